This is an optimization exercise on Yosys and OpenROAD, whose aim is small area and a short achievable clock period, not a production implementation.
Where RTL was checked, it was by simulation tests only, not by an equivalence proof against the original.
Order is by start time. A run may have started before the one above it ended, and the first run may already hold edits.
Some runs may be left out. An edit can pass the tests and still lose a function that they never use.
For runs 2, 4 to 7, 10 to 12, 24, 25 and 30 to 33, only the layout was checked, not whether the RTL still works.
No activity file was given, so power comes from the tool's default toggle rates.

==> design.v <==
module pdl_ctrl #(
   parameter int N       = 32,
   parameter int OUT_NUM = 8
) (
   input  logic                 clk,
   input  logic                 reset,
   input  logic                 cfg_valid,
   output logic                 cfg_ready,
   input  logic [7:0]           cfg_addr,
   input  logic [N-1:0]         cfg_data,
   output logic                 cfg_err,
   input  logic                 commit,
   input  logic                 arm,
   input  logic                 abort,
   input  logic                 ext_trigger,
   output logic [OUT_NUM-1:0]   ch_trigger,
   output logic [OUT_NUM*N-1:0] ch_dl,
   output logic [OUT_NUM*N-1:0] ch_wb,
   output logic                 busy,
   output logic                 commit_pending,
   output logic                 done
);
   typedef enum logic [1:0] {
      S_IDLE,
      S_WAIT_TRIG,
      S_ON,
      S_OFF
   } state_t;
   state_t state, state_next;
   logic [N-1:0]       sh_dl  [OUT_NUM];
   logic [N-1:0]       sh_wb  [OUT_NUM];
   logic [OUT_NUM-1:0] sh_mask;
   logic [N-1:0]       sh_on, sh_off, sh_shots;
   logic [N-1:0]       act_dl [OUT_NUM];
   logic [N-1:0]       act_wb [OUT_NUM];
   logic [OUT_NUM-1:0] act_mask;
   logic [N-1:0]       act_on, act_off, act_shots;
   logic [N-1:0] timer, timer_next;
   logic [N-1:0] shot, shot_next;
   logic         done_next;
   logic         do_copy;
   logic         sync1, sync2, rise;
   logic wr_en, idx_ok, hit_dl, hit_wb, hit_mask, hit_on, hit_off, hit_shots, hit_any;
   localparam logic [N-1:0] ONE = {{(N-1){1'b0}}, 1'b1};
   function automatic logic [N-1:0] clamp1(input logic [N-1:0] v);
      clamp1 = (v == {N{1'b0}}) ? ONE : v;
   endfunction
   always_comb begin
      wr_en     = cfg_valid & cfg_ready;
      idx_ok    = {1'b0, cfg_addr[5:0]} < 7'(OUT_NUM);
      hit_dl    = (cfg_addr[7:6] == 2'b00) && idx_ok;
      hit_wb    = (cfg_addr[7:6] == 2'b01) && idx_ok;
      hit_mask  = (cfg_addr == 8'h80);
      hit_on    = (cfg_addr == 8'h81);
      hit_off   = (cfg_addr == 8'h82);
      hit_shots = (cfg_addr == 8'h83);
      hit_any   = hit_dl | hit_wb | hit_mask | hit_on | hit_off | hit_shots;
   end
   always_ff @(posedge clk) begin
      if (reset) begin
         cfg_ready <= 1'b0;
         cfg_err   <= 1'b0;
      end else begin
         cfg_ready <= 1'b1;
         cfg_err   <= wr_en & ~hit_any;
      end
   end
   always_ff @(posedge clk) begin
      if (reset) begin
         for (int k = 0; k < OUT_NUM; k++) begin
            sh_dl[k] <= '0;
            sh_wb[k] <= '0;
         end
         sh_mask  <= '0;
         sh_on    <= ONE;
         sh_off   <= ONE;
         sh_shots <= ONE;
      end else if (wr_en) begin
         for (int k = 0; k < OUT_NUM; k++) begin
            if (hit_dl && cfg_addr[5:0] == 6'(k)) sh_dl[k] <= cfg_data;
            if (hit_wb && cfg_addr[5:0] == 6'(k)) sh_wb[k] <= cfg_data;
         end
         if (hit_mask) begin
            sh_mask <= '0;
            for (int i = 0; i < OUT_NUM && i < N; i++) sh_mask[i] <= cfg_data[i];
         end
         if (hit_on)    sh_on    <= cfg_data;
         if (hit_off)   sh_off   <= cfg_data;
         if (hit_shots) sh_shots <= cfg_data;
      end
   end
   assign do_copy = (state == S_IDLE) ? commit
                                      : ((commit | commit_pending) && state_next == S_IDLE);
   always_ff @(posedge clk) begin
      if (reset) begin
         for (int k = 0; k < OUT_NUM; k++) begin
            act_dl[k] <= '0;
            act_wb[k] <= '0;
         end
         act_mask       <= '0;
         act_on         <= ONE;
         act_off        <= ONE;
         act_shots      <= ONE;
         commit_pending <= 1'b0;
      end else begin
         if (do_copy) begin
            for (int k = 0; k < OUT_NUM; k++) begin
               act_dl[k] <= sh_dl[k];
               act_wb[k] <= sh_wb[k];
            end
            act_mask  <= sh_mask;
            act_on    <= sh_on;
            act_off   <= sh_off;
            act_shots <= sh_shots;
         end
         if (do_copy)     commit_pending <= 1'b0;
         else if (commit) commit_pending <= 1'b1;
      end
   end
   always_ff @(posedge clk) begin
      if (reset) begin
         sync1 <= 1'b0;
         sync2 <= 1'b0;
      end else begin
         sync1 <= ext_trigger;
         sync2 <= sync1;
      end
   end
   assign rise = sync1 & ~sync2;
   always_comb begin
      state_next = state;
      timer_next = timer;
      shot_next  = shot;
      done_next  = 1'b0;
      if (abort) begin
         state_next = S_IDLE;
      end else begin
         unique case (state)
            S_IDLE: begin
               if (arm) begin
                  if (act_mask == '0) done_next  = 1'b1;
                  else                state_next = S_WAIT_TRIG;
               end
            end
            S_WAIT_TRIG: begin
               if (rise) begin
                  state_next = S_ON;
                  shot_next  = clamp1(act_shots);
                  timer_next = clamp1(act_on);
               end
            end
            S_ON: begin
               if (timer == ONE) begin
                  if (shot == ONE) begin
                     state_next = S_IDLE;
                     done_next  = 1'b1;
                  end else begin
                     state_next = S_OFF;
                     timer_next = clamp1(act_off);
                  end
               end else begin
                  timer_next = timer - ONE;
               end
            end
            S_OFF: begin
               if (timer == ONE) begin
                  state_next = S_ON;
                  shot_next  = shot - ONE;
                  timer_next = clamp1(act_on);
               end else begin
                  timer_next = timer - ONE;
               end
            end
            default: state_next = S_IDLE;
         endcase
      end
   end
   always_ff @(posedge clk) begin
      if (reset) begin
         state      <= S_IDLE;
         timer      <= '0;
         shot       <= '0;
         done       <= 1'b0;
         ch_trigger <= '0;
      end else begin
         state      <= state_next;
         timer      <= timer_next;
         shot       <= shot_next;
         done       <= done_next;
         ch_trigger <= (state_next == S_ON) ? act_mask : '0;
      end
   end
   assign busy = (state != S_IDLE);
   for (genvar k = 0; k < OUT_NUM; k++) begin : g_pack
      assign ch_dl[k*N +: N] = act_dl[k];
      assign ch_wb[k*N +: N] = act_wb[k];
   end
endmodule
==> run.sh <==
#!/bin/bash
# synth_recipe.tcl (not shown) runs the flow's synth.tcl, then flattens the netlist and writes it again
# the make line also repeats each setting of config.mk as NAME=value (left out here)
make -C /OpenROAD-flow-scripts/flow DESIGN_CONFIG=/design/flow/config.mk WORK_HOME=/design/flow/orfs CLKGATE_MAP_FILE= SYNTH_SCRIPT=/design/flow/synth_recipe.tcl finish
==> config.mk <==
export PLATFORM = sky130hd
export DESIGN_NAME = pdl_ctrl
export DESIGN_NICKNAME = pdl_ctrl
export VERILOG_FILES = /design/flow/design.v
export SDC_FILE = /design/flow/constraint.sdc
export NUM_CORES = 4
export LEC_CHECK = 0
export CAP_MARGIN = 20
export CORE_MARGIN = 2
export CORE_UTILIZATION = 40
export SLEW_MARGIN = 20
==> constraint.sdc <==
create_clock -name core_clock -period 3.4 [get_ports {clk}]
set_input_delay 0.6800 -clock core_clock [delete_from_list [all_inputs] [get_ports {clk}]]
set_output_delay 0.6800 -clock core_clock [all_outputs]
set_load 0.01 [all_outputs]
==> results of run 1 <==
==> cell usage after synthesis (all sizes together), types with 5 or more instances <==
master,instances,area share (%)
or3,8,0.099
a211oi,14,0.21
nand2,2532,19
buf,70,1.1
inv,17,0.13
nor3b,12,0.18
o22ai,8,0.099
nand3,33,0.33
o41ai,5,0.086
mux2i,617,12
dfxtp,1312,52
a31oi,11,0.14
a22o,6,0.10
nand4,27,0.33
clkbuf,455,3.4
nor2,78,0.58
a22oi,9,0.13
nand2b,6,0.074
and2,10,0.12
and3,9,0.11
or4,11,0.17
nor2b,8,0.099
o21ai,68,0.67
o32ai,10,0.17
or2,9,0.11
xor2,7,0.12
xnor2,6,0.10
a221oi,6,0.10
nor3,26,0.26
a21oi,678,6.7
nor4,60,0.76
==> what timing repair did <==
action,4_1_cts,5_1_grt
endpoints found under the setup margin,0,31
setup buffers,0,0
resized for setup,0,5
==> critical path, delay by kind of cell, from the launching register on <==
kind | cells | cell delay [ns]
and+or+nand+nor | 4 | 1.62
AOI/OAI and AO/OA | 1 | 0.22
buffers and inverters | 3 | 0.72
muxes | 1 | 0.23
DFF | 1 | 0.31
==> through the flow <==
step                hold WS [ns]  total power, W  setup WS (ns)
finish                    0.2518         0.03279         0.1455
global route              0.2296         0.03365        0.07540
CTS                       0.2044         0.03298        0.09034
detailed placement        0.4447         0.01709         0.1021
global placement          0.4414         0.01709         0.1151
floorplan                 0.4297         0.01649         0.3915
==> power groups by stage <==
stage	registers [W]	logic, W	clock network, W
2_1_floorplan	0.0157	0.000759	0
3_3_place_gp	0.0157	0.00136	0
3_5_place_dp	0.0157	0.00136	0
4_1_cts	0.0154	0.00136	0.0162
5_1_grt	0.0154	0.00142	0.0169
6_report	0.0154	0.00138	0.0160
==> final timing paths <==
kind,to,cells past startpoint
worst max-delay path,act_wb[2][14],9
worst min-delay path,sh_wb[1][20],3
worst max register to register,act_wb[2][14],9
worst min register to register,act_shots[29],2
==> layout make-up <==
class / count / area share [%]
Antenna cell: 5 / 0.01971
Clock buffer: 203 / 6.482
Clock inverter: 56 / 1.186
Inverter: 18 / 0.1183
Multi-Input combinational cell: 4327 / 34.98
Sequential cell: 1312 / 41.37
Tap cell: 1650 / 3.252
Timing Repair Buffer: 765 / 12.59
==> kinds of logic (layout without fill, tap and decap cells) <==
kind of cell / Yosys count / in the layout / share of synthesized area (%)
multiplexers: 617 / 617 / 12.17
buffers and inverters: 543 / 1042 / 4.607
other: 0 / 5 / 0
XOR/XNOR: 13 / 13 / 0.2243
flip-flops: 1312 / 1312 / 51.74
adder cells (fa/ha/maj): 4 / 4 / 0.09860
AO/OA/AOI/OAI: 852 / 852 / 9.012
AND/OR/NAND/NOR: 2841 / 2841 / 22.15
==> sequential cells by signal (all words and copies together) (netlist names), 8 cells and up <==
| signal | cells |
|---|---|
| sh_shots | 32 |
| timer | 32 |
| sh_mask | 8 |
| sh_on | 32 |
| act_wb | 256 |
| sh_off | 32 |
| sh_wb | 256 |
| ch_trigger | 8 |
| act_on | 32 |
| sh_dl | 256 |
| shot | 32 |
| act_mask | 8 |
| act_off | 32 |
| act_dl | 256 |
| act_shots | 32 |
==> routing by layer <==
layer	up-vias	wire length, um	global-route usage (%)
met3	314	12920	4.333
li1	20970	-	-
met5	-	0	0
met2	1650	82710	42.48
met4	0	6605	10.01
met1	21320	82820	38.49
==> impl_results.md, run 1 <==
- Status: finished clean
- Pwr Density: 516.4 nW/um2
- Critical-path cell list: or4_4, or3_1, or4_4, o21a_1, nor3_2, buf_4, buf_12, buf_12, mux2i_1
- Global-route wire length before repair: approximately 270000 um
- Core area: 125700 um2
- GPL Wtd Cong: 0.9224
- Hold_buf cts: 0
- CTS tree: built
- DRT iter0 DRCs: between 4k and 5k
- Synth Area per Inst: 8.211 um2
- Synth unique cells: 65
- Synth warn: 5
- Worst hold-check path type: primary input to register
- Cells after Synth: 6182
- Layout cell share with drive strength beyond 1: 7.304%
- Fmax: 307.3 MHz
- Leakage: 22.56 nW
- Design Area, Final: roughly 63000 um2
- CTS buffer count: 144
- Worst hold start: cfg_data[20]
- Minimum clock period: 3.255 ns
- Port buffer count: 571
- Final Max Slew Viols: 0
- Final Non-Filler Cells: 8336
- Sequential power share: 46.9%
- Fin util: about half
- Switching power: 0.007765 W
- Post-synth ARST share: 0%
- Row count: 130
- DPL Wire Length: 114600 um
- Placed instance area: between 50000 and 60000 um2
- Pre-antenna DRT Iters: 6
- Seq cells post-synth: 1312
- Worst setup path class: register to register
- Largest buffer count on any clock path: 3
- Initial antenna violation count: 9
- Die W: roughly 360 um
- Slew HR: 19.14%
- Clock power share: 48.9%
- Initial Util: 40.37%
- CP arrival: approximately 4 ns
- R2r startpoint: shot[12]
- Clk Latency, worst-skew pair: 0.79 ns
- Logic pwr share: 4.2%
- Full die area: 129800 um2
- VDD IR max: 0.3978 mV
- Pin count of the biggest net entering global routing: between 150 and 200
- Final global-route overflow total: 0
- Routed wire length: 185100 um
- Commonest non-fill, non-tap cell in the layout: nand2_1
- Mapped Nets: between 6k and 7k
- Worst Setup End Kind: register
- RSZ-0062 raised after global routing: false
- DR vias: 44.25k
- Crit-path max cell delay: 0.57 ns
- P_int: about 0.025 W
- Setup_tns: 0 ns
- Fill cell count: 11.76k
- Seq/Total Area, Yosys: 51.74%
- Worst Tran Pin Value: 1.213 ns
- Startpoint Class: register
- Flop-to-flop setup slack: 0.15 ns
- Setup violators final: 0
- Slowest cell on crit path: or4_4
- Mapped Area: 50760 um2
- Synth Flop Type: dfxtp_1
- Total GRT Usage: between 20% and 30%
- # DRC: 0
- Vias in the first global route: between 40k and 50k
- I/O pin count: ~570
- Die extent in y: 360.2 um
- Worst-path clk slew: approximately 0.060 ns
- Worst endpoint required time: 4.08 ns
- Number of flops mapped to enable cells by yosys: 0
- H-tree Lvls: 4
- Placed cells: 8071
- Area grow syn2layout: 25.07%
- DR WL/cell: roughly 22 um
- Root buffer cell: clkbuf_16
- Switching share of power: 23.68%
- Tcrit/Tclk final: 95.72%
- Sink Count: 1312
- Worst Skew: approximately 0.047 ns
- Crit Path Max Fanout: 32
- Final-stage net count: 6619
- # Max-Cap Violations: 0
- Area taken by multi-input logic gates: about 22000 um2
- CP startpoint: shot[12]
- FF+latch area: roughly 26000 um2
- Final Hold Viols: 0
- DRT antenna net count: 0
- Via density: 5.309
- Most frequent cells in the layout: nand2_1, dfxtp_1, a21oi_1
==> run 2: changes to the inputs <==
==> design.v (replaced) <==
module pdl_ctrl #(
   parameter int N       = 32,
   parameter int OUT_NUM = 8
) (
   input  logic                 clk,
   input  logic                 reset,
   input  logic                 cfg_valid,
   output logic                 cfg_ready,
   input  logic [7:0]           cfg_addr,
   input  logic [N-1:0]         cfg_data,
   output logic                 cfg_err,
   input  logic                 commit,
   input  logic                 arm,
   input  logic                 abort,
   input  logic                 ext_trigger,
   output logic [OUT_NUM-1:0]   ch_trigger,
   output logic [OUT_NUM*N-1:0] ch_dl,
   output logic [OUT_NUM*N-1:0] ch_wb,
   output logic                 busy,
   output logic                 commit_pending,
   output logic                 done
);
   logic                wr_en;
   logic                addr_lo;         
   logic [OUT_NUM-1:0]  hit_dl, hit_wb;
   logic                hit_mask, hit_on, hit_off, hit_shots, hit_any;
   always_comb begin
      wr_en     = cfg_valid & cfg_ready;
      addr_lo   = (cfg_addr[5:3] == 3'b000);
      for (int k = 0; k < OUT_NUM; k++) begin
         hit_dl[k] = wr_en & (cfg_addr[7:6] == 2'b00) & addr_lo & (cfg_addr[2:0] == 3'(k));
         hit_wb[k] = wr_en & (cfg_addr[7:6] == 2'b01) & addr_lo & (cfg_addr[2:0] == 3'(k));
      end
      hit_mask  = wr_en & (cfg_addr == 8'h80);
      hit_on    = wr_en & (cfg_addr == 8'h81);
      hit_off   = wr_en & (cfg_addr == 8'h82);
      hit_shots = wr_en & (cfg_addr == 8'h83);
      hit_any   = (|hit_dl) | (|hit_wb) | hit_mask | hit_on | hit_off | hit_shots;
   end
   always_ff @(posedge clk) begin
      cfg_ready <= ~reset;
      cfg_err   <= ~reset & wr_en & ~hit_any;
   end
   logic [N-1:0]       sh_dl  [OUT_NUM];
   logic [N-1:0]       sh_wb  [OUT_NUM];
   logic [OUT_NUM-1:0] sh_mask;
   logic [N-1:0]       sh_on, sh_off, sh_shots;
   logic [OUT_NUM-1:0] ld_dl, ld_wb, kp_dl, kp_wb;
   logic               ld_mask, ld_on, ld_off, ld_shots;
   logic               kp_mask, kp_on, kp_off, kp_shots;
   always_comb begin
      ld_dl    = hit_dl & {OUT_NUM{~reset}};
      ld_wb    = hit_wb & {OUT_NUM{~reset}};
      ld_mask  = hit_mask  & ~reset;
      ld_on    = hit_on    & ~reset;
      ld_off   = hit_off   & ~reset;
      ld_shots = hit_shots & ~reset;
      kp_dl    = ~hit_dl & {OUT_NUM{~reset}};
      kp_wb    = ~hit_wb & {OUT_NUM{~reset}};
      kp_mask  = ~hit_mask  & ~reset;
      kp_on    = ~hit_on    & ~reset;
      kp_off   = ~hit_off   & ~reset;
      kp_shots = ~hit_shots & ~reset;
   end
   always_ff @(posedge clk) begin
      for (int k = 0; k < OUT_NUM; k++) begin
         sh_dl[k] <= ({N{ld_dl[k]}} & cfg_data) | ({N{kp_dl[k]}} & sh_dl[k]);
         sh_wb[k] <= ({N{ld_wb[k]}} & cfg_data) | ({N{kp_wb[k]}} & sh_wb[k]);
      end
      sh_mask  <= ({OUT_NUM{ld_mask}} & cfg_data[OUT_NUM-1:0]) | ({OUT_NUM{kp_mask}} & sh_mask);
      sh_on    <= ({N{ld_on}}    & cfg_data) | ({N{kp_on}}    & sh_on);
      sh_off   <= ({N{ld_off}}   & cfg_data) | ({N{kp_off}}   & sh_off);
      sh_shots <= ({N{ld_shots}} & cfg_data) | ({N{kp_shots}} & sh_shots);
   end
   logic st_wait, st_on, st_off;
   logic idle;
   logic timer_one, shot_one;            
   logic last;                           
   logic to_idle;                        
   logic do_copy;
   logic cp, hd;                         
   assign idle    = ~busy;
   assign last    = st_on & timer_one & shot_one;
   assign to_idle = abort | last;
   assign do_copy = idle ? commit : ((commit | commit_pending) & to_idle);
   assign cp      = do_copy & ~reset;
   assign hd      = ~do_copy & ~reset;
   logic [N-1:0]       act_dl [OUT_NUM];
   logic [N-1:0]       act_wb [OUT_NUM];
   logic [OUT_NUM-1:0] act_mask;
   logic [N-1:0]       act_on, act_off, act_shots;
   always_ff @(posedge clk) begin
      for (int k = 0; k < OUT_NUM; k++) begin
         act_dl[k] <= ({N{cp}} & sh_dl[k]) | ({N{hd}} & act_dl[k]);
         act_wb[k] <= ({N{cp}} & sh_wb[k]) | ({N{hd}} & act_wb[k]);
      end
      act_mask  <= ({OUT_NUM{cp}} & sh_mask)  | ({OUT_NUM{hd}} & act_mask);
      act_on    <= ({N{cp}} & sh_on)    | ({N{hd}} & act_on);
      act_off   <= ({N{cp}} & sh_off)   | ({N{hd}} & act_off);
      act_shots <= ({N{cp}} & sh_shots) | ({N{hd}} & act_shots);
   end
   always_ff @(posedge clk) begin
      commit_pending <= ~reset & ~do_copy & (commit | commit_pending);
   end
   logic sync1, sync2, rise;
   always_ff @(posedge clk) begin
      sync1 <= ~reset & ext_trigger;
      sync2 <= ~reset & sync1;
   end
   assign rise = sync1 & ~sync2;
   logic [N-1:0] timer, shot;
   logic [N-1:0] on_v, off_v, shots_v;   
   logic         on_one, off_one, shots_one;
   always_comb begin
      on_one    = (act_on[N-1:1]    == '0);
      off_one   = (act_off[N-1:1]   == '0);
      shots_one = (act_shots[N-1:1] == '0);
      on_v      = {act_on[N-1:1],    act_on[0]    | on_one};
      off_v     = {act_off[N-1:1],   act_off[0]   | off_one};
      shots_v   = {act_shots[N-1:1], act_shots[0] | shots_one};
   end
   logic run;                            
   logic tload;                          
   assign run   = st_on | st_off;
   assign tload = ~run | timer_one;
   always_ff @(posedge clk) begin
      if (tload) begin
         timer     <= st_on ? off_v : on_v;
         timer_one <= st_on ? off_one : on_one;
      end else begin
         timer     <= timer - 1'b1;
         timer_one <= (timer == 2);
      end
   end
   always_ff @(posedge clk) begin
      if (~run) begin
         shot     <= shots_v;
         shot_one <= shots_one;
      end else if (st_off & timer_one) begin
         shot     <= shot - 1'b1;
         shot_one <= (shot == 2);
      end
   end
   logic mask_nz;
   assign mask_nz = |act_mask;
   always_ff @(posedge clk) begin
      if (reset | abort) begin
         st_wait    <= 1'b0;
         st_on      <= 1'b0;
         st_off     <= 1'b0;
         busy       <= 1'b0;
         done       <= 1'b0;
         ch_trigger <= '0;
      end else begin
         st_wait    <= (idle & arm & mask_nz) | (st_wait & ~rise);
         st_on      <= (st_wait & rise) | (st_on & ~timer_one) | (st_off & timer_one);
         st_off     <= (st_on & timer_one & ~shot_one) | (st_off & ~timer_one);
         busy       <= (idle & arm & mask_nz) | st_wait | st_off | (st_on & ~last);
         done       <= (idle & arm & ~mask_nz) | last;
         ch_trigger <= ((st_wait & rise) | (st_on & ~timer_one) | (st_off & timer_one))
                       ? act_mask : '0;
      end
   end
   for (genvar k = 0; k < OUT_NUM; k++) begin : g_pack
      assign ch_dl[k*N +: N] = act_dl[k];
      assign ch_wb[k*N +: N] = act_wb[k];
   end
endmodule
==> run 2 against run 1 <==
  * Critical endpoint is now ch_dl[223]
  * Still clean
  * Cell area shrank 16%
  * Register-to-register slack gained 0.74 ns
  * Worst hold slack better by 0.20 ns
  * Maximum frequency up 28%
  * First-iteration DRC count decreased by 26%
  * Critical path type is now register to output pin
  * Count of clock-buffer cells in the layout rose by 6
  * Largest cell class unchanged
==> impl_results.md, run 2 <==
- CTS resizes: 0
- Worst Setup End Kind: output pin
- Yosys top cell area share: approximately 61%
- Clk Latency, worst-skew pair: roughly 0.74 ns
- Area taken by multi-input logic gates: 14070 um2
- Cell family with most CP delay: buffers and inverters
- FF+latch area: 26680 um2
- CP arrival: 1.87 ns
- Synth top area cells: dfxtp_1, a22o_1, edfxtp_1, clkbuf_1, buf_2
- Core area: about 100000 um2
- Pin count of the biggest net entering global routing: just over 90
- Full die area: between 100000 and 150000 um2
- Initial antenna violation count: 2
- Mapped Area: 42070 um2
- Synth Area per Inst: 12.40 um2
- Crit-path max cell delay: 0.71 ns
- Setup violators final: 0
- I/O pin count: 572
- DRT antenna net count: 0
- Seq cells post-synth: 1316
- Worst Skew: 0.03404 ns
- Worst hold-check path type: register to register
- Cells after Synth: 3393
- Worst endpoint required time: 2.72 ns
- Synth unique cells: 55
- Critical-path cell list: clkdlybuf4s50_1
- Slew HR: 23.03%
- Design Area, Final: 53580 um2
- Commonest non-fill, non-tap cell in the layout: dfxtp_1
- Routed wire length: roughly 150000 um
- Hold_buf cts: 0
- Slowest cell on crit path: clkdlybuf4s50_1
- VDD IR max: 0.3886 mV
- Tcrit/Tclk final: 75.06%
- Mapped Nets: 3444
- Status: finished clean
- Port buffer count: 571
- Pwr Density: between 500 and 600 nW/um2
- Root buffer cell: clkbuf_16
- Crit Path Max Fanout: 2
- Number of flops mapped to enable cells by yosys: 33
- Leakage: 20.52 nW
- Final-stage net count: just under 4k
- Layout cell share with drive strength beyond 1: 9.795%
- Area grow syn2layout: 27.36%
- Global-route wire length before repair: 208000 um
- Die W: roughly 330 um
- Row count: 118
- Fill cell count: ~9.1k
- Startpoint Class: register
- Final global-route overflow total: 0
- Worst Tran Pin Value: 1.155 ns
- CP Buf/Inv Count: 1
- Most instantiated library cell after synthesis: dfxtp_1
- DR vias: 30.69k
- Synth Flop Type: dfxtp_1
- Die extent in y: 328.3 um
- Placed instance area: 49160 um2
- Setup_tns: 0 ns
- Top cells by count, synth: dfxtp_1, a22o_1, clkbuf_1
- CTS buffer count: approximately 140
- Initial Util: 40.48%
- Worst-path clk slew: ~0.060 ns
- Via density: between 5 and 6
- Fmax: 391.9 MHz
- Minimum clock period: about 2.6 ns
- Total GRT Usage: approximately a quarter
- DPL Wire Length: roughly 90000 um
- Final Hold Viols: 0
- Post-synth ARST share: 0%
- Sink Count: between 1k and 1.5k
- Seq/Total Area, Yosys: 63.41%
- GPL Wtd Cong: 0.8054
- # DRC: 0
- CTS tree: built
- Final Max Slew Viols: 0
- H-tree Lvls: 4
- Synth warn: 5
- Top cell type by total area after synthesis: dfxtp_1
- Pre-antenna DRT Iters: 5
- Vias in the first global route: 29.22k
- Most frequent cells in the layout: dfxtp_1, a22o_1, clkdlybuf4s50_1
- RSZ-0062 raised after global routing: false
- Largest buffer count on any clock path: 3
- Worst setup path class: register to output pin
- DRT iter0 DRCs: between 3k and 4k
- DR WL/cell: ~27 um
- Post-CTS setup buffer count: 0
- # Max-Cap Violations: 0
- Final hold slack: approximately 0.45 ns
## run 2: where the power goes
part | internal, W | total, W | switching, W
clock network | 0.00837 | 0.0146 | 0.00626
registers | 0.0155 | 0.0155 | 0.00000679
logic | 0.000154 | 0.000990 | 0.000837
total | 0.0240 | 0.0311 | 0.00710
## run 2: path summary, 6_finish.rpt
kind / from / to / slack [ns] / cells after the start
setup / recovery: act_dl[6][31] / ch_dl[223] / 0.85 / 1
hold reg to reg: sh_dl[4][28] / act_dl[4][28] / 0.45 / 1
hold / removal: sh_dl[4][28] / act_dl[4][28] / 0.45 / 1
setup reg to reg: shot[8] / shot[18] / 0.89 / 5
## run 2: through the flow
step	setup slack (ns)	util (%)	instances	power, W
detailed placement	0.2419	47.30	5088	0.01681
global placement	0.2512	47.30	5088	0.01681
CTS	0.8159	51.52	5330	0.03131
floorplan	1.189	-	3393	0.01628
global route	0.6883	51.55	5331	0.03197
finish	0.8480	51.55	5332	0.03111
## run 2: area by class of cell
type,count,share of cell area (%)
antenna,1,0.004670
clock buffer,209,7.505
clock inverter,33,0.6935
inverter,9,0.06305
multi-input combinational,1715,26.26
sequential,1316,49.79
tap,1380,3.222
timing repair buffer,669,12.46
## run 2: cells by family after synthesis
| kind of cell | Yosys count | synth area share, % |
|---|---|---|
| xor+xnor | 56 | 1.166 |
| simple gates | 308 | 4.366 |
| fa+ha+maj | 4 | 0.1190 |
| buf+inv | 362 | 3.593 |
| flops | 1316 | 63.41 |
| compound gates | 1340 | 27.18 |
| mux | 7 | 0.1666 |
## run 2: layer usage
metal  wire [um]  vias up  track usage [%]
met2       64440     1053            38.91
met5           0        -                0
met1       63040    15530            35.05
met4        6148        0            11.49
li1            -    13870                -
met3       11980      232            7.689
## run 2: worst reg2reg max path, cell delays in order, from the launching register on
cell	delay [ns]
edfxtp_1	0.44
or4_4	0.59
nor4b_4	0.74
nand3b_1	0.20
xor2_1	0.21
o21ai_0	0.09
==> run 3: changes to the inputs <==
--- a/design.v
+++ b/design.v
@@ -77,11 +77,8 @@
    logic timer_one, shot_one;            
    logic last;                           
-   logic to_idle;                        
    logic do_copy;
    logic cp, hd;                         
    assign idle    = ~busy;
-   assign last    = st_on & timer_one & shot_one;
-   assign to_idle = abort | last;
-   assign do_copy = idle ? commit : ((commit | commit_pending) & to_idle);
+   assign do_copy = (commit & (idle | abort | last)) | (commit_pending & (abort | last));
    assign cp      = do_copy & ~reset;
    assign hd      = ~do_copy & ~reset;
@@ -150,4 +147,5 @@
          st_off     <= 1'b0;
          busy       <= 1'b0;
+         last       <= 1'b0;
          done       <= 1'b0;
          ch_trigger <= '0;
@@ -158,4 +156,7 @@
          busy       <= (idle & arm & mask_nz) | st_wait | st_off | (st_on & ~last);
          done       <= (idle & arm & ~mask_nz) | last;
+         last       <= (st_wait & rise & on_one & shots_one)
+                     | (st_on & ~timer_one & (timer == 2) & shot_one)
+                     | (st_off & timer_one & on_one & (shot == 2));
          ch_trigger <= ((st_wait & rise) | (st_on & ~timer_one) | (st_off & timer_one))
                        ? act_mask : '0;
==> flow/run.sh (new file) <==
#!/bin/bash
# The standard layout, except that buffer_ports uses plain buf_2 cells
# for the port buffers instead of the delay cells it picks by default.
# The make output goes to standard.log in the work folder; ORFS's own
# per-step logs stay under orfs/logs/.
set -euo pipefail
cat >> config.mk <<'EOF'
export BUFFER_PORTS_ARGS = -buffer_cell sky130_fd_sc_hd__buf_2
EOF
bash standard.sh > standard.log 2>&1
==> standard.sh (new file) <==
#!/bin/bash
# synth_recipe.tcl (not shown) runs the flow's synth.tcl, then flattens the netlist and writes it again
# the make line also repeats each setting of config.mk as NAME=value (left out here)
make -C /OpenROAD-flow-scripts/flow DESIGN_CONFIG=/design/flow/config.mk WORK_HOME=/design/flow/orfs CLKGATE_MAP_FILE= SYNTH_SCRIPT=/design/flow/synth_recipe.tcl "${@:-finish}"
--- a/config.mk
+++ b/config.mk
@@ -8,4 +8,8 @@
 export CAP_MARGIN = 20
 export CORE_MARGIN = 2
-export CORE_UTILIZATION = 40
+export CORE_UTILIZATION = 60
+export CTS_CLUSTER_DIAMETER = 100
+export CTS_CLUSTER_SIZE = 30
+export SETUP_SLACK_MARGIN = 1.3
 export SLEW_MARGIN = 20
+export BUFFER_PORTS_ARGS = -buffer_cell sky130_fd_sc_hd__buf_2
removed: run.sh
==> run 3 against run 2 <==
  * Routed wire length shrank 8.5%
  * Cell count is 12% lower
  * Cell area fell by 11%
  * Synthesized area grew 0.49%
  * Combinational power decreased by 4.2%
  * Worst setup slack better by 0.40 ns
  * Via count up 0.79%
  * Sequential cell count increased by 1
  * Non-clock buffer count rose by 5
  * Largest power group unchanged
  * Highest routed layer is now met5
==> impl_results.md, run 3 <==
- Total GRT Usage: 34.74%
- Commonest non-fill, non-tap cell in the layout: dfxtp_1
- Synth Area per Inst: between 10 and 15 um2
- Synth Flop Type: dfxtp_1
- Seq cells post-synth: ~1.3k
- Vias in the first global route: 29.47k
- Worst reg-to-reg path cell count: 8
- Pre-antenna DRT Iters: 6
- R2r startpoint: shot[0]
- Port buffer count: 571
- CP startpoint: shot[0]
- Seq/Total Area, Yosys: between 60% and 70%
- Tcrit/Tclk final: 63.34%
- Yosys top cell area share: between 60% and 70%
- # Max-Cap Violations: 0
- Cells on Worst Hold Path: 2
- DRT antenna net count: 0
- DRT iter0 DRCs: 3095
- DR vias: 30.93k
- CTS tree: built
- Crit Path Max Fanout: 7
- Initial antenna violation count: 5
- Placed instance area: 45650 um2
- Final Max Slew Viols: 0
- Final Hold Viols: 0
- Routed wire length: roughly 130000 um
- Status: finished clean
- Largest buffer count on any clock path: 3
- Synth top area cells: dfxtp_1, a22o_1, edfxtp_1, clkbuf_1, buf_4
- Area taken by multi-input logic gates: 14430 um2
- Fill cell count: 5256
- Pwr Density: 495.6 nW/um2
- Worst setup path class: register to register
- Mapped Nets: 3435
- Core area: 69910 um2
- Setup_tns: 0 ns
- RSZ-0062 raised after global routing: true
- Design Area, Final: 47660 um2
- Critical-path cell list: inv_1, ha_1, nor3b_4, nand4_4, buf_6, nor4_4, xnor2_1, o21ai_1
- Root buffer cell: clkbuf_16
- Slew HR: 25.25%
- Crit Reg-Reg Endpoint: shot[22]
- Most instantiated library cell after synthesis: dfxtp_1
- Top cells by count, synth: dfxtp_1, a22o_1, clkbuf_1
- VDD IR max: 0.5226 mV
- Layout cell share with drive strength beyond 1: 21.92%
- Initial Util: about three fifths
- Setup WS pre-CTS: ~0.58 ns
- Final global-route overflow total: 0
- WHS Endpoint: sync1
- DR WL/cell: 28.27 um
- CP arrival: 2.55 ns
- Leakage: 20.15 nW
- Worst endpoint required time: 3.80 ns
- Slowest cell on crit path: edfxtp_1
- Number of flops mapped to enable cells by yosys: 33
- DPL Wire Length: ~81000 um
- Hold_buf cts: 0
- Final-stage net count: 3819
- Mapped Area: 42280 um2
- I/O pin count: 572
- Worst hold-check path type: primary input to register
- Worst-path clk slew: 0.11 ns
- Startpoint Class: register
- H-tree Lvls: 2
- CP Buf/Inv Count: 2
- Row count: 97
- Worst Skew: approximately 0.029 ns
- Synth warn: 5
- Flop-to-flop setup slack: 1.25 ns
- Placed cells: 4613
- Full die area: 72600 um2
- Sink Count: 1317
- Area grow syn2layout: 12.73%
- Worst Setup End Kind: register
- Clk Latency, worst-skew pair: 0.66 ns
- Cells after Synth: 3384
- Minimum clock period: 2.154 ns
- Pin count of the biggest net entering global routing: 135
- Cell family with most CP delay: simple AND/OR/NAND/NOR gates
- Die W: between 200 and 300 um
- FF+latch area: about 27000 um2
- Fmax: roughly 460 MHz
- Fin worst setup slack: 1.247 ns
- Via density: 6.562
- Setup violators final: 0
- Most frequent cells in the layout: dfxtp_1, a22o_1, buf_2
- Crit-path max cell delay: approximately 0.50 ns
- Worst hold start: ext_trigger
- Worst Tran Pin Value: 1.121 ns
- CTS buffer count: 49
- Synth unique cells: a little over 60
- Final Non-Filler Cells: 4713
- Global-route wire length before repair: roughly 190000 um
- Post-synth ARST share: 0%
- GPL Wtd Cong: between 0.8 and 0.9
- # DRC: 0
- Top cell type by total area after synthesis: dfxtp_1
- Die extent in y: 269.5 um
==> run 3: layout make-up <==
cell class | count | area share, %
Sequential cell | 1317 | 56.01
Multi-Input combinational cell | 1719 | 30.27
Timing Repair Buffer | 674 | 8.542
Clock buffer | 52 | 2.596
Tap cell | 940 | 2.468
Inverter | 7 | 0.05513
Clock inverter | 3 | 0.04725
Antenna cell | 1 | 0.005250
==> run 3: metal layers <==
layer / routed length [um] / vias to the layer above / GRT usage (%)
met1: 53430 / 15670 / 45.97
met2: 61280 / 1393 / 55.09
met5: 7 / - / 0
li1: - / 13570 / -
met4: 5930 / 2 / 13.49
met3: 12580 / 290 / 8.576
==> run 3: per-stage QoR <==
| stage | hold slack, ns | utilization (%) | total power [W] |
|---|---|---|---|
| after floorplan | 0.4415 | - | 0.01633 |
| after detailed placement | 0.4519 | 65.30 | 0.01674 |
| after global placement | 0.4507 | 65.30 | 0.01673 |
| final | 0.2565 | 68.18 | 0.02362 |
| after global routing | 0.2811 | 68.18 | 0.02422 |
| after CTS | 0.2368 | 67.50 | 0.02362 |
==> run 3: power breakdown <==
| part | total (W) | switching (W) | internal [W] |
|---|---|---|---|
| logic | 0.000948 | 0.000812 | 0.000136 |
| registers | 0.0155 | 0.00000886 | 0.0155 |
| clock network | 0.00718 | 0.00454 | 0.00264 |
| total | 0.0236 | 0.00536 | 0.0183 |
==> run 3: worst register-to-register path, cell delays in order, from the launching register on <==
cell,delay (ns)
edfxtp_1,0.50
inv_1,0.13
ha_1,0.20
nor3b_4,0.25
nand4_4,0.22
buf_6,0.19
nor4_4,0.21
xnor2_1,0.15
o21ai_1,0.07
==> run 3: timing repair <==
action / 4_1_cts / 5_1_grt
gates cloned: 0 / 2
setup buffers: 17 / 22
endpoints found under the setup margin: 116 / 673
pin swaps: 14 / 18
gates resized for setup: 15 / 44
==> run 3: how the worst max path moves through the flow <==
| stage | endpoint | slack (ns) | cells past startpoint |
|---|---|---|---|
| 2_1_floorplan | sh_dl[5][10] | 1.27 | 6 |
| 3_3_place_gp | sh_dl[4][16] | 0.63 | 7 |
| 3_5_place_dp | sh_dl[4][2] | 0.58 | 6 |
| 4_1_cts | shot[20] | 1.25 | 7 |
| 5_1_grt | shot[20] | 1.16 | 8 |
| 6_report | shot[22] | 1.25 | 8 |
==> run 3: kinds of logic after synthesis <==
| logic type | share of synthesized area (%) |
|---|---|
| mux | 0.2131 |
| xor+xnor | 1.036 |
| fa+ha+maj | 0.1184 |
| buf+inv | 3.705 |
| simple gates | 4.410 |
| compound gates | 27.38 |
| flops | 63.14 |
==> run 4: changes to the inputs <==
--- a/design.v
+++ b/design.v
@@ -130,11 +130,28 @@
       end
    end
+   logic       shot_two, z8, z16, z24;
+   logic [N-1:0] shot_dec;
+   always_comb begin
+      for (int i = 0; i < N; i++) begin
+         logic brw;
+         brw = 1'b1;
+         for (int j = (i / 8) * 8; j < i; j++) brw = brw & ~shot[j];
+         if (i >= 8)  brw = brw & z8;
+         if (i >= 16) brw = brw & z16;
+         if (i >= 24) brw = brw & z24;
+         shot_dec[i] = shot[i] ^ brw;
+      end
+   end
    always_ff @(posedge clk) begin
+      shot_two <= (shot == 2);
+      z8       <= (shot[7:0]  == '0);
+      z16      <= (shot[15:0] == '0);
+      z24      <= (shot[23:0] == '0);
       if (~run) begin
          shot     <= shots_v;
          shot_one <= shots_one;
       end else if (st_off & timer_one) begin
-         shot     <= shot - 1'b1;
-         shot_one <= (shot == 2);
+         shot     <= shot_dec;
+         shot_one <= shot_two;
       end
    end
@@ -158,5 +175,5 @@
          last       <= (st_wait & rise & on_one & shots_one)
                      | (st_on & ~timer_one & (timer == 2) & shot_one)
-                     | (st_off & timer_one & on_one & (shot == 2));
+                     | (st_off & timer_one & on_one & shot_two);
          ch_trigger <= ((st_wait & rise) | (st_on & ~timer_one) | (st_off & timer_one))
                        ? act_mask : '0;
--- a/config.mk
+++ b/config.mk
@@ -10,6 +10,6 @@
 export CORE_UTILIZATION = 60
 export CTS_CLUSTER_DIAMETER = 100
-export CTS_CLUSTER_SIZE = 30
-export SETUP_SLACK_MARGIN = 1.3
+export CTS_CLUSTER_SIZE = 25
+export SETUP_SLACK_MARGIN = 1.4
 export SLEW_MARGIN = 20
 export BUFFER_PORTS_ARGS = -buffer_cell sky130_fd_sc_hd__buf_2
==> run 4 against run 3 <==
  * Synthesized cell count is 0.30% higher
  * Routed wire length up 12%
  * Global-route usage up 2.9 points
  * Cell count is 2.4% higher
  * Critical endpoint is now sh_dl[3][17]
  * Highest routed layer unchanged
==> impl_results.md, run 4 <==
- Status: finished clean
- VDD IR max: 0.4540 mV
- Tcrit/Tclk final: 66.48%
- Clock power share: 32.5%
- Levels on crit path: 10
- Minimum clock period: 2.260 ns
- Cell family with most CP delay: simple AND/OR/NAND/NOR gates
- Metal-1 WL: about 58000 um
- Synth top area cells: dfxtp_1, a22o_1, edfxtp_1, clkbuf_1, a21oi_1
- Top routing layer in use: met5
- Slew HR: 27.39%
- Worst hold-check path type: primary input to register
- I/O pin count: 572
- DPL Wire Length: 84200 um
- DRT iter0 DRCs: about 4.2k
- Setup WS pre-CTS: 0.3488 ns
- Via density: between 6 and 7
- DR WL met3: 15650 um
- H-tree Lvls: 2
- Yosys top cell area share: 61.14%
- Setup violators final: 0
- Sequential power share: 63.1%
- Worst-path clk slew: 0.10 ns
- Routed wire length: roughly 150000 um
- Die W: 269.1 um
- CP Buf/Inv Count: 6
- Flop-to-flop setup slack: 1.21 ns
- Initial antenna violation count: 3
- Pwr Density: 491.0 nW/um2
- Mapped Nets: 3451
- Sink Count: 1321
- # Max-Cap Violations: 0
- Worst setup path class: primary input to register
- Final Max Slew Viols: 0
- Seq cells post-synth: 1321
- Pre-antenna DRT Iters: 6
- Synth warn: 5
- CP arrival: 2.89 ns
- Row count: 97
- DR WL/cell: 30.98 um
- Commonest non-fill, non-tap cell in the layout: dfxtp_1
- Post-synth ARST share: 0%
- GPL Wtd Cong: 0.9218
- Crit-path max cell delay: approximately 0.54 ns
- Synth Area per Inst: 12.43 um2
- Worst Skew: 0.04571 ns
- Layout cell share with drive strength beyond 1: 23.87%
- Final Non-Filler Cells: 4828
- Worst endpoint required time: approximately 4.0 ns
- Synth Flop Type: dfxtp_1
- Mapped Area: 42180 um2
- RSZ-0062 raised after global routing: true
- Startpoint Class: primary input
- Worst Setup End Kind: register
- CTS buffer count: 58
- Logic pwr share: 4.4%
- Seq/Total Area, Yosys: 63.49%
- Worst reg-to-reg path cell count: 9
- Total design power: between 0.02 and 0.025 W
- Crit Reg-Reg Endpoint: sh_dl[3][17]
- Synth unique cells: 56
- Switching share of power: 23.17%
- Most frequent cells in the layout: dfxtp_1, a22o_1, buf_2
- Critical-path cell list: buf_6, or4_4, buf_6, or3_4, buf_12, buf_6, nor3_4, buf_6, clkbuf_16, a22o_1
- Global-route wire length before repair: 208400 um
- Largest buffer count on any clock path: 3
- Placed cells: 4633
- CTS tree: built
- Number of flops mapped to enable cells by yosys: 33
- Pin count of the biggest net entering global routing: 99
- # DRC: 0
- Total GRT Usage: 37.66%
- CP dominant cell by count: buf_6
- Slowest cell on crit path: or4_4
- Cells after Synth: 3394
- Met2 wire len: between 60000 and 70000 um
- Worst Tran Pin Value: 1.087 ns
- Full die area: around 72000 um2
- Root buffer cell: clkbuf_16
- R2r startpoint: cfg_ready
- Crit Path Max Fanout: 10
- Leakage: 21.37 nW
- Core area: 69790 um2
- Clk Latency, worst-skew pair: 0.71 ns
- Fin worst setup slack: between 1 and 1.5 ns
- Most instantiated library cell after synthesis: dfxtp_1
- Final-stage net count: 3937
- Final global-route overflow total: 0
- Initial Util: approximately three fifths
- DRT antenna net count: 0
- Final Hold Viols: 0
- P_int: ~0.019 W
- Fmax: 442.4 MHz
- Die extent in y: 269.1 um
- Top cells by count, synth: dfxtp_1, a22o_1, clkbuf_1
- Worst hold start: cfg_addr[7]
- WHS Endpoint: cfg_err
- Area grow syn2layout: 18.96%
- DR vias: 32.66k
- Vias in the first global route: 31.01k
- Cells on Worst Hold Path: 2
- Top cell type by total area after synthesis: dfxtp_1
- Switching power: roughly 0.0057 W
- Port buffer count: 571
[run 4: layout make-up]
class	count	area [um2]
well taps	940	1176
diodes	1	2.502
multi-input cells	1711	14480
repair buffers	768	6102
inverters	20	78.83
clock buffers	64	1495
flip-flops and latches	1321	26780
clock inverters	3	62.56
fillers	4877	19610
[run 4: cells by family after synthesis]
group                    Yosys count  synth area share (%)
AO/OA/AOI/OAI                   1387                 27.91
flip-flops                      1321                 63.49
buffers and inverters            371                 3.696
AND/OR/NAND/NOR                  270                 3.863
XOR/XNOR                          28                0.5815
adder cells (fa/ha/maj)           10                0.2967
multiplexers                       7                0.1661
[run 4: power by group through the flow]
| stage | clock network [W] | logic, W | registers, W |
|---|---|---|---|
| after floorplan | 0 | 0.000490 | 0.0159 |
| after global placement | 0 | 0.000915 | 0.0159 |
| after detailed placement | 0 | 0.000930 | 0.0159 |
| after CTS | 0.00798 | 0.00101 | 0.0155 |
| after global routing | 0.00853 | 0.00109 | 0.0155 |
| final | 0.00801 | 0.00109 | 0.0155 |
[run 4: worst register-to-register path, cell delays in order, from the launching register on]
cell       delay [ns]
dfxtp_1          0.38
nand2_2          0.12
buf_4            0.20
or3_4            0.43
buf_12           0.17
buf_6            0.12
nor3_4           0.20
buf_6            0.21
clkbuf_16        0.20
a22o_1           0.13
[run 4: through the flow]
step                TNS [ns]  hold WS, ns  cell area [um2]  util, %
floorplan                  0       0.4192            42370        -
finish                     0       0.2292            50170    71.89
global route               0       0.2389            50170    71.89
detailed placement         0       0.4508            45830    65.67
CTS                        0       0.2014            48800    69.92
global placement      -41.42       0.4416            45790    65.61
[run 4: timing repair]
item / 4_1_cts / 5_1_grt
setup endpoints to repair: 1109 / 816
gates resized for setup: 109 / 75
cloned: 24 / 33
setup buffers: 38 / 32
hold buffers: 0 / 0
pin swaps: 15 / 11
[run 4: per-layer routing]
layer	vias up	track usage, %
li1	13900	-
met1	16510	49.69
met2	1888	58.79
met3	361	8.941
met4	2	17.51
met5	-	0
[run 4: how the worst max path moves through the flow]
stage / end / slack (ns) / from
after floorplan: sh_dl[6][1] / 0.91 / cfg_addr[3]
after global placement: sh_dl[1][20] / -0.37 / cfg_addr[3]
after detailed placement: sh_dl[4][5] / 0.35 / cfg_addr[3]
after CTS: sh_dl[1][0] / 1.25 / cfg_addr[3]
after global routing: sh_dl[3][12] / 1.14 / cfg_addr[3]
final: sh_dl[3][17] / 1.14 / cfg_addr[3]
==> run 5: changes to the inputs <==
--- a/config.mk
+++ b/config.mk
@@ -8,5 +8,5 @@
 export CAP_MARGIN = 20
 export CORE_MARGIN = 2
-export CORE_UTILIZATION = 60
+export CORE_UTILIZATION = 70
 export CTS_CLUSTER_DIAMETER = 100
 export CTS_CLUSTER_SIZE = 25
==> run 5 against run 4 <==
  * Worst hold slack better by 0.0064 ns
  * First-iteration DRC count is 14% higher
  * Via count is 2.9% higher
  * Clock skew is 0.010 ns lower
  * Highest routed layer unchanged
  * Worst setup slack worse by 0.022 ns
  * Sequential power hardly changed
  * Die area is 14% lower
  * Core utilization is 12 points higher
  * Cell area is 1.3% lower
  * Total power is 0.67% lower
  * Non-clock buffer count is 6 lower
==> impl_results.md, run 5 <==
- Status: finished clean
- Slowest cell on crit path: or4_4
- Routed wire length: 146200 um
- Layout cell share with drive strength beyond 1: 23.51%
- Port buffer count: 571
- Mapped Nets: 3451
- Worst setup path class: primary input to register
- DR vias: approximately 34k
- Complex-gate fraction of the synthesized area: 27.91%
- Die extent in y: between 200 and 250 um
- Slew HR: 26.88%
- Final Non-Filler Cells: 4653
- Worst hold-check path type: primary input to register
- Seq cells post-synth: 1321
- CP arrival: 2.90 ns
- # DRC: 0
- Simple-gate portion of the synthesized area: under 10%
- Most instantiated library cell after synthesis: dfxtp_1
- Full die area: 62230 um2
- Pwr Density: 493.9 nW/um2
- CP dominant cell by count: buf_12
- Synth unique cells: 56
- Area grow syn2layout: 17.47%
- Core area: 59240 um2
- Yosys top cell area share: 61.14%
- Mapped Area: 42180 um2
- Worst-path clk slew: 0.09 ns
- Worst endpoint required time: 4.01 ns
- DRT antenna net count: 0
- Setup_tns: 0 ns
- Tcrit/Tclk final: about two thirds
- Startpoint Class: primary input
- Worst Tran Pin Value: 1.094 ns
- Final-stage net count: 3928
- Clk Latency, worst-skew pair: around 0.69 ns
- Commonest non-fill, non-tap cell in the layout: dfxtp_1
- Setup violators final: 0
- DPL Wire Length: 81010 um
- Via density: 7.222
- Placed cells: 4467
- Final Max Slew Viols: 0
- DR WL/cell: 31.41 um
- Pin count of the biggest net entering global routing: roughly 120
- # Max-Cap Violations: 0
- Number of flops mapped to enable cells by yosys: 33
- Mux contribution to synthesized area: 0.1661%
- CTS buffer count: 58
- Initial antenna violation count: 3
- Most frequent cells in the layout: dfxtp_1, a22o_1, buf_2
- Cells after Synth: 3394
- Root buffer cell: clkbuf_16
- Fin worst setup slack: 1.118 ns
- CTS tree: built
- Row count: 89
- Largest buffer count on any clock path: 3
- Synth Area per Inst: 12.43 um2
- Seq/Total Area, Yosys: 63.49%
- Global-route wire length before repair: 201400 um
- Worst Setup End Kind: register
- Fill cell count: 3208
- Initial Util: 71.19%
- Critical-path cell list: buf_2, or4_4, or3_4, buf_12, buf_12, buf_4, nor3_4, buf_6, clkbuf_16, a22o_1
- Top cells by count, synth: dfxtp_1, a22o_1, clkbuf_1
- Leakage: roughly 21 nW
- Crit-path max cell delay: 0.59 ns
- Total design power: 0.02447 W
- VDD IR max: 0.4430 mV
- Synth top area cells: dfxtp_1, a22o_1, edfxtp_1, clkbuf_1, a21oi_1
- DRT iter0 DRCs: about 4.8k
- Post-synth ARST share: 0%
- H-tree Lvls: 2
- Vias in the first global route: 31.74k
- Main combinational cell family by area after synthesis: compound AO/OA/AOI/OAI gates
- Pre-antenna DRT Iters: 6
- Worst Skew: 0.03571 ns
- Post-synthesis xor/xnor area fraction: less than 1%
- Die W: 249.5 um
- Setup WS pre-CTS: 0.4186 ns
- Synth Flop Type: dfxtp_1
- Fmax: approximately 440 MHz
- Synth warn: 5
- Sink Count: 1321
- Total GRT Usage: 42.25%
- Adder-cell share of the synthesized area: less than 1%
- Final global-route overflow total: 0
- I/O pin count: 572
- Crit Path Max Fanout: 7
- Top cell type by total area after synthesis: dfxtp_1
- Final Hold Viols: 0
- RSZ-0062 raised after global routing: true
- GPL Wtd Cong: 0.9005
- Minimum clock period: 2.282 ns
## run 5: critical path: cells and delay by family
kind,cells,cell delay [ns]
AND/OR/NAND/NOR,3,1.17
AO/OA/AOI/OAI,1,0.12
buffers and inverters,6,0.92
## run 5: logic make-up (layout without fill, tap and decap cells)
logic type	count (synthesis)	count (layout)
muxes	7	7
xor gates and xnor gates	28	28
DFF	1321	1321
other	0	1
buffers and inverters	371	850
adders and majority gates	10	10
and+or+nand+nor	270	270
AOI/OAI and AO/OA	1387	1393
## run 5: path summary, 6_finish.rpt
kind	from	slack (ns)	end	cells past startpoint
setup reg to reg	cfg_ready	1.22	sh_wb[2][15]	9
setup / recovery	cfg_addr[5]	1.12	sh_wb[2][15]	10
hold reg to reg	sh_dl[3][5]	0.48	act_dl[3][5]	1
hold / removal	cfg_addr[7]	0.24	cfg_err	2
## run 5: timing repair
item | 4_1_cts | 5_1_grt
setup endpoints to repair | 803 | 998
hold buffers | 0 | 0
pin swaps | 10 | 16
hold endpoints to repair | 0 | 0
cloned | 20 | 29
resized for setup | 69 | 77
setup buffers | 37 | 30
## run 5: layout make-up
type / count / area (um2) / share of cell area [%]
diodes: 1 / 2.502 / 0.005051
multi-input cells: 1708 / 14380 / 29.02
repair buffers: 762 / 5804 / 11.72
flip-flops and latches: 1321 / 26780 / 54.05
well taps: 773 / 967.2 / 1.952
inverters: 20 / 75.07 / 0.1515
clock inverters: 4 / 63.81 / 0.1288
clock buffers: 64 / 1474 / 2.975
## run 5: per-layer routing
layer	share of wire, %	wire (um)	vias to the layer above	track usage (%)
met2	45	65060	2557	63.96
met4	7.4	10870	4	26.20
met3	12	17860	601	11.96
met1	36	52350	16560	53.78
met5	0.015	22	-	0
li1	-	-	13890	-
## run 5: power breakdown
group          switching, W  total (W)  internal [W]
sequential       0.00000772     0.0155        0.0155
combinational      0.000863    0.00102      0.000160
clock               0.00474    0.00791       0.00317
## run 5: through the flow
stage,hold slack (ns),util (%),instance area [um2]
finish,0.2356,83.63,49540
floorplan,0.4192,-,42370
detailed placement,0.4526,77.14,45700
global placement,0.4481,77.11,45680
CTS,0.2154,81.64,48370
global route,0.2332,83.63,49540
==> run 6: changes to the inputs <==
--- a/design.v
+++ b/design.v
@@ -21,24 +21,13 @@
    output logic                 done
 );
-   logic                wr_en;
-   logic                addr_lo;         
-   logic [OUT_NUM-1:0]  hit_dl, hit_wb;
-   logic                hit_mask, hit_on, hit_off, hit_shots, hit_any;
-   always_comb begin
-      wr_en     = cfg_valid & cfg_ready;
-      addr_lo   = (cfg_addr[5:3] == 3'b000);
-      for (int k = 0; k < OUT_NUM; k++) begin
-         hit_dl[k] = wr_en & (cfg_addr[7:6] == 2'b00) & addr_lo & (cfg_addr[2:0] == 3'(k));
-         hit_wb[k] = wr_en & (cfg_addr[7:6] == 2'b01) & addr_lo & (cfg_addr[2:0] == 3'(k));
-      end
-      hit_mask  = wr_en & (cfg_addr == 8'h80);
-      hit_on    = wr_en & (cfg_addr == 8'h81);
-      hit_off   = wr_en & (cfg_addr == 8'h82);
-      hit_shots = wr_en & (cfg_addr == 8'h83);
-      hit_any   = (|hit_dl) | (|hit_wb) | hit_mask | hit_on | hit_off | hit_shots;
-   end
+   logic [19:0] ld, kp;
+   logic        err_d;
+   pdl_decode u_decode (
+      .cfg_valid(cfg_valid), .cfg_ready(cfg_ready), .cfg_addr(cfg_addr),
+      .reset(reset), .ld(ld), .kp(kp), .err(err_d)
+   );
    always_ff @(posedge clk) begin
       cfg_ready <= ~reset;
-      cfg_err   <= ~reset & wr_en & ~hit_any;
+      cfg_err   <= err_d;
    end
    logic [N-1:0]       sh_dl  [OUT_NUM];
@@ -50,16 +39,16 @@
    logic               kp_mask, kp_on, kp_off, kp_shots;
    always_comb begin
-      ld_dl    = hit_dl & {OUT_NUM{~reset}};
-      ld_wb    = hit_wb & {OUT_NUM{~reset}};
-      ld_mask  = hit_mask  & ~reset;
-      ld_on    = hit_on    & ~reset;
-      ld_off   = hit_off   & ~reset;
-      ld_shots = hit_shots & ~reset;
-      kp_dl    = ~hit_dl & {OUT_NUM{~reset}};
-      kp_wb    = ~hit_wb & {OUT_NUM{~reset}};
-      kp_mask  = ~hit_mask  & ~reset;
-      kp_on    = ~hit_on    & ~reset;
-      kp_off   = ~hit_off   & ~reset;
-      kp_shots = ~hit_shots & ~reset;
+      ld_dl    = ld[7:0];
+      ld_wb    = ld[15:8];
+      ld_mask  = ld[16];
+      ld_on    = ld[17];
+      ld_off   = ld[18];
+      ld_shots = ld[19];
+      kp_dl    = kp[7:0];
+      kp_wb    = kp[15:8];
+      kp_mask  = kp[16];
+      kp_on    = kp[17];
+      kp_off   = kp[18];
+      kp_shots = kp[19];
    end
    always_ff @(posedge clk) begin
@@ -109,8 +98,17 @@
    logic [N-1:0] on_v, off_v, shots_v;   
    logic         on_one, off_one, shots_one;
-   always_comb begin
-      on_one    = (act_on[N-1:1]    == '0);
-      off_one   = (act_off[N-1:1]   == '0);
-      shots_one = (act_shots[N-1:1] == '0);
+   logic         on_hz, off_hz, shots_hz, timer_hz, shot_hz;   
+   logic         timer_two, shot_is2;
+   pdl_hz u_on_hz    (.v(act_on),    .z(on_hz));
+   pdl_hz u_off_hz   (.v(act_off),   .z(off_hz));
+   pdl_hz u_shots_hz (.v(act_shots), .z(shots_hz));
+   pdl_hz u_timer_hz (.v(timer),     .z(timer_hz));
+   pdl_hz u_shot_hz  (.v(shot),      .z(shot_hz));
+   assign timer_two = timer_hz & timer[1] & ~timer[0];
+   assign shot_is2  = shot_hz  & shot[1]  & ~shot[0];
+   always_comb begin
+      on_one    = on_hz    & ~act_on[1];
+      off_one   = off_hz   & ~act_off[1];
+      shots_one = shots_hz & ~act_shots[1];
       on_v      = {act_on[N-1:1],    act_on[0]    | on_one};
       off_v     = {act_off[N-1:1],   act_off[0]   | off_one};
@@ -121,14 +119,36 @@
    assign run   = st_on | st_off;
    assign tload = ~run | timer_one;
+   logic [N-1:0] tld, timer_dec;
+   logic         tz8, tz16, tz24;
+   assign tld = st_on ? off_v : on_v;
+   always_comb begin
+      for (int i = 0; i < N; i++) begin
+         logic brw;
+         brw = 1'b1;
+         for (int j = (i / 8) * 8; j < i; j++) brw = brw & ~timer[j];
+         if (i >= 8  && i < 16) brw = brw & tz8;
+         if (i >= 16 && i < 24) brw = brw & tz16;
+         if (i >= 24)           brw = brw & tz24;
+         timer_dec[i] = timer[i] ^ brw;
+      end
+   end
    always_ff @(posedge clk) begin
       if (tload) begin
-         timer     <= st_on ? off_v : on_v;
+         timer     <= tld;
          timer_one <= st_on ? off_one : on_one;
+         tz8       <= (tld[7:0]  == '0);
+         tz16      <= (tld[15:0] == '0);
+         tz24      <= (tld[23:0] == '0);
       end else begin
-         timer     <= timer - 1'b1;
-         timer_one <= (timer == 2);
+         timer     <= timer_dec;
+         timer_one <= timer_two;
+         tz8       <= (timer[7:0]  == 8'd1);
+         tz16      <= (timer[15:0] == 16'd1);
+         tz24      <= (timer[23:0] == 24'd1);
       end
    end
    logic       shot_two, z8, z16, z24;
+   logic       lz8, lz16, lz24;
+   pdl_lowz u_lowz (.v(shot[23:0]), .z8(lz8), .z16(lz16), .z24(lz24));
    logic [N-1:0] shot_dec;
    always_comb begin
@@ -144,8 +164,8 @@
    end
    always_ff @(posedge clk) begin
-      shot_two <= (shot == 2);
-      z8       <= (shot[7:0]  == '0);
-      z16      <= (shot[15:0] == '0);
-      z24      <= (shot[23:0] == '0);
+      shot_two <= shot_is2;
+      z8       <= lz8;
+      z16      <= lz16;
+      z24      <= lz24;
       if (~run) begin
          shot     <= shots_v;
@@ -174,5 +194,5 @@
          done       <= (idle & arm & ~mask_nz) | last;
          last       <= (st_wait & rise & on_one & shots_one)
-                     | (st_on & ~timer_one & (timer == 2) & shot_one)
+                     | (st_on & ~timer_one & timer_two & shot_one)
                      | (st_off & timer_one & on_one & shot_two);
          ch_trigger <= ((st_wait & rise) | (st_on & ~timer_one) | (st_off & timer_one))
@@ -185,2 +205,50 @@
    end
 endmodule
+module pdl_hz (
+   input  logic [31:0] v,
+   output logic        z
+);
+   assign z = ~|v[31:2];
+endmodule
+module pdl_lowz (
+   input  logic [23:0] v,
+   output logic        z8,
+   output logic        z16,
+   output logic        z24
+);
+   logic a, b, c;
+   assign a   = ~|v[7:0];
+   assign b   = ~|v[15:8];
+   assign c   = ~|v[23:16];
+   assign z8  = a;
+   assign z16 = a & b;
+   assign z24 = a & b & c;
+endmodule
+module pdl_decode (
+   input  logic        cfg_valid,
+   input  logic        cfg_ready,
+   input  logic [7:0]  cfg_addr,
+   input  logic        reset,
+   output logic [19:0] ld,
+   output logic [19:0] kp,
+   output logic        err
+);
+   logic       wr_en, g_dl, g_wb, g_cf;
+   logic [7:0] lo;
+   logic [19:0] hit;
+   always_comb begin
+      wr_en = cfg_valid & cfg_ready;
+      g_dl  = wr_en & (cfg_addr[7:3] == 5'b00000);
+      g_wb  = wr_en & (cfg_addr[7:3] == 5'b01000);
+      g_cf  = wr_en & (cfg_addr[7:3] == 5'b10000) & ~cfg_addr[2];
+      for (int k = 0; k < 8; k++) lo[k] = (cfg_addr[2:0] == 3'(k));
+      for (int k = 0; k < 8; k++) begin
+         hit[k]     = g_dl & lo[k];
+         hit[8 + k] = g_wb & lo[k];
+      end
+      for (int k = 0; k < 4; k++) hit[16 + k] = g_cf & lo[k];
+      ld  = hit & {20{~reset}};
+      kp  = ~hit & {20{~reset}};
+      err = ~reset & wr_en & ~(g_dl | g_wb | g_cf);
+   end
+endmodule
--- a/config.mk
+++ b/config.mk
@@ -8,8 +8,9 @@
 export CAP_MARGIN = 20
 export CORE_MARGIN = 2
-export CORE_UTILIZATION = 70
+export CORE_UTILIZATION = 60
 export CTS_CLUSTER_DIAMETER = 100
 export CTS_CLUSTER_SIZE = 25
-export SETUP_SLACK_MARGIN = 1.4
+export SETUP_SLACK_MARGIN = 1.35
 export SLEW_MARGIN = 20
+export SYNTH_HIERARCHICAL = 1
 export BUFFER_PORTS_ARGS = -buffer_cell sky130_fd_sc_hd__buf_2
==> run 6 against run 5 <==
  * Clock skew decreased by 0.013 ns
  * Still clean
  * Total power shrank 0.33%
  * Largest power group unchanged
  * Global-route usage is 6.5 points lower
==> impl_results.md, run 6 <==
- Status: finished clean
- Number of flops mapped to enable cells by yosys: 33
- Core area: 69910 um2
- DR WL/cell: 29.89 um
- Final global-route overflow total: 0
- Slew HR: 23.21%
- Mapped Nets: 3485
- Die W: 269.7 um
- Tcrit/Tclk final: 63.11%
- GPL Wtd Cong: 0.8835
- Initial antenna violation count: 3
- Port buffer count: 571
- Final Hold Viols: 0
- Most frequent cells in the layout: dfxtp_1, a22o_1, buf_2
- Most instantiated library cell after synthesis: dfxtp_1
- CP arrival: 2.71 ns
- Pre-antenna DRT Iters: 8
- Total GRT Usage: 35.78%
- Row count: between 90 and 100
- H-tree Lvls: 2
- Top cell type by total area after synthesis: dfxtp_1
- Worst-path clk slew: ~0.1 ns
- Via density: 6.665
- Pwr Density: approximately 500 nW/um2
- Worst hold-check path type: primary input to register
- Commonest non-fill, non-tap cell in the layout: dfxtp_1
- Largest buffer count on any clock path: 3
- Initial Util: 60.59%
- Yosys top cell area share: 61.02%
- Worst setup path class: primary input to register
- Pin count of the biggest net entering global routing: 156
- Post-synth ARST share: 0%
- Crit Reg-Reg Endpoint: sh_on[26]
- Fmax: 466.0 MHz
- Synth unique cells: 60
- Crit Path Max Fanout: 16
- Synth top area cells: dfxtp_1, a22o_1, edfxtp_1, clkbuf_1, buf_2
- RSZ-0062 raised after global routing: true
- CTS tree: built
- Final-stage net count: 3878
- DPL Wire Length: 84110 um
- Worst Skew: about 0.023 ns
- Leakage: 20.53 nW
- Worst reg-to-reg path cell count: 7
- Synth Flop Type: dfxtp_1
- DRT antenna net count: 0
- Vias in the first global route: 30.35k
- Clk Latency, worst-skew pair: 0.68 ns
- Worst endpoint required time: 3.97 ns
- Full die area: roughly 73000 um2
- Setup WS pre-CTS: 0.4611 ns
- Fin worst setup slack: 1.254 ns
- Setup_tns: 0 ns
- Routed wire length: 142400 um
- WHS Endpoint: commit_pending
- Layout cell share with drive strength beyond 1: 22.20%
- Flop-to-flop setup slack: 1.27 ns
- R2r startpoint: cfg_ready
- Top cells by count, synth: dfxtp_1, a22o_1, clkbuf_1
- Total design power: 0.02439 W
- Worst hold start: commit
- DR vias: roughly 32k
- Worst Setup End Kind: register
- Area grow syn2layout: 14.94%
- Die extent in y: around 270 um
- # Max-Cap Violations: 0
- Startpoint Class: primary input
- CTS buffer count: between 50 and 60
- # DRC: 0
- I/O pin count: 572
- Seq/Total Area, Yosys: 63.36%
- DRT iter0 DRCs: around 3.5k
- Worst Tran Pin Value: 1.152 ns
- Cells on Worst Hold Path: 2
- Synth warn: 12
- Mapped Area: 42360 um2
- Seq cells post-synth: 1324
- Setup violators final: 0
- Minimum clock period: 2.146 ns
- Final Max Slew Viols: 0
- Sink Count: 1324
- Synth Area per Inst: 12.38 um2
- VDD IR max: 0.4110 mV
- Root buffer cell: clkbuf_16
- Cells after Synth: around 3.4k
- Global-route wire length before repair: 200700 um
-- run 6: cell types whose count changed in the layout (fill, tap and decap cells not counted), moves of 19 or more --
cell	delta
nor2b_1	-22
buf_6	-26
a211oi_1	-26
mux2_2	+22
nand2_1	+48
a21oi_1	-19
buf_4	-33
o21ai_0	+32
-- run 6: critical path, stage by stage --
cell      delay [ns]
buf_2           0.37
nand2b_1        0.25
nor2_1          0.69
a21oi_4         0.39
a22o_1          0.30
-- run 6: routing by layer --
| metal | global-route usage [%] | wire (um) |
|---|---|---|
| met5 | 0 | 11 |
| met4 | 14.09 | 6544 |
| met3 | 9.155 | 14410 |
| met2 | 56.02 | 65070 |
| met1 | 47.61 | 56370 |
-- run 6: cell type report --
| type | instances | area, um2 |
|---|---|---|
| flip-flops and latches | 1324 | 26840 |
| fillers | 5020 | 21220 |
| repair buffers | 670 | 4489 |
| clock inverters | 1 | 8.758 |
| inverters | 23 | 86.33 |
| well taps | 940 | 1176 |
| multi-input cells | 1737 | 14570 |
| clock buffers | 65 | 1499 |
| diodes | 4 | 10.01 |
-- run 6: stage by stage --
step | std cells | hold slack [ns] | utilization [%] | cell area (um2)
2_1_floorplan | 3421 | 0.4192 | - | 42850
3_3_place_gp | 4636 | 0.4509 | 65.54 | 45820
3_5_place_dp | 4638 | 0.4507 | 65.62 | 45880
4_1_cts | 4719 | 0.2377 | 68.25 | 47710
5_1_grt | 4760 | 0.2550 | 69.63 | 48670
6_report | 4764 | 0.2675 | 69.64 | 48680
-- run 6: power by group --
group	leakage, nW	internal [W]	switching, W	total [W]
combinational	9.00	0.000148	0.000843	0.000992
sequential	10.8	0.0156	0.00000692	0.0156
clock	0.739	0.00313	0.00470	0.00783
-- run 6: Yosys stat by module, one instance, submodules excluded --
module      times used  cells inside  flip-flops and latches
pdl_ctrl             1          3274                    1324
pdl_lowz             1             9                       0
pdl_hz               5            11                       0
pdl_decode           1            83                       0
-- run 6: worst max-delay path by stage --
stage,startpoint,endpoint,slack (ns),depth (start not counted)
global placement,cfg_addr[5],sh_wb[6][17],0.48,6
CTS,cfg_ready,sh_shots[30],1.30,5
floorplan,cfg_addr[5],sh_wb[3][10],1.22,6
detailed placement,cfg_addr[5],sh_wb[6][4],0.46,6
finish,cfg_addr[1],sh_wb[2][27],1.25,5
global route,cfg_ready,sh_on[26],1.25,7
-- run 6: repair_timing --
item | CTS | global route
endpoints found under the hold margin | 0 | 0
hold buffers | 0 | 0
endpoints found under the setup margin | 645 | 783
cloned | 6 | 25
gates resized for setup | 39 | 73
pin swaps | 8 | 19
setup buffers | 9 | 16
-- run 6: logic make-up (layout without fill, tap and decap cells) --
logic type               after synthesis  in the layout  synth area share (%)
AND/OR/NAND/NOR                      299            300                 3.923
flip-flops                          1324           1324                 63.36
multiplexers                          33             33                0.8448
XOR/XNOR                              29             29                0.5996
buffers and inverters                371            759                 3.757
AO/OA/AOI/OAI                       1348           1358                 27.02
adder cells (fa/ha/maj)               17             17                0.5022
other                                  0              4                     0
==> run 7: changes to the inputs <==
--- a/config.mk
+++ b/config.mk
@@ -11,5 +11,5 @@
 export CTS_CLUSTER_DIAMETER = 100
 export CTS_CLUSTER_SIZE = 25
-export SETUP_SLACK_MARGIN = 1.35
+export SETUP_SLACK_MARGIN = 1.2
 export SLEW_MARGIN = 20
 export SYNTH_HIERARCHICAL = 1
==> run 7 against run 6 <==
  * Core utilization decreased by 1.6 points
  * Clock skew increased by 0.0048 ns
  * Synthesized area unchanged
  * Combinational power decreased by 3.3%
  * Sequential share of layout area increased by 1.3 points
  * Sequential cell count unchanged
  * Clock power about the same
  * Cell area decreased by 2.3%
  * Worst setup slack got worse by 0.055 ns
  * Global-route usage decreased by 0.29 points
  * Sequential power about the same
==> impl_results.md, run 7 <==
- Placed cells: 4655
- Final-stage net count: between 3k and 4k
- Pin count of the biggest net entering global routing: between 150 and 200
- Routed wire length: 133700 um
- CP Buf/Inv Count: 1
- Status: finished clean
- Setup violators final: 0
- # diodes: 0
- DRT antenna net count: 0
- CTS buffer count: 58
- Crit Path Max Fanout: 32
- Crit-path max cell delay: 0.64 ns
- CP arrival: 2.79 ns
- Clock power share: 32.1%
- Sequential power share: 63.9%
- Sink Count: 1324
- P_int: roughly 0.019 W
- Full die area: 72740 um2
- Most frequent cells in the layout: dfxtp_1, a22o_1, buf_2
- Via density: 6.524
- Synth warn: 12
- Total GRT Usage: 35.48%
- Final global-route overflow total: 0
- Port buffer count: 571
- Core area: roughly 70000 um2
- Leakage: about 20 nW
- CTS tree: built
- Largest buffer count on any clock path: 3
- Mapped Nets: 3485
- Switching power: 0.005495 W
- Tcrit/Tclk final: 64.73%
- Number of flops mapped to enable cells by yosys: 33
- Pre-antenna DRT Iters: 6
- DRT iter0 DRCs: approximately 3.4k
- Commonest non-fill, non-tap cell in the layout: dfxtp_1
- Die extent in y: roughly 270 um
- Synth top area cells: dfxtp_1, a22o_1, edfxtp_1, clkbuf_1, buf_2
- Synth Area per Inst: ~12 um2
- Top cell type by total area after synthesis: dfxtp_1
- Worst endpoint required time: about 4 ns
- Fill cell count: about 5.3k
- Worst setup path class: register to register
- Die W: about 270 um
- H-tree Lvls: 2
- Top cells by count, synth: dfxtp_1, a22o_1, clkbuf_1
- RSZ-0062 raised after global routing: true
- I/O pin count: 572
- Hold_buf cts: 0
- Worst-path clk slew: 0.09 ns
- Area grow syn2layout: 12.25%
- Mapped Area: 42360 um2
- VDD IR max: 0.4575 mV
- Layout cell share with drive strength beyond 1: 21.00%
- Worst Setup End Kind: register
- Cells after Synth: 3421
- Switching share of power: between 20% and 30%
- Most instantiated library cell after synthesis: dfxtp_1
- Critical-path cell list: nand4bb_4, or4_4, nor3_2, buf_6, a22o_1
- Final Hold Viols: 0
- Row count: between 90 and 100
- Root buffer cell: clkbuf_16
- # DRC: 0
- Synth unique cells: 60
- Worst hold-check path type: primary input to register
- DPL Wire Length: 83220 um
- Fmax: 454.4 MHz
- Yosys top cell area share: 61.02%
- DR WL/cell: 28.29 um
- Clk Latency, worst-skew pair: 0.67 ns
- Logic pwr share: 3.9%
- GPL Wtd Cong: 0.9415
- Synth Flop Type: dfxtp_1
- Final Non-Filler Cells: 4726
- Final Max Slew Viols: 0
- Pwr Density: 512.0 nW/um2
- Seq cells post-synth: 1324
- Startpoint Class: register
- Initial antenna violation count: 7
- Minimum clock period: 2.201 ns
- Slew HR: 24.73%
- Global-route wire length before repair: 198200 um
- Worst Tran Pin Value: 1.129 ns
- # Max-Cap Violations: 0
- Initial Util: 60.59%
- Setup_tns: 0 ns
- Seq/Total Area, Yosys: 63.36%
- Post-synth ARST share: 0%
- DR vias: 30.83k
- Cell family with most CP delay: simple AND/OR/NAND/NOR gates
- Worst Skew: 0.02798 ns
- Vias in the first global route: 29.92k
- Slowest cell on crit path: or4_4
==> run 7: cell counts after synthesis <==
No cell type changed its count.
==> run 7: path summary, 6_finish.rpt <==
| check | from | to | slack, ns | depth (start not counted) |
|---|---|---|---|---|
| max | cfg_ready | sh_shots[30] | 1.20 | 5 |
| min reg2reg | sh_dl[2][0] | act_dl[2][0] | 0.47 | 1 |
| min | ext_trigger | sync1 | 0.26 | 2 |
| max reg2reg | cfg_ready | sh_shots[30] | 1.20 | 5 |
==> run 7: per-module statistics from Yosys (local to each module, per instance) <==
module      area, um2  cells inside
pdl_decode      452.9            83
pdl_hz          70.07            11
pdl_ctrl        41480          3274
pdl_lowz        72.57             9
==> run 7: cells by family (layout without fill, tap and decap cells) <==
family	after synthesis	after routing	share of synthesized area [%]
AOI/OAI and AO/OA	1348	1348	27.02
xor gates and xnor gates	29	29	0.5996
adders and majority gates	17	17	0.5022
buffers and inverters	371	736	3.757
DFF	1324	1324	63.36
muxes	33	33	0.8448
and+or+nand+nor	299	299	3.923
==> run 7: area by class of cell <==
cell class | instances | area [um2] | area share (%)
clock buffer | 66 | 1503 | 3.161
clock inverter | 2 | 32.53 | 0.06842
inverter | 23 | 86.33 | 0.1816
multi-input combinational | 1726 | 14210 | 29.89
sequential | 1324 | 26840 | 56.44
tap | 940 | 1176 | 2.474
timing repair buffer | 645 | 3697 | 7.776
==> run 7: repair_timing <==
item / in CTS / in global routing
setup buffers: 0 / 1
hold endpoints to repair: 0 / 0
setup endpoints to repair: 288 / 347
gates resized for setup: 2 / 17
==> run 7: worst reg2reg max path, stage by stage (launching register included) <==
cell	delay, ns
dfxtp_1	0.43
nand4bb_4	0.23
or4_4	0.64
nor3_2	0.32
buf_6	0.32
a22o_1	0.20
==> run 7: metal layers <==
metal	up-vias	global-route usage, %	wire length, um
li1	13620	-	-
met1	15580	47.62	54760
met2	1370	55.49	60890
met3	261	8.701	12180
met4	2	13.77	5862
met5	-	0	8
==> run 7: stage by stage <==
stage	hold WS, ns	instance area (um2)	worst slack [ns]	utilization, %	total power [W]
floorplan	0.4192	42430	1.107	-	0.01644
global placement	0.4487	45850	0.5810	65.58	0.01683
detailed placement	0.4420	45880	0.5609	65.62	0.01685
CTS	0.2177	47420	1.197	67.83	0.02439
global route	0.2703	47550	1.146	68.01	0.02498
finish	0.2570	47550	1.199	68.01	0.02434
==> run 7: power groups by stage <==
| stage | sequential, W | combinational (W) | clock [W] |
|---|---|---|---|
| finish | 0.0156 | 0.000959 | 0.00782 |
| global route | 0.0156 | 0.000978 | 0.00843 |
| CTS | 0.0156 | 0.000924 | 0.00790 |
| detailed placement | 0.0159 | 0.000922 | 0 |
| global placement | 0.0159 | 0.000905 | 0 |
| floorplan | 0.0159 | 0.000509 | 0 |
==> run 8: changes to the inputs <==
--- a/design.v
+++ b/design.v
@@ -23,10 +23,12 @@
    logic [19:0] ld, kp;
    logic        err_d;
+   logic        rst_q;
    pdl_decode u_decode (
-      .cfg_valid(cfg_valid), .cfg_ready(cfg_ready), .cfg_addr(cfg_addr),
+      .cfg_valid(cfg_valid), .rst_q(rst_q), .cfg_addr(cfg_addr),
       .reset(reset), .ld(ld), .kp(kp), .err(err_d)
    );
    always_ff @(posedge clk) begin
       cfg_ready <= ~reset;
+      rst_q     <= reset;
       cfg_err   <= err_d;
    end
@@ -227,5 +229,5 @@
 module pdl_decode (
    input  logic        cfg_valid,
-   input  logic        cfg_ready,
+   input  logic        rst_q,
    input  logic [7:0]  cfg_addr,
    input  logic        reset,
@@ -238,5 +240,5 @@
    logic [19:0] hit;
    always_comb begin
-      wr_en = cfg_valid & cfg_ready;
+      wr_en = cfg_valid & ~rst_q;
       g_dl  = wr_en & (cfg_addr[7:3] == 5'b00000);
       g_wb  = wr_en & (cfg_addr[7:3] == 5'b01000);
==> flow/run.sh (replaced) <==
#!/bin/bash
# The standard layout with two changes, both made through config.mk:
#  - buffer_ports uses plain buf_2 cells for the port buffers instead of
#    the delay cells it picks by default;
#  - the slow OR3/OR4 cells are kept out of the combinational logic (they
#    are added to DONT_USE_CELLS; no register cell is affected).
# The make output goes to standard.log in the work folder; ORFS's own
# per-step logs stay under orfs/logs/.
set -euo pipefail
cat >> config.mk <<'EOF'
export BUFFER_PORTS_ARGS = -buffer_cell sky130_fd_sc_hd__buf_2
export DONT_USE_CELLS += sky130_fd_sc_hd__or3_1 sky130_fd_sc_hd__or3_2 sky130_fd_sc_hd__or3_4 sky130_fd_sc_hd__or4_1 sky130_fd_sc_hd__or4_2 sky130_fd_sc_hd__or4_4 sky130_fd_sc_hd__or3b_1 sky130_fd_sc_hd__or3b_2 sky130_fd_sc_hd__or3b_4 sky130_fd_sc_hd__or4b_1 sky130_fd_sc_hd__or4b_2 sky130_fd_sc_hd__or4b_4 sky130_fd_sc_hd__or4bb_1 sky130_fd_sc_hd__or4bb_2 sky130_fd_sc_hd__or4bb_4
EOF
bash standard.sh > standard.log 2>&1
--- a/config.mk
+++ b/config.mk
@@ -15,2 +15,3 @@
 export SYNTH_HIERARCHICAL = 1
 export BUFFER_PORTS_ARGS = -buffer_cell sky130_fd_sc_hd__buf_2
+export DONT_USE_CELLS += sky130_fd_sc_hd__or3_1 sky130_fd_sc_hd__or3_2 sky130_fd_sc_hd__or3_4 sky130_fd_sc_hd__or4_1 sky130_fd_sc_hd__or4_2 sky130_fd_sc_hd__or4_4 sky130_fd_sc_hd__or3b_1 sky130_fd_sc_hd__or3b_2 sky130_fd_sc_hd__or3b_4 sky130_fd_sc_hd__or4b_1 sky130_fd_sc_hd__or4b_2 sky130_fd_sc_hd__or4b_4 sky130_fd_sc_hd__or4bb_1 sky130_fd_sc_hd__or4bb_2 sky130_fd_sc_hd__or4bb_4
==> run 8 against run 7 <==
  * Still clean
  * Sequential power is essentially flat
  * Routed wire length grew 0.19%
  * Die area grew 0.43%
  * Via count grew 1.5%
  * Sequential cell count grew 1
  * First-iteration DRC count shrank 2.9%
  * Clock skew shrank 0.0052 ns
  * Highest routed layer is now met4
  * Clock power is essentially flat
  * Register-to-register slack gained 0.09 ns
==> impl_results.md, run 8 <==
- Most instantiated library cell after synthesis: dfxtp_1
- CP dominant cell by count: buf_12
- Routed wire length: 133900 um
- Worst Tran Pin Value: around 1.1 ns
- Worst hold-check path type: primary input to register
- Design Area, Final: 47510 um2
- Pin count of the biggest net entering global routing: about 150
- DRT iter0 DRCs: 3281
- Global-route wire length before repair: 197100 um
- Via density: 6.606
- Synth top area cells: dfxtp_1, a22o_1, edfxtp_1, clkbuf_1, buf_6
- Pwr Density: between 500 and 600 nW/um2
- DRT antenna net count: 0
- Cells after Synth: 3431
- Layout cell share with drive strength beyond 1: around a fifth
- Final-stage net count: 3852
- Full die area: 73050 um2
- Final Hold Viols: 0
- Tcrit/Tclk final: 61.96%
- GPL Wtd Cong: 0.8998
- Minimum clock period: 2.107 ns
- Setup_tns: 0 ns
- Worst setup path class: register to register
- Largest buffer count on any clock path: 3
- Row count: 97
- Synth unique cells: 54
- Mapped Nets: 3495
- CTS tree: built
- Startpoint Class: register
- Seq cells post-synth: 1325
- Area taken by multi-input logic gates: 14240 um2
- Synth warn: 12
- Top cells by count, synth: dfxtp_1, a22o_1, clkbuf_1
- Crit-path max cell delay: 0.52 ns
- I/O pin count: 572
- Slew HR: between 20 and 30%
- Worst Skew: about 0.023 ns
- CP arrival: 2.73 ns
- Vias in the first global route: 30.36k
- CTS buffer count: 58
- Worst endpoint required time: between 4 and 5 ns
- Slowest cell on crit path: o21ai_1
- Synth Flop Type: dfxtp_1
- Seq/Total Area, Yosys: 63.13%
- Setup violators final: 0
- Root buffer cell: clkbuf_16
- Commonest non-fill, non-tap cell in the layout: dfxtp_1
- Final Max Slew Viols: 0
- FF+latch area: 26860 um2
- Total GRT Usage: between 30% and 40%
- Crit Path Max Fanout: 82
- Area grow syn2layout: 11.69%
- DR vias: 31.29k
- Mapped Area: 42540 um2
- # DRC: 0
- Critical-path cell list: o21ai_1, and2_4, buf_12, buf_12, a22o_1
- Fill cell count: 5260
- Post-synth ARST share: 0%
- Final global-route overflow total: 0
- Pre-antenna DRT Iters: 6
- Port buffer count: 571
- Top cell type by total area after synthesis: dfxtp_1
- Worst Setup End Kind: register
- RSZ-0062 raised after global routing: true
- DR WL/cell: 28.28 um
- Most frequent cells in the layout: dfxtp_1, a22o_1, buf_2
- Placed instance area: 45850 um2
- Fmax: 474.7 MHz
- DPL Wire Length: 82560 um
- Worst-path clk slew: ~0.09 ns
- Initial antenna violation count: 6
- VDD IR max: approximately 0.52 mV
- Yosys top cell area share: 60.80%
- H-tree Lvls: 2
- Core area: 70150 um2
- Die extent in y: about 270 um
- Die W: 270.3 um
- Leakage: 20.07 nW
- Initial Util: 60.64%
- # Max-Cap Violations: 0
- Sink Count: between 1k and 1.5k
- Status: finished clean
- Synth Area per Inst: about 12 um2
- Clk Latency, worst-skew pair: between 0.6 and 0.7 ns
- Number of flops mapped to enable cells by yosys: 33
run 8: area by class of cell:
class | count | area share (%)
Inverter | 25 | 0.1975
Timing Repair Buffer | 642 | 7.663
Clock inverter | 3 | 0.07110
Multi-Input combinational cell | 1736 | 29.97
Clock buffer | 62 | 3.086
Antenna cell | 3 | 0.01580
Tap cell | 940 | 2.475
Sequential cell | 1325 | 56.53
run 8: path summary, 6_finish.rpt:
check / cells after the start / to / slack [ns] / startpoint
hold / removal: 2 / sync1 / 0.26 / ext_trigger
hold reg to reg: 2 / sync2 / 0.46 / sync1
setup reg to reg: 5 / act_wb[1][18] / 1.29 / busy
setup / recovery: 5 / act_wb[1][18] / 1.29 / busy
run 8: Yosys stat by module (local to each module, per instance):
module | copies in the design | cell area, um2 | flops+latches | cells
pdl_ctrl | 1 | 41640 | 1325 | 3280
pdl_decode | 1 | 479.2 | 0 | 87
pdl_hz | 5 | 70.07 | 0 | 11
pdl_lowz | 1 | 72.57 | 0 | 9
run 8: metal layers:
layer,track usage [%],vias up,routed length [um]
li1,-,13690,-
met1,45.78,15810,53150
met2,55.64,1492,61830
met3,7.477,301,12010
met4,16.56,0,6965
met5,0,-,0
run 8: where the power goes:
| group | switching (W) | internal, W |
|---|---|---|
| Sequential | 0.00000744 | 0.0156 |
| Combinational | 0.000799 | 0.000148 |
| Clock | 0.00470 | 0.00309 |
run 8: repair_timing:
action	in CTS	in global routing
cloned	1	2
setup endpoints to repair	274	87
setup buffers	1	6
hold buffers	0	0
resized for setup	6	2
pin swaps	2	1
run 8: worst max-delay path, delay by kind of cell (launching register included):
family / cells / cell delay (ns)
buffers and inverters: 2 / 0.52
and+or+nand+nor: 1 / 0.32
DFF: 1 / 0.40
AOI/OAI and AO/OA: 2 / 0.72
run 8: kinds of logic after synthesis:
| family | count (synthesis) | share of synthesized area (%) |
|---|---|---|
| flops | 1325 | 63.13 |
| buf+inv | 373 | 4.138 |
| xor+xnor | 22 | 0.4529 |
| mux | 15 | 0.3559 |
| simple gates | 309 | 4.180 |
| fa+ha+maj | 17 | 0.5000 |
| compound gates | 1370 | 27.24 |
run 8: metrics by stage:
stage,power [W],setup slack [ns],instances,hold slack [ns],util [%]
2_1_floorplan,0.01648,1.298,3431,0.4192,-
3_3_place_gp,0.01683,0.5374,4658,0.4423,65.36
3_5_place_dp,0.01684,0.4489,4658,0.4423,65.36
4_1_cts,0.02434,1.232,4725,0.2253,67.56
5_1_grt,0.02495,1.196,4736,0.2693,67.73
6_report,0.02431,1.293,4736,0.2617,67.73
==> run 9: changes to the inputs <==
--- a/config.mk
+++ b/config.mk
@@ -11,5 +11,5 @@
 export CTS_CLUSTER_DIAMETER = 100
 export CTS_CLUSTER_SIZE = 25
-export SETUP_SLACK_MARGIN = 1.2
+export SETUP_SLACK_MARGIN = 1.35
 export SLEW_MARGIN = 20
 export SYNTH_HIERARCHICAL = 1
==> run 9 against run 8 <==
  * Cell count is 0.32% higher
  * Clock skew increased by 0.011 ns
  * Die area stayed put
  * First-iteration DRC count increased by 6.9%
  * Synthesized area unchanged
  * Cell area is 0.79% higher
  * Global-route usage up 0.28 points
  * Critical path type unchanged
  * Largest cell class unchanged
==> impl_results.md, run 9 <==
- Status: finished clean
- Crit-path max cell delay: around 0.43 ns
- Synth Flop Type: dfxtp_1
- Switching power: 0.005549 W
- Most instantiated library cell after synthesis: dfxtp_1
- Top cells by count, synth: dfxtp_1, a22o_1, clkbuf_1
- Setup WS pre-CTS: between 0.6 and 0.7 ns
- Top cell type by total area after synthesis: dfxtp_1
- Clk Latency, worst-skew pair: 0.69 ns
- Main combinational cell family by area after synthesis: compound AO/OA/AOI/OAI gates
- DRT antenna net count: 0
- Mux contribution to synthesized area: less than 1%
- Largest buffer count on any clock path: 3
- Total GRT Usage: a little over a third
- Simple-gate portion of the synthesized area: 4.180%
- Switching share of power: 22.72%
- Tcrit/Tclk final: 62.39%
- Synth Area per Inst: 12.40 um2
- Worst Tran Pin Value: 1.075 ns
- Slew HR: 28.16%
- Initial antenna violation count: 2
- Post-synthesis xor/xnor area fraction: 0.4530%
- Mapped Area: 42540 um2
- Final Hold Viols: 0
- Via density: ~6.6
- Sequential power share: 63.8%
- Pre-antenna DRT Iters: 6
- Global-route wire length before repair: 198300 um
- CTS buffer count: 58
- Full die area: 73050 um2
- Die extent in y: 270.3 um
- Critical-path cell list: nor4b_4, buf_4, and4b_4, a31oi_4, clkbuf_16, a22o_1
- Fmax: 471.4 MHz
- CP arrival: 2.68 ns
- Root buffer cell: clkbuf_16
- Worst Setup End Kind: register
- Sink Count: 1325
- Initial Util: 60.64%
- VDD IR max: between 0.5 and 0.6 mV
- Cells after Synth: 3431
- Worst-path clk slew: 0.10 ns
- Worst hold-check path type: primary input to register
- Number of flops mapped to enable cells by yosys: 33
- Final global-route overflow total: 0
- Worst Skew: 0.03387 ns
- Synth top area cells: dfxtp_1, a22o_1, edfxtp_1, clkbuf_1, buf_6
- CTS tree: built
- Final Non-Filler Cells: 4751
- Synth warn: 12
- # Max-Cap Violations: 0
- Die W: between 200 and 300 um
- CP Buf/Inv Count: 2
- Most frequent cells in the layout: dfxtp_1, a22o_1, buf_2
- Logic pwr share: 4.0%
- Fin worst setup slack: approximately 1.3 ns
- Commonest non-fill, non-tap cell in the layout: dfxtp_1
- GPL Wtd Cong: 0.8755
- I/O pin count: 572
- Row count: 97
- Final-stage net count: ~3.9k
- Slowest cell on crit path: nor4b_4
- Vias in the first global route: 30.06k
- Worst endpoint required time: slightly below 4 ns
- Routed wire length: 134800 um
- Startpoint Class: register
- Seq cells post-synth: around 1.3k
- DR WL/cell: 28.37 um
- Pwr Density: 509.9 nW/um2
- H-tree Lvls: 2
- Crit Path Max Fanout: 8
- Worst setup path class: register to register
- RSZ-0062 raised after global routing: true
- Port buffer count: 571
- Post-synth ARST share: 0%
- Area grow syn2layout: 12.58%
- DR vias: 31.19k
- DPL Wire Length: 82790 um
- Yosys top cell area share: 60.80%
- Flop-to-flop setup slack: ~1.3 ns
- Minimum clock period: 2.121 ns
- Synth unique cells: 54
- Cell family with most CP delay: simple AND/OR/NAND/NOR gates
- # DRC: 0
- Pin count of the biggest net entering global routing: 124
- Setup violators final: 0
- Adder-cell share of the synthesized area: 0.5000%
- Layout cell share with drive strength beyond 1: 20.94%
- Complex-gate fraction of the synthesized area: between 20% and 30%
- Leakage: 20.24 nW
- Final Max Slew Viols: 0
- Core area: 70150 um2
- Mapped Nets: 3495
- Seq/Total Area, Yosys: 63.13%
- DRT iter0 DRCs: 3506
- Clock power share: 32.2%
- Placed cells: 4666
- P_int: 0.01887 W
- Setup_tns: 0 ns
## run 9: power by group through the flow
| stage | clock network (W) | registers [W] | logic (W) |
|---|---|---|---|
| 3_3_place_gp | 0 | 0.0159 | 0.000890 |
| 3_5_place_dp | 0 | 0.0159 | 0.000904 |
| 5_1_grt | 0.00847 | 0.0156 | 0.000991 |
| 6_report | 0.00787 | 0.0156 | 0.000973 |
| 4_1_cts | 0.00792 | 0.0156 | 0.000915 |
| 2_1_floorplan | 0 | 0.0159 | 0.000541 |
## run 9: kinds of logic (layout without fill, tap and decap cells)
group,after synthesis,count (layout)
mux,15,15
compound gates,1370,1372
simple gates,309,310
flops,1325,1325
xor+xnor,22,22
fa+ha+maj,17,17
buf+inv,373,749
other cells,0,1
## run 9: area by class of cell
class	instances	area (um2)
Sequential cell	1325	26860
Fill cell	5230	22260
Multi-Input combinational cell	1736	14320
Timing Repair Buffer	658	3910
Clock buffer	64	1495
Tap cell	940	1176
Inverter	25	93.84
Clock inverter	2	28.78
Antenna cell	1	2.502
## run 9: final timing paths
kind / from / end / cells after the start
worst max register to register: rst_q / sh_shots[10] / 6
worst max-delay path: rst_q / sh_shots[10] / 6
worst min-delay path: commit / commit_pending / 2
worst min register to register: rst_q / cfg_err / 1
## run 9: per-module statistics from Yosys (local to each module, per instance)
module      cells inside  area (um2)
pdl_hz                11       70.07
pdl_decode            87       479.2
pdl_ctrl            3280       41640
pdl_lowz               9       72.57
## run 9: timing repair
item / in CTS / in global routing
gates cloned: 2 / 5
hold buffers: 0 / 0
pin swaps: 3 / 37
setup buffers: 3 / 8
gates resized for setup: 22 / 38
endpoints found under the setup margin: 632 / 544
## run 9: metrics by stage
stage	hold slack, ns	instance area [um2]	total power, W	utilization, %
2_1_floorplan	0.4192	42600	0.01648	-
3_3_place_gp	0.4403	45910	0.01683	65.45
3_5_place_dp	0.4473	45910	0.01684	65.45
4_1_cts	0.2175	47570	0.02441	67.81
5_1_grt	0.2598	47890	0.02504	68.27
6_report	0.2575	47890	0.02442	68.27
## run 9: layer usage
layer	GRT usage [%]	wire [um]	vias to the layer above	share of wire, %
met4	14.06	5760	0	4.3
met3	7.815	11430	238	8.5
met5	0	0	-	0
met1	45.82	53920	15850	40
li1	-	-	13730	-
met2	57.46	63660	1371	47
==> run 10: changes to the inputs <==
--- a/design.v
+++ b/design.v
@@ -236,12 +236,22 @@
    output logic        err
 );
-   logic       wr_en, g_dl, g_wb, g_cf;
+   logic [19:0] hit;
+   logic        miss;
+   pdl_adec u_adec (.cfg_valid(cfg_valid), .cfg_addr(cfg_addr), .hit(hit), .miss(miss));
+   pdl_sel  u_sel  (.hit(hit), .miss(miss), .rst_q(rst_q), .reset(reset),
+                    .ld(ld), .kp(kp), .err(err));
+endmodule
+module pdl_adec (
+   input  logic        cfg_valid,
+   input  logic [7:0]  cfg_addr,
+   output logic [19:0] hit,
+   output logic        miss
+);
+   logic       g_dl, g_wb, g_cf;
    logic [7:0] lo;
-   logic [19:0] hit;
-   always_comb begin
-      wr_en = cfg_valid & ~rst_q;
-      g_dl  = wr_en & (cfg_addr[7:3] == 5'b00000);
-      g_wb  = wr_en & (cfg_addr[7:3] == 5'b01000);
-      g_cf  = wr_en & (cfg_addr[7:3] == 5'b10000) & ~cfg_addr[2];
+   always_comb begin
+      g_dl = cfg_valid & (cfg_addr[7:3] == 5'b00000);
+      g_wb = cfg_valid & (cfg_addr[7:3] == 5'b01000);
+      g_cf = cfg_valid & (cfg_addr[7:3] == 5'b10000) & ~cfg_addr[2];
       for (int k = 0; k < 8; k++) lo[k] = (cfg_addr[2:0] == 3'(k));
       for (int k = 0; k < 8; k++) begin
@@ -250,7 +260,20 @@
       end
       for (int k = 0; k < 4; k++) hit[16 + k] = g_cf & lo[k];
-      ld  = hit & {20{~reset}};
-      kp  = ~hit & {20{~reset}};
-      err = ~reset & wr_en & ~(g_dl | g_wb | g_cf);
-   end
-endmodule
+      miss = cfg_valid & ~(g_dl | g_wb | g_cf);
+   end
+endmodule
+module pdl_sel (
+   input  logic [19:0] hit,
+   input  logic        miss,
+   input  logic        rst_q,
+   input  logic        reset,
+   output logic [19:0] ld,
+   output logic [19:0] kp,
+   output logic        err
+);
+   always_comb begin
+      ld  = hit & {20{~rst_q & ~reset}};
+      kp  = ~(hit & {20{~rst_q}}) & {20{~reset}};
+      err = miss & ~rst_q & ~reset;
+   end
+endmodule
==> run 10 against run 9 <==
  * Sequential power about the same
  * Core utilization down 0.33 points
  * Cell area down 0.49%
  * Via count about the same
  * Combinational power about the same
  * Synthesized cell count about the same
  * Global-route usage down 0.24 points
  * Clock skew down 0.0063 ns
  * Worst hold slack worse by 0.0044 ns
  * Register-to-register slack about the same
==> impl_results.md, run 10 <==
- Most frequent cells in the layout: dfxtp_1, a22o_1, buf_2
- Slew HR: 17.98%
- Leakage: 20.28 nW
- DRT iter0 DRCs: 3099
- Post-synth ARST share: 0%
- DPL Wire Length: 84080 um
- Area grow syn2layout: 11.89%
- Die extent in y: between 200 and 300 um
- Crit-path max cell delay: 1.03 ns
- Placed cells: 4669
- Busiest grt layer: met2
- Vias in the first global route: 30.21k
- Most instantiated library cell after synthesis: dfxtp_1
- Met3 GRT Util: ~8.5%
- GPL Wtd Cong: about 0.86
- DR vias: 31.18k
- Worst endpoint required time: 4.01 ns
- Met2 usage: between 50% and 60%
- Die W: approximately 270 um
- DR WL/cell: 28.32 um
- Via density: 6.562
- CP arrival: around 2.7 ns
- Worst Tran Pin Value: between 1 and 1.5 ns
- Pin count of the biggest net entering global routing: 122
- Critical-path cell list: inv_2, a21oi_2, a22o_1
- Minimum clock period: 2.128 ns
- Worst hold start: ext_trigger
- Startpoint Class: register
- Total design power: 0.02437 W
- Number of flops mapped to enable cells by yosys: 33
- Row count: 97
- H-tree Lvls: 2
- Worst setup path class: register to register
- Layout cell share with drive strength beyond 1: 20.28%
- Total GRT Usage: 35.06%
- Met1 capacity usage during global routing: between 40 and 50%
- Pre-antenna DRT Iters: 5
- VDD IR max: 0.4929 mV
- Final Non-Filler Cells: 4752
- Flop-to-flop setup slack: 1.27 ns
- Mapped Nets: 3492
- Worst hold-check path type: primary input to register
- DRT antenna net count: 0
- RSZ-0062 raised after global routing: true
- Fmax: roughly 470 MHz
- Setup violators final: 0
- Synth top area cells: dfxtp_1, a22o_1, edfxtp_1, clkbuf_1, buf_2
- Final Hold Viols: 0
- Seq/Total Area, Yosys: 63.06%
- Global-route wire length before repair: about 200000 um
- Worst Skew: 0.02755 ns
- Yosys top cell area share: 60.73%
- Worst-path clk slew: 0.10 ns
- I/O pin count: 572
- Worst Setup End Kind: register
- Slowest cell on crit path: a21oi_2
- Synth Flop Type: dfxtp_1
- Sink Count: between 1k and 1.5k
- Final global-route overflow total: 0
- Cell family with most CP delay: compound AO/OA/AOI/OAI gates
- Seq cells post-synth: 1325
- Initial Util: 60.71%
- Fill cell count: 5361
- Mapped Area: between 40000 and 50000 um2
- Crit Reg-Reg Endpoint: sh_dl[0][27]
- Commonest non-fill, non-tap cell in the layout: dfxtp_1
- WHS Endpoint: sync1
- Setup WS pre-CTS: 0.9219 ns
- Top cells by count, synth: dfxtp_1, a22o_1, clkbuf_1
- Final Max Slew Viols: 0
- CTS buffer count: 58
- Cells after Synth: between 3k and 4k
- Status: finished clean
- Clk Latency, worst-skew pair: 0.67 ns
- CTS tree: built
- Largest buffer count on any clock path: 3
- Worst reg-to-reg path cell count: 3
- Final hold slack: 0.2530 ns
- Initial antenna violation count: 7
- Synth unique cells: 56
- Pwr Density: 511.4 nW/um2
- Crit Path Max Fanout: 22
- Tcrit/Tclk final: 62.58%
- # DRC: 0
- Cells on Worst Hold Path: 2
- Port buffer count: 571
- Routed wire length: 134600 um
- Synth Area per Inst: approximately 12 um2
- Final-stage net count: 3865
- CP Buf/Inv Count: 1
- Setup_tns: 0 ns
- Full die area: 73130 um2
- Synth warn: 13
- Top cell type by total area after synthesis: dfxtp_1
- # Max-Cap Violations: 0
- Fin worst setup slack: 1.272 ns
- R2r startpoint: rst_q
- Core area: 70150 um2
- Root buffer cell: clkbuf_16
run 10: cell count changes in the layout (fill, tap and decap cells not counted), sizes merged, moves of 5 or more:
cell,before,now
and2,13,34
nor2,66,45
and3,5,22
nand2,57,49
nor3,17,11
diode,1,6
run 10: power by group:
group | switching [W] | leakage [nW] | internal (W)
clock network | 0.00470 | 0.738 | 0.00312
logic | 0.000804 | 8.74 | 0.000169
registers | 0.00000842 | 10.8 | 0.0156
total | 0.00551 | 20.3 | 0.0189
run 10: cell type report:
class	count	area, um2	share of cell area (%)
sequential	1325	26860	56.36
multi-input combinational	1734	14200	29.80
timing repair buffer	657	3806	7.987
clock buffer	64	1495	3.137
tap	940	1176	2.468
inverter	25	93.84	0.1969
antenna	6	15.01	0.03151
clock inverter	1	8.758	0.01838
run 10: modules after synthesis, one instance, submodules excluded, excerpt:
module,cell area (um2),cells inside,copies in the design,flops+latches
pdl_lowz,72.57,9,1,0
pdl_sel,270.3,49,1,0
pdl_ctrl,41640,3280,1,1325
pdl_hz,70.07,11,5,0
pdl_adec,260.2,35,1,0
run 10: worst register-to-register path, cell delays in order (launching register included):
cell and delay [ns]:
dfxtp_1 0.43, inv_2 0.35, a21oi_2 1.04, a22o_1 0.26
run 10: logic make-up (layout without fill, tap and decap cells):
| group | count (synthesis) | count (layout) | synth area share, % |
|---|---|---|---|
| compound gates | 1371 | 1373 | 27.22 |
| flops | 1325 | 1325 | 63.06 |
| buf+inv | 372 | 747 | 4.130 |
| simple gates | 306 | 307 | 4.283 |
| xor+xnor | 22 | 22 | 0.4524 |
| fa+ha+maj | 17 | 17 | 0.4994 |
| mux | 15 | 15 | 0.3555 |
| other cells | 0 | 6 | 0 |
run 10: through the flow:
stage | cell area (um2) | util, %
after floorplan | 42600 | -
after global placement | 45970 | 65.53
after detailed placement | 45970 | 65.53
after CTS | 47490 | 67.70
after global routing | 47650 | 67.93
final | 47660 | 67.94
run 10: timing repair:
action,in CTS,in global routing
pin swaps,0,6
resized for setup,3,9
endpoints found under the setup margin,36,240
cloned,0,4
hold buffers,0,0
setup buffers,1,7
run 10: how the worst max path moves through the flow:
stage / cells after the start / startpoint / slack [ns] / end
finish: 3 / rst_q / 1.27 / sh_dl[0][27]
global placement: 6 / commit / 0.94 / act_dl[5][11]
CTS: 9 / shot[1] / 1.35 / shot[7]
global route: 3 / rst_q / 1.26 / sh_dl[0][24]
floorplan: 6 / cfg_addr[4] / 1.41 / sh_on[31]
detailed placement: 6 / commit / 0.92 / act_dl[5][3]
run 10: routing by layer:
layer / vias to the layer above / routed length [um]
li1: 13730 / -
met1: 15820 / 54200
met2: 1388 / 62650
met3: 245 / 12180
met4: 2 / 5510
met5: - / 10
==> run 11: changes to the inputs <==
--- a/config.mk
+++ b/config.mk
@@ -6,5 +6,5 @@
 export NUM_CORES = 4
 export LEC_CHECK = 0
-export CAP_MARGIN = 20
+export CAP_MARGIN = 40
 export CORE_MARGIN = 2
 export CORE_UTILIZATION = 60
@@ -12,5 +12,5 @@
 export CTS_CLUSTER_SIZE = 25
 export SETUP_SLACK_MARGIN = 1.35
-export SLEW_MARGIN = 20
+export SLEW_MARGIN = 40
 export SYNTH_HIERARCHICAL = 1
 export BUFFER_PORTS_ARGS = -buffer_cell sky130_fd_sc_hd__buf_2
==> run 11 against run 10 <==
  * Non-clock buffer count is 2 lower
  * Combinational power is 1% lower
  * Sequential cell count stayed put
  * Total power hardly changed
  * Sequential power hardly changed
  * Critical path type unchanged
  * Still clean
  * Critical path depth is 3 higher
  * Worst hold slack worse by 0.0059 ns
  * Core utilization hardly changed
  * Die area stayed put
  * Critical endpoint is now act_dl[7][1]
  * Synthesized cell count stayed put
==> impl_results.md, run 11 <==
- Minimum clock period: 2.073 ns
- Final-stage net count: between 3k and 4k
- DR WL/cell: 28.11 um
- Simple-gate portion of the synthesized area: under 10%
- Setup WS pre-CTS: 0.9370 ns
- H-tree Lvls: 2
- Final global-route overflow total: 0
- Crit-path max cell delay: 0.41 ns
- Total design power: 0.02437 W
- Adder-cell share of the synthesized area: 0.4994%
- Placed instance area: 46070 um2
- CP dominant cell by count: buf_12
- Pin count of the biggest net entering global routing: 122
- Mux contribution to synthesized area: 0.3555%
- CTS tree: built
- Initial antenna violation count: 9
- DR vias: between 30k and 40k
- DRT iter0 DRCs: 3165
- Root buffer cell: clkbuf_16
- Post-synth ARST share: 0%
- Setup violators final: 0
- Top cells by count, synth: dfxtp_1, a22o_1, clkbuf_1
- Port buffer count: 571
- # Max-Cap Violations: 0
- Clk Latency, worst-skew pair: 0.67 ns
- Synth Area per Inst: 12.42 um2
- CTS buffer count: 58
- GPL Wtd Cong: between 0.8 and 0.9
- Cells after Synth: 3428
- Seq cells post-synth: 1325
- Total GRT Usage: 35.23%
- Worst Skew: around 0.017 ns
- Synth warn: 13
- Final Max Slew Viols: 0
- Vias in the first global route: 30.49k
- Slew HR: 37.23%
- CP Buf/Inv Count: 2
- DRT antenna net count: 0
- Setup_tns: 0 ns
- Worst setup path class: register to register
- Full die area: 73130 um2
- Mapped Area: about 43000 um2
- Pwr Density: 511.3 nW/um2
- Post-synthesis xor/xnor area fraction: 0.4524%
- Worst endpoint required time: 4.00 ns
- # DRC: 0
- Seq/Total Area, Yosys: 63.06%
- Yosys top cell area share: 60.73%
- Top cell type by total area after synthesis: dfxtp_1
- I/O pin count: 572
- CP arrival: 2.68 ns
- Mapped Nets: 3492
- Fmax: 482.4 MHz
- Core area: 70150 um2
- Most frequent cells in the layout: dfxtp_1, a22o_1, buf_2
- Worst-path clk slew: 0.10 ns
- Die W: 270.4 um
- DPL Wire Length: 84270 um
- Layout cell share with drive strength beyond 1: roughly a fifth
- Initial Util: 60.71%
- Most instantiated library cell after synthesis: dfxtp_1
- Fin util: 67.94%
- Row count: slightly below 100
- Cell family with most CP delay: buffers and inverters
- Crit Path Max Fanout: 121
- Synth Flop Type: dfxtp_1
- Critical-path cell list: o22ai_1, o21ai_1, nor2_4, buf_12, buf_12, a22o_1
- Sink Count: 1325
- Routed wire length: around 130000 um
- Slowest cell on crit path: buf_12
- Leakage: 20.27 nW
- RSZ-0062 raised after global routing: true
- Global-route wire length before repair: 198800 um
- Via density: 6.583
- Die extent in y: 270.4 um
- Final Hold Viols: 0
- Tcrit/Tclk final: 60.96%
- Complex-gate fraction of the synthesized area: 27.22%
- Area grow syn2layout: 11.91%
- Commonest non-fill, non-tap cell in the layout: dfxtp_1
- Startpoint Class: register
- Status: finished clean
- VDD IR max: 0.4613 mV
- Synth top area cells: dfxtp_1, a22o_1, edfxtp_1, clkbuf_1, buf_2
- Worst Tran Pin Value: 0.9416 ns
- Fin worst setup slack: about 1.3 ns
- Worst hold-check path type: primary input to register
- Main combinational cell family by area after synthesis: compound AO/OA/AOI/OAI gates
- Number of flops mapped to enable cells by yosys: 33
- Hold_buf cts: 0
- Design Area, Final: between 40000 and 50000 um2
- Largest buffer count on any clock path: 3
- Pre-antenna DRT Iters: 5
- Worst Setup End Kind: register
- Synth unique cells: between 50 and 60
==> run 11: cell counts after synthesis <==
Identical to the previous run, type by type.
==> run 11: per-layer routing <==
layer  share of wire (%)  vias to the layer above  GRT usage, %
li1                    -                    13720             -
met1                  40                    15850         46.19
met2                  46                     1395         55.57
met3                 8.9                      275         8.188
met4                 4.6                        2         15.99
met5              0.0067                        -             0
==> run 11: cells by family after synthesis <==
family          Yosys count
fa+ha+maj                17
buf+inv                 372
xor+xnor                 22
flops                  1325
simple gates            306
mux                      15
compound gates         1371
==> run 11: area by class of cell <==
cell class,instances,area [um2]
sequential,1325,26860
fill,5359,22490
multi-input combinational,1731,14190
timing repair buffer,655,3825
clock buffer,64,1495
tap,940,1176
inverter,25,93.84
antenna,6,15.01
clock inverter,1,8.758
==> run 11: Yosys stat by module, one instance, submodules excluded, a selection <==
module    cells inside  flops+latches  times used
pdl_ctrl          3280           1325           1
pdl_sel             49              0           1
pdl_adec            35              0           1
pdl_lowz             9              0           1
pdl_hz              11              0           5
==> run 11: through the flow <==
step | hold slack [ns] | std cells
after floorplan | 0.4192 | 3428
after global placement | 0.4405 | 4669
after detailed placement | 0.4484 | 4672
after CTS | 0.2380 | 4739
after global routing | 0.2564 | 4745
final | 0.2472 | 4747
==> run 11: path summary, 6_finish.rpt <==
check | start | slack, ns | end | cells after the start
worst max-delay path | last | 1.33 | act_dl[7][1] | 6
worst min-delay path | ext_trigger | 0.25 | sync1 | 2
worst max register to register | last | 1.33 | act_dl[7][1] | 6
worst min register to register | sync1 | 0.46 | sync2 | 2
==> run 11: power by group <==
group          internal, W  switching (W)  total [W]  leakage (nW)
clock              0.00313        0.00470    0.00783         0.738
combinational     0.000168       0.000793   0.000961          8.74
sequential          0.0156     0.00000833     0.0156          10.8
total               0.0189        0.00550     0.0244          20.3
==> run 11: worst reg2reg max path, stage by stage, from the launching register on <==
cell and delay, ns:
dfxtp_1 0.36, o22ai_1 0.18, o21ai_1 0.15, nor2_4 0.14, buf_12 0.30, buf_12 0.45, a22o_1 0.45
==> run 11: repair_timing <==
item                       4_1_cts  5_1_grt
gates resized for setup          3       11
setup endpoints to repair       36      193
setup buffers                    2        2
pin swaps                        0        3
==> run 12: changes to the inputs <==
--- a/config.mk
+++ b/config.mk
@@ -6,11 +6,11 @@
 export NUM_CORES = 4
 export LEC_CHECK = 0
-export CAP_MARGIN = 40
+export CAP_MARGIN = 20
 export CORE_MARGIN = 2
-export CORE_UTILIZATION = 60
+export CORE_UTILIZATION = 70
 export CTS_CLUSTER_DIAMETER = 100
 export CTS_CLUSTER_SIZE = 25
 export SETUP_SLACK_MARGIN = 1.35
-export SLEW_MARGIN = 40
+export SLEW_MARGIN = 20
 export SYNTH_HIERARCHICAL = 1
 export BUFFER_PORTS_ARGS = -buffer_cell sky130_fd_sc_hd__buf_2
==> run 12 against run 11 <==
  * Still clean
  * Combinational power shrank 2.1%
  * Core utilization grew 11 points
  * Routed wire length shrank 2.4%
  * Worst hold slack gained 0.0045 ns
  * Cell area shrank 0.65%
  * Synthesized cell count is the same
  * Worst setup slack lost 0.0098 ns
  * Total power shrank 0.58%
  * Sequential share of layout area grew 0.37 points
  * First-iteration DRC count grew 11%
  * Cell count shrank 3.5%
  * Sequential power is essentially flat
  * Critical endpoint is now sh_dl[1][1]
==> impl_results.md, run 12 <==
- Seq/Total Area, Yosys: between 60% and 70%
- Worst setup path class: register to register
- Commonest non-fill, non-tap cell in the layout: dfxtp_1
- Die W: 250.7 um
- Minimum clock period: 2.083 ns
- Pin count of the biggest net entering global routing: 117
- Initial antenna violation count: 8
- Die extent in y: 250.7 um
- Synth Flop Type: dfxtp_1
- CP startpoint: rst_q
- GPL Wtd Cong: 0.9303
- DRT iter0 DRCs: 3523
- Clk Latency, worst-skew pair: 0.67 ns
- CP arrival: roughly 2.7 ns
- Cells after Synth: 3428
- Leakage: 20.20 nW
- Vias in the first global route: 30.33k
- Worst endpoint required time: 3.99 ns
- Final Non-Filler Cells: around 4.6k
- Seq cells post-synth: roughly 1.3k
- Worst Setup EP: sh_dl[1][1]
- Startpoint Class: register
- Sink Count: 1325
- Final global-route overflow total: 0
- Full die area: roughly 63000 um2
- Clock power share: 31.8%
- Slew HR: between 20% and 30%
- Switching share of power: 22.24%
- P_int: 0.01884 W
- Mapped Nets: 3492
- Largest buffer count on any clock path: 3
- Top cells by count, synth: dfxtp_1, a22o_1, clkbuf_1
- Final Max Slew Viols: 0
- Worst hold-check path type: primary input to register
- Routed wire length: 130200 um
- DPL Wire Length: about 80000 um
- Synth Area per Inst: 12.42 um2
- Number of flops mapped to enable cells by yosys: 33
- I/O pin count: 572
- Global-route wire length before repair: between 150000 and 200000 um
- Fill cell count: between 3k and 4k
- Setup_tns: 0 ns
- # DRC: 0
- DR vias: 31.37k
- H-tree Lvls: 2
- Synth top area cells: dfxtp_1, a22o_1, edfxtp_1, clkbuf_1, buf_2
- # Max-Cap Violations: 0
- Fin worst setup slack: about 1.3 ns
- DR WL/cell: 28.44 um
- Root buffer cell: clkbuf_16
- Pwr Density: 511.6 nW/um2
- Total GRT Usage: 39.63%
- Area grow syn2layout: 11.18%
- Pre-antenna DRT Iters: 5
- RSZ-0062 raised after global routing: true
- Port buffer count: 571
- CTS buffer count: 58
- Worst reg-to-reg path cell count: 3
- Mapped Area: between 40000 and 50000 um2
- Most frequent cells in the layout: dfxtp_1, a22o_1, buf_2
- Crit Reg-Reg Endpoint: sh_dl[1][1]
- Core area: ~60000 um2
- VDD IR max: around 0.41 mV
- Switching power: 0.005389 W
- Row count: 90
- Most instantiated library cell after synthesis: dfxtp_1
- Tcrit/Tclk final: about three fifths
- Yosys top cell area share: roughly 61%
- Post-synth ARST share: 0%
- Flop-to-flop setup slack: 1.32 ns
- Via density: 6.850
- Fmax: slightly below 500 MHz
- Final-stage net count: 3849
- Worst Tran Pin Value: between 1 and 1.5 ns
- Crit Path Max Fanout: 22
- Placed cells: 4504
- Worst-path clk slew: 0.10 ns
- Worst Setup End Kind: register
- Worst Skew: 0.03204 ns
- CTS tree: built
- Area taken by multi-input logic gates: 14270 um2
- Final Hold Viols: 0
- R2r startpoint: rst_q
- Status: finished clean
- Top cell type by total area after synthesis: dfxtp_1
- Setup WS pre-CTS: 0.9317 ns
- Logic pwr share: a little under 4%
- Sequential power share: 64.3%
- Synth warn: 13
- Synth unique cells: 56
- DRT antenna net count: 0
- Initial Util: a little over two thirds
- Setup violators final: 0
- Cells on Worst Hold Path: 2
- Layout cell share with drive strength beyond 1: around a fifth
- FF+latch area: 26860 um2
-- run 12: cell counts after synthesis --
No cell type changed its count.
-- run 12: critical path, cell delays in order (launching register included) --
cell	delay (ns)
dfxtp_1	0.41
inv_2	0.38
a21oi_2	0.98
a22o_1	0.24
-- run 12: power groups by stage --
stage	logic (W)	clock network, W	registers, W
2_1_floorplan	0.000539	0	0.0159
3_3_place_gp	0.000878	0	0.0159
3_5_place_dp	0.000892	0	0.0159
4_1_cts	0.000893	0.00772	0.0156
5_1_grt	0.000957	0.00822	0.0156
6_report	0.000941	0.00771	0.0156
-- run 12: logic make-up after synthesis --
group | count (synthesis) | share of synthesized area, %
xor gates and xnor gates | 22 | 0.4524
buffers and inverters | 372 | 4.130
DFF | 1325 | 63.06
adders and majority gates | 17 | 0.4994
AOI/OAI and AO/OA | 1371 | 27.22
and+or+nand+nor | 306 | 4.283
muxes | 15 | 0.3555
-- run 12: worst min-delay path by stage --
stage                       startpoint  slack (ns)             end
after floorplan                  sync1        0.42           sync2
after global placement    sh_shots[24]        0.45   act_shots[24]
after detailed placement  sh_shots[27]        0.45   act_shots[27]
after CTS                  ext_trigger        0.22           sync1
after global routing            commit        0.26  commit_pending
final                      ext_trigger        0.25           sync1
-- run 12: per-module statistics from Yosys (local to each module, per instance), a selection --
module | cell area (um2) | times used
pdl_adec | 260.2 | 1
pdl_ctrl | 41640 | 1
pdl_sel | 270.3 | 1
pdl_lowz | 72.57 | 1
pdl_hz | 70.07 | 5
-- run 12: repair_timing --
item,4_1_cts,5_1_grt
setup buffers,1,0
cloned,0,2
setup endpoints to repair,38,178
hold buffers,0,0
pin swaps,0,4
gates resized for setup,4,18
-- run 12: layout make-up --
type | count | share of cell area [%]
multi-input cells | 1733 | 30.14
repair buffers | 642 | 7.660
inverters | 25 | 0.1982
well taps | 782 | 2.066
diodes | 10 | 0.05285
clock inverters | 1 | 0.01850
flip-flops and latches | 1325 | 56.72
clock buffers | 62 | 3.142
-- run 12: per-layer routing --
metal  part of all wire (%)  GRT usage (%)  up-vias
li1                       -              -    13690
met1                     38          50.30    15690
met2                     45          60.71     1621
met3                     11          11.72      371
met4                    6.0          22.50        2
met5                  0.010              0        -
-- run 12: metrics by stage --
step                      instance area [um2]  util, %  hold slack (ns)  total power [W]
final                                   47350    78.60           0.2516          0.02423
after global placement                  45710    75.87           0.4518          0.01682
after global routing                    47340    78.58           0.2597          0.02476
after floorplan                         42600        -           0.4192          0.01648
after CTS                               47230    78.40           0.2201          0.02419
after detailed placement                45710    75.87           0.4520          0.01683
==> run 13: changes to the inputs <==
--- a/design.v
+++ b/design.v
@@ -274,5 +274,5 @@
    always_comb begin
       ld  = hit & {20{~rst_q & ~reset}};
-      kp  = ~(hit & {20{~rst_q}}) & {20{~reset}};
+      kp  = ~hit & {20{~reset}};
       err = miss & ~rst_q & ~reset;
    end
==> run 13 against run 12 <==
  * Register-to-register slack better by 0.08 ns
  * Cell area is 0.40% higher
  * Highest routed layer unchanged
  * Count of clock-buffer cells in the layout is 2 higher
  * Critical endpoint is now ch_wb[29]
  * Critical path type is now register to output pin
  * Worst setup slack better by 0.080 ns
==> impl_results.md, run 13 <==
- Setup_tns: 0 ns
- Post-synth ARST share: 0%
- Worst endpoint required time: ~2.7 ns
- R2r startpoint: commit_pending
- Sink Count: 1325
- Cell family with most CP delay: flip-flops
- Worst setup path class: register to output pin
- VDD IR max: 0.4971 mV
- Top cells by count, synth: dfxtp_1, a22o_1, clkbuf_1
- Core area: 60360 um2
- Synth Flop Type: dfxtp_1
- DR WL/cell: 28.25 um
- Crit Path Max Fanout: 2
- Worst reg-to-reg path cell count: 6
- Mapped Area: 42710 um2
- Clk Latency, worst-skew pair: 0.67 ns
- Final Hold Viols: 0
- Slowest cell on crit path: dfxtp_1
- CP Buf/Inv Count: 1
- Synth warn: 13
- Largest buffer count on any clock path: 3
- Number of flops mapped to enable cells by yosys: 33
- Full die area: 63000 um2
- WHS Endpoint: sync1
- Worst Tran Pin Value: 1.045 ns
- Pwr Density: 511.0 nW/um2
- Yosys top cell area share: between 60% and 70%
- Area grow syn2layout: 11.31%
- Leakage: between 20 and 25 nW
- Slew HR: 30.36%
- RSZ-0062 raised after global routing: true
- Worst-path clk slew: 0.10 ns
- Synth top area cells: dfxtp_1, a22o_1, edfxtp_1, clkbuf_1, buf_6
- Most instantiated library cell after synthesis: dfxtp_1
- Commonest non-fill, non-tap cell in the layout: dfxtp_1
- DR vias: 31.62k
- Status: finished clean
- Die W: 251 um
- Flop-to-flop setup slack: 1.40 ns
- Fmax: 499.3 MHz
- Critical-path cell list: buf_2
- GPL Wtd Cong: 0.9153
- Startpoint Class: register
- Mapped Nets: approximately 3.5k
- DRT antenna net count: 0
- Via density: 6.894
- Tcrit/Tclk final: 58.90%
- Worst hold start: ext_trigger
- Cells on Worst Hold Path: 2
- H-tree Lvls: 2
- Top cell type by total area after synthesis: dfxtp_1
- Initial Util: a little over two thirds
- CTS tree: built
- Total GRT Usage: 39.62%
- Seq cells post-synth: 1325
- # Max-Cap Violations: 0
- Minimum clock period: ~2.0 ns
- Final global-route overflow total: 0
- Synth unique cells: 56
- Global-route wire length before repair: 192600 um
- Vias in the first global route: approximately 31k
- Levels on crit path: 1
- CTS buffer count: 58
- Fin worst setup slack: between 1 and 1.5 ns
- Seq/Total Area, Yosys: 62.88%
- I/O pin count: 572
- Port buffer count: 571
- Setup WS pre-CTS: 0.8663 ns
- Worst Setup End Kind: output pin
- Most frequent cells in the layout: dfxtp_1, a22o_1, buf_2
- Root buffer cell: clkbuf_16
- Die extent in y: 251 um
- Crit-path max cell delay: 0.47 ns
- CP arrival: approximately 1.3 ns
- Cells after Synth: between 3k and 4k
- Layout cell share with drive strength beyond 1: around a fifth
- Crit Reg-Reg Endpoint: act_dl[1][7]
- Pin count of the biggest net entering global routing: between 100 and 150
- Setup violators final: 0
- Worst hold-check path type: primary input to register
- Final-stage net count: 3859
- # DRC: 0
- Row count: 90
- Final Max Slew Viols: 0
- Synth Area per Inst: 12.46 um2
- DRT iter0 DRCs: 3866
- DPL Wire Length: 80790 um
- Routed wire length: approximately 130000 um
- Worst Skew: around 0.017 ns
- Initial antenna violation count: 7
- Pre-antenna DRT Iters: 6
==> run 13: cell count changes after synthesis <==
cell     delta
buf_2       -2
and2_1     -20
inv_2       -1
nor2_1     +19
a21oi_1    -20
buf_6       +3
nor3b_2    +20
==> run 13: layer usage <==
| layer | track usage [%] | share of wire (%) | wire length, um | vias up |
|---|---|---|---|---|
| met4 | 19.61 | 5.4 | 7013 | 2 |
| met3 | 9.308 | 10 | 13290 | 340 |
| met5 | 0 | 0.010 | 13 | - |
| met1 | 52.90 | 39 | 50530 | 15840 |
| li1 | - | - | - | 13710 |
| met2 | 60.93 | 45 | 58740 | 1739 |
==> run 13: final cells by class <==
type / instances / area, um2
Timing Repair Buffer: 655 / 3730
Clock buffer: 64 / 1495
Sequential cell: 1325 / 26860
Inverter: 24 / 90.09
Fill cell: 3788 / 12820
Multi-Input combinational cell: 1731 / 14350
Tap cell: 782 / 978.4
Clock inverter: 2 / 28.78
Antenna cell: 4 / 10.01
==> run 13: cell families after synthesis <==
group | Yosys count | synth area share (%)
AO/OA/AOI/OAI | 1351 | 26.92
flip-flops | 1325 | 62.88
adder cells (fa/ha/maj) | 17 | 0.4980
AND/OR/NAND/NOR | 325 | 4.732
multiplexers | 15 | 0.3545
buffers and inverters | 372 | 4.166
XOR/XNOR | 22 | 0.4512
==> run 13: per-stage QoR <==
step	power (W)	area, um2	utilization, %	hold WS (ns)	instances
finish	0.02429	47540	78.76	0.2310	4587
global route	0.02483	47540	78.76	0.2558	4587
CTS	0.02425	47410	78.54	0.2199	4577
detailed placement	0.01684	45850	75.97	0.4452	4509
global placement	0.01683	45850	75.97	0.4316	4509
floorplan	0.01649	42710	-	0.4071	3427
==> run 13: what timing repair did <==
| action | in CTS | in global routing |
|---|---|---|
| setup endpoints to repair | 55 | 219 |
| cloned | 0 | 1 |
| pin swaps | 1 | 5 |
| setup buffers | 2 | 5 |
| hold buffers | 0 | 0 |
| resized for setup | 3 | 18 |
==> run 13: power breakdown <==
group	total [W]	switching (W)	internal, W
combinational	0.000935	0.000779	0.000156
sequential	0.0156	0.0000181	0.0156
clock	0.00777	0.00463	0.00314
==> run 13: worst max-delay path by stage <==
stage	endpoint	from
2_1_floorplan	sh_on[31]	cfg_addr[4]
3_3_place_gp	sh_dl[2][15]	cfg_addr[4]
3_5_place_dp	sh_dl[2][16]	cfg_addr[4]
4_1_cts	timer[13]	st_on
5_1_grt	shot[0]	st_on
6_report	ch_wb[29]	act_wb[0][29]
==> run 13: Yosys stat by module, one instance, submodules excluded, excerpt <==
| module | times used | flops+latches | cell area, um2 | cells inside |
|---|---|---|---|---|
| pdl_sel | 1 | 0 | 386.6 | 48 |
| pdl_ctrl | 1 | 1325 | 41640 | 3280 |
| pdl_lowz | 1 | 0 | 72.57 | 9 |
| pdl_hz | 5 | 0 | 70.07 | 11 |
| pdl_adec | 1 | 0 | 260.2 | 35 |
==> run 14: changes to the inputs <==
--- a/config.mk
+++ b/config.mk
@@ -8,5 +8,5 @@
 export CAP_MARGIN = 20
 export CORE_MARGIN = 2
-export CORE_UTILIZATION = 70
+export CORE_UTILIZATION = 60
 export CTS_CLUSTER_DIAMETER = 100
 export CTS_CLUSTER_SIZE = 25
==> run 14 against run 13 <==
  * Clock power barely moved
  * Register-to-register slack better by 0.02 ns
  * Sequential cell count is the same
  * Critical endpoint is now ch_wb[127]
==> impl_results.md, run 14 <==
- Post-synth ARST share: 0%
- Mapped Area: 42710 um2
- Setup violators final: 0
- Initial antenna violation count: 6
- DR WL met3: around 11000 um
- Synth top area cells: dfxtp_1, a22o_1, edfxtp_1, clkbuf_1, buf_6
- Seq/Total Area, Yosys: 62.88%
- VDD IR max: 0.5009 mV
- Switching share of power: 22.49%
- Total design power: 0.02431 W
- Yosys top cell area share: 60.56%
- CTS tree: built
- Area grow syn2layout: 11.44%
- Cell family with most CP delay: flip-flops
- DR vias: 31.08k
- Fill cell count: approximately 5.3k
- DRT antenna net count: 0
- Worst endpoint required time: 2.72 ns
- Sink Count: 1325
- Sequential power share: 64.1%
- Hold_buf cts: 0
- Final global-route overflow total: 0
- Slowest cell on crit path: dfxtp_1
- Minimum clock period: 2.036 ns
- Area taken by multi-input logic gates: 14350 um2
- Pin count of the biggest net entering global routing: 117
- Final Max Slew Viols: 0
- Port buffer count: 571
- Metal-1 WL: 53700 um
- Most frequent cells in the layout: dfxtp_1, a22o_1, buf_2
- RSZ-0062 raised after global routing: true
- Worst Setup End Kind: output pin
- Top cells by count, synth: dfxtp_1, a22o_1, clkbuf_1
- Worst Skew: 0.02678 ns
- Tcrit/Tclk final: 59.90%
- Worst hold-check path type: primary input to register
- P_int: 0.01884 W
- Vias in the first global route: 30.01k
- Synth unique cells: 56
- Setup_tns: 0 ns
- Switching power: roughly 0.0055 W
- Number of flops mapped to enable cells by yosys: 33
- Full die area: 73330 um2
- Leakage: 20.23 nW
- Total GRT Usage: approximately a third
- Critical-path cell list: buf_2
- DRT iter0 DRCs: 3235
- CP arrival: 1.36 ns
- GPL Wtd Cong: 0.8829
- Cells after Synth: 3427
- Final Hold Viols: 0
- Top routing layer in use: met4
- Crit-path max cell delay: 0.49 ns
- Final-stage net count: ~3.8k
- CTS buffer count: 58
- Clock power share: 32.0%
- Via density: between 6 and 7
- Clk Latency, worst-skew pair: 0.67 ns
- Pwr Density: roughly 510 nW/um2
- Fmax: 491.0 MHz
- Synth Flop Type: dfxtp_1
- Met2 wire len: 61540 um
- Worst setup path class: register to output pin
- Die extent in y: 270.8 um
- Most instantiated library cell after synthesis: dfxtp_1
- H-tree Lvls: 2
- Largest buffer count on any clock path: 3
- Core area: 70270 um2
- # Max-Cap Violations: 0
- Synth Area per Inst: 12.46 um2
- Startpoint Class: register
- DPL Wire Length: 81980 um
- Worst Tran Pin Value: around 1.1 ns
- Status: finished clean
- Layout cell share with drive strength beyond 1: 20.48%
- CP Buf/Inv Count: 1
- Initial Util: between 60 and 70%
- Die W: 270.8 um
- Global-route wire length before repair: 196400 um
- Routed wire length: around 130000 um
- Worst-path clk slew: 0.10 ns
- Slew HR: 27.24%
- Top cell type by total area after synthesis: dfxtp_1
- Commonest non-fill, non-tap cell in the layout: dfxtp_1
- # DRC: 0
- FF+latch area: 26860 um2
- Logic pwr share: 3.8%
- Mapped Nets: 3491
- DR WL/cell: between 20 and 30 um
- Root buffer cell: clkbuf_16
- Row count: 97
- Pre-antenna DRT Iters: 5
- I/O pin count: ~570
- Crit Path Max Fanout: 3
- Synth warn: 13
- Seq cells post-synth: 1325
[run 14: cell counts after synthesis]
Identical to the previous run, type by type.
[run 14: cell type report]
cell class                      count  share of cell area (%)
Sequential cell                  1325                   56.44
Multi-Input combinational cell   1730                   30.16
Inverter                           24                  0.1893
Clock inverter                      1                 0.01840
Timing Repair Buffer              641                   7.579
Clock buffer                       63                   3.134
Antenna cell                        2                 0.01052
Tap cell                          940                   2.471
[run 14: per-stage QoR]
step / setup slack [ns] / util [%] / hold WS [ns] / instance area, um2 / std cells
after floorplan: 1.408 / - / 0.4071 / 42710 / 3427
after global placement: 0.5513 / 65.43 / 0.4520 / 45980 / 4657
after detailed placement: 0.4986 / 65.43 / 0.4530 / 45980 / 4657
after CTS: 1.359 / 67.62 / 0.1908 / 47520 / 4724
after global routing: 1.312 / 67.72 / 0.2340 / 47590 / 4725
final: 1.364 / 67.73 / 0.2292 / 47590 / 4726
[run 14: worst paths after layout]
path | startpoint | end | slack, ns | cells after the start
worst max-delay path | act_wb[3][31] | ch_wb[127] | 1.36 | 1
worst min-delay path | ext_trigger | sync1 | 0.23 | 2
worst max register to register | timer[0] | timer[7] | 1.42 | 10
worst min register to register | sh_wb[4][7] | act_wb[4][7] | 0.46 | 1
[run 14: modules after synthesis, one instance, submodules excluded, a selection]
module | area [um2] | cells | flip-flops and latches | times used
pdl_lowz | 72.57 | 9 | 0 | 1
pdl_hz | 70.07 | 11 | 0 | 5
pdl_adec | 260.2 | 35 | 0 | 1
pdl_ctrl | 41640 | 3280 | 1325 | 1
pdl_sel | 386.6 | 48 | 0 | 1
[run 14: cell families after synthesis]
kind of cell	share of synthesized area (%)
mux	0.3545
compound gates	26.92
simple gates	4.732
xor+xnor	0.4512
buf+inv	4.166
fa+ha+maj	0.4980
flops	62.88
[run 14: layer usage]
layer | vias to the layer above | global-route usage (%)
met5 | - | 0
met1 | 15740 | 45.88
met3 | 255 | 7.917
met4 | 0 | 13.61
met2 | 1422 | 55.44
li1 | 13670 | -
[run 14: repair_timing]
action / CTS / global route
endpoints found under the setup margin: 80 / 177
gates resized for setup: 4 / 15
setup buffers: 3 / 0
pin swaps: 0 / 4
[run 14: power groups by stage]
stage	logic, W	clock network, W	registers [W]
3_5_place_dp	0.000905	0	0.0160
5_1_grt	0.000952	0.00842	0.0156
2_1_floorplan	0.000549	0	0.0159
6_report	0.000929	0.00779	0.0156
4_1_cts	0.000907	0.00786	0.0156
3_3_place_gp	0.000893	0	0.0160
==> run 15: changes to the inputs <==
--- a/config.mk
+++ b/config.mk
@@ -11,5 +11,5 @@
 export CTS_CLUSTER_DIAMETER = 100
 export CTS_CLUSTER_SIZE = 25
-export SETUP_SLACK_MARGIN = 1.35
+export SETUP_SLACK_MARGIN = 1.5
 export SLEW_MARGIN = 20
 export SYNTH_HIERARCHICAL = 1
==> run 15 against run 14 <==
  * Via count is essentially flat
  * Sequential cell count is the same
  * Still clean on timing, DRC and antenna
  * Count of clock-buffer cells in the layout grew 2
  * Critical path type unchanged
==> impl_results.md, run 15 <==
- Status: finished clean
- Pre-antenna DRT Iters: 5
- Synth top area cells: dfxtp_1, a22o_1, edfxtp_1, clkbuf_1, buf_6
- Synth unique cells: 56
- Fin worst setup slack: ~1.5 ns
- Clk Latency, worst-skew pair: 0.67 ns
- Synth Flop Type: dfxtp_1
- Setup_tns: 0 ns
- Row count: 97
- Via density: between 6 and 7
- Worst hold-check path type: primary input to register
- Final-stage net count: 3869
- Placed instance area: 46090 um2
- Design Area, Final: slightly below 50000 um2
- Hold_buf cts: 0
- Fmax: 530.2 MHz
- Most frequent cells in the layout: a22o_1, dfxtp_1, buf_2
- Pin count of the biggest net entering global routing: 140
- Area grow syn2layout: 13.52%
- H-tree Lvls: 2
- RSZ-0062 raised after global routing: true
- Layout cell share with drive strength beyond 1: 23.57%
- Final Hold Viols: 0
- DRT antenna net count: 0
- Total GRT Usage: 34.59%
- CTS tree: built
- Cells after Synth: around 3.4k
- DR vias: 31.10k
- Crit-path max cell delay: 0.38 ns
- Setup WS pre-CTS: 0.4471 ns
- Final global-route overflow total: 0
- Worst endpoint required time: 2.72 ns
- # Max-Cap Violations: 0
- I/O pin count: 572
- Most instantiated library cell after synthesis: dfxtp_1
- Final Max Slew Viols: 0
- Minimum clock period: 1.886 ns
- CTS buffer count: 58
- DPL Wire Length: 82430 um
- Initial antenna violation count: 5
- Worst Tran Pin Value: about 1.2 ns
- Seq/Total Area, Yosys: 62.88%
- Top cells by count, synth: dfxtp_1, a22o_1, clkbuf_1
- VDD IR max: ~0.45 mV
- Pwr Density: 504.9 nW/um2
- Yosys top cell area share: 60.56%
- Worst Setup End Kind: output pin
- Core area: ~70000 um2
- Worst Skew: 0.01368 ns
- DRT iter0 DRCs: 3002
- Startpoint Class: register
- Synth Area per Inst: 12.46 um2
- Worst-path clk slew: 0.10 ns
- CP arrival: 1.21 ns
- Placed cells: around 4.7k
- Crit Path Max Fanout: 2
- Setup violators final: 0
- Cell family with most CP delay: flip-flops
- Die extent in y: 270.8 um
- Tcrit/Tclk final: a little under three fifths
- Initial Util: 60.77%
- Worst setup path class: register to output pin
- Vias in the first global route: between 30k and 40k
- Root buffer cell: clkbuf_16
- Post-synth ARST share: 0%
- Critical-path cell list: buf_4
- Global-route wire length before repair: just under 200000 um
- Mapped Area: 42710 um2
- CP Buf/Inv Count: 1
- Routed wire length: 134000 um
- Leakage: approximately 20 nW
- Flop-to-flop setup slack: 1.53 ns
- # DRC: 0
- Slowest cell on crit path: dfxtp_1
- Synth warn: 13
- Final Non-Filler Cells: 4755
- Total design power: roughly 0.024 W
- Port buffer count: 571
- Number of flops mapped to enable cells by yosys: 33
- Slew HR: 22.17%
- Full die area: 73330 um2
- Sink Count: approximately 1.3k
- DR WL/cell: 28.17 um
- Seq cells post-synth: between 1k and 1.5k
- Top cell type by total area after synthesis: dfxtp_1
- Commonest non-fill, non-tap cell in the layout: a22o_1
- Mapped Nets: 3491
- GPL Wtd Cong: 0.8518
- Die W: 270.8 um
- Largest buffer count on any clock path: 3
==> run 15: cell count changes in the layout (fill, tap and decap cells not counted), moves of 6 or more <==
cell / change
nor2_2: +7
dfxtp_1: -75
buf_4: +75
buf_2: -72
dfxtp_2: +72
clkbuf_16: +6
ha_1: -8
==> run 15: kinds of logic after synthesis <==
logic type | count (synthesis) | share of synthesized area (%)
adders and majority gates | 17 | 0.4980
DFF | 1325 | 62.88
xor gates and xnor gates | 22 | 0.4512
muxes | 15 | 0.3545
and+or+nand+nor | 325 | 4.732
AOI/OAI and AO/OA | 1351 | 26.92
buffers and inverters | 372 | 4.166
==> run 15: per-module statistics from Yosys, one instance, submodules excluded, excerpt <==
module    times used  cell area (um2)  flops+latches
pdl_hz             5            70.07              0
pdl_sel            1            386.6              0
pdl_lowz           1            72.57              0
pdl_adec           1            260.2              0
pdl_ctrl           1            41640           1325
==> run 15: cell type report <==
class	count	area (um2)
antenna	5	12.51
clock buffer	65	1541
fill	5157	21790
inverter	24	90.09
multi-input combinational	1733	14530
sequential	1325	26960
tap	940	1176
timing repair buffer	663	4169
==> run 15: path summary, 6_finish.rpt <==
kind                        end  cells past startpoint          start
hold / removal            sync1                      2    ext_trigger
hold reg to reg           sync2                      2          sync1
setup reg to reg  act_wb[6][16]                      5           busy
setup / recovery     ch_dl[187]                      1  act_dl[5][27]
==> run 15: stage by stage <==
step           hold slack, ns  utilization, %
2_1_floorplan          0.4071               -
3_3_place_gp           0.4339           65.58
6_report               0.2712           68.99
4_1_cts                0.2286           68.21
5_1_grt                0.2644           68.99
3_5_place_dp           0.4515           65.58
==> run 15: timing repair <==
item | CTS | global route
cloned | 2 | 6
resized for setup | 91 | 132
pin swaps | 6 | 13
setup endpoints to repair | 853 | 681
setup buffers | 4 | 6
==> run 15: where the power goes <==
group | total (W) | internal, W | switching [W]
registers | 0.0156 | 0.0156 | 0.0000190
clock network | 0.00789 | 0.00321 | 0.00468
logic | 0.000995 | 0.000189 | 0.000807
==> run 15: layer usage <==
metal	wire [um]	up-vias	global-route usage [%]	share of wire, %
met3	11840	267	8.787	8.8
met1	53750	15710	44.87	40
met5	0	-	0	0
met4	6148	0	14.87	4.6
li1	-	13740	-	-
met2	62220	1377	54.88	46
==> run 16: changes to the inputs <==
--- a/config.mk
+++ b/config.mk
@@ -11,5 +11,5 @@
 export CTS_CLUSTER_DIAMETER = 100
 export CTS_CLUSTER_SIZE = 25
-export SETUP_SLACK_MARGIN = 1.5
+export SETUP_SLACK_MARGIN = 1.65
 export SLEW_MARGIN = 20
 export SYNTH_HIERARCHICAL = 1
==> run 16 against run 15 <==
  * Clock skew grew 0.0020 ns
  * Still clean
  * Synthesized cell count stayed put
  * Worst hold slack got worse by 0.033 ns
  * Cell area up 10%
  * Cell count is 2.4% higher
==> impl_results.md, run 16 <==
- Status: finished clean
- Vias in the first global route: 31.44k
- Cells after Synth: roughly 3.4k
- Area grow syn2layout: 25.19%
- Die extent in y: 270.8 um
- Placed instance area: 46000 um2
- DR vias: between 30k and 40k
- Design Area, Final: 53460 um2
- DRT iter0 DRCs: 3426
- Area taken by multi-input logic gates: around 15000 um2
- P_int: 0.01891 W
- Synth top area cells: dfxtp_1, a22o_1, edfxtp_1, clkbuf_1, buf_6
- GPL Wtd Cong: 0.8939
- Synth unique cells: 56
- Root buffer cell: clkbuf_16
- Leakage: 21.79 nW
- CTS tree: built
- FF+latch area: 27580 um2
- Global-route wire length before repair: 206800 um
- Worst reg-to-reg path cell count: 7
- Worst hold start: ext_trigger
- Tcrit/Tclk final: between 50 and 60%
- Setup violators final: 0
- Mapped Nets: between 3k and 4k
- Clk Latency, worst-skew pair: 0.67 ns
- Crit Path Max Fanout: 1
- Switching power: 0.005643 W
- Pre-antenna DRT Iters: 5
- DPL Wire Length: 81630 um
- Synth Area per Inst: roughly 12 um2
- Layout cell share with drive strength beyond 1: 37.59%
- Full die area: 73330 um2
- DRT antenna net count: 0
- WHS Endpoint: sync1
- Mapped Area: 42710 um2
- H-tree Lvls: 2
- Most instantiated library cell after synthesis: dfxtp_1
- Seq/Total Area, Yosys: roughly 63%
- Mux contribution to synthesized area: 0.3545%
- Final-stage net count: 3980
- Worst endpoint required time: 2.72 ns
- Row count: 97
- Startpoint Class: register
- Complex-gate fraction of the synthesized area: 26.92%
- Post-synthesis xor/xnor area fraction: 0.4512%
- Synth warn: 13
- Setup_tns: 0 ns
- Die W: 270.8 um
- Clock power share: between 30% and 40%
- Logic pwr share: between 4 and 5%
- I/O pin count: 572
- Minimum clock period: 1.851 ns
- Via density: 6.677
- Worst Setup End Kind: output pin
- Crit-path max cell delay: 0.40 ns
- Sequential power share: 63.4%
- Routed wire length: 144200 um
- Slew HR: 25.59%
- Number of flops mapped to enable cells by yosys: 33
- Fmax: 540.2 MHz
- Initial antenna violation count: 6
- Top cell type by total area after synthesis: dfxtp_1
- CTS buffer count: 58
- Worst setup path class: register to output pin
- Simple-gate portion of the synthesized area: 4.731%
- Worst-path clk slew: 0.10 ns
- Seq cells post-synth: 1325
- Final global-route overflow total: 0
- R2r startpoint: act_off[29]
- Synth Flop Type: dfxtp_1
- Worst hold-check path type: primary input to register
- # Max-Cap Violations: 0
- Commonest non-fill, non-tap cell in the layout: a22o_1
- Worst Skew: 0.01566 ns
- Flop-to-flop setup slack: 1.56 ns
- Adder-cell share of the synthesized area: 0.4981%
- CP Buf/Inv Count: 1
- Final Hold Viols: 0
- Main combinational cell family by area after synthesis: compound AO/OA/AOI/OAI gates
- Slowest cell on crit path: dfxtp_4
- DR WL/cell: 29.62 um
- Total GRT Usage: between 30% and 40%
- Initial Util: about three fifths
- Post-synth ARST share: 0%
- # DRC: 0
- Cells on Worst Hold Path: 2
- Cell family with most CP delay: flip-flops
- RSZ-0062 raised after global routing: true
- Port buffer count: 571
- Core area: around 70000 um2
- Top cells by count, synth: dfxtp_1, a22o_1, clkbuf_1
- Largest buffer count on any clock path: 3
- Sink Count: 1325
- Fill cell count: ~4.4k
- Most frequent cells in the layout: a22o_1, dfxtp_1, buf_6
- Pin count of the biggest net entering global routing: between 100 and 150
- Critical-path cell list: buf_6
- Switching share of power: 22.98%
- Final Max Slew Viols: 0
- Pwr Density: 459.3 nW/um2
- Yosys top cell area share: 60.56%
- VDD IR max: slightly below 0.5 mV
- Crit Reg-Reg Endpoint: tz24
- Worst Tran Pin Value: between 1 and 1.5 ns
- CP arrival: 1.17 ns
run 16: cell counts after synthesis:
No cell type changed its count.
run 16: how the worst max path moves through the flow:
| stage | end | depth (start not counted) | start |
|---|---|---|---|
| after CTS | cfg_err | 1 | cfg_err |
| after global placement | sh_shots[30] | 6 | cfg_addr[5] |
| final | cfg_err | 1 | cfg_err |
| after detailed placement | sh_dl[2][17] | 6 | cfg_addr[5] |
| after floorplan | sh_on[11] | 6 | cfg_addr[5] |
| after global routing | tz24 | 5 | st_on |
run 16: what timing repair did:
action | CTS | global route
hold buffers | 0 | 0
gates resized for setup | 1278 | 89
hold endpoints to repair | 0 | 0
setup buffers | 80 | 41
pin swaps | 16 | 18
endpoints found under the setup margin | 1771 | 1389
cloned | 7 | 17
run 16: power groups by stage:
stage	Clock (W)	Sequential [W]	Combinational (W)
after floorplan	0	0.0159	0.000577
after global placement	0	0.0160	0.000888
after detailed placement	0	0.0160	0.000901
after CTS	0.00788	0.0156	0.000968
after global routing	0.00845	0.0156	0.00113
final	0.00787	0.0156	0.00112
run 16: per-layer routing:
metal  track usage [%]  wire length, um  up-vias
met5                 0                0        -
met4             18.42             8292        0
met3             9.630            13210      375
met2             56.68            65640     1591
met1             47.57            57040    16540
li1                  -                -    13990
run 16: stage by stage:
stage | worst slack [ns] | total power (W) | hold WS [ns] | utilization (%) | std cells
floorplan | 1.556 | 0.01652 | 0.4071 | - | 3427
global placement | 0.7702 | 0.01684 | 0.4332 | 65.47 | 4651
detailed placement | 0.6926 | 0.01685 | 0.4390 | 65.47 | 4651
CTS | 1.513 | 0.02442 | 0.2147 | 74.59 | 4803
global route | 1.455 | 0.02515 | 0.2284 | 76.08 | 4866
finish | 1.549 | 0.02455 | 0.2379 | 76.08 | 4867
run 16: area by class of cell:
type                       count  share of cell area, %
antenna                        6                0.02808
clock buffer                  64                  2.797
clock inverter                 1                0.01638
inverter                      24                 0.1685
multi-input combinational   1737                  27.65
sequential                  1325                  51.58
tap                          940                  2.200
timing repair buffer         770                  15.56
run 16: cells by family after synthesis:
group / Yosys count
compound gates: 1351
flops: 1325
buf+inv: 372
simple gates: 325
xor+xnor: 22
fa+ha+maj: 17
mux: 15
run 16: per-module statistics from Yosys, one instance, submodules excluded, excerpt:
module / cell area (um2) / times used / flip-flops and latches / cells
pdl_adec: 260.2 / 1 / 0 / 35
pdl_sel: 386.6 / 1 / 0 / 48
pdl_hz: 70.07 / 5 / 0 / 11
pdl_lowz: 72.57 / 1 / 0 / 9
pdl_ctrl: 41640 / 1 / 1325 / 3280
==> run 17: changes to the inputs <==
--- a/config.mk
+++ b/config.mk
@@ -11,5 +11,5 @@
 export CTS_CLUSTER_DIAMETER = 100
 export CTS_CLUSTER_SIZE = 25
-export SETUP_SLACK_MARGIN = 1.65
+export SETUP_SLACK_MARGIN = 1.8
 export SLEW_MARGIN = 20
 export SYNTH_HIERARCHICAL = 1
==> run 17 against run 16 <==
  * Combinational power rose by 99%
  * Synthesized cell count did not move
  * Global-route usage rose by 6.1 points
  * Largest cell class unchanged
  * Highest routed layer is now met5
==> impl_results.md, run 17 <==
- Status: finished clean
- Layout cell share with drive strength beyond 1: 43.38%
- GPL Wtd Cong: 0.8838
- Crit-path max cell delay: 0.39 ns
- Tcrit/Tclk final: 57.55%
- Crit Path Max Fanout: 32
- Largest buffer count on any clock path: 3
- Minimum clock period: 1.957 ns
- # Max-Cap Violations: 0
- Final global-route overflow total: 0
- Busiest grt layer: met2
- Synth warn: 13
- Slew HR: 22.09%
- CTS buffer count: just under 60
- Final Hold Viols: 0
- Die W: approximately 270 um
- Slowest cell on crit path: a22o_1
- Sink Count: between 1k and 1.5k
- Met2 usage: 67.86%
- CP Buf/Inv Count: 3
- Total GRT Usage: ~43%
- Initial antenna violation count: 10
- Root buffer cell: clkbuf_16
- Synth Area per Inst: 12.46 um2
- Worst setup path class: primary input to register
- DRT antenna net count: 0
- Setup WS pre-CTS: 0.7694 ns
- Fill cell count: 3201
- Hold_buf cts: 0
- Setup_tns: 0 ns
- Cells after Synth: 3427
- Worst Tran Pin Value: ~1.2 ns
- Commonest non-fill, non-tap cell in the layout: a22o_1
- Post-synth ARST share: 0%
- R2r startpoint: shot[1]
- H-tree Lvls: 2
- Setup violators final: 0
- RSZ-0062 raised after global routing: true
- Die extent in y: 270.8 um
- Area grow syn2layout: 41.35%
- Pwr Density: 428.3 nW/um2
- Final Max Slew Viols: 0
- Number of flops mapped to enable cells by yosys: 33
- Seq cells post-synth: 1325
- Synth Flop Type: dfxtp_1
- Fin worst setup slack: 1.443 ns
- Worst hold start: ext_trigger
- I/O pin count: 572
- Leakage: between 20 and 25 nW
- Core area: 70270 um2
- DRT iter0 DRCs: 4772
- Clk Latency, worst-skew pair: just under 0.7 ns
- Full die area: 73330 um2
- Mapped Nets: between 3k and 4k
- Row count: 97
- Most instantiated library cell after synthesis: dfxtp_1
- DR WL/cell: 35.58 um
- Mapped Area: between 40000 and 50000 um2
- Worst endpoint required time: 3.96 ns
- Met1 capacity usage during global routing: 54.15%
- CP arrival: 2.51 ns
- Crit Reg-Reg Endpoint: shot[7]
- Most frequent cells in the layout: a22o_1, dfxtp_1, buf_6
- Initial Util: 60.77%
- # DRC: 0
- Yosys top cell area share: around three fifths
- DR vias: ~37k
- Top cells by count, synth: dfxtp_1, a22o_1, clkbuf_1
- Worst-path clk slew: 0.10 ns
- Worst Skew: 0.03601 ns
- Top cell type by total area after synthesis: dfxtp_1
- Cells on Worst Hold Path: 2
- Routed wire length: 185300 um
- Critical-path cell list: buf_12, buf_4, nor3_2, and3_1, nor3b_4, buf_8, a22o_1
- Cell family with most CP delay: simple AND/OR/NAND/NOR gates
- Via density: around 7.1
- Port buffer count: 571
- Synth top area cells: dfxtp_1, a22o_1, edfxtp_1, clkbuf_1, buf_6
- Worst hold-check path type: primary input to register
- VDD IR max: 0.4915 mV
- Total design power: 0.02586 W
- Synth unique cells: 56
- Met3 GRT Util: 10.55%
- Pre-antenna DRT Iters: 6
- Worst reg-to-reg path cell count: 9
- Global-route wire length before repair: 235000 um
- Vias in the first global route: 33.62k
- WHS Endpoint: sync1
- Flop-to-flop setup slack: 1.50 ns
- CTS tree: built
- Worst Setup End Kind: register
- DPL Wire Length: 85800 um
- Fmax: 511.0 MHz
- Seq/Total Area, Yosys: between 60% and 70%
- Startpoint Class: primary input
- Final-stage net count: 4320
- Pin count of the biggest net entering global routing: 60
-- run 17: modules after synthesis, one instance, submodules excluded, a selection --
module    cells inside  cell area (um2)  flip-flops and latches  times used
pdl_adec            35            260.2                       0           1
pdl_ctrl          3280            41640                    1325           1
pdl_hz              11            70.07                       0           5
pdl_lowz             9            72.57                       0           1
pdl_sel             48            386.6                       0           1
-- run 17: how the worst max path moves through the flow --
stage	startpoint	end	slack, ns	cells after the start
finish	cfg_addr[5]	sh_wb[6][21]	1.44	7
global route	act_off[3]	tz24	1.45	7
CTS	act_wb[1][31]	ch_wb[63]	1.50	1
detailed placement	cfg_addr[5]	sh_wb[3][16]	0.77	6
global placement	cfg_addr[5]	sh_wb[3][14]	0.83	6
floorplan	abort	act_dl[4][10]	1.56	8
-- run 17: layout make-up --
type	count	area (um2)	share of cell area (%)
tap	940	1176	1.948
antenna	6	15.01	0.02487
multi-input combinational	1738	15010	24.86
sequential	1325	27580	45.69
inverter	24	90.09	0.1492
clock buffer	65	1499	2.483
clock inverter	1	8.758	0.01451
timing repair buffer	1109	14990	24.83
-- run 17: routing by layer --
| layer | vias to the layer above | share of wire, % |
|---|---|---|
| met4 | 8 | 8.8 |
| met1 | 18350 | 34 |
| met2 | 3117 | 44 |
| li1 | 14740 | - |
| met3 | 864 | 13 |
| met5 | - | 0.026 |
-- run 17: repair_timing --
| action | 4_1_cts | 5_1_grt |
|---|---|---|
| setup buffers | 174 | 117 |
| endpoints found under the setup margin | 1811 | 1674 |
| cloned | 102 | 71 |
| gates resized for setup | 1568 | 170 |
| pin swaps | 125 | 308 |
-- run 17: cell families after synthesis --
| kind of cell | after synthesis | synth area share (%) |
|---|---|---|
| muxes | 15 | 0.3545 |
| and+or+nand+nor | 325 | 4.732 |
| adders and majority gates | 17 | 0.4980 |
| xor gates and xnor gates | 22 | 0.4512 |
| AOI/OAI and AO/OA | 1351 | 26.92 |
| DFF | 1325 | 62.88 |
| buffers and inverters | 372 | 4.166 |
-- run 17: metrics by stage --
| stage | utilization [%] | hold WS (ns) | std cells | instance area [um2] |
|---|---|---|---|---|
| after floorplan | - | 0.4071 | 3427 | 43590 |
| after global placement | 65.84 | 0.4265 | 4671 | 46270 |
| after detailed placement | 65.88 | 0.4398 | 4672 | 46290 |
| after CTS | 81.13 | 0.2240 | 5014 | 57010 |
| after global routing | 85.90 | 0.2889 | 5206 | 60360 |
| final | 85.91 | 0.3038 | 5208 | 60370 |
-- run 17: report_power, final --
part	internal (W)	switching (W)	total (W)
Clock	0.00313	0.00493	0.00806
Combinational	0.000949	0.00128	0.00223
Sequential	0.0156	0.0000118	0.0156
Total	0.0196	0.00622	0.0259
==> run 18: changes to the inputs <==
--- a/config.mk
+++ b/config.mk
@@ -11,5 +11,5 @@
 export CTS_CLUSTER_DIAMETER = 100
 export CTS_CLUSTER_SIZE = 25
-export SETUP_SLACK_MARGIN = 1.8
+export SETUP_SLACK_MARGIN = 1.55
 export SLEW_MARGIN = 20
 export SYNTH_HIERARCHICAL = 1
==> run 18 against run 17 <==
  * Cell area fell by 16%
  * Synthesized cell count unchanged
  * Global-route usage fell by 7.2 points
  * Routed wire length fell by 26%
  * Sequential cell count did not move
  * Maximum frequency increased by 5.1%
  * Critical path type is now register to output pin
  * Critical endpoint is now ch_wb[10]
==> impl_results.md, run 18 <==
- Final Non-Filler Cells: 4787
- Synth warn: 13
- DR WL/cell: between 20 and 30 um
- Port buffer count: between 500 and 600
- Pin count of the biggest net entering global routing: 177
- Final-stage net count: 3905
- Routed wire length: around 140000 um
- Design Area, Final: 51010 um2
- DRT antenna net count: 0
- Synth top area cells: dfxtp_1, a22o_1, edfxtp_1, clkbuf_1, buf_6
- Post-synth ARST share: 0%
- Slowest cell on crit path: dfxtp_4
- CTS tree: built
- Number of flops mapped to enable cells by yosys: 33
- Initial Util: 60.77%
- Worst Tran Pin Value: 1.199 ns
- Worst hold-check path type: primary input to register
- Pre-antenna DRT Iters: 5
- Metal-1 WL: 54050 um
- DR WL met3: 12980 um
- Die W: about 270 um
- Worst Skew: 0.01699 ns
- Status: finished clean
- Total design power: 0.02439 W
- Final Hold Viols: 0
- # Max-Cap Violations: 0
- Worst reg-to-reg path cell count: 9
- Global-route wire length before repair: approximately 200000 um
- Setup_tns: 0 ns
- Mapped Area: 42710 um2
- Leakage: 21.07 nW
- CP arrival: approximately 1.2 ns
- Placed instance area: 46090 um2
- DPL Wire Length: about 83000 um
- Critical-path cell list: buf_6
- # DRC: 0
- Cells on Worst Hold Path: 2
- Full die area: 73330 um2
- Most frequent cells in the layout: a22o_1, dfxtp_1, dfxtp_2
- Area grow syn2layout: 19.44%
- Top routing layer in use: met4
- WHS Endpoint: commit_pending
- DR vias: 31.72k
- Seq/Total Area, Yosys: 62.88%
- Via density: around 6.6
- Synth Area per Inst: between 10 and 15 um2
- Fmax: roughly 540 MHz
- Worst setup path class: register to output pin
- Mapped Nets: roughly 3.5k
- Total GRT Usage: 35.55%
- Worst Setup End Kind: output pin
- VDD IR max: 0.4764 mV
- Final Max Slew Viols: 0
- Root buffer cell: clkbuf_16
- Commonest non-fill, non-tap cell in the layout: a22o_1
- Die extent in y: 270.8 um
- R2r startpoint: shot[1]
- Worst hold start: commit
- Top cells by count, synth: dfxtp_1, a22o_1, clkbuf_1
- Core area: 70270 um2
- Placed cells: 4670
- Largest buffer count on any clock path: 3
- Final hold slack: 0.2593 ns
- H-tree Lvls: 2
- Most instantiated library cell after synthesis: dfxtp_1
- Flop-to-flop setup slack: 1.55 ns
- Crit Reg-Reg Endpoint: shot[7]
- I/O pin count: between 500 and 600
- Layout cell share with drive strength beyond 1: 35.01%
- Yosys top cell area share: 60.56%
- Top cell type by total area after synthesis: dfxtp_1
- RSZ-0062 raised after global routing: true
- Crit-path max cell delay: 0.40 ns
- Synth unique cells: 56
- Met2 wire len: ~65000 um
- Final global-route overflow total: 0
- CTS buffer count: 58
- Tcrit/Tclk final: 54.78%
- Cell family with most CP delay: flip-flops
- GPL Wtd Cong: 0.9112
- Pwr Density: 478.1 nW/um2
- Startpoint Class: register
- Initial antenna violation count: 6
- Synth Flop Type: dfxtp_1
- Worst endpoint required time: 2.72 ns
- Minimum clock period: 1.863 ns
- Clk Latency, worst-skew pair: between 0.6 and 0.7 ns
- Row count: 97
- Crit Path Max Fanout: 2
- Seq cells post-synth: 1325
- Slew HR: between 20 and 25%
- Cells after Synth: 3427
- Worst-path clk slew: 0.09 ns
- CP Buf/Inv Count: 1
- Sink Count: 1325
- DRT iter0 DRCs: ~3.3k
- Setup violators final: 0
- Vias in the first global route: about 31k
## run 18: cell counts after synthesis
Identical to the previous run, type by type.
## run 18: cells by family (layout without fill, tap and decap cells)
logic type,after synthesis,count (layout),share of synthesized area [%]
compound gates,1351,1351,26.92
flops,1325,1325,62.88
buf+inv,372,788,4.166
simple gates,325,327,4.732
xor+xnor,22,22,0.4512
fa+ha+maj,17,17,0.4980
mux,15,15,0.3545
other cells,0,2,0
## run 18: per-layer routing
layer,global-route usage (%),vias up
met5,0,-
met4,14.36,0
met3,8.929,259
met2,57.40,1512
met1,45.73,16140
li1,-,13810
## run 18: cell type report
cell class / count / area, um2
diodes: 2 / 5.005
clock buffers: 61 / 1463
clock inverters: 3 / 33.78
fillers: 4823 / 19260
inverters: 24 / 90.09
multi-input cells: 1732 / 14550
flip-flops and latches: 1325 / 27490
well taps: 940 / 1176
repair buffers: 700 / 6206
## run 18: power by group
| group | internal (W) | switching [W] |
|---|---|---|
| registers | 0.0156 | 0.0000187 |
| clock network | 0.00308 | 0.00472 |
| logic | 0.000186 | 0.000820 |
## run 18: per-module statistics from Yosys, one instance, submodules excluded, excerpt
module / cells / area, um2 / times used / flops+latches
pdl_adec: 35 / 260.2 / 1 / 0
pdl_ctrl: 3280 / 41640 / 1 / 1325
pdl_hz: 11 / 70.07 / 5 / 0
pdl_lowz: 9 / 72.57 / 1 / 0
pdl_sel: 48 / 386.6 / 1 / 0
## run 18: timing repair
item,CTS,global route
gates resized for setup,826,247
setup endpoints to repair,889,1156
setup buffers,21,24
endpoints found under the hold margin,0,0
hold buffers,0,0
pin swaps,7,13
cloned,1,5
## run 18: stage by stage
stage	setup WS (ns)	utilization, %
2_1_floorplan	1.457	-
3_3_place_gp	0.5996	65.56
3_5_place_dp	0.8108	65.58
4_1_cts	1.491	71.01
5_1_grt	1.490	72.59
6_report	1.537	72.59
## run 18: how the worst max path moves through the flow
| stage | startpoint | endpoint | slack (ns) | depth (start not counted) |
|---|---|---|---|---|
| after floorplan | cfg_addr[6] | sh_off[31] | 1.46 | 5 |
| after global placement | cfg_addr[4] | sh_wb[4][31] | 0.60 | 5 |
| after detailed placement | cfg_addr[4] | sh_dl[2][17] | 0.81 | 7 |
| after CTS | st_on | timer[14] | 1.49 | 6 |
| after global routing | shot[1] | shot[7] | 1.49 | 9 |
| final | act_wb[0][10] | ch_wb[10] | 1.54 | 1 |
==> run 19: changes to the inputs <==
--- a/config.mk
+++ b/config.mk
@@ -11,5 +11,5 @@
 export CTS_CLUSTER_DIAMETER = 100
 export CTS_CLUSTER_SIZE = 25
-export SETUP_SLACK_MARGIN = 1.55
+export SETUP_SLACK_MARGIN = 1.6
 export SLEW_MARGIN = 20
 export SYNTH_HIERARCHICAL = 1
==> run 19 against run 18 <==
  * Routed wire length is 0.14% higher
  * Worst setup slack got worse by 0.0026 ns
  * Synthesized cell count is the same
  * Critical path type unchanged
  * Critical endpoint is now ch_wb[168]
==> impl_results.md, run 19 <==
- Status: finished clean
- H-tree Lvls: 2
- Minimum clock period: ~1.9 ns
- Leakage: 21.50 nW
- Row count: between 90 and 100
- Die extent in y: 270.8 um
- Via density: between 6 and 7
- Initial Util: between 60% and 70%
- DPL Wire Length: between 80000 and 90000 um
- Top cells by count, synth: dfxtp_1, a22o_1, clkbuf_1
- Final Max Slew Viols: 0
- Number of flops mapped to enable cells by yosys: 33
- CP arrival: 1.19 ns
- Clk Latency, worst-skew pair: 0.68 ns
- Synth Flop Type: dfxtp_1
- Final global-route overflow total: 0
- Total design power: approximately 0.024 W
- Setup_tns: 0 ns
- DR WL/cell: 28.53 um
- Crit Path Max Fanout: 2
- Slowest cell on crit path: dfxtp_4
- DR vias: 31.70k
- Top cell type by total area after synthesis: dfxtp_1
- Full die area: 73330 um2
- Area grow syn2layout: 23.58%
- Layout cell share with drive strength beyond 1: between 30 and 40%
- Synth warn: 13
- Critical-path cell list: buf_6
- Final-stage net count: 3950
- Worst Tran Pin Value: 1.148 ns
- Total GRT Usage: approximately 36%
- Worst hold-check path type: primary input to register
- Slew HR: 22.76%
- Post-synth ARST share: 0%
- Root buffer cell: clkbuf_16
- Pwr Density: 462.5 nW/um2
- Seq cells post-synth: about 1.3k
- Die W: 270.8 um
- Final hold slack: ~0.22 ns
- CTS tree: built
- Tcrit/Tclk final: 54.86%
- Mapped Nets: 3491
- CP Buf/Inv Count: 1
- DRT iter0 DRCs: 3302
- Largest buffer count on any clock path: 3
- DRT antenna net count: 0
- Placed cells: 4657
- GPL Wtd Cong: approximately 0.89
- Port buffer count: 571
- Synth top area cells: dfxtp_1, a22o_1, edfxtp_1, clkbuf_1, buf_6
- VDD IR max: 0.4377 mV
- Setup violators final: 0
- Initial antenna violation count: 6
- Vias in the first global route: 30.58k
- Core area: ~70000 um2
- I/O pin count: 572
- Pin count of the biggest net entering global routing: 130
- Global-route wire length before repair: slightly above 200000 um
- RSZ-0062 raised after global routing: true
- # Max-Cap Violations: 0
- Cell family with most CP delay: flip-flops
- Synth Area per Inst: 12.46 um2
- Worst Skew: around 0.034 ns
- # DRC: 0
- Routed wire length: 137900 um
- Worst-path clk slew: 0.10 ns
- Fin util: 75.10%
- Final Non-Filler Cells: 4834
- Seq/Total Area, Yosys: 62.88%
- Sink Count: 1325
- Most frequent cells in the layout: a22o_1, dfxtp_1, buf_6
- Yosys top cell area share: 60.56%
- Most instantiated library cell after synthesis: dfxtp_1
- Worst setup path class: register to output pin
- Pre-antenna DRT Iters: 6
- Fmax: approximately 540 MHz
- Worst endpoint required time: 2.72 ns
- Synth unique cells: 56
- Crit-path max cell delay: ~0.40 ns
- Commonest non-fill, non-tap cell in the layout: a22o_1
- Startpoint Class: register
- Final Hold Viols: 0
- Mapped Area: between 40000 and 50000 um2
- Cells after Synth: 3427
- Worst Setup End Kind: output pin
- CTS buffer count: a little under 60
==> run 19: cell counts after synthesis <==
Identical to the previous run, type by type.
==> run 19: where the power goes <==
part	internal (W)	switching [W]	total, W
Sequential	0.0156	0.0000157	0.0156
Combinational	0.000172	0.000828	0.00100
Clock	0.00314	0.00470	0.00784
==> run 19: cells by family after synthesis <==
group | Yosys count | share of synthesized area, %
mux | 15 | 0.3545
compound gates | 1351 | 26.92
flops | 1325 | 62.88
simple gates | 325 | 4.732
xor+xnor | 22 | 0.4512
fa+ha+maj | 17 | 0.4980
buf+inv | 372 | 4.166
==> run 19: final timing paths <==
path                                   start         end  slack (ns)  cells after the start
worst max-delay path            act_wb[5][8]  ch_wb[168]        1.53                      1
worst min-delay path             ext_trigger       sync1        0.22                      2
worst max register to register       shot[1]     shot[7]        1.54                      9
worst min register to register         sync1       sync2        0.46                      2
==> run 19: Yosys stat by module, one instance, submodules excluded, a selection <==
module	flip-flops and latches	copies in the design	area, um2
pdl_ctrl	1325	1	41640
pdl_adec	0	1	260.2
pdl_lowz	0	1	72.57
pdl_hz	0	5	70.07
pdl_sel	0	1	386.6
==> run 19: cell type report <==
type | count | area [um2]
sequential | 1325 | 27570
fill | 4563 | 17500
multi-input combinational | 1733 | 14630
timing repair buffer | 744 | 7787
clock buffer | 64 | 1495
tap | 940 | 1176
inverter | 24 | 90.09
clock inverter | 2 | 28.78
antenna | 2 | 5.005
==> run 19: stage by stage <==
| step | instance area (um2) | setup slack (ns) |
|---|---|---|
| finish | 52780 | 1.535 |
| global route | 52770 | 1.480 |
| CTS | 52250 | 1.519 |
| detailed placement | 46020 | 0.8333 |
| global placement | 46020 | 0.9047 |
| floorplan | 43520 | 1.530 |
==> run 19: timing repair <==
item,in CTS,in global routing
gates cloned,3,4
setup buffers,75,27
endpoints found under the setup margin,1509,1284
resized for setup,1278,47
endpoints found under the hold margin,0,0
pin swaps,15,12
hold buffers,0,0
==> run 19: routing by layer <==
metal,up-vias,wire length (um),track usage [%]
li1,13910,-,-
met2,1494,63340,56.08
met4,2,7165,16.17
met5,-,13,0
met1,15980,54990,47.39
met3,316,12410,8.139
==> run 20: changes to the inputs <==
--- a/config.mk
+++ b/config.mk
@@ -8,8 +8,8 @@
 export CAP_MARGIN = 20
 export CORE_MARGIN = 2
-export CORE_UTILIZATION = 60
+export CORE_UTILIZATION = 55
 export CTS_CLUSTER_DIAMETER = 100
 export CTS_CLUSTER_SIZE = 25
-export SETUP_SLACK_MARGIN = 1.6
+export SETUP_SLACK_MARGIN = 1.5
 export SLEW_MARGIN = 20
 export SYNTH_HIERARCHICAL = 1
==> run 20 against run 19 <==
  * Via count fell by 3.0%
  * Maximum frequency fell by 0.70%
  * Combinational power barely moved
  * Cell count rose by 0.35%
  * Count of clock-buffer cells in the layout fell by 1
  * Sequential power barely moved
  * Worst setup slack got worse by 0.013 ns
  * Sequential share of layout area rose by 3.3 points
  * Clock skew rose by 0.0060 ns
==> impl_results.md, run 20 <==
- Layout cell share with drive strength beyond 1: 24.26%
- Vias in the first global route: between 20k and 30k
- Mapped Nets: 3491
- Final global-route overflow total: 0
- Number of flops mapped to enable cells by yosys: 33
- GPL Wtd Cong: around 0.86
- Worst Setup End Kind: output pin
- Top cell type by total area after synthesis: dfxtp_1
- Worst Skew: between 0.03 and 0.04 ns
- Worst reg-to-reg path cell count: 5
- I/O pin count: 572
- Tcrit/Tclk final: 55.25%
- Post-synth ARST share: 0%
- Final Hold Viols: 0
- Minimum clock period: 1.878 ns
- Largest buffer count on any clock path: 3
- Row count: 102
- Pwr Density: 502.3 nW/um2
- Cells on Worst Hold Path: 2
- DR vias: 30.75k
- Cells after Synth: 3427
- Synth top area cells: dfxtp_1, a22o_1, edfxtp_1, clkbuf_1, buf_6
- Final-stage net count: 3868
- Seq/Total Area, Yosys: between 60% and 70%
- Final hold slack: 0.2663 ns
- CP Buf/Inv Count: 1
- Setup_tns: 0 ns
- Pre-antenna DRT Iters: 6
- Met2 usage: 52.06%
- Status: finished clean
- Die W: 282.7 um
- Commonest non-fill, non-tap cell in the layout: a22o_1
- Yosys top cell area share: around 60%
- CTS buffer count: 58
- Pin count of the biggest net entering global routing: about 110
- Busiest grt layer: met2
- Slew HR: 27.41%
- Leakage: 20.46 nW
- Top cells by count, synth: dfxtp_1, a22o_1, clkbuf_1
- DR WL/cell: 27.94 um
- Synth unique cells: 56
- # Max-Cap Violations: 0
- Levels on crit path: 1
- Full die area: ~80000 um2
- Routed wire length: 135500 um
- CP arrival: approximately 1.2 ns
- # DRC: 0
- Synth Area per Inst: 12.46 um2
- Most frequent cells in the layout: a22o_1, dfxtp_1, buf_2
- DPL Wire Length: 84170 um
- Area grow syn2layout: 13.94%
- Total GRT Usage: 32.24%
- Global-route wire length before repair: slightly below 200000 um
- Initial Util: around 55%
- Worst hold-check path type: primary input to register
- Sink Count: 1325
- Final Non-Filler Cells: ~4.9k
- Core area: 77210 um2
- Met3 GRT Util: 8.557%
- Worst endpoint required time: 2.72 ns
- DRT antenna net count: 0
- Most instantiated library cell after synthesis: dfxtp_1
- Synth Flop Type: dfxtp_1
- CTS tree: built
- Clock power share: 32.1%
- Port buffer count: 571
- Worst Tran Pin Value: 1.089 ns
- Seq cells post-synth: ~1.3k
- Fmax: 532.4 MHz
- Clk Latency, worst-skew pair: 0.69 ns
- Hold_buf cts: 0
- Mapped Area: 42710 um2
- Sequential power share: 63.8%
- Initial antenna violation count: 9
- Met1 capacity usage during global routing: 41.77%
- Critical-path cell list: buf_4
- DRT iter0 DRCs: 2634
- Setup violators final: 0
- P_int: 0.01887 W
- Slowest cell on crit path: dfxtp_2
- Switching share of power: 22.79%
- Worst-path clk slew: 0.10 ns
- Crit Path Max Fanout: 2
- Final Max Slew Viols: 0
- RSZ-0062 raised after global routing: true
- Cell family with most CP delay: flip-flops
- Crit-path max cell delay: 0.37 ns
- Root buffer cell: clkbuf_16
- Worst setup path class: register to output pin
- Startpoint Class: register
- Die extent in y: 282.7 um
- Synth warn: 13
- Via density: 6.338
- VDD IR max: 0.4632 mV
- Switching power: 0.005570 W
- Placed cells: 4768
- H-tree Lvls: 2
- Logic pwr share: between 4 and 5%
-- run 20: area by class of cell --
class / instances / area [um2]
Fill cell: 6054 / 28550
Sequential cell: 1325 / 27000
Multi-Input combinational cell: 1730 / 14450
Timing Repair Buffer: 665 / 4314
Clock buffer: 63 / 1491
Tap cell: 1040 / 1301
Inverter: 24 / 90.09
Clock inverter: 1 / 8.758
Antenna cell: 3 / 7.507
-- run 20: per-stage QoR --
stage	power, W	setup WS (ns)	utilization, %	cell area [um2]
6_report	0.02444	1.522	63.02	48660
2_1_floorplan	0.01649	1.408	-	42780
3_3_place_gp	0.01688	0.6072	59.82	46190
4_1_cts	0.02447	1.495	62.22	48040
3_5_place_dp	0.01689	0.5685	59.82	46190
5_1_grt	0.02509	1.472	63.02	48660
-- run 20: Yosys stat by module (local to each module, per instance), a selection --
module | flip-flops and latches | cells inside | area [um2] | copies in the design
pdl_adec | 0 | 35 | 260.2 | 1
pdl_lowz | 0 | 9 | 72.57 | 1
pdl_hz | 0 | 11 | 70.07 | 5
pdl_ctrl | 1325 | 3280 | 41640 | 1
pdl_sel | 0 | 48 | 386.6 | 1
-- run 20: per-layer routing --
layer,share of wire (%),vias up
met5,0.0096,-
met3,8.3,228
met1,41,15630
met4,3.6,2
li1,-,13740
met2,47,1143
-- run 20: cells by family (layout without fill, tap and decap cells) --
logic type	after synthesis	after routing	synth area share, %
AOI/OAI and AO/OA	1351	1351	26.92
DFF	1325	1325	62.88
buffers and inverters	372	753	4.166
and+or+nand+nor	325	325	4.732
xor gates and xnor gates	22	22	0.4512
adders and majority gates	17	17	0.4980
muxes	15	15	0.3545
other	0	3	0
-- run 20: worst register-to-register path: cells and delay by family, from the launching register on --
kind	cells	cell delay, ns
AOI/OAI and AO/OA	3	0.65
DFF	1	0.43
buffers and inverters	1	0.40
and+or+nand+nor	1	0.32
-- run 20: power groups by stage --
stage / Clock (W) / Sequential, W / Combinational [W]
floorplan: 0 / 0.0159 / 0.000549
global placement: 0 / 0.0160 / 0.000924
detailed placement: 0 / 0.0160 / 0.000939
CTS: 0.00793 / 0.0156 / 0.000948
global route: 0.00847 / 0.0156 / 0.00103
finish: 0.00785 / 0.0156 / 0.00100
-- run 20: timing repair --
action                                  in CTS  in global routing
setup buffers                                6                  5
gates cloned                                 0                  5
pin swaps                                    4                  7
resized for setup                          123                181
endpoints found under the setup margin     905                687
-- run 20: worst paths after layout --
| kind | from | slack (ns) | end |
|---|---|---|---|
| min reg2reg | sh_dl[4][28] | 0.47 | act_dl[4][28] |
| max reg2reg | last | 1.55 | act_wb[6][24] |
| max | act_wb[0][3] | 1.52 | ch_wb[3] |
| min | commit | 0.27 | commit_pending |
==> run 21: changes to the inputs <==
--- a/config.mk
+++ b/config.mk
@@ -8,5 +8,5 @@
 export CAP_MARGIN = 20
 export CORE_MARGIN = 2
-export CORE_UTILIZATION = 55
+export CORE_UTILIZATION = 65
 export CTS_CLUSTER_DIAMETER = 100
 export CTS_CLUSTER_SIZE = 25
==> run 21 against run 20 <==
  * Still clean
  * Largest power group unchanged
  * Critical path depth unchanged
  * Count of clock-buffer cells in the layout decreased by 1
  * Core utilization increased by 11 points
  * Die area decreased by 15%
  * Worst hold slack improved by 0.0067 ns
  * Sequential power about the same
  * Worst setup slack got worse by 0.016 ns
==> impl_results.md, run 21 <==
- Complex-gate fraction of the synthesized area: approximately 27%
- Worst reg-to-reg path cell count: 9
- Crit Path Max Fanout: 2
- Layout cell share with drive strength beyond 1: 23.68%
- Switching share of power: between 20% and 30%
- Yosys top cell area share: 60.56%
- Initial Util: between 60% and 70%
- Final global-route overflow total: 0
- WHS Endpoint: commit_pending
- DRT iter0 DRCs: 3612
- DPL Wire Length: around 82000 um
- Fmax: around 530 MHz
- Crit Reg-Reg Endpoint: shot[7]
- Seq/Total Area, Yosys: 62.88%
- Synth unique cells: 56
- Core area: between 60000 and 70000 um2
- Cell family with most CP delay: flip-flops
- Via density: roughly 6.7
- Switching power: 0.005399 W
- Minimum clock period: 1.894 ns
- Cells after Synth: approximately 3.4k
- Simple-gate portion of the synthesized area: 4.731%
- Mapped Area: 42710 um2
- H-tree Lvls: 2
- Clk Latency, worst-skew pair: 0.66 ns
- Initial antenna violation count: 6
- Port buffer count: 571
- Final-stage net count: slightly below 4k
- Worst endpoint required time: approximately 2.7 ns
- Final Non-Filler Cells: about 4.7k
- Worst Skew: 0.02145 ns
- Fin util: 74.38%
- Pin count of the biggest net entering global routing: between 100 and 150
- Fill cell count: 4398
- GPL Wtd Cong: 0.8985
- Total GRT Usage: 37.16%
- Post-synthesis xor/xnor area fraction: 0.4512%
- R2r startpoint: shot[1]
- Setup_tns: 0 ns
- CTS buffer count: 58
- Worst hold-check path type: primary input to register
- Full die area: 67770 um2
- Worst setup path class: register to output pin
- Mapped Nets: 3491
- Seq cells post-synth: 1325
- Startpoint Class: register
- # Max-Cap Violations: 0
- Main combinational cell family by area after synthesis: compound AO/OA/AOI/OAI gates
- Area grow syn2layout: 12.68%
- # DRC: 0
- P_int: 0.01886 W
- Synth Area per Inst: 12.46 um2
- Global-route wire length before repair: 192300 um
- Leakage: between 20 and 25 nW
- Slew HR: 19.50%
- Sink Count: 1325
- Final Max Slew Viols: 0
- Synth top area cells: dfxtp_1, a22o_1, edfxtp_1, clkbuf_1, buf_6
- Tcrit/Tclk final: 55.72%
- Critical-path cell list: clkbuf_4
- Largest buffer count on any clock path: 3
- Clock power share: between 30% and 40%
- Cells on Worst Hold Path: 2
- DR vias: 31.38k
- Mux contribution to synthesized area: less than 1%
- Most instantiated library cell after synthesis: dfxtp_1
- Status: finished clean
- Setup violators final: 0
- Synth warn: 13
- CP Buf/Inv Count: 1
- Root buffer cell: clkbuf_16
- Final Hold Viols: 0
- Crit-path max cell delay: 0.37 ns
- Placed cells: 4589
- Routed wire length: 131200 um
- Number of flops mapped to enable cells by yosys: 33
- I/O pin count: 572
- Final hold slack: 0.2730 ns
- Logic pwr share: 4.0%
- Commonest non-fill, non-tap cell in the layout: a22o_1
- Die W: 260.3 um
- Worst-path clk slew: ~0.090 ns
- RSZ-0062 raised after global routing: true
- DR WL/cell: 28.05 um
- Sequential power share: between 60% and 70%
- DRT antenna net count: 0
- Slowest cell on crit path: dfxtp_1
- Flop-to-flop setup slack: 1.56 ns
- Pwr Density: 504.0 nW/um2
- Row count: 93
- Post-synth ARST share: 0%
- Worst hold start: commit
- Top cells by count, synth: dfxtp_1, a22o_1, clkbuf_1
- Worst Setup End Kind: output pin
- CP arrival: 1.21 ns
- Synth Flop Type: dfxtp_1
- Top cell type by total area after synthesis: dfxtp_1
- Vias in the first global route: 30.42k
- Die extent in y: 260.3 um
- VDD IR max: 0.4396 mV
- CTS tree: built
- Worst Tran Pin Value: 1.196 ns
- Adder-cell share of the synthesized area: 0.4981%
- Most frequent cells in the layout: a22o_1, dfxtp_1, buf_2
- Pre-antenna DRT Iters: 7
run 21: worst max path at each step:
| stage | from | endpoint | slack, ns | depth (start not counted) |
|---|---|---|---|---|
| 6_report | act_dl[4][0] | ch_dl[128] | 1.51 | 1 |
| 5_1_grt | act_dl[4][0] | ch_dl[128] | 1.48 | 1 |
| 4_1_cts | busy | busy | 1.49 | 1 |
| 3_5_place_dp | cfg_addr[4] | sh_wb[5][8] | 0.70 | 7 |
| 2_1_floorplan | cfg_addr[4] | sh_on[31] | 1.41 | 6 |
| 3_3_place_gp | cfg_addr[4] | sh_wb[5][31] | 0.53 | 6 |
run 21: power by group through the flow:
stage,Combinational [W],Sequential [W],Clock (W)
5_1_grt,0.000977,0.0156,0.00827
3_3_place_gp,0.000883,0.0160,0
2_1_floorplan,0.000549,0.0159,0
3_5_place_dp,0.000899,0.0160,0
6_report,0.000959,0.0156,0.00771
4_1_cts,0.000927,0.0156,0.00774
run 21: worst register-to-register path: stages, from the launching register on:
cell	delay, ns
edfxtp_1	0.41
inv_2	0.06
ha_4	0.16
ha_4	0.16
ha_4	0.15
ha_4	0.15
ha_4	0.15
ha_4	0.15
xnor2_2	0.12
o21ai_1	0.08
run 21: cells by family (layout without fill, tap and decap cells):
| group | after synthesis | count (layout) |
|---|---|---|
| compound gates | 1351 | 1351 |
| flops | 1325 | 1325 |
| buf+inv | 372 | 760 |
| simple gates | 325 | 327 |
| xor+xnor | 22 | 22 |
| fa+ha+maj | 17 | 17 |
| mux | 15 | 15 |
| other cells | 0 | 6 |
run 21: stage by stage:
step | area [um2] | worst slack [ns] | total power [W]
global route | 48120 | 1.481 | 0.02484
floorplan | 42780 | 1.408 | 0.01649
detailed placement | 45950 | 0.7044 | 0.01685
finish | 48120 | 1.506 | 0.02425
CTS | 47840 | 1.490 | 0.02426
global placement | 45940 | 0.5316 | 0.01683
run 21: repair_timing:
action | 4_1_cts | 5_1_grt
setup buffers | 14 | 4
hold buffers | 0 | 0
setup endpoints to repair | 647 | 242
gates resized for setup | 92 | 105
gates cloned | 1 | 1
pin swaps | 4 | 3
run 21: area by class of cell:
class                           instances  area [um2]  area share (%)
Sequential cell                      1325       26970           56.05
Multi-Input combinational cell       1732       14430           29.99
Timing Repair Buffer                  673        4045           8.406
Clock buffer                           62        1488           3.092
Tap cell                              855        1070           2.223
Inverter                               24       90.09          0.1872
Antenna cell                            6       15.01         0.03120
Clock inverter                          1       8.758         0.01820
run 21: layer usage:
layer	vias to the layer above	part of all wire, %	GRT usage [%]	wire [um]
met5	-	0	0	0
met4	0	5.3	17.49	6925
met3	318	9.5	9.538	12510
met2	1598	46	59.06	60510
met1	15710	39	47.64	51290
li1	13760	-	-	-
run 21: modules after synthesis, one instance, submodules excluded, excerpt:
module / flip-flops and latches / cells inside
pdl_adec: 0 / 35
pdl_ctrl: 1325 / 3280
pdl_hz: 0 / 11
pdl_lowz: 0 / 9
pdl_sel: 0 / 48
==> run 22: changes to the inputs <==
--- a/config.mk
+++ b/config.mk
@@ -8,7 +8,8 @@
 export CAP_MARGIN = 20
 export CORE_MARGIN = 2
-export CORE_UTILIZATION = 65
+export CORE_UTILIZATION = 55
 export CTS_CLUSTER_DIAMETER = 100
 export CTS_CLUSTER_SIZE = 25
+export PLACE_DENSITY = 0.7
 export SETUP_SLACK_MARGIN = 1.5
 export SLEW_MARGIN = 20
==> run 22 against run 21 <==
  * Worst hold slack got worse by 0.014 ns
  * Sequential cell count did not move
  * Via count fell by 1.7%
  * Global-route usage fell by 5.8 points
  * Worst setup slack improved by 0.015 ns
  * Highest routed layer is now met5
  * Largest cell class unchanged
==> impl_results.md, run 22 <==
- Status: finished clean
- WHS Endpoint: sync1
- Worst Skew: 0.01936 ns
- Cells after Synth: 3427
- DPL Wire Length: 81030 um
- Global-route wire length before repair: 189600 um
- Final Max Slew Viols: 0
- Synth Area per Inst: 12.46 um2
- Metal-1 WL: 56230 um
- Worst reg-to-reg path cell count: 5
- Worst hold-check path type: primary input to register
- DR WL met3: between 10000 and 15000 um
- Met2 wire len: 58990 um
- Area grow syn2layout: 14.09%
- Slowest cell on crit path: and2_4
- Final Non-Filler Cells: around 4.9k
- GPL Wtd Cong: 0.8644
- Seq/Total Area, Yosys: between 60% and 70%
- Flop-to-flop setup slack: 1.52 ns
- Minimum clock period: approximately 1.9 ns
- Full die area: 79890 um2
- # Max-Cap Violations: 0
- Setup_tns: 0 ns
- # DRC: 0
- Slew HR: between 30% and 40%
- Post-synth ARST share: 0%
- Commonest non-fill, non-tap cell in the layout: a22o_1
- Synth top area cells: dfxtp_1, a22o_1, edfxtp_1, clkbuf_1, buf_6
- Mapped Nets: ~3.5k
- Fin util: 63.10%
- Top routing layer in use: met5
- H-tree Lvls: 2
- Worst hold start: ext_trigger
- Worst Setup End Kind: register
- Routed wire length: 131500 um
- I/O pin count: about 570
- Initial Util: 55.31%
- Placed cells: between 4k and 5k
- Sink Count: 1325
- Hold_buf cts: 0
- Die W: 282.7 um
- Worst endpoint required time: 4.00 ns
- Top cells by count, synth: dfxtp_1, a22o_1, clkbuf_1
- Synth warn: 13
- Vias in the first global route: 28.60k
- R2r startpoint: busy
- Synth Flop Type: dfxtp_1
- Final global-route overflow total: 0
- Yosys top cell area share: between 60% and 70%
- Final-stage net count: approximately 3.9k
- Clk Latency, worst-skew pair: around 0.66 ns
- Port buffer count: 571
- Die extent in y: 282.7 um
- Leakage: 20.60 nW
- Pwr Density: ~500 nW/um2
- CTS tree: built
- Most frequent cells in the layout: a22o_1, dfxtp_1, buf_2
- Core area: 77210 um2
- Pin count of the biggest net entering global routing: roughly 120
- Pre-antenna DRT Iters: 5
- Setup violators final: 0
- DRT antenna net count: 0
- DR vias: between 30k and 40k
- Layout cell share with drive strength beyond 1: between 20% and 30%
- Critical-path cell list: o21ai_2, and2_4, buf_12, buf_16, a22o_1
- Root buffer cell: clkbuf_16
- RSZ-0062 raised after global routing: true
- CTS buffer count: slightly below 60
- Final Hold Viols: 0
- Number of flops mapped to enable cells by yosys: 33
- Seq cells post-synth: 1325
- Startpoint Class: register
- CP arrival: 2.48 ns
- Row count: 102
- Fmax: 532.1 MHz
- Area taken by multi-input logic gates: 14550 um2
- Via density: 6.342
- Tcrit/Tclk final: between 50% and 60%
- Initial antenna violation count: 5
- Crit Path Max Fanout: approximately 60
- Worst Tran Pin Value: approximately 1.0 ns
- Top cell type by total area after synthesis: dfxtp_1
- VDD IR max: slightly above 0.4 mV
- Mapped Area: 42710 um2
- Fill cell count: 6099
- FF+latch area: 27050 um2
- Most instantiated library cell after synthesis: dfxtp_1
- DR WL/cell: between 20 and 30 um
- Crit Reg-Reg Endpoint: act_dl[3][6]
- Worst setup path class: register to register
- Synth unique cells: 56
- Worst-path clk slew: 0.10 ns
- Crit-path max cell delay: 0.36 ns
- Largest buffer count on any clock path: 3
- Total GRT Usage: 31.38%
- DRT iter0 DRCs: roughly 2.9k
- Cells on Worst Hold Path: 2
## run 22: cell counts after synthesis
Identical to the previous run, type by type.
## run 22: what timing repair did
item,4_1_cts,5_1_grt
setup buffers,8,6
pin swaps,4,10
cloned,1,1
resized for setup,121,126
endpoints found under the setup margin,568,581
## run 22: power breakdown
part           internal, W  total [W]  switching [W]
logic             0.000191    0.00100       0.000812
registers           0.0156     0.0156      0.0000192
clock network      0.00312    0.00781        0.00469
total               0.0189     0.0244        0.00552
## run 22: cells by family after synthesis
group | synth area share, %
AND/OR/NAND/NOR | 4.732
multiplexers | 0.3545
XOR/XNOR | 0.4512
flip-flops | 62.88
AO/OA/AOI/OAI | 26.92
adder cells (fa/ha/maj) | 0.4980
buffers and inverters | 4.166
## run 22: how the worst max path moves through the flow
stage / from / to / slack [ns] / depth (start not counted)
2_1_floorplan: cfg_addr[4] / sh_on[31] / 1.41 / 6
5_1_grt: busy / busy / 1.49 / 1
3_3_place_gp: abort / act_dl[6][31] / 0.93 / 7
4_1_cts: act_wb[0][2] / ch_wb[2] / 1.50 / 1
3_5_place_dp: cfg_addr[7] / sh_wb[0][15] / 0.90 / 6
6_report: busy / act_dl[3][6] / 1.52 / 5
## run 22: final cells by class
cell class                 instances  share of cell area (%)
sequential                      1325                   55.53
multi-input combinational       1732                   29.87
timing repair buffer             677                   8.657
clock buffer                      63                   3.061
tap                             1040                   2.671
inverter                          24                  0.1849
clock inverter                     1                 0.01798
antenna                            2                 0.01027
## run 22: per-stage QoR
step / hold WS (ns) / setup slack, ns / total power [W] / area (um2)
floorplan: 0.4071 / 1.408 / 0.01649 / 42780
global placement: 0.4472 / 0.9314 / 0.01691 / 46450
detailed placement: 0.4515 / 0.8995 / 0.01691 / 46450
CTS: 0.2313 / 1.500 / 0.02443 / 48310
global route: 0.2307 / 1.486 / 0.02502 / 48720
finish: 0.2588 / 1.521 / 0.02440 / 48720
## run 22: worst max-delay path, delay by kind of cell, from the launching register on
kind | cells | cell delay [ns]
AOI/OAI and AO/OA | 2 | 0.53
buffers and inverters | 2 | 0.51
DFF | 1 | 0.34
and+or+nand+nor | 1 | 0.36
## run 22: per-layer routing
metal | global-route usage [%] | vias to the layer above
met2 | 47.75 | 1272
li1 | - | 13780
met1 | 43.26 | 15540
met4 | 11.91 | 10
met5 | 0 | -
met3 | 7.607 | 241
## run 22: modules after synthesis, one instance, submodules excluded, a selection
module | flops+latches | cells
pdl_adec | 0 | 35
pdl_ctrl | 1325 | 3280
pdl_hz | 0 | 11
pdl_lowz | 0 | 9
pdl_sel | 0 | 48
==> run 23: changes to the inputs <==
--- a/flow/run.sh
+++ b/flow/run.sh
@@ -3,4 +3,6 @@
 #  - buffer_ports uses plain buf_2 cells for the port buffers instead of
 #    the delay cells it picks by default;
+#  - RECOVER_POWER 50: cells off the critical paths are downsized after the
+#    global-route repair;
 #  - the slow OR3/OR4 cells are kept out of the combinational logic (they
 #    are added to DONT_USE_CELLS; no register cell is affected).
@@ -10,4 +12,5 @@
 cat >> config.mk <<'EOF'
 export BUFFER_PORTS_ARGS = -buffer_cell sky130_fd_sc_hd__buf_2
+export RECOVER_POWER = 50
 export DONT_USE_CELLS += sky130_fd_sc_hd__or3_1 sky130_fd_sc_hd__or3_2 sky130_fd_sc_hd__or3_4 sky130_fd_sc_hd__or4_1 sky130_fd_sc_hd__or4_2 sky130_fd_sc_hd__or4_4 sky130_fd_sc_hd__or3b_1 sky130_fd_sc_hd__or3b_2 sky130_fd_sc_hd__or3b_4 sky130_fd_sc_hd__or4b_1 sky130_fd_sc_hd__or4b_2 sky130_fd_sc_hd__or4b_4 sky130_fd_sc_hd__or4bb_1 sky130_fd_sc_hd__or4bb_2 sky130_fd_sc_hd__or4bb_4
 EOF
--- a/config.mk
+++ b/config.mk
@@ -8,11 +8,11 @@
 export CAP_MARGIN = 20
 export CORE_MARGIN = 2
-export CORE_UTILIZATION = 55
+export CORE_UTILIZATION = 65
 export CTS_CLUSTER_DIAMETER = 100
 export CTS_CLUSTER_SIZE = 25
-export PLACE_DENSITY = 0.7
 export SETUP_SLACK_MARGIN = 1.5
 export SLEW_MARGIN = 20
 export SYNTH_HIERARCHICAL = 1
 export BUFFER_PORTS_ARGS = -buffer_cell sky130_fd_sc_hd__buf_2
+export RECOVER_POWER = 50
 export DONT_USE_CELLS += sky130_fd_sc_hd__or3_1 sky130_fd_sc_hd__or3_2 sky130_fd_sc_hd__or3_4 sky130_fd_sc_hd__or4_1 sky130_fd_sc_hd__or4_2 sky130_fd_sc_hd__or4_4 sky130_fd_sc_hd__or3b_1 sky130_fd_sc_hd__or3b_2 sky130_fd_sc_hd__or3b_4 sky130_fd_sc_hd__or4b_1 sky130_fd_sc_hd__or4b_2 sky130_fd_sc_hd__or4b_4 sky130_fd_sc_hd__or4bb_1 sky130_fd_sc_hd__or4bb_2 sky130_fd_sc_hd__or4bb_4
==> run 23 against run 22 <==
  * Worst setup slack worse by 0.75 ns
  * Clock skew is 0.0014 ns lower
  * Still clean on timing, DRC and antenna
  * Combinational power is 6% lower
  * Cell count is 3.8% lower
  * Count of clock-buffer cells in the layout is 1 lower
  * Sequential share of layout area is 0.77 points higher
  * Global-route usage is 5.8 points higher
  * Non-clock buffer count is 4 lower
  * Sequential power hardly changed
  * First-iteration DRC count is 23% higher
==> impl_results.md, run 23 <==
- CP startpoint: cfg_addr[4]
- Logic pwr share: 3.9%
- Synth unique cells: 56
- P_int: about 0.019 W
- Crit Reg-Reg Endpoint: act_dl[3][21]
- Global-route wire length before repair: 192300 um
- Full die area: 67770 um2
- Crit-path max cell delay: approximately 0.76 ns
- Flop-to-flop setup slack: 0.91 ns
- Die extent in y: between 200 and 300 um
- Leakage: 20.29 nW
- Switching power: 0.005385 W
- Design Area, Final: between 40000 and 50000 um2
- Area taken by multi-input logic gates: 14320 um2
- Via density: 6.688
- Root buffer cell: clkbuf_16
- # Max-Cap Violations: 0
- FF+latch area: 26970 um2
- Number of flops mapped to enable cells by yosys: 33
- DRT iter0 DRCs: 3535
- Most frequent cells in the layout: a22o_1, dfxtp_1, buf_2
- Die W: 260.3 um
- Fill cell count: 4443
- Yosys top cell area share: 60.56%
- I/O pin count: about 570
- R2r startpoint: busy
- Cells after Synth: ~3.4k
- Levels on crit path: 7
- # DRC: 0
- Synth Area per Inst: 12.46 um2
- Post-synth ARST share: 0%
- Worst endpoint required time: 3.99 ns
- Slew HR: 10.21%
- Core area: 64700 um2
- Total design power: around 0.024 W
- VDD IR max: 0.4429 mV
- RSZ-0062 raised after global routing: true
- Setup violators final: 0
- Worst-path clk slew: 0.10 ns
- Commonest non-fill, non-tap cell in the layout: a22o_1
- Clk Latency, worst-skew pair: 0.66 ns
- Placed instance area: 45950 um2
- Startpoint Class: primary input
- Port buffer count: 571
- Vias in the first global route: 30.42k
- Synth top area cells: dfxtp_1, a22o_1, edfxtp_1, clkbuf_1, buf_6
- Synth Flop Type: dfxtp_1
- Initial Util: 66.01%
- GPL Wtd Cong: 0.8985
- Sequential power share: between 60 and 70%
- H-tree Lvls: 2
- CP arrival: 3.22 ns
- DR vias: 31.28k
- Switching share of power: roughly 22%
- Clock power share: 31.8%
- Top cells by count, synth: dfxtp_1, a22o_1, clkbuf_1
- CTS tree: built
- DR WL/cell: 28.03 um
- Seq/Total Area, Yosys: 62.88%
- Pwr Density: 505.9 nW/um2
- Pin count of the biggest net entering global routing: 122
- Layout cell share with drive strength beyond 1: 22.53%
- Sink Count: 1325
- Top routing layer in use: met4
- Most instantiated library cell after synthesis: dfxtp_1
- Row count: 93
- Placed cells: 4589
- Final Max Slew Viols: 0
- Hold_buf cts: 0
- Met2 wire len: 60430 um
- Cell family with most CP delay: buffers and inverters
- Slowest cell on crit path: clkbuf_2
- Minimum clock period: 2.632 ns
- DPL Wire Length: between 80000 and 90000 um
- Final Hold Viols: 0
- Area grow syn2layout: 12.16%
- Critical-path cell list: buf_2, nor3_1, clkbuf_1, and3_1, nor3b_1, clkbuf_2, a22o_1
- DRT antenna net count: 0
- Pre-antenna DRT Iters: 6
- Total GRT Usage: 37.16%
- Crit Path Max Fanout: 32
- Seq cells post-synth: roughly 1.3k
- Worst hold-check path type: primary input to register
- CP Buf/Inv Count: 3
- Mapped Nets: 3491
- Initial antenna violation count: 6
- Synth warn: 13
- Status: finished clean
- Mapped Area: 42710 um2
- Worst Setup EP: sh_dl[4][5]
- Setup_tns: 0 ns
- Top cell type by total area after synthesis: dfxtp_1
- Final-stage net count: just under 4k
- CTS buffer count: 58
- Largest buffer count on any clock path: 3
- Worst setup path class: primary input to register
- Metal-1 WL: 50870 um
- Worst Setup End Kind: register
- Worst Skew: 0.01795 ns
- DR WL met3: 12880 um
- Worst Tran Pin Value: approximately 1.3 ns
- Worst reg-to-reg path cell count: 6
- Routed wire length: 131100 um
- Final Non-Filler Cells: 4677
- Final global-route overflow total: 0
- Fmax: 380.0 MHz
- Tcrit/Tclk final: a little under 80%
-- run 23: layer usage --
metal  global-route usage [%]  vias to the layer above
met2                    59.06                     1550
met1                    47.64                    15680
met4                    17.49                        0
met5                        0                        -
li1                         -                    13740
met3                    9.538                      304
-- run 23: repair_timing --
action	in CTS	in global routing
setup buffers	14	4
gates resized for setup	92	105
pin swaps	4	3
gates cloned	1	1
endpoints found under the setup margin	647	242
-- run 23: Yosys stat by module (local to each module, per instance), a selection --
module    cell area, um2  flip-flops and latches  cells
pdl_ctrl           41640                    1325   3280
pdl_sel            386.6                       0     48
pdl_adec           260.2                       0     35
pdl_lowz           72.57                       0      9
pdl_hz             70.07                       0     11
-- run 23: worst min path at each step --
stage	cells after the start	startpoint	slack, ns	endpoint
final	2	commit	0.27	commit_pending
after CTS	2	commit	0.25	commit_pending
after detailed placement	1	sh_wb[0][18]	0.45	act_wb[0][18]
after floorplan	1	rst_q	0.41	cfg_err
after global routing	2	commit	0.25	commit_pending
after global placement	2	sync1	0.45	sync2
-- run 23: stage by stage --
stage / hold WS (ns) / setup slack [ns] / utilization, %
finish: 0.2717 / 0.7683 / 74.04
global route: 0.2509 / 0.7513 / 74.04
CTS: 0.2462 / 1.490 / 73.94
detailed placement: 0.4542 / 0.7044 / 71.02
global placement: 0.4458 / 0.5316 / 71.01
floorplan: 0.4071 / 1.408 / -
-- run 23: logic make-up (layout without fill, tap and decap cells) --
family / count (synthesis) / in the layout / share of synthesized area (%)
compound gates: 1351 / 1351 / 26.92
xor+xnor: 22 / 22 / 0.4512
fa+ha+maj: 17 / 17 / 0.4980
buf+inv: 372 / 760 / 4.166
flops: 1325 / 1325 / 62.88
mux: 15 / 15 / 0.3545
other cells: 0 / 5 / 0
simple gates: 325 / 327 / 4.732
-- run 23: cell type report --
class	instances	share of cell area, %
antenna	5	0.02612
inverter	24	0.1881
clock inverter	1	0.01828
timing repair buffer	673	8.246
tap	855	2.233
sequential	1325	56.30
clock buffer	62	3.106
multi-input combinational	1732	29.89
-- run 23: power by group through the flow --
stage               Clock, W  Combinational [W]  Sequential [W]
floorplan                  0           0.000549          0.0159
global placement           0           0.000883          0.0160
detailed placement         0           0.000899          0.0160
CTS                  0.00774           0.000927          0.0156
global route         0.00827           0.000963          0.0156
finish               0.00770           0.000945          0.0156
-- run 23: worst reg2reg max path, delay by kind of cell, from the launching register on --
kind | cells | cell delay, ns
compound gates | 2 | 0.82
buf+inv | 3 | 0.89
flops | 1 | 0.35
simple gates | 1 | 0.39
==> run 24: changes to the inputs <==
--- a/design.v
+++ b/design.v
@@ -21,10 +21,10 @@
    output logic                 done
 );
-   logic [19:0] ld, kp;
+   logic [19:0] ld, kp, ld2, kp2;       
    logic        err_d;
    logic        rst_q;
    pdl_decode u_decode (
       .cfg_valid(cfg_valid), .rst_q(rst_q), .cfg_addr(cfg_addr),
-      .reset(reset), .ld(ld), .kp(kp), .err(err_d)
+      .reset(reset), .ld(ld), .kp(kp), .ld2(ld2), .kp2(kp2), .err(err_d)
    );
    always_ff @(posedge clk) begin
@@ -40,4 +40,7 @@
    logic               ld_mask, ld_on, ld_off, ld_shots;
    logic               kp_mask, kp_on, kp_off, kp_shots;
+   logic [OUT_NUM-1:0] ld2_dl, ld2_wb, kp2_dl, kp2_wb;
+   logic               ld2_on, ld2_off, ld2_shots;
+   logic               kp2_on, kp2_off, kp2_shots;
    always_comb begin
       ld_dl    = ld[7:0];
@@ -53,14 +56,29 @@
       kp_off   = kp[18];
       kp_shots = kp[19];
+      ld2_dl    = ld2[7:0];
+      ld2_wb    = ld2[15:8];
+      ld2_on    = ld2[17];
+      ld2_off   = ld2[18];
+      ld2_shots = ld2[19];
+      kp2_dl    = kp2[7:0];
+      kp2_wb    = kp2[15:8];
+      kp2_on    = kp2[17];
+      kp2_off   = kp2[18];
+      kp2_shots = kp2[19];
    end
    always_ff @(posedge clk) begin
       for (int k = 0; k < OUT_NUM; k++) begin
-         sh_dl[k] <= ({N{ld_dl[k]}} & cfg_data) | ({N{kp_dl[k]}} & sh_dl[k]);
-         sh_wb[k] <= ({N{ld_wb[k]}} & cfg_data) | ({N{kp_wb[k]}} & sh_wb[k]);
+         sh_dl[k][15:0]  <= ({16{ld_dl[k]}}  & cfg_data[15:0])  | ({16{kp_dl[k]}}  & sh_dl[k][15:0]);
+         sh_dl[k][31:16] <= ({16{ld2_dl[k]}} & cfg_data[31:16]) | ({16{kp2_dl[k]}} & sh_dl[k][31:16]);
+         sh_wb[k][15:0]  <= ({16{ld_wb[k]}}  & cfg_data[15:0])  | ({16{kp_wb[k]}}  & sh_wb[k][15:0]);
+         sh_wb[k][31:16] <= ({16{ld2_wb[k]}} & cfg_data[31:16]) | ({16{kp2_wb[k]}} & sh_wb[k][31:16]);
       end
       sh_mask  <= ({OUT_NUM{ld_mask}} & cfg_data[OUT_NUM-1:0]) | ({OUT_NUM{kp_mask}} & sh_mask);
-      sh_on    <= ({N{ld_on}}    & cfg_data) | ({N{kp_on}}    & sh_on);
-      sh_off   <= ({N{ld_off}}   & cfg_data) | ({N{kp_off}}   & sh_off);
-      sh_shots <= ({N{ld_shots}} & cfg_data) | ({N{kp_shots}} & sh_shots);
+      sh_on[15:0]     <= ({16{ld_on}}     & cfg_data[15:0])  | ({16{kp_on}}     & sh_on[15:0]);
+      sh_on[31:16]    <= ({16{ld2_on}}    & cfg_data[31:16]) | ({16{kp2_on}}    & sh_on[31:16]);
+      sh_off[15:0]    <= ({16{ld_off}}    & cfg_data[15:0])  | ({16{kp_off}}    & sh_off[15:0]);
+      sh_off[31:16]   <= ({16{ld2_off}}   & cfg_data[31:16]) | ({16{kp2_off}}   & sh_off[31:16]);
+      sh_shots[15:0]  <= ({16{ld_shots}}  & cfg_data[15:0])  | ({16{kp_shots}}  & sh_shots[15:0]);
+      sh_shots[31:16] <= ({16{ld2_shots}} & cfg_data[31:16]) | ({16{kp2_shots}} & sh_shots[31:16]);
    end
    logic st_wait, st_on, st_off;
@@ -68,10 +86,15 @@
    logic timer_one, shot_one;            
    logic last;                           
-   logic do_copy;
-   logic cp, hd;                         
+   logic       do_copy;
+   logic [4:0] cp, hd;                   
    assign idle    = ~busy;
-   assign do_copy = (commit & (idle | abort | last)) | (commit_pending & (abort | last));
-   assign cp      = do_copy & ~reset;
-   assign hd      = ~do_copy & ~reset;
+   logic [4:0] dc;
+   for (genvar g = 0; g < 5; g++) begin : g_cpsel
+      pdl_cpsel u_cpsel (
+         .commit(commit), .abort(abort), .pend(commit_pending), .idle(idle),
+         .last(last), .reset(reset), .do_copy(dc[g]), .cp(cp[g]), .hd(hd[g])
+      );
+   end
+   assign do_copy = dc[4];
    logic [N-1:0]       act_dl [OUT_NUM];
    logic [N-1:0]       act_wb [OUT_NUM];
@@ -80,11 +103,11 @@
    always_ff @(posedge clk) begin
       for (int k = 0; k < OUT_NUM; k++) begin
-         act_dl[k] <= ({N{cp}} & sh_dl[k]) | ({N{hd}} & act_dl[k]);
-         act_wb[k] <= ({N{cp}} & sh_wb[k]) | ({N{hd}} & act_wb[k]);
+         act_dl[k] <= ({N{cp[k / 4]}} & sh_dl[k]) | ({N{hd[k / 4]}} & act_dl[k]);
+         act_wb[k] <= ({N{cp[2 + k / 4]}} & sh_wb[k]) | ({N{hd[2 + k / 4]}} & act_wb[k]);
       end
-      act_mask  <= ({OUT_NUM{cp}} & sh_mask)  | ({OUT_NUM{hd}} & act_mask);
-      act_on    <= ({N{cp}} & sh_on)    | ({N{hd}} & act_on);
-      act_off   <= ({N{cp}} & sh_off)   | ({N{hd}} & act_off);
-      act_shots <= ({N{cp}} & sh_shots) | ({N{hd}} & act_shots);
+      act_mask  <= ({OUT_NUM{cp[4]}} & sh_mask)  | ({OUT_NUM{hd[4]}} & act_mask);
+      act_on    <= ({N{cp[4]}} & sh_on)    | ({N{hd[4]}} & act_on);
+      act_off   <= ({N{cp[4]}} & sh_off)   | ({N{hd[4]}} & act_off);
+      act_shots <= ({N{cp[4]}} & sh_shots) | ({N{hd[4]}} & act_shots);
    end
    always_ff @(posedge clk) begin
@@ -234,11 +257,16 @@
    output logic [19:0] ld,
    output logic [19:0] kp,
+   output logic [19:0] ld2,
+   output logic [19:0] kp2,
    output logic        err
 );
    logic [19:0] hit;
    logic        miss;
+   logic        err2;
    pdl_adec u_adec (.cfg_valid(cfg_valid), .cfg_addr(cfg_addr), .hit(hit), .miss(miss));
    pdl_sel  u_sel  (.hit(hit), .miss(miss), .rst_q(rst_q), .reset(reset),
                     .ld(ld), .kp(kp), .err(err));
+   pdl_sel  u_sel2 (.hit(hit), .miss(miss), .rst_q(rst_q), .reset(reset),
+                    .ld(ld2), .kp(kp2), .err(err2));
 endmodule
 module pdl_adec (
@@ -278,2 +306,17 @@
    end
 endmodule
+module pdl_cpsel (
+   input  logic commit,
+   input  logic abort,
+   input  logic pend,
+   input  logic idle,
+   input  logic last,
+   input  logic reset,
+   output logic do_copy,
+   output logic cp,
+   output logic hd
+);
+   assign do_copy = (commit & (idle | abort | last)) | (pend & (abort | last));
+   assign cp      = do_copy & ~reset;
+   assign hd      = ~do_copy & ~reset;
+endmodule
--- a/flow/run.sh
+++ b/flow/run.sh
@@ -3,6 +3,4 @@
 #  - buffer_ports uses plain buf_2 cells for the port buffers instead of
 #    the delay cells it picks by default;
-#  - RECOVER_POWER 50: cells off the critical paths are downsized after the
-#    global-route repair;
 #  - the slow OR3/OR4 cells are kept out of the combinational logic (they
 #    are added to DONT_USE_CELLS; no register cell is affected).
@@ -12,5 +10,4 @@
 cat >> config.mk <<'EOF'
 export BUFFER_PORTS_ARGS = -buffer_cell sky130_fd_sc_hd__buf_2
-export RECOVER_POWER = 50
 export DONT_USE_CELLS += sky130_fd_sc_hd__or3_1 sky130_fd_sc_hd__or3_2 sky130_fd_sc_hd__or3_4 sky130_fd_sc_hd__or4_1 sky130_fd_sc_hd__or4_2 sky130_fd_sc_hd__or4_4 sky130_fd_sc_hd__or3b_1 sky130_fd_sc_hd__or3b_2 sky130_fd_sc_hd__or3b_4 sky130_fd_sc_hd__or4b_1 sky130_fd_sc_hd__or4b_2 sky130_fd_sc_hd__or4b_4 sky130_fd_sc_hd__or4bb_1 sky130_fd_sc_hd__or4bb_2 sky130_fd_sc_hd__or4bb_4
 EOF
--- a/config.mk
+++ b/config.mk
@@ -11,8 +11,7 @@
 export CTS_CLUSTER_DIAMETER = 100
 export CTS_CLUSTER_SIZE = 25
-export SETUP_SLACK_MARGIN = 1.5
+export SETUP_SLACK_MARGIN = 1.6
 export SLEW_MARGIN = 20
 export SYNTH_HIERARCHICAL = 1
 export BUFFER_PORTS_ARGS = -buffer_cell sky130_fd_sc_hd__buf_2
-export RECOVER_POWER = 50
 export DONT_USE_CELLS += sky130_fd_sc_hd__or3_1 sky130_fd_sc_hd__or3_2 sky130_fd_sc_hd__or3_4 sky130_fd_sc_hd__or4_1 sky130_fd_sc_hd__or4_2 sky130_fd_sc_hd__or4_4 sky130_fd_sc_hd__or3b_1 sky130_fd_sc_hd__or3b_2 sky130_fd_sc_hd__or3b_4 sky130_fd_sc_hd__or4b_1 sky130_fd_sc_hd__or4b_2 sky130_fd_sc_hd__or4b_4 sky130_fd_sc_hd__or4bb_1 sky130_fd_sc_hd__or4bb_2 sky130_fd_sc_hd__or4bb_4
==> run 24 against run 23 <==
  * Via count rose by 13%
  * Largest power group unchanged
  * Critical path type is now register to register
  * Still clean
  * Synthesized area rose by 0.98%
  * Critical endpoint is now act_wb[7][23]
  * Sequential cell count did not move
  * Routed wire length rose by 24%
  * Global-route usage rose by 4.3 points
  * Combinational power rose by 89%
  * Clock skew rose by 0.020 ns
==> impl_results.md, run 24 <==
- Tcrit/Tclk final: 62.22%
- Port buffer count: 571
- Worst setup path class: register to register
- Mapped Area: 43120 um2
- DRT iter0 DRCs: between 4k and 5k
- Row count: 94
- Area grow syn2layout: 32.05%
- Worst Skew: 0.03831 ns
- Design Area, Final: 56950 um2
- Largest buffer count on any clock path: 3
- # DRC: 0
- Placed cells: roughly 4.7k
- Final-stage net count: between 4k and 5k
- Worst Setup End Kind: register
- Worst Tran Pin Value: 0.8949 ns
- Slew HR: 40.34%
- Sequential power share: 61.5%
- Root buffer cell: clkbuf_16
- Clock power share: 31.4%
- Final hold slack: between 0.2 and 0.3 ns
- Vias in the first global route: 33.83k
- Initial antenna violation count: 7
- Initial Util: 65.59%
- DPL Wire Length: between 80000 and 90000 um
- CP arrival: 2.72 ns
- Cells after Synth: 3523
- Total GRT Usage: between 40% and 50%
- P_int: just under 0.02 W
- I/O pin count: ~570
- Fmax: roughly 470 MHz
- DR vias: 35.37k
- Routed wire length: 162300 um
- Final Max Slew Viols: 0
- Mapped Nets: 3587
- Via density: 7.003
- Minimum clock period: 2.116 ns
- # Max-Cap Violations: 0
- Worst hold-check path type: primary input to register
- Switching share of power: a little under a quarter
- Global-route wire length before repair: 215400 um
- Most frequent cells in the layout: a22o_1, dfxtp_1, buf_6
- Core area: ~66000 um2
- Die W: 261.6 um
- CTS tree: built
- Pwr Density: roughly 440 nW/um2
- H-tree Lvls: 2
- Total design power: 0.02531 W
- Worst-path clk slew: approximately 0.10 ns
- Status: finished clean
- Crit Path Max Fanout: 8
- Pin count of the biggest net entering global routing: 129
- DRT antenna net count: 0
- Setup violators final: 0
- Sink Count: 1325
- CTS buffer count: 58
- RSZ-0062 raised after global routing: true
- Die extent in y: 261.6 um
- VDD IR max: 0.4543 mV
- Clk Latency, worst-skew pair: 0.69 ns
- Logic pwr share: 7.1%
- GPL Wtd Cong: 0.8790
- Pre-antenna DRT Iters: 6
- Worst endpoint required time: 4.00 ns
- Synth warn: 13
- Startpoint Class: register
- Fill cell count: 3024
- DR WL/cell: roughly 32 um
- Layout cell share with drive strength beyond 1: 41.70%
- Placed instance area: approximately 46000 um2
- Full die area: 68420 um2
- Final Non-Filler Cells: 5051
- Commonest non-fill, non-tap cell in the layout: a22o_1
- Setup_tns: 0 ns
- Final Hold Viols: 0
- Synth Area per Inst: 12.24 um2
- Switching power: ~0.006 W
- Leakage: 23.48 nW
- Final global-route overflow total: 0
-- run 24: area by class of cell --
cell class	instances	area, um2	share of cell area, %
antenna	2	5.005	0.008789
clock buffer	63	1470	2.582
clock inverter	3	33.78	0.05932
inverter	21	82.58	0.1450
multi-input combinational	1794	15300	26.86
sequential	1325	27570	48.41
tap	864	1081	1.898
timing repair buffer	979	11410	20.03
-- run 24: per-stage QoR --
| step | worst slack (ns) | utilization, % |
|---|---|---|
| floorplan | 1.497 | - |
| global placement | 0.6928 | 70.70 |
| detailed placement | 0.7104 | 70.71 |
| CTS | 1.370 | 83.09 |
| global route | 1.257 | 86.62 |
| finish | 1.284 | 86.62 |
-- run 24: path summary, 6_finish.rpt --
check	startpoint	to	slack (ns)	cells after the start
min reg2reg	sh_on[5]	act_on[5]	0.47	1
min	ext_trigger	sync1	0.25	2
max	busy	act_wb[7][23]	1.28	9
max reg2reg	busy	act_wb[7][23]	1.28	9
-- run 24: routing by layer --
| layer | share of wire [%] | up-vias | global-route usage, % |
|---|---|---|---|
| met5 | 0.037 | - | 0 |
| met4 | 8.4 | 8 | 25.09 |
| met3 | 11 | 721 | 10.88 |
| met2 | 45 | 2570 | 65.00 |
| met1 | 36 | 17470 | 51.63 |
| li1 | - | 14600 | - |
-- run 24: power by group through the flow --
stage	Combinational, W	Clock, W	Sequential, W
2_1_floorplan	0.000593	0	0.0159
4_1_cts	0.00138	0.00779	0.0156
3_5_place_dp	0.000928	0	0.0160
3_3_place_gp	0.000906	0	0.0160
5_1_grt	0.00179	0.00834	0.0156
6_report	0.00179	0.00794	0.0156
-- run 24: worst max-delay path: stages, from the launching register on --
cell and delay [ns]:
dfxtp_4 0.36, clkinvlp_4 0.12, buf_6 0.14, buf_6 0.13, a211oi_4 0.07, buf_6 0.15, nor3_4 0.43, clkbuf_16 0.30
clkbuf_16 0.17, a22o_1 0.15
-- run 24: timing repair --
item                       in CTS  in global routing
setup buffers                 138                100
pin swaps                      19                110
hold buffers                    0                  0
gates resized for setup      1376                127
setup endpoints to repair    1544               1515
gates cloned                   44                 46
==> run 25: changes to the inputs <==
--- a/config.mk
+++ b/config.mk
@@ -11,5 +11,5 @@
 export CTS_CLUSTER_DIAMETER = 100
 export CTS_CLUSTER_SIZE = 25
-export SETUP_SLACK_MARGIN = 1.6
+export SETUP_SLACK_MARGIN = 1.5
 export SLEW_MARGIN = 20
 export SYNTH_HIERARCHICAL = 1
==> run 25 against run 24 <==
  * Synthesized area stayed put
  * First-iteration DRC count fell by 20%
  * Clock power is 2% lower
  * Global-route usage down 4.1 points
  * Worst setup slack gained 0.16 ns
  * Non-clock buffer count is 297 lower
  * Maximum frequency rose by 8.0%
  * Sequential cell count unchanged
  * Synthesized cell count unchanged
  * Cell area shrank 13%
  * Count of clock-buffer cells in the layout rose by 1
  * Critical endpoint is now act_dl[0][16]
  * Largest cell class unchanged
  * Highest routed layer unchanged
==> impl_results.md, run 25 <==
- DRT iter0 DRCs: between 3k and 4k
- Initial Util: 65.59%
- # DRC: 0
- Worst endpoint required time: around 4.0 ns
- Cells after Synth: roughly 3.5k
- Startpoint Class: register
- Die extent in y: 261.6 um
- Worst Skew: around 0.031 ns
- Switching share of power: 22.87%
- Setup violators final: 0
- Worst Setup End Kind: register
- Crit Path Max Fanout: 10
- Worst Tran Pin Value: 1.024 ns
- Die W: 261.6 um
- Minimum clock period: 1.959 ns
- I/O pin count: 572
- VDD IR max: 0.4671 mV
- Pin count of the biggest net entering global routing: 74
- CP arrival: about 2.6 ns
- Worst hold-check path type: primary input to register
- Via density: ~6.7
- Status: finished clean
- Final-stage net count: 3948
- Logic pwr share: 4.7%
- Synth warn: 13
- Total design power: 0.02452 W
- Row count: 94
- H-tree Lvls: 2
- Fin util: between 70% and 80%
- Global-route wire length before repair: 195700 um
- CTS buffer count: 58
- Met2 wire len: ~63000 um
- GPL Wtd Cong: 0.8837
- Pwr Density: approximately 500 nW/um2
- Final global-route overflow total: 0
- Layout cell share with drive strength beyond 1: 25.85%
- Synth Area per Inst: 12.24 um2
- Setup_tns: 0 ns
- DRT antenna net count: 0
- Tcrit/Tclk final: 57.61%
- Most frequent cells in the layout: a22o_1, dfxtp_1, buf_2
- Mapped Area: 43120 um2
- Top routing layer in use: met5
- Slew HR: a little under a third
- Root buffer cell: clkbuf_16
- Largest buffer count on any clock path: 3
- Final Max Slew Viols: 0
- Routed wire length: 134900 um
- Full die area: 68420 um2
- Clk Latency, worst-skew pair: 0.68 ns
- P_int: 0.01891 W
- Total GRT Usage: 37.37%
- Switching power: 0.005608 W
- DR WL/cell: approximately 28 um
- Worst-path clk slew: 0.09 ns
- Core area: 65750 um2
- Area grow syn2layout: 14.30%
- Mapped Nets: 3587
- Pre-antenna DRT Iters: 5
- Commonest non-fill, non-tap cell in the layout: a22o_1
- Vias in the first global route: 30.50k
- Metal-1 WL: 53290 um
- Worst setup path class: register to register
- Initial antenna violation count: 9
- Sequential power share: between 60% and 70%
- Clock power share: 31.8%
- Port buffer count: 571
- DR vias: 31.93k
- DPL Wire Length: around 83000 um
- Final Hold Viols: 0
- CTS tree: built
- Leakage: 20.80 nW
- Sink Count: 1325
- DR WL met3: approximately 12000 um
- RSZ-0062 raised after global routing: true
- Fmax: 510.6 MHz
- # Max-Cap Violations: 0
run 25: routing by layer:
layer,GRT usage (%),vias to the layer above
li1,-,13960
met1,49.58,16130
met2,58.67,1533
met3,8.682,302
met4,16.56,8
met5,0,-
run 25: final cells by class:
class,instances,area [um2]
inverters,21,81.33
diodes,2,5.005
well taps,864,1081
fillers,4412,16460
clock buffers,64,1474
flip-flops and latches,1325,26990
multi-input cells,1796,15120
repair buffers,682,4499
clock inverters,3,33.78
run 25: worst max-delay path, stage by stage, from the launching register on:
cell and delay (ns):
dfxtp_4 0.38, inv_4 0.05, buf_8 0.14, a211oi_4 0.36
buf_4 0.18, o21ba_4 0.27, buf_12 0.19, clkbuf_16 0.17
a22o_1 0.15
run 25: what timing repair did:
item | CTS | global route
setup buffers | 15 | 7
hold endpoints to repair | 0 | 0
resized for setup | 173 | 146
pin swaps | 5 | 30
setup endpoints to repair | 758 | 550
hold buffers | 0 | 0
gates cloned | 17 | 8
run 25: path summary, 6_finish.rpt:
| kind | startpoint | endpoint | slack [ns] | depth (start not counted) |
|---|---|---|---|---|
| worst min-delay path | ext_trigger | sync1 | 0.26 | 2 |
| worst max-delay path | busy | act_dl[0][16] | 1.44 | 8 |
| worst min register to register | act_wb[0][20] | act_wb[0][20] | 0.47 | 1 |
| worst max register to register | busy | act_dl[0][16] | 1.44 | 8 |
run 25: per-stage QoR:
step | std cells | cell area [um2] | setup slack, ns | hold WS, ns
final | 4757 | 49290 | 1.441 | 0.2626
after global placement | 4636 | 46230 | 0.4889 | 0.4479
after floorplan | 3523 | 43540 | 1.492 | 0.4387
after global routing | 4756 | 49290 | 1.395 | 0.2420
after detailed placement | 4637 | 46250 | 0.3874 | 0.4468
after CTS | 4736 | 48650 | 1.455 | 0.2370
run 25: power by group through the flow:
stage | Combinational (W) | Sequential, W | Clock (W)
2_1_floorplan | 0.000568 | 0.0159 | 0
3_3_place_gp | 0.000884 | 0.0159 | 0
3_5_place_dp | 0.000904 | 0.0159 | 0
4_1_cts | 0.00104 | 0.0156 | 0.00783
5_1_grt | 0.00117 | 0.0156 | 0.00833
6_report | 0.00114 | 0.0156 | 0.00779
==> run 26: changes to the inputs <==
==> design.v: back to that of run 13 <==
--- a/config.mk
+++ b/config.mk
@@ -10,5 +10,5 @@
 export CORE_UTILIZATION = 65
 export CTS_CLUSTER_DIAMETER = 100
-export CTS_CLUSTER_SIZE = 25
+export CTS_CLUSTER_SIZE = 20
 export SETUP_SLACK_MARGIN = 1.5
 export SLEW_MARGIN = 20
==> run 26 against run 25 <==
  * Still clean
  * Combinational power decreased by 17%
  * Clock power increased by 17%
  * Cell area shrank 1.6%
  * Sequential cell count did not move
  * Sequential share of layout area increased by 0.79 points
  * First-iteration DRC count is 13% higher
  * Clock skew is 0.015 ns lower
  * Sequential power about the same
  * Core utilization about the same
  * Worst hold slack improved by 0.023 ns
  * Worst setup slack better by 0.083 ns
  * Largest power group unchanged
==> impl_results.md, run 26 <==
- Status: finished clean
- Mapped Area: 42710 um2
- Most frequent cells in the layout: dfxtp_1, a22o_1, buf_2
- Seq/Total Area, Yosys: between 60% and 70%
- Mapped Nets: 3491
- Synth warn: 13
- Commonest non-fill, non-tap cell in the layout: dfxtp_1
- Yosys top cell area share: 60.56%
- Final-stage net count: 3894
- Area taken by multi-input logic gates: 14430 um2
- Setup_tns: 0 ns
- Worst hold-check path type: primary input to register
- GPL Wtd Cong: 0.8985
- Tcrit/Tclk final: around 55%
- Initial antenna violation count: 6
- RSZ-0062 raised after global routing: true
- Cells after Synth: 3427
- Final hold slack: 0.2861 ns
- Vias in the first global route: 30.70k
- Fmax: 533.1 MHz
- Global-route wire length before repair: roughly 200000 um
- Die extent in y: 260.3 um
- Worst Setup EP: sh_wb[1][30]
- Worst-path clk slew: 0.08 ns
- Fill cell count: 4331
- Synth Area per Inst: 12.46 um2
- Metal-1 WL: roughly 50000 um
- Pre-antenna DRT Iters: 5
- Crit Reg-Reg Endpoint: timer[0]
- Fin worst setup slack: 1.524 ns
- VDD IR max: 0.4810 mV
- Row count: 93
- Core area: 64700 um2
- Worst endpoint required time: 3.97 ns
- CTS buffer count: 76
- DR WL met3: roughly 12000 um
- Fin util: around three quarters
- CP startpoint: cfg_addr[4]
- DRT iter0 DRCs: 3640
- Clk Latency, worst-skew pair: 0.65 ns
- FF+latch area: 26930 um2
- Crit Path Max Fanout: 32
- Final Max Slew Viols: 0
- Minimum clock period: 1.876 ns
- Synth unique cells: 56
- Most instantiated library cell after synthesis: dfxtp_1
- DRT antenna net count: 0
- CP arrival: around 2.5 ns
- Worst Setup End Kind: register
- Synth top area cells: dfxtp_1, a22o_1, edfxtp_1, clkbuf_1, buf_6
- Total design power: 0.02565 W
- Post-synth ARST share: 0%
- Via density: 6.683
- Seq cells post-synth: 1325
- Sink Count: between 1k and 1.5k
- Final global-route overflow total: 0
- Worst Tran Pin Value: 1.260 ns
- Area grow syn2layout: 13.54%
- Synth Flop Type: dfxtp_1
- Top routing layer in use: met4
- Routed wire length: 131800 um
- Full die area: 67770 um2
- Setup WS pre-CTS: 0.7044 ns
- DPL Wire Length: 81650 um
- Met2 wire len: roughly 60000 um
- Slew HR: 15.21%
- Worst reg-to-reg path cell count: 7
- Startpoint Class: primary input
- Worst Skew: 0.01605 ns
- Number of flops mapped to enable cells by yosys: 33
- DR vias: 31.41k
- Port buffer count: approximately 570
- I/O pin count: 572
- DR WL/cell: 28.04 um
- Largest buffer count on any clock path: 3
- Initial Util: between 60% and 70%
- Pin count of the biggest net entering global routing: 122
- Die W: 260.3 um
- Final Hold Viols: 0
- H-tree Lvls: 3
- Flop-to-flop setup slack: 1.53 ns
- Layout cell share with drive strength beyond 1: 23.41%
- Top cells by count, synth: dfxtp_1, a22o_1, clkbuf_1
- Top cell type by total area after synthesis: dfxtp_1
- Worst setup path class: primary input to register
- Pwr Density: between 500 and 600 nW/um2
- Leakage: around 21 nW
- # Max-Cap Violations: 0
- Root buffer cell: clkbuf_16
- # DRC: 0
- CTS tree: built
- R2r startpoint: act_on[4]
- Total GRT Usage: between 30 and 40%
- Setup violators final: 0
run 26: worst min path at each step:
stage | start | end | slack (ns) | cells after the start
6_report | commit | commit_pending | 0.29 | 2
5_1_grt | commit | commit_pending | 0.27 | 2
4_1_cts | commit | commit_pending | 0.27 | 2
3_5_place_dp | sh_wb[0][18] | act_wb[0][18] | 0.45 | 1
3_3_place_gp | sync1 | sync2 | 0.45 | 2
2_1_floorplan | rst_q | cfg_err | 0.41 | 1
run 26: cells by family after synthesis:
group	share of synthesized area, %
AO/OA/AOI/OAI	26.92
flip-flops	62.88
buffers and inverters	4.166
AND/OR/NAND/NOR	4.732
XOR/XNOR	0.4512
adder cells (fa/ha/maj)	0.4980
multiplexers	0.3545
run 26: layer usage:
| metal | up-vias | track usage [%] |
|---|---|---|
| met4 | 0 | 18.57 |
| li1 | 13800 | - |
| met5 | - | 0 |
| met3 | 330 | 10.01 |
| met2 | 1576 | 59.40 |
| met1 | 15700 | 47.91 |
run 26: cell type report:
type / count / area share (%)
flip-flops and latches: 1325 / 55.55
multi-input cells: 1732 / 29.75
repair buffers: 671 / 8.038
clock buffers: 83 / 4.108
well taps: 855 / 2.206
inverters: 24 / 0.1858
clock inverters: 5 / 0.1368
diodes: 5 / 0.02580
run 26: modules after synthesis (local to each module, per instance), excerpt:
module,cells inside,times used,flip-flops and latches,cell area [um2]
pdl_adec,35,1,0,260.2
pdl_ctrl,3280,1,1325,41640
pdl_hz,11,5,0,70.07
pdl_lowz,9,1,0,72.57
pdl_sel,48,1,0,386.6
run 26: metrics by stage:
step           std cells  cell area, um2
5_1_grt             4700           48490
3_3_place_gp        4588           45940
4_1_cts             4690           48310
3_5_place_dp        4589           45950
2_1_floorplan       3427           42780
6_report            4700           48490
run 26: worst max-delay path, stage by stage:
cell and delay (ns):
buf_2 0.10, nor3_2 0.29, buf_4 0.25, and3_1 0.26, nor3b_4 0.20, buf_4 0.39, a22o_1 0.23
run 26: power by group:
group / switching, W / leakage [nW] / total [W] / internal (W)
logic: 0.000781 / 8.84 / 0.000944 / 0.000163
clock network: 0.00493 / 1.01 / 0.00912 / 0.00419
registers: 0.0000185 / 10.8 / 0.0156 / 0.0156
run 26: what timing repair did:
action,4_1_cts,5_1_grt
gates cloned,1,1
setup buffers,12,4
endpoints found under the setup margin,633,272
hold buffers,0,0
pin swaps,5,5
gates resized for setup,68,59
hold endpoints to repair,0,0
==> run 27: changes to the inputs <==
--- a/config.mk
+++ b/config.mk
@@ -10,6 +10,6 @@
 export CORE_UTILIZATION = 65
 export CTS_CLUSTER_DIAMETER = 100
-export CTS_CLUSTER_SIZE = 20
-export SETUP_SLACK_MARGIN = 1.5
+export CTS_CLUSTER_SIZE = 25
+export SETUP_SLACK_MARGIN = 1.45
 export SLEW_MARGIN = 20
 export SYNTH_HIERARCHICAL = 1
==> run 27 against run 26 <==
  * Sequential share of layout area is 0.70 points higher
  * Synthesized cell count did not move
  * Routed wire length is 0.49% higher
  * Global-route usage down 0.13 points
  * Sequential power about the same
  * Total power down 5.2%
  * Clock skew grew 0.0071 ns
  * Non-clock buffer count down 16
  * Count of clock-buffer cells in the layout down 20
  * Core utilization fell by 1.1 points
  * Still clean
  * Clock power decreased by 15%
  * Register-to-register slack worse by 0.08 ns
==> impl_results.md, run 27 <==
- Seq/Total Area, Yosys: 62.88%
- CP arrival: 2.56 ns
- Number of flops mapped to enable cells by yosys: 33
- Cells after Synth: 3427
- Top cell type by total area after synthesis: dfxtp_1
- Setup violators final: 0
- Seq cells post-synth: between 1k and 1.5k
- Fill cell count: 4451
- # DRC: 0
- CP Buf/Inv Count: 2
- Full die area: 67770 um2
- Worst Tran Pin Value: 1.080 ns
- Final Hold Viols: 0
- Worst Skew: 0.02313 ns
- Commonest non-fill, non-tap cell in the layout: dfxtp_1
- Mapped Area: around 43000 um2
- Synth Area per Inst: 12.46 um2
- CTS buffer count: 58
- Switching share of power: approximately 22%
- Worst endpoint required time: around 4.0 ns
- Post-synth ARST share: 0%
- DR WL/cell: 28.43 um
- Largest buffer count on any clock path: 3
- Cells on Worst Hold Path: 2
- Minimum clock period: a little under 2 ns
- Pin count of the biggest net entering global routing: 125
- Worst reg-to-reg path cell count: 6
- Row count: 93
- Clk Latency, worst-skew pair: between 0.6 and 0.7 ns
- Crit Reg-Reg Endpoint: act_dl[3][23]
- Pwr Density: 509.3 nW/um2
- Flop-to-flop setup slack: 1.45 ns
- GPL Wtd Cong: 0.8837
- Placed cells: between 4k and 5k
- Clock power share: 32.0%
- Mapped Nets: roughly 3.5k
- Die W: 260.3 um
- DRT iter0 DRCs: 3373
- Crit-path max cell delay: 0.36 ns
- Worst hold start: ext_trigger
- Most frequent cells in the layout: dfxtp_1, a22o_1, buf_2
- Worst setup path class: register to register
- Slowest cell on crit path: buf_12
- Sink Count: 1325
- WHS Endpoint: sync1
- Vias in the first global route: about 30k
- I/O pin count: 572
- Tcrit/Tclk final: 57.46%
- Crit Path Max Fanout: 91
- Final Non-Filler Cells: 4659
- Global-route wire length before repair: 193800 um
- Logic pwr share: 3.9%
- Worst hold-check path type: primary input to register
- Synth top area cells: dfxtp_1, a22o_1, edfxtp_1, clkbuf_1, buf_6
- Setup_tns: 0 ns
- Synth unique cells: 56
- Leakage: 20.33 nW
- Pre-antenna DRT Iters: 6
- DRT antenna net count: 0
- Port buffer count: 571
- Synth Flop Type: dfxtp_1
- Area grow syn2layout: 11.82%
- Total GRT Usage: 37.46%
- Final-stage net count: slightly below 4k
- VDD IR max: ~0.43 mV
- Top cells by count, synth: dfxtp_1, a22o_1, clkbuf_1
- Most instantiated library cell after synthesis: dfxtp_1
- Routed wire length: 132400 um
- Die extent in y: ~260 um
- Root buffer cell: clkbuf_16
- Slew HR: between 20% and 30%
- Initial antenna violation count: 8
- R2r startpoint: last
- DR vias: 31.41k
- Yosys top cell area share: between 60% and 70%
- Final hold slack: 0.2422 ns
- Total design power: 0.02432 W
- Startpoint Class: register
- Cell family with most CP delay: buffers and inverters
- Final Max Slew Viols: 0
- Worst-path clk slew: 0.10 ns
- DPL Wire Length: 81600 um
- Synth warn: 13
- Sequential power share: 64.1%
- RSZ-0062 raised after global routing: true
- Via density: 6.742
- Layout cell share with drive strength beyond 1: 21.22%
- Final global-route overflow total: 0
- Core area: 64700 um2
- P_int: 0.01885 W
- CTS tree: built
- Hold_buf cts: 0
- # Max-Cap Violations: 0
- Switching power: 0.005467 W
- Initial Util: between 60 and 70%
- CP dominant cell by count: buf_12
- Critical-path cell list: o22ai_1, o21ai_2, nor2_4, buf_12, buf_12, a22o_1
- H-tree Lvls: 2
- Fmax: 511.9 MHz
- Status: finished clean
- Worst Setup End Kind: register
-- run 27: cell counts after synthesis --
Identical to the previous run, type by type.
-- run 27: cell type report --
class | instances | area (um2) | area share, %
Antenna cell | 5 | 12.51 | 0.02620
Clock buffer | 63 | 1491 | 3.123
Clock inverter | 1 | 8.758 | 0.01834
Inverter | 24 | 90.09 | 0.1886
Multi-Input combinational cell | 1731 | 14440 | 30.24
Sequential cell | 1325 | 26860 | 56.25
Tap cell | 855 | 1070 | 2.240
Timing Repair Buffer | 655 | 3780 | 7.915
-- run 27: worst max-delay path by stage --
stage,cells past startpoint,slack (ns),to,startpoint
4_1_cts,1,1.45,ch_dl[127],act_dl[3][31]
2_1_floorplan,6,1.41,sh_on[31],cfg_addr[4]
5_1_grt,10,1.43,timer[7],timer[0]
6_report,6,1.45,act_dl[3][23],last
3_3_place_gp,7,0.64,sh_wb[3][15],cfg_addr[4]
3_5_place_dp,7,0.61,sh_wb[3][3],cfg_addr[4]
-- run 27: power by group through the flow --
stage / logic [W] / registers, W / clock network [W]
floorplan: 0.000549 / 0.0159 / 0
global placement: 0.000876 / 0.0160 / 0
detailed placement: 0.000891 / 0.0160 / 0
CTS: 0.000922 / 0.0156 / 0.00778
global route: 0.000971 / 0.0156 / 0.00829
finish: 0.000955 / 0.0156 / 0.00778
-- run 27: cells by family (layout without fill, tap and decap cells) --
kind of cell               Yosys count  after routing  synth area share, %
AOI/OAI and AO/OA                 1351           1351                26.92
DFF                               1325           1325                62.88
buffers and inverters              372            743                4.166
and+or+nand+nor                    325            326                4.732
xor gates and xnor gates            22             22               0.4512
adders and majority gates           17             17               0.4980
muxes                               15             15               0.3545
other                                0              5                    0
-- run 27: what timing repair did --
action                                 4_1_cts  5_1_grt
endpoints found under the hold margin        0        0
setup buffers                                9        5
setup endpoints to repair                  238      199
cloned                                       3        0
gates resized for setup                     18       33
pin swaps                                    3        3
-- run 27: metrics by stage --
step	setup slack [ns]	utilization [%]	cell area (um2)
2_1_floorplan	1.408	-	42770
3_3_place_gp	0.6424	70.85	45840
3_5_place_dp	0.6074	70.85	45840
4_1_cts	1.451	73.50	47550
5_1_grt	1.427	73.82	47760
6_report	1.446	73.82	47760
-- run 27: per-module statistics from Yosys, one instance, submodules excluded, a selection --
module	flops+latches	cells inside	cell area, um2
pdl_adec	0	35	260.2
pdl_hz	0	11	70.07
pdl_sel	0	48	386.6
pdl_ctrl	1325	3280	41640
pdl_lowz	0	9	72.57
-- run 27: metal layers --
metal / vias to the layer above / global-route usage [%] / wire length [um]
met1: 15780 / 47.48 / 51140
met5: - / 0 / 14
met4: 2 / 20.16 / 7844
li1: 13710 / - / -
met3: 360 / 9.693 / 12730
met2: 1558 / 58.97 / 60720
==> run 28: changes to the inputs <==
--- a/config.mk
+++ b/config.mk
@@ -7,9 +7,10 @@
 export LEC_CHECK = 0
 export CAP_MARGIN = 20
+export CORE_ASPECT_RATIO = 2
 export CORE_MARGIN = 2
 export CORE_UTILIZATION = 65
 export CTS_CLUSTER_DIAMETER = 100
 export CTS_CLUSTER_SIZE = 25
-export SETUP_SLACK_MARGIN = 1.45
+export SETUP_SLACK_MARGIN = 1.5
 export SLEW_MARGIN = 20
 export SYNTH_HIERARCHICAL = 1
==> run 28 against run 27 <==
  * Critical path depth fell by 1
  * Cell area rose by 0.33%
  * Clock skew rose by 0.0097 ns
  * First-iteration DRC count fell by 16%
  * Worst setup slack improved by 0.011 ns
  * Sequential power barely moved
  * Synthesized area did not move
  * Non-clock buffer count rose by 1
  * Total power barely moved
==> impl_results.md, run 28 <==
- Status: finished clean
- I/O pin count: 572
- Die W: 185.3 um
- # Max-Cap Violations: 0
- Commonest non-fill, non-tap cell in the layout: dfxtp_1
- Mapped Nets: ~3.5k
- Final Hold Viols: 0
- Top cell type by total area after synthesis: dfxtp_1
- Row count: about 130
- DR vias: approximately 31k
- Total GRT Usage: 36.51%
- Metal-1 WL: ~50000 um
- # diodes: 0
- Fin util: between 70% and 80%
- Final Max Slew Viols: 0
- Port buffer count: 571
- Worst hold-check path type: primary input to register
- DPL Wire Length: about 79000 um
- Worst endpoint required time: between 4 and 5 ns
- DRT iter0 DRCs: 2823
- Initial antenna violation count: 4
- Seq/Total Area, Yosys: 62.88%
- VDD IR max: 0.5306 mV
- Area taken by multi-input logic gates: 14420 um2
- Via density: 6.586
- Full die area: 67890 um2
- Minimum clock period: 1.942 ns
- Mapped Area: 42710 um2
- Setup WS pre-CTS: 0.8942 ns
- Global-route wire length before repair: 188700 um
- Fill cell count: 4621
- # DRC: 0
- Die extent in y: roughly 370 um
- DRT antenna net count: 0
- Top routing layer in use: met5
- Critical-path cell list: o22ai_1, o21ai_1, nor2_4, buf_16, a22o_1
- Most instantiated library cell after synthesis: dfxtp_1
- DR WL met3: 13060 um
- Slowest cell on crit path: buf_16
- Final global-route overflow total: 0
- Initial Util: 65.30%
- Pin count of the biggest net entering global routing: 198
- Placed instance area: between 40000 and 50000 um2
- RSZ-0062 raised after global routing: true
- Vias in the first global route: 29.34k
- Layout cell share with drive strength beyond 1: 22.18%
- Pwr Density: 507.4 nW/um2
- Largest buffer count on any clock path: 3
- Design Area, Final: 47910 um2
- Worst setup path class: register to register
- Cells after Synth: 3427
- Synth warn: 13
- Seq cells post-synth: 1325
- Synth Area per Inst: roughly 12 um2
- Leakage: 20.34 nW
- FF+latch area: approximately 27000 um2
- Crit-path max cell delay: 0.44 ns
- DR WL/cell: 27.30 um
- Slew HR: 26.13%
- Synth top area cells: dfxtp_1, a22o_1, edfxtp_1, clkbuf_1, buf_6
- Met2 wire len: between 50000 and 60000 um
- Number of flops mapped to enable cells by yosys: 33
- Tcrit/Tclk final: 57.12%
- Most frequent cells in the layout: dfxtp_1, a22o_1, buf_2
- CTS buffer count: 58
- Crit Path Max Fanout: 197
- Post-synth ARST share: 0%
- Fmax: between 500 and 600 MHz
- Startpoint Class: register
- Setup violators final: 0
- Core area: 65400 um2
- Setup_tns: 0 ns
- H-tree Lvls: 2
- Sink Count: 1325
- Area grow syn2layout: 12.19%
- Final-stage net count: 3859
- CTS tree: built
- Top cells by count, synth: dfxtp_1, a22o_1, clkbuf_1
- Routed wire length: 127700 um
- Root buffer cell: clkbuf_16
- Synth Flop Type: dfxtp_1
- Worst-path clk slew: 0.10 ns
- Pre-antenna DRT Iters: 6
- Fin worst setup slack: around 1.5 ns
- Worst Tran Pin Value: 1.108 ns
- CP arrival: 2.56 ns
- Worst Skew: 0.03287 ns
- GPL Wtd Cong: 0.8645
- Yosys top cell area share: roughly three fifths
- Synth unique cells: 56
- Worst Setup End Kind: register
- Clk Latency, worst-skew pair: 0.67 ns
-- run 28: cell counts after synthesis --
Identical to the previous run, type by type.
-- run 28: cells by family (layout without fill, tap and decap cells) --
| group | after synthesis | after routing | synth area share (%) |
|---|---|---|---|
| AOI/OAI and AO/OA | 1351 | 1351 | 26.92 |
| xor gates and xnor gates | 22 | 22 | 0.4512 |
| adders and majority gates | 17 | 17 | 0.4980 |
| buffers and inverters | 372 | 745 | 4.166 |
| DFF | 1325 | 1325 | 62.88 |
| muxes | 15 | 15 | 0.3545 |
| and+or+nand+nor | 325 | 325 | 4.732 |
-- run 28: Yosys stat by module, one instance, submodules excluded, excerpt --
module | cells inside | copies in the design | cell area, um2
pdl_adec | 35 | 1 | 260.2
pdl_ctrl | 3280 | 1 | 41640
pdl_hz | 11 | 5 | 70.07
pdl_lowz | 9 | 1 | 72.57
pdl_sel | 48 | 1 | 386.6
-- run 28: where the power goes --
group / internal (W) / switching [W]
Clock: 0.00313 / 0.00464
Combinational: 0.000158 / 0.000792
Sequential: 0.0156 / 0.0000175
Total: 0.0189 / 0.00545
-- run 28: through the flow --
stage / total power (W) / cells / hold WS, ns
final: 0.02431 / 4677 / 0.2610
after global routing: 0.02490 / 4677 / 0.2751
after CTS: 0.02436 / 4670 / 0.2337
after detailed placement: 0.01686 / 4602 / 0.4523
after global placement: 0.01686 / 4602 / 0.4419
after floorplan: 0.01649 / 3427 / 0.4071
-- run 28: area by class of cell --
class / count / share of cell area (%)
multi-input cells: 1730 / 30.10
well taps: 877 / 2.290
clock buffers: 63 / 3.113
clock inverters: 2 / 0.06006
inverters: 24 / 0.1880
flip-flops and latches: 1325 / 56.18
repair buffers: 656 / 8.074
-- run 28: layer usage --
metal	vias to the layer above	track usage, %
li1	13710	-
met2	1431	55.28
met4	8	15.78
met1	15400	48.90
met3	258	10.23
met5	-	0
-- run 28: timing repair --
action                     CTS  global route
gates resized for setup     62            64
setup buffers                3             6
hold endpoints to repair     0             0
setup endpoints to repair   45           291
cloned                       0             1
hold buffers                 0             0
pin swaps                    5             9
-- run 28: worst paths after layout --
kind | startpoint | end | slack (ns) | depth (start not counted)
setup / recovery | last | act_wb[5][23] | 1.46 | 5
hold / removal | ext_trigger | sync1 | 0.26 | 2
setup reg to reg | last | act_wb[5][23] | 1.46 | 5
hold reg to reg | sh_wb[1][28] | act_wb[1][28] | 0.47 | 1
-- run 28: worst max-delay path, delay by kind of cell (launching register included) --
family,cells,cell delay [ns]
compound gates,3,0.57
buf+inv,1,0.44
flops,1,0.33
simple gates,1,0.20
==> run 29: changes to the inputs <==
--- a/config.mk
+++ b/config.mk
@@ -7,9 +7,9 @@
 export LEC_CHECK = 0
 export CAP_MARGIN = 20
-export CORE_ASPECT_RATIO = 2
 export CORE_MARGIN = 2
 export CORE_UTILIZATION = 65
 export CTS_CLUSTER_DIAMETER = 100
 export CTS_CLUSTER_SIZE = 25
+export GPL_TIMING_DRIVEN = 0
 export SETUP_SLACK_MARGIN = 1.5
 export SLEW_MARGIN = 20
==> run 29 against run 28 <==
  * Register-to-register slack improved by 0.04 ns
  * Total power is 0.59% higher
  * Clock skew fell by 0.015 ns
  * Still clean
  * Clock power increased by 0.5%
  * Cell count increased by 4.9%
  * Via count grew 8.0%
==> impl_results.md, run 29 <==
- Status: finished clean
- Clk Latency, worst-skew pair: 0.67 ns
- Leakage: 21.07 nW
- Routed wire length: 143900 um
- Switching power: between 0.005 and 0.006 W
- CP arrival: 2.52 ns
- Hold_buf cts: 0
- DR vias: approximately 33k
- Area taken by multi-input logic gates: 14410 um2
- Total GRT Usage: 41.06%
- Synth Area per Inst: 12.46 um2
- GPL Wtd Cong: 0.9580
- Initial Util: 66.01%
- Placed cells: ~4.8k
- R2r startpoint: st_on
- Total design power: roughly 0.024 W
- Global-route wire length before repair: 208100 um
- Layout cell share with drive strength beyond 1: 24.33%
- Worst setup path class: primary input to register
- Initial antenna violation count: 8
- Via density: 6.778
- Row count: 93
- Cell family with most CP delay: buffers and inverters
- Met1 capacity usage during global routing: 50.86%
- Final Hold Viols: 0
- Cells on Worst Hold Path: 2
- Mapped Area: 42710 um2
- DRT iter0 DRCs: 3712
- # DRC: 0
- Commonest non-fill, non-tap cell in the layout: a22o_1
- CTS buffer count: 58
- Final Max Slew Viols: 0
- FF+latch area: 26960 um2
- DRT antenna net count: 0
- Seq/Total Area, Yosys: 62.88%
- Synth Flop Type: dfxtp_1
- Worst endpoint required time: 4.01 ns
- VDD IR max: between 0.5 and 0.6 mV
- Final Non-Filler Cells: just under 5k
- Pre-antenna DRT Iters: 7
- CTS tree: built
- Largest buffer count on any clock path: 3
- Mapped Nets: 3491
- I/O pin count: between 500 and 600
- Clock power share: 31.9%
- Area grow syn2layout: 14.74%
- Crit Reg-Reg Endpoint: shot[1]
- Die extent in y: 260.3 um
- Slowest cell on crit path: clkbuf_2
- DR WL/cell: 29.33 um
- Worst-path clk slew: 0.10 ns
- Root buffer cell: clkbuf_16
- Busiest grt layer: met2
- Worst hold-check path type: primary input to register
- Seq cells post-synth: 1325
- Synth unique cells: 56
- Fmax: 522.6 MHz
- Critical-path cell list: buf_2, nor3_4, buf_2, and3_1, nor3b_4, buf_12, clkbuf_2, a22o_1
- # Max-Cap Violations: 0
- Sequential power share: 63.7%
- WHS Endpoint: sync1
- Synth top area cells: dfxtp_1, a22o_1, edfxtp_1, clkbuf_1, buf_6
- Setup_tns: 0 ns
- Cells after Synth: 3427
- Sink Count: 1325
- Full die area: 67770 um2
- Met3 GRT Util: between 10% and 20%
- Minimum clock period: ~1.9 ns
- Setup violators final: 0
- Worst Skew: approximately 0.018 ns
- P_int: 0.01889 W
- Crit Path Max Fanout: 10
- Die W: 260.3 um
- Switching share of power: 22.75%
- H-tree Lvls: 2
- DPL Wire Length: about 100000 um
- Number of flops mapped to enable cells by yosys: 33
- Worst Setup End Kind: register
- Flop-to-flop setup slack: 1.50 ns
- Final global-route overflow total: 0
- Pwr Density: between 400 and 500 nW/um2
- Most frequent cells in the layout: a22o_1, dfxtp_1, buf_2
- Crit-path max cell delay: 0.31 ns
- Fin util: 75.74%
- Most instantiated library cell after synthesis: dfxtp_1
- CP Buf/Inv Count: 4
- Logic pwr share: 4.4%
- Met2 usage: 64.41%
- Final-stage net count: about 4.1k
- Worst reg-to-reg path cell count: 5
- CP dominant cell by count: buf_2
- Worst hold start: ext_trigger
- Slew HR: 17.40%
- Worst Tran Pin Value: 1.239 ns
- Top cell type by total area after synthesis: dfxtp_1
- Synth warn: 13
- Startpoint Class: primary input
- Tcrit/Tclk final: between 50 and 60%
- Vias in the first global route: ~32k
- Yosys top cell area share: 60.56%
- RSZ-0062 raised after global routing: true
- Top cells by count, synth: dfxtp_1, a22o_1, clkbuf_1
- Core area: 64700 um2
- Pin count of the biggest net entering global routing: 27
- Post-synth ARST share: 0%
- Port buffer count: 539
- Fill cell count: 4366
==> run 29: repair_timing <==
item	4_1_cts	5_1_grt
gates cloned	1	0
pin swaps	4	3
gates resized for setup	141	163
setup buffers	11	6
endpoints found under the setup margin	1105	699
==> run 29: routing by layer <==
metal / share of wire [%] / up-vias / wire (um)
li1: - / 14270 / -
met1: 37 / 16560 / 53180
met2: 45 / 1984 / 65470
met3: 11 / 452 / 15290
met4: 6.9 / 4 / 9985
met5: 0.016 / - / 23
==> run 29: cell type report <==
| cell class | count | area share, % |
|---|---|---|
| Clock buffer | 64 | 3.051 |
| Buffer | 348 | 3.835 |
| Multi-Input combinational cell | 1731 | 29.40 |
| Sequential cell | 1325 | 55.01 |
| Antenna cell | 4 | 0.02043 |
| Timing Repair Buffer | 556 | 6.296 |
| Clock inverter | 1 | 0.01787 |
| Inverter | 24 | 0.1838 |
| Tap cell | 855 | 2.183 |
==> run 29: how the worst max path moves through the flow <==
stage               depth (start not counted)             to        start  slack, ns
floorplan                                   6      sh_on[31]  cfg_addr[4]       1.41
global placement                            7    sh_wb[2][7]  cfg_addr[4]       0.37
detailed placement                          7    sh_wb[2][7]  cfg_addr[4]       0.34
CTS                                         4  ch_trigger[7]    timer_one       1.39
global route                                5       shot[24]        st_on       1.45
finish                                      8    sh_wb[2][7]  cfg_addr[4]       1.49
==> run 29: stage by stage <==
stage	area [um2]	hold slack [ns]	worst slack, ns
floorplan	42780	0.4071	1.408
global placement	46550	0.4267	0.3749
detailed placement	46580	0.4278	0.3431
CTS	48580	0.2237	1.394
global route	49000	0.2622	1.448
finish	49000	0.2507	1.487
==> run 29: power by group through the flow <==
stage          Sequential (W)  Combinational [W]  Clock [W]
6_report               0.0156            0.00107    0.00781
5_1_grt                0.0156            0.00110    0.00830
4_1_cts                0.0156            0.00102    0.00779
3_5_place_dp           0.0159            0.00100          0
3_3_place_gp           0.0159           0.000969          0
2_1_floorplan          0.0159           0.000549          0
==> run 29: cell families (layout without fill, tap and decap cells) <==
kind of cell,Yosys count,after routing,synth area share (%)
compound gates,1351,1351,26.92
fa+ha+maj,17,17,0.4980
simple gates,325,326,4.732
buf+inv,372,993,4.166
flops,1325,1325,62.88
xor+xnor,22,22,0.4512
other cells,0,4,0
mux,15,15,0.3545
==> run 29: modules after synthesis, one instance, submodules excluded, excerpt <==
| module | flops+latches | area (um2) |
|---|---|---|
| pdl_sel | 0 | 386.6 |
| pdl_adec | 0 | 260.2 |
| pdl_ctrl | 1325 | 41640 |
| pdl_lowz | 0 | 72.57 |
| pdl_hz | 0 | 70.07 |
==> run 30: changes to the inputs <==
--- a/design.v
+++ b/design.v
@@ -72,5 +72,5 @@
    assign idle    = ~busy;
    assign do_copy = (commit & (idle | abort | last)) | (commit_pending & (abort | last));
-   assign cp      = do_copy & ~reset;
+   assign cp      = do_copy & ~reset & ~rst_q;   
    assign hd      = ~do_copy & ~reset;
    logic [N-1:0]       act_dl [OUT_NUM];
@@ -273,6 +273,6 @@
 );
    always_comb begin
-      ld  = hit & {20{~rst_q & ~reset}};
-      kp  = ~hit & {20{~reset}};
+      ld  = hit & {20{~rst_q}};
+      kp  = ~hit & {20{~rst_q}};
       err = miss & ~rst_q & ~reset;
    end
--- a/config.mk
+++ b/config.mk
@@ -11,5 +11,4 @@
 export CTS_CLUSTER_DIAMETER = 100
 export CTS_CLUSTER_SIZE = 25
-export GPL_TIMING_DRIVEN = 0
 export SETUP_SLACK_MARGIN = 1.5
 export SLEW_MARGIN = 20
==> run 30 against run 29 <==
  * Non-clock buffer count shrank 256
  * Sequential power is essentially flat
  * Critical path depth is the same
  * Synthesized cell count shrank 0.23%
  * Largest cell class unchanged
==> impl_results.md, run 30 <==
- Most frequent cells in the layout: a22o_1, dfxtp_1, buf_2
- Crit Reg-Reg Endpoint: tz24
- Top cell type by total area after synthesis: dfxtp_1
- Status: finished clean
- Synth unique cells: 56
- Layout cell share with drive strength beyond 1: 23.89%
- WHS Endpoint: sync1
- CTS buffer count: 58
- Setup WS pre-CTS: 0.9243 ns
- Worst reg-to-reg path cell count: 8
- Fmax: between 500 and 600 MHz
- Initial antenna violation count: 3
- Top cells by count, synth: dfxtp_1, a22o_1, clkbuf_1
- Seq/Total Area, Yosys: 63.34%
- Vias in the first global route: 30.65k
- Die extent in y: 259.4 um
- Mapped Nets: between 3k and 4k
- Synth warn: 13
- Hold_buf cts: 0
- Worst Tran Pin Value: 1.057 ns
- Mapped Area: 42400 um2
- VDD IR max: 0.4216 mV
- Total GRT Usage: 38.58%
- Fin worst setup slack: around 1.5 ns
- Leakage: 20.29 nW
- Row count: 93
- Port buffer count: 571
- # DRC: 0
- Slew HR: 29.56%
- Die W: 259.4 um
- Cell family with most CP delay: simple AND/OR/NAND/NOR gates
- Post-synth ARST share: 0%
- Core area: 64460 um2
- Cells on Worst Hold Path: 2
- Area grow syn2layout: 12.98%
- Yosys top cell area share: 61.00%
- Final Max Slew Viols: 0
- Final Non-Filler Cells: 4643
- Final global-route overflow total: 0
- DR WL/cell: 29.20 um
- Clk Latency, worst-skew pair: about 0.68 ns
- Pre-antenna DRT Iters: 6
- # diodes: 0
- Critical-path cell list: nor4_1, nand4_1, nor2_1, nor2b_2, o32ai_2, nand3_1, nand3b_1, o21ai_0
- Flop-to-flop setup slack: 1.46 ns
- Pwr Density: just over 500 nW/um2
- Slowest cell on crit path: dfxtp_1
- Crit Path Max Fanout: 4
- Final Hold Viols: 0
- Synth top area cells: dfxtp_1, a22o_1, edfxtp_1, clkbuf_1, buf_2
- DPL Wire Length: 82640 um
- Worst-path clk slew: 0.10 ns
- DR vias: 31.68k
- DRT antenna net count: 0
- Number of flops mapped to enable cells by yosys: 33
- Pin count of the biggest net entering global routing: 124
- Tcrit/Tclk final: 57.19%
- CP arrival: 2.48 ns
- Worst Skew: roughly 0.024 ns
- Worst endpoint required time: around 3.9 ns
- Setup violators final: 0
- Worst hold-check path type: primary input to register
- Seq cells post-synth: ~1.3k
- Sink Count: about 1.3k
- Crit-path max cell delay: 0.36 ns
- I/O pin count: 572
- Full die area: 67290 um2
- RSZ-0062 raised after global routing: true
- R2r startpoint: act_on[12]
- Final-stage net count: between 3k and 4k
- H-tree Lvls: 2
- Minimum clock period: between 1.5 and 2 ns
- Worst Setup End Kind: register
- Setup_tns: 0 ns
- Global-route wire length before repair: 198100 um
- Synth Area per Inst: 12.40 um2
- Worst hold start: ext_trigger
- # Max-Cap Violations: 0
- Commonest non-fill, non-tap cell in the layout: a22o_1
- Root buffer cell: clkbuf_16
- Placed cells: 4566
- Design Area, Final: 47900 um2
- Via density: roughly 6.8
- Most instantiated library cell after synthesis: dfxtp_1
- Initial Util: approximately 66%
- Worst setup path class: register to register
- Fill cell count: 4433
- Cells after Synth: between 3k and 4k
- Routed wire length: around 140000 um
- Startpoint Class: register
- Largest buffer count on any clock path: 3
- GPL Wtd Cong: 0.8839
- CTS tree: built
- DRT iter0 DRCs: 3874
- Synth Flop Type: dfxtp_1
- CP Buf/Inv Count: 0
- Placed instance area: 45650 um2
## run 30: changes by cell type after synthesis, sizes merged, moves of 4 or more
cell    before  now
nor3b       28    5
nor3        11   19
a21boi       7    2
clkbuf     218  201
nor4        55   50
buf        130  143
nor2        64   71
a31oi       15    9
xnor2       10   21
nand2       49   45
nor2b       28   48
## run 30: how the worst max path moves through the flow
stage | start | to | cells past startpoint
2_1_floorplan | cfg_addr[4] | sh_on[31] | 6
3_3_place_gp | commit | act_shots[20] | 6
3_5_place_dp | commit | act_wb[2][30] | 6
4_1_cts | act_off[3] | tz24 | 8
5_1_grt | st_on | tz24 | 6
6_report | act_on[12] | tz24 | 8
## run 30: power breakdown
part | internal (W) | total (W) | switching, W
Combinational | 0.000156 | 0.000921 | 0.000766
Clock | 0.00312 | 0.00781 | 0.00469
Sequential | 0.0156 | 0.0156 | 0.0000136
## run 30: layer usage
metal	routed length, um	global-route usage (%)	vias up
met2	62320	60.43	1769
li1	-	-	13640
met5	24	0	-
met3	13660	8.963	332
met1	53190	51.21	15930
met4	6365	17.19	4
## run 30: modules after synthesis (local to each module, per instance), excerpt
module / area, um2 / flip-flops and latches
pdl_adec: 260.2 / 0
pdl_ctrl: 41480 / 1325
pdl_hz: 70.07 / 0
pdl_lowz: 72.57 / 0
pdl_sel: 232.7 / 0
## run 30: through the flow
| stage | hold slack, ns | total power, W | util (%) |
|---|---|---|---|
| 6_report | 0.2395 | 0.02432 | 74.31 |
| 4_1_cts | 0.2159 | 0.02426 | 73.73 |
| 5_1_grt | 0.2642 | 0.02487 | 74.31 |
| 3_3_place_gp | 0.4511 | 0.01679 | 70.82 |
| 3_5_place_dp | 0.4520 | 0.01680 | 70.82 |
| 2_1_floorplan | 0.4400 | 0.01642 | - |
## run 30: what timing repair did
action	CTS	global route
cloned	1	3
setup endpoints to repair	939	182
gates resized for setup	127	109
setup buffers	7	1
pin swaps	2	4
## run 30: cell type report
| cell class | instances | area, um2 | share of cell area, % |
|---|---|---|---|
| tap | 855 | 1070 | 2.233 |
| clock buffer | 64 | 1495 | 3.121 |
| inverter | 21 | 78.83 | 0.1646 |
| clock inverter | 1 | 8.758 | 0.01828 |
| sequential | 1325 | 27010 | 56.40 |
| multi-input combinational | 1729 | 14250 | 29.74 |
| timing repair buffer | 648 | 3988 | 8.325 |
## run 30: kinds of logic (layout without fill, tap and decap cells)
family	after synthesis	in the layout	synth area share, %
AO/OA/AOI/OAI	1348	1348	27.08
multiplexers	13	13	0.3099
flip-flops	1325	1325	63.34
XOR/XNOR	32	32	0.6610
adder cells (fa/ha/maj)	17	17	0.5017
buffers and inverters	365	734	3.786
AND/OR/NAND/NOR	319	319	4.317
==> run 31: changes to the inputs <==
--- a/config.mk
+++ b/config.mk
@@ -11,5 +11,5 @@
 export CTS_CLUSTER_DIAMETER = 100
 export CTS_CLUSTER_SIZE = 25
-export SETUP_SLACK_MARGIN = 1.5
+export SETUP_SLACK_MARGIN = 1.55
 export SLEW_MARGIN = 20
 export SYNTH_HIERARCHICAL = 1
==> run 31 against run 30 <==
  * Non-clock buffer count grew 51
  * First-iteration DRC count rose by 2.8%
  * Routed wire length is 2.9% higher
  * Largest cell class unchanged
  * Count of clock-buffer cells in the layout unchanged
  * Still clean
==> impl_results.md, run 31 <==
- Status: finished clean
- DR vias: 32.20k
- Minimum clock period: 1.871 ns
- Worst hold-check path type: primary input to register
- Yosys top cell area share: just over 60%
- Vias in the first global route: 31.25k
- Sequential power share: 63.8%
- Switching share of power: between 20 and 25%
- Die extent in y: 259.4 um
- I/O pin count: 572
- Most frequent cells in the layout: a22o_1, dfxtp_1, dfxtp_2
- Layout cell share with drive strength beyond 1: 34.18%
- CTS tree: built
- Hold_buf cts: 0
- CTS buffer count: 58
- DRT iter0 DRCs: 3982
- Synth Flop Type: dfxtp_1
- Startpoint Class: register
- Root buffer cell: clkbuf_16
- Final-stage net count: 3898
- P_int: between 0.015 and 0.02 W
- Full die area: 67290 um2
- Row count: 93
- Initial Util: 65.77%
- Mapped Area: roughly 42000 um2
- Total GRT Usage: about two fifths
- Worst Tran Pin Value: roughly 1 ns
- DR WL/cell: between 20 and 30 um
- Via density: 6.859
- Cells after Synth: 3419
- Pin count of the biggest net entering global routing: between 50 and 60
- Fmax: 534.5 MHz
- Critical-path cell list: inv_2, ha_4, ha_4, ha_4, ha_4, ha_2, ha_4, xnor2_2, o21ai_1
- Most instantiated library cell after synthesis: dfxtp_1
- Top cells by count, synth: dfxtp_1, a22o_1, clkbuf_1
- Seq cells post-synth: 1325
- Global-route wire length before repair: 202000 um
- RSZ-0062 raised after global routing: true
- DPL Wire Length: 81160 um
- Synth warn: 13
- Worst endpoint required time: 3.80 ns
- Switching power: ~0.0055 W
- Slew HR: 32.01%
- Synth Area per Inst: 12.40 um2
- CP Buf/Inv Count: 1
- Sink Count: 1325
- VDD IR max: ~0.53 mV
- Top cell type by total area after synthesis: dfxtp_1
- Mapped Nets: roughly 3.5k
- Design Area, Final: 50460 um2
- Port buffer count: 571
- Worst Setup End Kind: register
- Tcrit/Tclk final: 55.03%
- Initial antenna violation count: 3
- Seq/Total Area, Yosys: 63.34%
- Setup_tns: 0 ns
- Worst-path clk slew: roughly 0.10 ns
- Crit Path Max Fanout: 2
- Cells on Worst Hold Path: 2
- Levels on crit path: 9
- Synth top area cells: dfxtp_1, a22o_1, edfxtp_1, clkbuf_1, buf_2
- # DRC: 0
- Worst Skew: 0.03380 ns
- Slowest cell on crit path: edfxtp_1
- GPL Wtd Cong: 0.9106
- CP arrival: 2.27 ns
- Number of flops mapped to enable cells by yosys: 33
- Routed wire length: 139500 um
- Final hold slack: 0.2752 ns
- DRT antenna net count: 0
- Cell family with most CP delay: adder cells
- Area grow syn2layout: 19.02%
- Final Hold Viols: 0
- CP dominant cell by count: ha_4
- Pre-antenna DRT Iters: 6
- Placed instance area: 45670 um2
- Core area: 64460 um2
- Fin util: approximately four fifths
- Pwr Density: 483.3 nW/um2
- Commonest non-fill, non-tap cell in the layout: a22o_1
- Clk Latency, worst-skew pair: 0.68 ns
- Worst setup path class: register to register
- Leakage: 21.00 nW
- Setup violators final: 0
- # Max-Cap Violations: 0
- Final Max Slew Viols: 0
- Worst reg-to-reg path cell count: 9
- H-tree Lvls: 2
- Logic pwr share: 4.3%
- Die W: 259.4 um
- Clock power share: 31.9%
- Largest buffer count on any clock path: 3
- Crit-path max cell delay: between 0.3 and 0.4 ns
- Post-synth ARST share: 0%
- Synth unique cells: 56
- Final global-route overflow total: 0
- Total design power: about 0.024 W
[run 31: cell counts after synthesis]
No cell type changed its count.
[run 31: stage by stage]
step	cells	worst slack (ns)
after floorplan	3419	1.456
after global placement	4572	0.9145
after detailed placement	4572	0.7840
after CTS	4658	1.462
after global routing	4694	1.459
final	4695	1.529
[run 31: layer usage]
layer  GRT usage, %  wire [um]  vias up
met4          18.53       7238        2
met3          10.81      15830      374
met1          51.07      52710    16170
met2          61.39      63700     1915
li1               -          -    13750
met5              0          9        -
[run 31: layout make-up]
cell class | instances | area, um2
flip-flops and latches | 1325 | 27470
fillers | 3944 | 14000
inverters | 21 | 78.83
multi-input cells | 1729 | 14310
repair buffers | 699 | 6027
well taps | 855 | 1070
clock inverters | 1 | 8.758
diodes | 1 | 2.502
clock buffers | 64 | 1495
[run 31: cell families (layout without fill, tap and decap cells)]
| family | count (synthesis) | after routing | synth area share, % |
|---|---|---|---|
| buffers and inverters | 365 | 785 | 3.786 |
| and+or+nand+nor | 319 | 319 | 4.317 |
| adders and majority gates | 17 | 17 | 0.5017 |
| AOI/OAI and AO/OA | 1348 | 1348 | 27.08 |
| DFF | 1325 | 1325 | 63.34 |
| xor gates and xnor gates | 32 | 32 | 0.6610 |
| muxes | 13 | 13 | 0.3099 |
| other | 0 | 1 | 0 |
[run 31: what timing repair did]
action | CTS | global route
setup buffers | 13 | 27
pin swaps | 5 | 6
endpoints found under the setup margin | 1252 | 921
gates resized for setup | 566 | 392
cloned | 8 | 9
[run 31: worst paths after layout]
check	start	to	slack [ns]
worst max-delay path	shot[0]	shot[7]	1.53
worst min-delay path	commit	commit_pending	0.28
worst max register to register	shot[0]	shot[7]	1.53
worst min register to register	sh_off[9]	act_off[9]	0.47
[run 31: power groups by stage]
stage	clock [W]	sequential (W)	combinational, W
floorplan	0	0.0159	0.000479
global placement	0	0.0160	0.000832
detailed placement	0	0.0160	0.000843
CTS	0.00775	0.0156	0.000927
global route	0.00829	0.0156	0.00105
finish	0.00778	0.0156	0.00104
[run 31: worst register-to-register path, stage by stage (launching register included)]
cell and delay [ns]:
edfxtp_1 0.39, inv_2 0.06, ha_4 0.16, ha_4 0.15, ha_4 0.16, ha_4 0.16, ha_2 0.18, ha_4 0.16
xnor2_2 0.12, o21ai_1 0.07
[run 31: per-module statistics from Yosys, one instance, submodules excluded, excerpt]
module / flops+latches / area (um2)
pdl_hz: 0 / 70.07
pdl_sel: 0 / 232.7
pdl_adec: 0 / 260.2
pdl_lowz: 0 / 72.57
pdl_ctrl: 1325 / 41480
==> run 32: changes to the inputs <==
--- a/design.v
+++ b/design.v
@@ -124,4 +124,6 @@
    logic         tz8, tz16, tz24;
    assign tld = st_on ? off_v : on_v;
+   logic [2:0] tzl, tzd;
+   pdl_tzn u_tzn (.t(timer[23:0]), .l(tld[23:0]), .zl(tzl), .zd(tzd));
    always_comb begin
       for (int i = 0; i < N; i++) begin
@@ -139,13 +141,13 @@
          timer     <= tld;
          timer_one <= st_on ? off_one : on_one;
-         tz8       <= (tld[7:0]  == '0);
-         tz16      <= (tld[15:0] == '0);
-         tz24      <= (tld[23:0] == '0);
+         tz8       <= tzl[0];
+         tz16      <= tzl[1];
+         tz24      <= tzl[2];
       end else begin
          timer     <= timer_dec;
          timer_one <= timer_two;
-         tz8       <= (timer[7:0]  == 8'd1);
-         tz16      <= (timer[15:0] == 16'd1);
-         tz24      <= (timer[23:0] == 24'd1);
+         tz8       <= tzd[0];
+         tz16      <= tzd[1];
+         tz24      <= tzd[2];
       end
    end
@@ -278,2 +280,20 @@
    end
 endmodule
+module pdl_tzn (
+   input  logic [23:0] t,
+   input  logic [23:0] l,
+   output logic [2:0]  zl,
+   output logic [2:0]  zd
+);
+   logic a, b, c, d, e, f;
+   always_comb begin
+      a  = ~|l[7:0];
+      b  = ~|l[15:8];
+      c  = ~|l[23:16];
+      d  = (t[7:0] == 8'd1);
+      e  = ~|t[15:8];
+      f  = ~|t[23:16];
+      zl = {a & b & c, a & b, a};
+      zd = {d & e & f, d & e, d};
+   end
+endmodule
--- a/config.mk
+++ b/config.mk
@@ -8,8 +8,8 @@
 export CAP_MARGIN = 20
 export CORE_MARGIN = 2
-export CORE_UTILIZATION = 65
+export CORE_UTILIZATION = 60
 export CTS_CLUSTER_DIAMETER = 100
 export CTS_CLUSTER_SIZE = 25
-export SETUP_SLACK_MARGIN = 1.55
+export SETUP_SLACK_MARGIN = 1.5
 export SLEW_MARGIN = 20
 export SYNTH_HIERARCHICAL = 1
==> run 32 against run 31 <==
  * Non-clock buffer count grew 51
  * Count of clock-buffer cells in the layout fell by 1
  * Sequential power about the same
  * Via count grew 37%
  * Critical path depth increased by 1
  * Core utilization decreased by 9.8 points
  * Clock power up 2.7%
  * Worst hold slack worse by 0.056 ns
  * Worst setup slack worse by 0.11 ns
  * Highest routed layer is now met4
  * Critical path type unchanged
  * Synthesized area grew 21%
  * Sequential share of layout area shrank 7.4 points
  * Clock skew fell by 0.016 ns
==> impl_results.md, run 32 <==
- Status: finished clean
- Clk Latency, worst-skew pair: 0.69 ns
- Seq/Total Area, Yosys: 52.21%
- Total design power: 0.02514 W
- Final Non-Filler Cells: 6889
- Synth top area cells: dfxtp_1, a22o_1, nor2b_1, a21oi_1, nand3_1
- Full die area: roughly 88000 um2
- Met3 GRT Util: around 6.4%
- Crit-path max cell delay: 0.37 ns
- Synth Flop Type: dfxtp_1
- Largest buffer count on any clock path: 3
- Commonest non-fill, non-tap cell in the layout: dfxtp_1
- Vias in the first global route: just over 40k
- Leakage: 21.91 nW
- CTS buffer count: 58
- DR WL/cell: roughly 25 um
- Die W: 296.8 um
- Layout cell share with drive strength beyond 1: between 20% and 30%
- Area grow syn2layout: 13.11%
- Fill cell count: slightly below 7k
- Slew HR: between 10% and 20%
- Placed cells: 6785
- Critical-path cell list: nor4_4, nand4_1, nor2_1, inv_2, o311ai_4, nor4_2, and4_1, and3_1, nand2_1, nand2_1
- # DRC: 0
- Die extent in y: 296.8 um
- Final global-route overflow total: 0
- Top cell type by total area after synthesis: dfxtp_1
- DPL Wire Length: 100200 um
- Mapped Nets: 5613
- CTS tree: built
- VDD IR max: between 0.4 and 0.5 mV
- Worst Tran Pin Value: approximately 1.2 ns
- Setup_tns: 0 ns
- Worst hold-check path type: primary input to register
- Initial Util: 60.51%
- Busiest grt layer: met2
- Top cells by count, synth: dfxtp_1, a21oi_1, nor2b_1
- Synth unique cells: between 60 and 70
- Mapped Area: 51440 um2
- Fin worst setup slack: 1.423 ns
- Root buffer cell: clkbuf_16
- CP arrival: 2.55 ns
- Startpoint Class: register
- Row count: 107
- DR vias: around 44k
- Initial antenna violation count: 3
- Worst Skew: approximately 0.018 ns
- RSZ-0062 raised after global routing: true
- Cells after Synth: 5550
- Slowest cell on crit path: dfxtp_4
- Worst setup path class: register to register
- GPL Wtd Cong: 0.9024
- Final-stage net count: 5803
- Synth warn: 14
- Pre-antenna DRT Iters: 6
- Routed wire length: 171900 um
- Met1 capacity usage during global routing: 52.97%
- Yosys top cell area share: 50.28%
- Setup violators final: 0
- Worst Setup End Kind: register
- DRT iter0 DRCs: 5746
- Most frequent cells in the layout: dfxtp_1, a21oi_1, nand3_1
- Minimum clock period: 1.977 ns
- # Max-Cap Violations: 0
- Tcrit/Tclk final: 58.16%
- Most instantiated library cell after synthesis: dfxtp_1
- Cell family with most CP delay: simple AND/OR/NAND/NOR gates
- Number of flops mapped to enable cells by yosys: 33
- Post-synth ARST share: 0%
- Total GRT Usage: 37.10%
- CP Buf/Inv Count: 1
- Pin count of the biggest net entering global routing: about 130
- Synth Area per Inst: 9.268 um2
- Worst-path clk slew: ~0.1 ns
- Port buffer count: 571
- Met2 usage: between 50% and 60%
- Final Hold Viols: 0
- Pwr Density: 432.1 nW/um2
- Seq cells post-synth: approximately 1.3k
- H-tree Lvls: 2
- Hold_buf cts: 0
- Worst endpoint required time: 3.98 ns
- Crit Path Max Fanout: 2
- CP dominant cell by count: nand2_1
- Sink Count: 1325
- Via density: roughly 6.4
- Global-route wire length before repair: 257300 um
- DRT antenna net count: 0
- Core area: 85010 um2
- Fmax: 505.7 MHz
- Final Max Slew Viols: 0
- Setup WS pre-CTS: between 0.6 and 0.7 ns
- I/O pin count: 572
## run 32: changes by cell type in the layout (fill, tap and decap cells not counted), moves of 267 or more
| cell | before | now |
|---|---|---|
| o21ai_0 | 31 | 576 |
| nand3_1 | 6 | 624 |
| dfxtp_2 | 447 | 180 |
| a21oi_1 | 32 | 654 |
| nor2b_1 | 27 | 623 |
| a22o_1 | 1233 | 616 |
## run 32: final cells by class
type / instances / area [um2] / share of cell area (%)
Inverter: 33 / 123.9 / 0.2129
Timing Repair Buffer: 750 / 5475 / 9.411
Tap cell: 1144 / 1431 / 2.460
Sequential cell: 1325 / 27340 / 47.00
Clock inverter: 1 / 8.758 / 0.01505
Antenna cell: 1 / 2.502 / 0.004301
Clock buffer: 63 / 1491 / 2.563
Multi-Input combinational cell: 3572 / 22300 / 38.34
## run 32: repair_timing
action,CTS,global route
gates resized for setup,367,121
pin swaps,10,13
gates cloned,1,0
setup buffers,24,14
setup endpoints to repair,1221,555
## run 32: worst reg2reg max path, cell delays in order (launching register included)
cell and delay, ns:
dfxtp_4 0.37, nor4_4 0.28, nand4_1 0.19, nor2_1 0.17, inv_2 0.07, o311ai_4 0.28, nor4_2 0.08, and4_1 0.17
and3_1 0.15, nand2_1 0.07, nand2_1 0.06
## run 32: final timing paths
path                            depth (start not counted)  slack, ns          start             to
worst min register to register                          2       0.46  act_dl[6][10]  act_dl[6][10]
worst max register to register                         10       1.42     act_on[30]           tz24
worst min-delay path                                    2       0.22    ext_trigger          sync1
worst max-delay path                                   10       1.42     act_on[30]           tz24
## run 32: cell families after synthesis
| kind of cell | Yosys count | share of synthesized area (%) |
|---|---|---|
| buffers and inverters | 654 | 5.278 |
| multiplexers | 34 | 0.7273 |
| XOR/XNOR | 15 | 0.2554 |
| flip-flops | 1325 | 52.21 |
| adder cells (fa/ha/maj) | 16 | 0.3892 |
| AO/OA/AOI/OAI | 1974 | 24.11 |
| AND/OR/NAND/NOR | 1532 | 17.03 |
## run 32: layer usage
layer  up-vias  wire, um
met2      2157     75660
met5         -         0
met1     21650     73230
li1      20120         -
met3       333     15530
met4         0      7464
## run 32: per-stage QoR
| step | util, % | hold WS [ns] | instance area [um2] |
|---|---|---|---|
| after CTS | 67.82 | 0.1924 | 57660 |
| after detailed placement | 64.60 | 0.4456 | 54920 |
| after global routing | 68.43 | 0.2239 | 58180 |
| after floorplan | - | 0.4192 | 51520 |
| after global placement | 64.60 | 0.4452 | 54920 |
| final | 68.44 | 0.2192 | 58180 |
## run 32: per-module statistics from Yosys (local to each module, per instance), excerpt
module    copies in the design  cells  flip-flops and latches  cell area [um2]
pdl_hz                       5     11                       0            70.07
pdl_sel                      1     45                       0            232.7
pdl_adec                     1     35                       0            260.2
pdl_ctrl                     1   5386                    1325            50360
pdl_lowz                     1      9                       0            72.57
pdl_tzn                      1     20                       0            160.2
## run 32: report_power, final
part / leakage, nW / internal [W] / switching (W) / total [W]
Clock: 0.736 / 0.00312 / 0.00487 / 0.00799
Sequential: 10.9 / 0.0155 / 0.0000158 / 0.0155
Combinational: 10.2 / 0.000271 / 0.00135 / 0.00162
Total: 21.9 / 0.0189 / 0.00623 / 0.0251
==> run 33: changes to the inputs <==
--- a/config.mk
+++ b/config.mk
@@ -8,5 +8,5 @@
 export CAP_MARGIN = 20
 export CORE_MARGIN = 2
-export CORE_UTILIZATION = 60
+export CORE_UTILIZATION = 65
 export CTS_CLUSTER_DIAMETER = 100
 export CTS_CLUSTER_SIZE = 25
==> run 33 against run 32 <==
  * Maximum frequency fell by 4.8%
  * Non-clock buffer count fell by 16
  * Critical path depth did not move
  * Via count rose by 0.72%
  * Global-route usage rose by 1.7 points
  * Cell area fell by 1.6%
  * Register-to-register slack got worse by 0.10 ns
  * Sequential power barely moved
  * Clock power fell by 0.5%
  * Critical path type unchanged
==> impl_results.md, run 33 <==
- Status: finished clean
- Startpoint Class: register
- Worst Skew: 0.01678 ns
- Total GRT Usage: 38.75%
- Die W: 285.3 um
- Root buffer cell: clkbuf_16
- VDD IR max: 0.3822 mV
- Synth Area per Inst: 9.268 um2
- DRT antenna net count: 0
- Core area: 78610 um2
- Total design power: 0.02510 W
- Sink Count: 1325
- Routed wire length: 166900 um
- Worst hold-check path type: primary input to register
- Setup_tns: 0 ns
- Slew HR: 18.84%
- FF+latch area: 27220 um2
- Top cells by count, synth: dfxtp_1, a21oi_1, nor2b_1
- Largest buffer count on any clock path: 3
- Leakage: around 22 nW
- Final Hold Viols: 0
- Area grow syn2layout: 11.32%
- Hold_buf cts: 0
- H-tree Lvls: 2
- # diodes: 0
- Post-synth ARST share: 0%
- Cells after Synth: 5550
- Initial antenna violation count: 3
- GPL Wtd Cong: 0.9031
- Clock power share: 31.7%
- Worst Setup End Kind: register
- Switching share of power: 24.56%
- Row count: ~100
- Initial Util: 65.43%
- Top cell type by total area after synthesis: dfxtp_1
- Setup violators final: 0
- Seq cells post-synth: 1325
- DR vias: 44.58k
- Synth Flop Type: dfxtp_1
- Pre-antenna DRT Iters: 8
- Area taken by multi-input logic gates: around 22000 um2
- Synth top area cells: dfxtp_1, a22o_1, nor2b_1, a21oi_1, nand3_1
- Clk Latency, worst-skew pair: 0.68 ns
- Worst endpoint required time: between 3 and 4 ns
- Fill cell count: 6051
- Most instantiated library cell after synthesis: dfxtp_1
- Port buffer count: 571
- DR WL/cell: 24.63 um
- Final-stage net count: 5787
- Die extent in y: 285.3 um
- Mapped Area: 51440 um2
- Synth unique cells: 68
- # Max-Cap Violations: 0
- CTS tree: built
- Tcrit/Tclk final: 61.09%
- Final global-route overflow total: 0
- Logic pwr share: 6.4%
- Crit Path Max Fanout: 3
- Final Max Slew Viols: 0
- Full die area: 81400 um2
- Yosys top cell area share: roughly half
- Most frequent cells in the layout: dfxtp_1, a21oi_1, nand3_1
- DRT iter0 DRCs: 5716
- I/O pin count: ~570
- Layout cell share with drive strength beyond 1: 19.50%
- Fmax: slightly below 500 MHz
- Number of flops mapped to enable cells by yosys: 33
- Global-route wire length before repair: 248100 um
- # DRC: 0
- Via density: 6.576
- Mapped Nets: 5613
- Seq/Total Area, Yosys: a little over half
- DPL Wire Length: 97320 um
- Setup WS pre-CTS: 0.8420 ns
- Worst setup path class: register to register
- Sequential power share: 62.0%
- Pin count of the biggest net entering global routing: 194
- Switching power: 0.006163 W
- Worst-path clk slew: 0.10 ns
- Synth warn: 14
- Fin worst setup slack: 1.323 ns
- CP arrival: about 2.7 ns
- Commonest non-fill, non-tap cell in the layout: dfxtp_1
- Pwr Density: 438.3 nW/um2
- Vias in the first global route: 40.53k
- RSZ-0062 raised after global routing: true
- Worst Tran Pin Value: about 1.2 ns
- CTS buffer count: 58
- P_int: 0.01894 W
- Placed instance area: around 55000 um2
- Minimum clock period: 2.077 ns
- Design Area, Final: 57260 um2
-- run 33: metrics by stage --
stage,utilization [%],cells,hold slack [ns]
floorplan,-,5550,0.4192
global placement,69.66,6688,0.4442
detailed placement,69.66,6688,0.4464
CTS,72.47,6770,0.1863
global route,72.84,6779,0.2027
finish,72.84,6779,0.2058
-- run 33: what timing repair did --
action,4_1_cts,5_1_grt
endpoints found under the hold margin,0,0
setup endpoints to repair,696,292
pin swaps,4,5
cloned,1,1
gates resized for setup,241,67
setup buffers,16,8
-- run 33: Yosys stat by module, one instance, submodules excluded, a selection --
module    times used  cells inside  flip-flops and latches  cell area (um2)
pdl_adec           1            35                       0            260.2
pdl_ctrl           1          5386                    1325            50360
pdl_hz             5            11                       0            70.07
pdl_lowz           1             9                       0            72.57
pdl_tzn            1            20                       0            160.2
pdl_sel            1            45                       0            232.7
-- run 33: final cells by class --
cell class,instances,area share (%)
sequential,1325,47.54
clock inverter,1,0.01530
tap,1050,2.294
inverter,33,0.2163
clock buffer,64,2.611
multi-input combinational,3572,38.88
timing repair buffer,734,8.448
-- run 33: logic make-up after synthesis --
logic type	count (synthesis)	synth area share, %
and+or+nand+nor	1532	17.03
DFF	1325	52.21
adders and majority gates	16	0.3892
AOI/OAI and AO/OA	1974	24.11
muxes	34	0.7273
xor gates and xnor gates	15	0.2554
buffers and inverters	654	5.278
-- run 33: layer usage --
metal	vias to the layer above	routed length, um	track usage (%)
li1	20080	-	-
met1	21730	68410	54.54
met2	2401	73820	58.39
met3	365	16100	6.800
met4	2	8583	17.59
met5	-	12	0
-- run 33: worst paths after layout --
check                                   start  slack (ns)            end  cells after the start
worst min-delay path              ext_trigger        0.21          sync1                      2
worst max register to register     act_off[3]        1.32           tz24                     10
worst min register to register  act_wb[5][25]        0.46  act_wb[5][25]                      2
worst max-delay path               act_off[3]        1.32           tz24                     10
-- run 33: power groups by stage --
stage | Combinational [W] | Clock (W) | Sequential (W)
floorplan | 0.000867 | 0 | 0.0159
global placement | 0.00149 | 0 | 0.0160
detailed placement | 0.00149 | 0 | 0.0160
CTS | 0.00152 | 0.00795 | 0.0156
global route | 0.00164 | 0.00845 | 0.0156
finish | 0.00160 | 0.00795 | 0.0156
-- run 33: critical path, stage by stage, from the launching register on --
cell and delay [ns]:
dfxtp_1 0.34, nor4_1 0.35, nand4_1 0.23, nor2_1 0.16, nand3b_1 0.16, o311ai_4 0.13, nor4_2 0.10, and4_1 0.21
and3_1 0.16, nand2_1 0.08, nand2_1 0.06

[re-timing with driven ports]
The results above use ideal ports. As a check the final layouts listed here were re-extracted and re-timed, cells and wires unchanged. Step 1 sets driving cells, clkbuf_16 on the clock port and buf_2 on the other inputs (assumed; they add their load-dependent delay and slew). Step 2, shift: input delay + t, output delay - t, t = (earliest + latest rising clock arrival at the registers) / 2. This alone moves slack from input paths to output paths. Three values: ideal ports, drivers, drivers and shift; two values: the first two.
run | t (ns) | setup slack, ns | worst setup path at the end
run 1 | 0.841 | 0.145 / 0.145 / 0.044 | input to register
run 2 | 0.809 | 0.848 / 0.770 / 0.205 | input to register
run 3 | 0.720 | 1.246 / 1.246 / 0.597 | input to register
run 4 | 0.755 | 1.140 / 1.170 / 0.415 | input to register
run 5 | 0.738 | 1.118 / 1.099 / 0.361 | input to register
run 6 | 0.736 | 1.254 / 1.256 / 0.520 | input to register
run 7 | 0.727 | 1.199 / 1.199 / 0.637 | input to register
run 8 | 0.736 | 1.293 / 1.277 / 0.811 | input to register
run 9 | 0.740 | 1.279 / 1.279 / 0.783 | input to register
run 10 | 0.728 | 1.272 / 1.272 / 0.724 | input to register
run 11 | 0.730 | 1.327 / 1.327 / 0.863 | input to register
run 12 | 0.724 | 1.317 / 1.317 / 0.695 | input to register
run 13 | 0.730 | 1.397 / 1.329 / 0.793 | input to register
run 14 | 0.728 | 1.364 / 1.294 / 0.757 | input to register
run 15 | 0.738 | 1.514 / 1.441 / 0.858 | input to register
run 16 | 0.732 | 1.549 / 1.479 / 0.791 | input to register
run 17 | 0.746 | 1.443 / 1.424 / 0.712 | input to register
run 18 | 0.732 | 1.537 / 1.467 / 0.852 | input to register
run 19 | 0.734 | 1.535 / 1.466 / 0.953 | input to register
run 20 | 0.740 | 1.522 / 1.449 / 0.840 | input to register
run 21 | 0.722 | 1.506 / 1.436 / 0.840 | input to register
run 22 | 0.716 | 1.521 / 1.458 / 0.801 | input to register
run 23 | 0.719 | 0.768 / 0.807 / 0.088 | input to register
run 24 | 0.744 | 1.284 / 1.261 / 0.741 | input to register
run 25 | 0.735 | 1.441 / 1.431 / 0.745 | input to register
run 26 | 0.700 | 1.524 / 1.465 / 0.859 | input to register
run 27 | 0.732 | 1.446 / 1.399 / 0.770 | input to register
run 28 | 0.732 | 1.458 / 1.440 / 0.844 | input to register
run 29 | 0.734 | 1.487 / 1.415 / 0.799 | input to register
run 30 | 0.730 | 1.455 / 1.437 / 0.846 | input to register
run 31 | 0.726 | 1.529 / 1.474 / 0.888 | input to register
run 32 | 0.750 | 1.423 / 1.364 / 0.820 | input to register
run 33 | 0.742 | 1.323 / 1.323 / 0.897 | input to register
After both steps every run listed still meets setup and hold. For run 16, which loses most, drivers alone change the setup slack by -0.070 ns; drivers and shift together by -0.758 ns.
